Background: an optimization exercise with open tools, aiming at small area, a short achievable clock period and few clock cycles per item. Do not read the settings as production practice.
In this exercise RTL edits were held to simulation tests only and were not proved equivalent to the original.
Order is by start time. A run may have started before the one above it ended, and the first run may already hold edits.
Not every run is shown, and edits may drop behaviour that the tests do not exercise.

`flow/run.sh`:
```
#!/bin/bash
# synth_recipe.tcl (not shown) runs the flow's synth.tcl, then flattens the netlist and writes it again
# the make line also repeats each setting of config.mk as NAME=value (left out here)
make -C /OpenROAD-flow-scripts/flow DESIGN_CONFIG=/design/flow/config.mk WORK_HOME=/design/flow/orfs CLKGATE_MAP_FILE= SYNTH_SCRIPT=/design/flow/synth_recipe.tcl finish
```
`flow/config.mk`:
```
export PLATFORM = sky130hd
export DESIGN_NAME = pid_heading_speed_controller
export DESIGN_NICKNAME = pid_heading_speed_controller
export VERILOG_FILES = /design/flow/design.v
export SDC_FILE = /design/flow/constraint.sdc
export NUM_CORES = 4
export LEC_CHECK = 0
export CAP_MARGIN = 20
export CORE_MARGIN = 2
export CORE_UTILIZATION = 40
export PLACE_DENSITY = 0.6
export SLEW_MARGIN = 20
```
`flow/constraint.sdc`:
```
create_clock -name core_clock -period 11.0 [get_ports {clk}]
set_input_delay 2.2000 -clock core_clock [delete_from_list [all_inputs] [get_ports {clk}]]
set_output_delay 2.2000 -clock core_clock [all_outputs]
set_load 0.01 [all_outputs]
```
`flow/design.v`:
```
package phsc_pkg;
    localparam int DATA_W    = 32;
    localparam int MUL_W     = 33;
    localparam int PROD_W    = 2 * MUL_W;
    localparam int INT_W     = 18;
    localparam int ACC_W     = DATA_W + 2;
    localparam int FRAC_W    = 16;
    localparam int TP_W      = 16;
    localparam int TR_W      = 31;
    localparam int THR_W     = 31;
    localparam int CFG_IDX_W = 3;
    localparam logic signed [INT_W-1:0] INT_MAX = 18'sd65536;
    localparam logic signed [INT_W-1:0] INT_MIN = -18'sd65536;
    localparam logic signed [DATA_W-1:0] Q_MAX = 32'sh7fff_ffff;
    localparam logic signed [DATA_W-1:0] Q_MIN = 32'sh8000_0000;
    localparam logic [CFG_IDX_W-1:0] REG_DISTANCE_GAIN      = 3'd0;
    localparam logic [CFG_IDX_W-1:0] REG_HEADING_P_GAIN     = 3'd1;
    localparam logic [CFG_IDX_W-1:0] REG_HEADING_I_GAIN     = 3'd2;
    localparam logic [CFG_IDX_W-1:0] REG_HEADING_D_GAIN     = 3'd3;
    localparam logic [CFG_IDX_W-1:0] REG_TICK_PERIOD        = 3'd4;
    localparam logic [CFG_IDX_W-1:0] REG_TICK_RATE          = 3'd5;
    localparam logic [CFG_IDX_W-1:0] REG_HEADING_THRESHOLD  = 3'd6;
    localparam logic [CFG_IDX_W-1:0] REG_DISTANCE_THRESHOLD = 3'd7;
    typedef struct packed {
        logic                    en;
        logic signed [MUL_W-1:0] a;
        logic signed [MUL_W-1:0] b;
    } mul_req_t;
    function automatic logic signed [DATA_W-1:0] sat_q(input logic signed [PROD_W-1:0] p);
        logic [PROD_W-DATA_W-FRAC_W:0] hi;
        hi = p[PROD_W-1:DATA_W+FRAC_W-1];
        if ((&hi) || (~|hi))
            sat_q = p[DATA_W+FRAC_W-1:FRAC_W];
        else if (p[PROD_W-1])
            sat_q = Q_MIN;
        else
            sat_q = Q_MAX;
    endfunction
    function automatic logic signed [DATA_W-1:0] sat_acc(input logic signed [ACC_W-1:0] v);
        logic [ACC_W-DATA_W:0] hi;
        hi = v[ACC_W-1:DATA_W-1];
        if ((&hi) || (~|hi))
            sat_acc = v[DATA_W-1:0];
        else if (v[ACC_W-1])
            sat_acc = Q_MIN;
        else
            sat_acc = Q_MAX;
    endfunction
endpackage
module phsc_booth #(
    parameter int AW = 32,
    parameter int BW = 32,
    parameter int D0 = 0,
    parameter int D1 = 16,
    parameter int OW = AW + 2*(D1-D0)
)(
    input  logic signed [AW-1:0] a,
    input  logic signed [BW-1:0] b,
    output logic signed [OW-1:0] y
);
    localparam int N = D1 - D0;
    function automatic logic [OW-1:0] cterm(input int n);
        cterm = '0;
        for (int k = 0; k < n; k++)
            if (AW + 2*k < OW) cterm = cterm - (OW'(1) << (AW + 2*k));
    endfunction
    logic [BW:0]   bx;
    logic [OW-1:0] rows [N];
    logic [OW-1:0] negv;
    logic [OW-1:0] acc  [N+1];
    assign bx = {b, 1'b0};
    genvar k;
    generate
        for (k = 0; k < N; k++) begin : g_row
            localparam int I = D0 + k;
            logic b0, b1, b2, one, two;
            logic [AW:0] mag, x;
            assign b0  = bx[2*I];
            assign b1  = bx[2*I+1];
            assign b2  = bx[2*I+2];
            assign one = b1 ^ b0;
            assign two = (b2 & ~b1 & ~b0) | (~b2 & b1 & b0);
            assign mag = ({(AW+1){one}} & {a[AW-1], a}) | ({(AW+1){two}} & {a, 1'b0});
            assign x   = mag ^ {(AW+1){b2}};
            assign rows[k] = OW'({~x[AW], x[AW-1:0]}) << (2*k);
        end
    endgenerate
    always_comb
    begin
        negv = '0;
        for (int j = 0; j < N; j++) negv[2*j] = bx[2*(D0+j)+2];
    end
    assign acc[0] = cterm(N) + negv;
    generate
        for (k = 0; k < N; k++) begin : g_acc
            assign acc[k+1] = acc[k] + rows[k];
        end
    endgenerate
    assign y = acc[N];
endmodule
module phsc_mulp #(
    parameter int AW = 32,
    parameter int BW = 32,
    parameter int NG = 2
)(
    input  logic                       clk,
    input  logic                       en,
    input  logic signed [AW-1:0]       a,
    input  logic signed [BW-1:0]       b,
    output logic signed [AW+BW-1:0]    p
);
    localparam int ND = BW / 2;
    localparam int PW = AW + BW;
    logic [PW-1:0] terms [NG];
    logic [PW-1:0] acc   [NG+1];
    genvar g;
    generate
        for (g = 0; g < NG; g++) begin : g_grp
            localparam int G0 = (g * ND) / NG;
            localparam int G1 = ((g + 1) * ND) / NG;
            localparam int GW = AW + 2*(G1 - G0);
            logic [GW-1:0] y;
            logic [GW-1:0] r;
            phsc_booth #(.AW(AW), .BW(BW), .D0(G0), .D1(G1), .OW(GW)) u_b (.a(a), .b(b), .y(y));
            always_ff @(posedge clk)
            begin
                if (en) r <= y;
            end
            if (GW + 2*G0 >= PW) begin : g_top
                assign terms[g] = PW'(r) << (2*G0);
            end else begin : g_ext
                assign terms[g] = PW'({{(PW-GW-2*G0){r[GW-1]}}, r}) << (2*G0);
            end
        end
    endgenerate
    assign acc[0] = '0;
    generate
        for (g = 0; g < NG; g++) begin : g_sum
            assign acc[g+1] = acc[g] + terms[g];
        end
    endgenerate
    assign p = acc[NG];
endmodule
module pid_heading_speed_controller
(
    input  logic                 clk,
    input  logic                 rst_n,
    input  logic                 cfg_we,
    input  logic [phsc_pkg::CFG_IDX_W-1:0] cfg_index,
    input  logic [phsc_pkg::DATA_W-1:0]    cfg_data,
    input  logic                 s_axis_tvalid,
    output logic                 s_axis_tready,
    input  logic [2*phsc_pkg::DATA_W-1:0]  s_axis_tdata,    
    output logic                 m_axis_tvalid,
    input  logic                 m_axis_tready,
    output logic [2*phsc_pkg::DATA_W-1:0]  m_axis_tdata     
);
    logic signed [31:0] dist_gain_reg, p_gain_reg, i_gain_reg, d_gain_reg;
    logic [15:0]        tick_period_reg;
    logic [30:0]        tick_rate_reg, head_thr_reg, dist_thr_reg;
    always_ff @(posedge clk or negedge rst_n)
    begin
        if (!rst_n)
        begin
            dist_gain_reg   <= '0;
            p_gain_reg      <= '0;
            i_gain_reg      <= '0;
            d_gain_reg      <= '0;
            tick_period_reg <= 16'd6554;
            tick_rate_reg   <= 31'd655360;
            head_thr_reg    <= 31'd3277;
            dist_thr_reg    <= 31'd3277;
        end
        else if (cfg_we)
        begin
            case (cfg_index)
                phsc_pkg::REG_DISTANCE_GAIN:      dist_gain_reg   <= cfg_data;
                phsc_pkg::REG_HEADING_P_GAIN:     p_gain_reg      <= cfg_data;
                phsc_pkg::REG_HEADING_I_GAIN:     i_gain_reg      <= cfg_data;
                phsc_pkg::REG_HEADING_D_GAIN:     d_gain_reg      <= cfg_data;
                phsc_pkg::REG_TICK_PERIOD:        tick_period_reg <= cfg_data[15:0];
                phsc_pkg::REG_TICK_RATE:          tick_rate_reg   <= cfg_data[30:0];
                phsc_pkg::REG_HEADING_THRESHOLD:  head_thr_reg    <= cfg_data[30:0];
                default:                          dist_thr_reg    <= cfg_data[30:0];
            endcase
        end
    end
    logic adv;             
    logic fire;            
    logic sk_valid, out_valid;
    logic v1, v2, v3, v4, v5;
    assign adv           = !sk_valid;
    assign s_axis_tready = !sk_valid;
    assign fire          = s_axis_tvalid && !sk_valid;
    always_ff @(posedge clk or negedge rst_n)
    begin
        if (!rst_n)
        begin
            v1 <= 1'b0;
            v2 <= 1'b0;
            v3 <= 1'b0;
            v4 <= 1'b0;
            v5 <= 1'b0;
        end
        else if (adv)
        begin
            v1 <= s_axis_tvalid;
            v2 <= v1;
            v3 <= v2;
            v4 <= v3;
            v5 <= v4;
        end
    end
    logic signed [31:0] h1, d1, l1;    
    always_ff @(posedge clk or negedge rst_n)
    begin
        if (!rst_n)
            h1 <= '0;
        else if (fire)
            h1 <= s_axis_tdata[63:32];
    end
    always_ff @(posedge clk)
    begin
        if (fire)
        begin
            d1 <= s_axis_tdata[31:0];
            l1 <= h1;
        end
    end
    logic signed [32:0] diff_wide;
    logic signed [31:0] diff1;
    logic [31:0]        h1_abs;
    logic               turn1, far1;
    assign diff_wide = {h1[31], h1} - {l1[31], l1};
    assign diff1     = phsc_pkg::sat_acc({diff_wide[32], diff_wide});
    assign h1_abs    = h1[31] ? 32'(-h1) : 32'(h1);
    assign turn1     = h1_abs > {1'b0, head_thr_reg};
    assign far1      = d1 > $signed({1'b0, dist_thr_reg});
    logic signed [63:0] p_kp;      
    logic signed [63:0] p_fwd;     
    logic signed [49:0] p_hdt;     
    phsc_mulp #(.AW(32), .BW(32), .NG(2)) u_kp  (.clk(clk), .en(adv), .a(h1), .b(p_gain_reg),    .p(p_kp));
    phsc_mulp #(.AW(32), .BW(32), .NG(2)) u_fwd (.clk(clk), .en(adv), .a(d1), .b(dist_gain_reg), .p(p_fwd));
    phsc_mulp #(.AW(32), .BW(18), .NG(1)) u_hdt (.clk(clk), .en(adv), .a(h1), .b({2'b00, tick_period_reg}), .p(p_hdt));
    logic signed [31:0] diff2;
    logic               upd2, fz2;
    always_ff @(posedge clk)
    begin
        if (adv)
        begin
            diff2 <= diff1;
            upd2  <= turn1 || far1;
            fz2   <= turn1;
        end
    end
    logic signed [17:0] integral_reg;
    logic signed [33:0] int_sum;
    logic signed [17:0] int_new;
    assign int_sum = {{16{integral_reg[17]}}, integral_reg} + {{18{p_hdt[49]}}, p_hdt[49:16]};
    always_comb
    begin
        if (int_sum > 34'sd65536)
            int_new = 18'sd65536;
        else if (int_sum < -34'sd65536)
            int_new = -18'sd65536;
        else
            int_new = int_sum[17:0];
    end
    always_ff @(posedge clk or negedge rst_n)
    begin
        if (!rst_n)
            integral_reg <= '0;
        else if (adv && v2)
            integral_reg <= int_new;
    end
    logic signed [31:0] tp2, fwd2;
    assign tp2  = phsc_pkg::sat_q({{2{p_kp[63]}}, p_kp});
    assign fwd2 = phsc_pkg::sat_q({{2{p_fwd[63]}}, p_fwd});
    logic signed [63:0] p_dr_full;
    phsc_mulp #(.AW(32), .BW(32), .NG(2)) u_dr (.clk(clk), .en(adv), .a(diff2), .b({1'b0, tick_rate_reg}), .p(p_dr_full));
    logic signed [31:0] tp3, candf3;
    logic               upd3;
    always_ff @(posedge clk)
    begin
        if (adv)
        begin
            tp3    <= tp2;
            candf3 <= fz2 ? 32'sd0 : fwd2;
            upd3   <= upd2;
        end
    end
    logic signed [31:0] deriv3;
    assign deriv3 = phsc_pkg::sat_q({{2{p_dr_full[63]}}, p_dr_full});
    logic signed [49:0] p_ki;      
    phsc_mulp #(.AW(32), .BW(18), .NG(1)) u_ki (.clk(clk), .en(adv), .a(i_gain_reg), .b(integral_reg), .p(p_ki));
    logic signed [31:0] deriv4, tp4, candf4;
    logic               upd4;
    always_ff @(posedge clk)
    begin
        if (adv)
        begin
            deriv4 <= deriv3;
            tp4    <= tp3;
            candf4 <= candf3;
            upd4   <= upd3;
        end
    end
    logic signed [31:0] ti4;
    assign ti4 = phsc_pkg::sat_q({{16{p_ki[49]}}, p_ki});
    logic signed [63:0] p_kd;      
    phsc_mulp #(.AW(32), .BW(32), .NG(2)) u_kd (.clk(clk), .en(adv), .a(deriv4), .b(d_gain_reg), .p(p_kd));
    logic signed [32:0] pi5;
    logic signed [31:0] candf5;
    logic               upd5;
    always_ff @(posedge clk)
    begin
        if (adv)
        begin
            pi5    <= {tp4[31], tp4} + {ti4[31], ti4};
            candf5 <= candf4;
            upd5   <= upd4;
        end
    end
    logic signed [31:0] td5, pid5;
    assign td5  = phsc_pkg::sat_q({{2{p_kd[63]}}, p_kd});
    assign pid5 = phsc_pkg::sat_acc({pi5[32], pi5} + {{2{td5[31]}}, td5});
    logic signed [31:0] held_fwd_reg, held_turn_reg;
    logic signed [31:0] sk_turn, sk_fwd;
    logic               sk_upd;
    logic               arrive, out_free, load;
    logic signed [31:0] c_turn, c_fwd;
    logic               c_upd;
    assign arrive   = adv && v5;
    assign out_free = !out_valid || m_axis_tready;
    assign load     = (sk_valid || arrive) && out_free;
    assign c_turn   = sk_valid ? sk_turn : pid5;
    assign c_fwd    = sk_valid ? sk_fwd  : candf5;
    assign c_upd    = sk_valid ? sk_upd  : upd5;
    always_ff @(posedge clk or negedge rst_n)
    begin
        if (!rst_n)
        begin
            out_valid     <= 1'b0;
            sk_valid      <= 1'b0;
            held_fwd_reg  <= '0;
            held_turn_reg <= '0;
        end
        else
        begin
            out_valid <= load || (out_valid && !m_axis_tready);
            if (sk_valid)
                sk_valid <= !out_free;
            else
                sk_valid <= arrive && !out_free;
            if (load && c_upd)
            begin
                held_fwd_reg  <= c_fwd;
                held_turn_reg <= c_turn;
            end
        end
    end
    always_ff @(posedge clk)
    begin
        if (!sk_valid && arrive && !out_free)
        begin
            sk_turn <= pid5;
            sk_fwd  <= candf5;
            sk_upd  <= upd5;
        end
    end
    assign m_axis_tvalid = out_valid;
    assign m_axis_tdata  = {held_turn_reg, held_fwd_reg};
endmodule
```
==> out/results.txt, run 1 <==
mean routed wirelength per cell - 24.8 um
Crit-path slowest cell - a2111oi_0
mux cell area share after synthesis - 1.96%
Syn. warnings - 16
Routed Antenna Nets - 0
synth unique cells - 103
grt ovf - 0
hold_buf cts - 0
CTS sink count - 1,137
XOR/XNOR Fraction of Synth Area - 3.26%
core area - 545,000 um2
post-synthesis cell area - 219,000 um2
P&R area growth vs syn - 4.44%
Synth top cells by count - nand2_1 (3,635), a21oi_1 (2,941), clkbuf_1 (2,716)
DRC Markers - 0
worst r2r dst - sk_turn[16]
nets@finish - 29,800
Die Y-Extent - 744 um
worst min path class - register to register
Yosys top cell area share - 17.1%
Synth area leaders - fa_1 (17%), edfxtp_1 (11%), ha_1 (8.9%), a21oi_1 (6.7%), nand2_1 (6.2%)
fmax - 0.110 GHz
initial core utilization - 40.2%
CP Data Required Time - 11.76 ns
Clk Latency, worst-skew pair - 0.96 ns
ratio of cells with drive above 1 in the final layout - 5.84%
fill count - 55,000
multi-input logic area - 168,000 um2
max_cap viols - 0
ys async rst share - 31.5%
largest area contributor in the netlist - fa_1
Hold Path Sink - candf4[17]
placer's final routability congestion estimate - 0.965
final count of hold timing violations - 0
Final min period - 9.08 ns
Final Cycle Share - 82.6%
clock-pin slew on the worst setup and hold paths - 0.06 ns
Rel. slew slack - 17.9%
setup TNS - 0 ns
CTS tree - done
Worst-Margin Slew - 1.23 ns
CP Data Arrival Time - 9.85 ns
vias - 214,000
Sequential Area - 32,600 um2
unrepaired setup endpoints after global routing - false
worst path buffer plus inverter count - 2
Hold Crit Depth - 0
worst reg2reg setup slack - 1.92 ns
critical path startpoint category - register
synthesized instance count - 28,500
PostCTS Resize Cnt - 0
critical path class - register to register
Largest delay share family, worst path - compound AO/OA/AOI/OAI gates
Die ar. - 554,000 um2
Post CTS Setup Buffer Count - 0
IO Pins - 170
cell row count - 271
Worst setup EP type - register
final setup fails - 0
Simple-Gate Fraction of Synth Area - 13.8%
Detail Placement HPWL - 579,000 um
crit-path max FO - 31
Final Max Tran Viols - 0
r2r worst-path depth - 29
clock buffer count from CTS - 155
slowest stage delay, CP - 0.76 ns
Die X - 744 um
Routed WL - 835,000 um
Post-synth EDFFs - 779
Layout Skew - 0.0913 ns
Port Buffer Count - 169
via/cell ratio - 6.35
H-tree levels - 4
vias in the first global route - 196,000
Pre-antenna DRT Iters - 7
synthesized netlist net count - 32,100
first-pass GRT wire length - 1,260,000 um
Tot GR Track Use - 29.1%
register bit count reported by yosys - 1,137
main combinational cell family by area after synthesis - compound AO/OA/AOI/OAI gates
pin count of the biggest net entering global routing - 154
root buffer cell - clkbuf_16
antenna violations before repair - 65
outcome - finished clean
Syn Area/Cell - 7.68 um2
Compound-Gate Fraction of Synth Area - 28.8%
adder-cell area share of the yosys netlist - 28.4%
CTS Buffer Depth - 4
Post-synth top flop - edfxtp_1
most common cell in the netlist - nand2_1
drt first-iter violations - 27,900
Hold Startpoint - candf3[17]
Seq/Total Area, Yosys - 14.8%
reg2reg start - u_kd.g_grp[0].r[17]
==> area by class of cell <==
class                           count  share of cell area [%]
Tap cell                         7234                    3.95
Multi-Input combinational cell  22200                    73.2
Inverter                         1948                    3.20
Sequential cell                  1137                    14.3
Clock inverter                     86                   0.470
Timing Repair Buffer              833                    2.94
Clock buffer                      196                    1.87
Antenna cell                      109                   0.119
==> layout by cell type (no fill, tap or decap), types with 149 or more instances in the layout <==
master	instances
fa_1	1876
o311a_1	263
clkbuf_16	161
nand3_1	170
maj3_1	522
nor2b_1	465
nand2_1	3626
dfrtp_1	235
o22ai_1	872
a211oi_1	521
a22oi_1	1362
nor3_1	169
a21oi_1	2941
xnor2_1	472
o221ai_1	154
ha_1	1551
edfxtp_1	779
inv_1	1920
a21o_1	401
o21ai_0	2045
buf_4	653
clkdlybuf4s50_1	149
a221oi_1	532
nor2_1	1749
xor2_1	343
mux2_2	250
and2_1	150
==> worst register-to-register path, delay by kind of cell, from the launching register on <==
family | cells | cell delay [ns]
and+or+nand+nor | 8 | 1.93
adders and majority gates | 3 | 1.05
xor gates and xnor gates | 2 | 0.32
DFF | 1 | 0.42
buffers and inverters | 2 | 0.59
AOI/OAI and AO/OA | 14 | 4.63
==> cells by family (layout without fill, tap and decap cells) <==
family	after synthesis	in the layout
AOI/OAI and AO/OA	9960	9960
and+or+nand+nor	7028	7028
buffers and inverters	5243	3063
adders and majority gates	3949	3949
DFF	1137	1137
xor gates and xnor gates	816	816
muxes	397	397
other	0	109
==> through the flow <==
stage	hold WS, ns	util (%)	worst slack, ns	instance area (um2)	std cells
6_report	0.402	42.0	1.92	229000	33700
5_1_grt	0.410	41.9	1.28	229000	33600
4_1_cts	0.406	41.9	1.99	229000	33600
3_5_place_dp	0.405	40.9	2.05	223000	33300
3_3_place_gp	0.402	40.9	2.12	223000	33300
2_1_floorplan	0.400	-	0.351	219000	28500
==> how the worst max path moves through the flow <==
| stage | slack [ns] | cells past startpoint | from | to |
|---|---|---|---|---|
| after detailed placement | 2.05 | 27 | u_kd.g_grp[0].r[16] | held_turn_reg[16] |
| after floorplan | 0.35 | 1 | sk_valid | candf3[0] |
| after global routing | 1.28 | 29 | u_kd.g_grp[0].r[17] | held_turn_reg[16] |
| after CTS | 1.99 | 27 | u_kd.g_grp[0].r[16] | held_turn_reg[16] |
| final | 1.92 | 29 | u_kd.g_grp[0].r[17] | sk_turn[16] |
| after global placement | 2.12 | 29 | u_kd.g_grp[0].r[17] | held_turn_reg[16] |
==> metal layers <==
layer / share of wire [%] / global-route usage [%] / wire length, um
met1: 42 / 40.8 / 352000
met2: 42 / 42.8 / 355000
met3: 11 / 6.50 / 91300
met4: 4.3 / 12.1 / 36200
met5: 0.063 / 0 / 522
Testbench counts, summed over its fixed seeds: cycles 4,848, items 4,800.
Power of run 1 is left out: the tool's default activity adds up to more than one toggle a clock period on the data nets, which glitch-free logic cannot reach.
## Run 2: large edit since run 1, in outline
flow/design.v: 373 -> 3413 lines; modules unchanged: 0
  phsc_benc: new, 19 lines
  phsc_csa_32x32: new, 982 lines, shown in part
  phsc_csae_32x32: new, 982 lines, not shown
  phsc_csa_32x18: new, 534 lines, not shown
  phsc_csae_32x18: new, 534 lines, not shown
  pid_heading_speed_controller: edited, 230 -> 313 lines
  removed: phsc_booth, phsc_mulp
==> module phsc_benc as of run 2 <==
module phsc_benc #(
    parameter int BW = 32
)(
    input  logic [BW-1:0]   b,
    output logic [BW/2-1:0] one,
    output logic [BW/2-1:0] two,
    output logic [BW/2-1:0] neg
);
    logic [BW:0] bx;
    assign bx = {b, 1'b0};
    genvar i;
    generate
        for (i = 0; i < BW/2; i++) begin : g_enc
            assign one[i] = bx[2*i+1] ^ bx[2*i];
            assign two[i] = (bx[2*i+2] & ~bx[2*i+1] & ~bx[2*i]) | (~bx[2*i+2] & bx[2*i+1] & bx[2*i]);
            assign neg[i] = bx[2*i+2];
        end
    endgenerate
endmodule
==> module phsc_csa_32x32 as of run 2, first 18 of 982 lines <==
module phsc_csa_32x32
(
    input  logic [31:0] a,
    input  logic [31:0] b,
    output logic [63:0] s,
    output logic [63:0] c
);
    logic [33:0] ax;    
    assign ax = {a[31], a, 1'b0};
    genvar i;
    logic [15:0] one, two, neg;
    phsc_benc #(.BW(32)) u_enc (.b(b), .one(one), .two(two), .neg(neg));
    logic [32:0] x [16];
    generate
        for (i = 0; i < 16; i++) begin : g_pp
            assign x[i] = (({33{one[i]}} & ax[33:1]) | ({33{two[i]}} & ax[32:0])) ^ {33{neg[i]}};
        end
    endgenerate
==> module pid_heading_speed_controller as of run 2 <==
module pid_heading_speed_controller
(
    input  logic                 clk,
    input  logic                 rst_n,
    input  logic                 cfg_we,
    input  logic [phsc_pkg::CFG_IDX_W-1:0] cfg_index,
    input  logic [phsc_pkg::DATA_W-1:0]    cfg_data,
    input  logic                 s_axis_tvalid,
    output logic                 s_axis_tready,
    input  logic [2*phsc_pkg::DATA_W-1:0]  s_axis_tdata,    
    output logic                 m_axis_tvalid,
    input  logic                 m_axis_tready,
    output logic [2*phsc_pkg::DATA_W-1:0]  m_axis_tdata     
);
    logic signed [31:0] dist_gain_reg, p_gain_reg, i_gain_reg, d_gain_reg;
    logic [15:0]        tick_period_reg;
    logic [30:0]        tick_rate_reg, head_thr_reg, dist_thr_reg;
    always_ff @(posedge clk or negedge rst_n)
    begin
        if (!rst_n)
        begin
            dist_gain_reg   <= '0;
            p_gain_reg      <= '0;
            i_gain_reg      <= '0;
            d_gain_reg      <= '0;
            tick_period_reg <= 16'd6554;
            tick_rate_reg   <= 31'd655360;
            head_thr_reg    <= 31'd3277;
            dist_thr_reg    <= 31'd3277;
        end
        else if (cfg_we)
        begin
            case (cfg_index)
                phsc_pkg::REG_DISTANCE_GAIN:      dist_gain_reg   <= cfg_data;
                phsc_pkg::REG_HEADING_P_GAIN:     p_gain_reg      <= cfg_data;
                phsc_pkg::REG_HEADING_I_GAIN:     i_gain_reg      <= cfg_data;
                phsc_pkg::REG_HEADING_D_GAIN:     d_gain_reg      <= cfg_data;
                phsc_pkg::REG_TICK_PERIOD:        tick_period_reg <= cfg_data[15:0];
                phsc_pkg::REG_TICK_RATE:          tick_rate_reg   <= cfg_data[30:0];
                phsc_pkg::REG_HEADING_THRESHOLD:  head_thr_reg    <= cfg_data[30:0];
                default:                          dist_thr_reg    <= cfg_data[30:0];
            endcase
        end
    end
    logic [15:0] kp_one, kp_two, kp_neg;
    logic [15:0] kd_one, kd_two, kd_neg;
    logic [15:0] kf_one, kf_two, kf_neg;
    logic [15:0] rt_one, rt_two, rt_neg;
    logic [8:0]  dt_one, dt_two, dt_neg;
    logic [15:0] kp_one_d, kp_two_d, kp_neg_d;
    logic [15:0] kd_one_d, kd_two_d, kd_neg_d;
    logic [15:0] kf_one_d, kf_two_d, kf_neg_d;
    logic [15:0] rt_one_d, rt_two_d, rt_neg_d;
    logic [8:0]  dt_one_d, dt_two_d, dt_neg_d;
    phsc_benc #(.BW(32)) u_enc_kp (.b(p_gain_reg),              .one(kp_one_d), .two(kp_two_d), .neg(kp_neg_d));
    phsc_benc #(.BW(32)) u_enc_kd (.b(d_gain_reg),              .one(kd_one_d), .two(kd_two_d), .neg(kd_neg_d));
    phsc_benc #(.BW(32)) u_enc_kf (.b(dist_gain_reg),           .one(kf_one_d), .two(kf_two_d), .neg(kf_neg_d));
    phsc_benc #(.BW(32)) u_enc_rt (.b({1'b0, tick_rate_reg}),   .one(rt_one_d), .two(rt_two_d), .neg(rt_neg_d));
    phsc_benc #(.BW(18)) u_enc_dt (.b({2'b00, tick_period_reg}), .one(dt_one_d), .two(dt_two_d), .neg(dt_neg_d));
    always_ff @(posedge clk)
    begin
        kp_one <= kp_one_d;
        kp_two <= kp_two_d;
        kp_neg <= kp_neg_d;
        kd_one <= kd_one_d;
        kd_two <= kd_two_d;
        kd_neg <= kd_neg_d;
        kf_one <= kf_one_d;
        kf_two <= kf_two_d;
        kf_neg <= kf_neg_d;
        rt_one <= rt_one_d;
        rt_two <= rt_two_d;
        rt_neg <= rt_neg_d;
        dt_one <= dt_one_d;
        dt_two <= dt_two_d;
        dt_neg <= dt_neg_d;
    end
    logic adv;             
    logic fire;            
    logic sk_valid, out_valid;
    logic v1, v2, v3, v4, v5, v6;
    assign adv           = !sk_valid;
    assign s_axis_tready = !sk_valid;
    assign fire          = s_axis_tvalid && !sk_valid;
    always_ff @(posedge clk or negedge rst_n)
    begin
        if (!rst_n)
        begin
            v1 <= 1'b0;
            v2 <= 1'b0;
            v3 <= 1'b0;
            v4 <= 1'b0;
            v5 <= 1'b0;
            v6 <= 1'b0;
        end
        else if (adv)
        begin
            v1 <= s_axis_tvalid;
            v2 <= v1;
            v3 <= v2;
            v4 <= v3;
            v5 <= v4;
            v6 <= v5;
        end
    end
    logic signed [31:0] h1, d1, l1;    
    always_ff @(posedge clk or negedge rst_n)
    begin
        if (!rst_n)
            h1 <= '0;
        else if (fire)
            h1 <= s_axis_tdata[63:32];
    end
    always_ff @(posedge clk)
    begin
        if (fire)
        begin
            d1 <= s_axis_tdata[31:0];
            l1 <= h1;
        end
    end
    logic signed [32:0] diff_wide;
    logic signed [31:0] diff1;
    logic [31:0]        h1_abs;
    logic               turn1, far1;
    assign diff_wide = {h1[31], h1} - {l1[31], l1};
    assign diff1     = phsc_pkg::sat_acc({diff_wide[32], diff_wide});
    assign h1_abs    = h1[31] ? 32'(-h1) : 32'(h1);
    assign turn1     = h1_abs > {1'b0, head_thr_reg};
    assign far1      = d1 > $signed({1'b0, dist_thr_reg});
    logic [49:0] hdt_s1, hdt_c1;   
    phsc_csae_32x18 u_hdt (.a(h1), .one(dt_one), .two(dt_two), .neg(dt_neg), .s(hdt_s1), .c(hdt_c1));
    logic signed [31:0] diff2, h2, d2;
    logic               upd2, fz2;
    logic [49:0]        hdt_s2, hdt_c2;
    logic signed [49:0] p_hdt;
    always_ff @(posedge clk)
    begin
        if (adv)
        begin
            hdt_s2 <= hdt_s1;
            hdt_c2 <= hdt_c1;
            diff2 <= diff1;
            h2    <= h1;
            d2    <= d1;
            upd2  <= turn1 || far1;
            fz2   <= turn1;
        end
    end
    logic signed [33:0] x2;
    logic signed [18:0] xc2;
    assign p_hdt = hdt_s2 + hdt_c2;
    assign x2 = p_hdt[49:16];
    always_comb
    begin
        if (x2 > 34'sd131072)
            xc2 = 19'sd131072;
        else if (x2 < -34'sd131072)
            xc2 = -19'sd131072;
        else
            xc2 = x2[18:0];
    end
    logic [63:0] dr_s2, dr_c2;     
    phsc_csae_32x32 u_dr (.a(diff2), .one(rt_one), .two(rt_two), .neg(rt_neg), .s(dr_s2), .c(dr_c2));
    logic signed [18:0] xc3;
    logic signed [31:0] h3, d3;
    logic               upd3, fz3;
    logic [63:0]        dr_s3, dr_c3;
    logic signed [63:0] p_dr;
    always_ff @(posedge clk)
    begin
        if (adv)
        begin
            dr_s3 <= dr_s2;
            dr_c3 <= dr_c2;
            xc3  <= xc2;
            h3   <= h2;
            d3   <= d2;
            upd3 <= upd2;
            fz3  <= fz2;
        end
    end
    logic signed [17:0] integral_reg;
    logic signed [19:0] int_sum;
    logic signed [17:0] int_new;
    assign int_sum = {{2{integral_reg[17]}}, integral_reg} + {xc3[18], xc3};
    always_comb
    begin
        if (int_sum > 20'sd65536)
            int_new = 18'sd65536;
        else if (int_sum < -20'sd65536)
            int_new = -18'sd65536;
        else
            int_new = int_sum[17:0];
    end
    always_ff @(posedge clk or negedge rst_n)
    begin
        if (!rst_n)
            integral_reg <= '0;
        else if (adv && v3)
            integral_reg <= int_new;
    end
    logic signed [31:0] deriv3;
    assign p_dr   = dr_s3 + dr_c3;
    assign deriv3 = phsc_pkg::sat_q({{2{p_dr[63]}}, p_dr});
    logic signed [31:0] deriv4, h4, d4;
    logic               upd4, fz4;
    always_ff @(posedge clk)
    begin
        if (adv)
        begin
            deriv4 <= deriv3;
            h4     <= h3;
            d4     <= d3;
            upd4   <= upd3;
            fz4    <= fz3;
        end
    end
    logic [63:0] kp_s4, kp_c4;     
    logic [49:0] ki_s4, ki_c4;     
    logic [63:0] kd_s4, kd_c4;     
    logic [63:0] fw_s4, fw_c4;     
    phsc_csae_32x32 u_kp  (.a(h4),         .one(kp_one), .two(kp_two), .neg(kp_neg), .s(kp_s4), .c(kp_c4));
    phsc_csa_32x18  u_ki  (.a(i_gain_reg), .b(integral_reg), .s(ki_s4), .c(ki_c4));
    phsc_csae_32x32 u_kd  (.a(deriv4),     .one(kd_one), .two(kd_two), .neg(kd_neg), .s(kd_s4), .c(kd_c4));
    phsc_csae_32x32 u_fwd (.a(d4),         .one(kf_one), .two(kf_two), .neg(kf_neg), .s(fw_s4), .c(fw_c4));
    logic        upd5, fz5;
    logic [63:0] kp_s5, kp_c5, kd_s5, kd_c5, fw_s5, fw_c5;
    logic [49:0] ki_s5, ki_c5;
    logic signed [63:0] p_kp, p_kd, p_fwd;
    logic signed [49:0] p_ki;
    always_ff @(posedge clk)
    begin
        if (adv)
        begin
            kp_s5 <= kp_s4;
            kp_c5 <= kp_c4;
            ki_s5 <= ki_s4;
            ki_c5 <= ki_c4;
            kd_s5 <= kd_s4;
            kd_c5 <= kd_c4;
            fw_s5 <= fw_s4;
            fw_c5 <= fw_c4;
            upd5  <= upd4;
            fz5   <= fz4;
        end
    end
    assign p_kp  = kp_s5 + kp_c5;
    assign p_ki  = ki_s5 + ki_c5;
    assign p_kd  = kd_s5 + kd_c5;
    assign p_fwd = fw_s5 + fw_c5;
    logic signed [31:0] tp6, ti6, td6, candf6;
    logic               upd6;
    always_ff @(posedge clk)
    begin
        if (adv)
        begin
            tp6    <= phsc_pkg::sat_q({{2{p_kp[63]}}, p_kp});
            ti6    <= phsc_pkg::sat_q({{16{p_ki[49]}}, p_ki});
            td6    <= phsc_pkg::sat_q({{2{p_kd[63]}}, p_kd});
            candf6 <= fz5 ? 32'sd0 : phsc_pkg::sat_q({{2{p_fwd[63]}}, p_fwd});
            upd6   <= upd5;
        end
    end
    logic signed [31:0] pid6;
    assign pid6 = phsc_pkg::sat_acc({{2{tp6[31]}}, tp6} + {{2{ti6[31]}}, ti6} + {{2{td6[31]}}, td6});
    logic signed [31:0] held_fwd_reg, held_turn_reg;
    logic signed [31:0] sk_turn, sk_fwd;
    logic               sk_upd;
    logic               arrive, out_free, load;
    logic signed [31:0] c_turn, c_fwd;
    logic               c_upd;
    assign arrive   = adv && v6;
    assign out_free = !out_valid || m_axis_tready;
    assign load     = (sk_valid || arrive) && out_free;
    assign c_turn   = sk_valid ? sk_turn : pid6;
    assign c_fwd    = sk_valid ? sk_fwd  : candf6;
    assign c_upd    = sk_valid ? sk_upd  : upd6;
    always_ff @(posedge clk or negedge rst_n)
    begin
        if (!rst_n)
        begin
            out_valid     <= 1'b0;
            sk_valid      <= 1'b0;
            held_fwd_reg  <= '0;
            held_turn_reg <= '0;
        end
        else
        begin
            out_valid <= load || (out_valid && !m_axis_tready);
            if (sk_valid)
                sk_valid <= !out_free;
            else
                sk_valid <= arrive && !out_free;
            if (load && c_upd)
            begin
                held_fwd_reg  <= c_fwd;
                held_turn_reg <= c_turn;
            end
        end
    end
    always_ff @(posedge clk)
    begin
        if (!sk_valid && arrive && !out_free)
        begin
            sk_turn <= pid6;
            sk_fwd  <= candf6;
            sk_upd  <= upd6;
        end
    end
    assign m_axis_tvalid = out_valid;
    assign m_axis_tdata  = {held_turn_reg, held_fwd_reg};
endmodule
--- a/flow/config.mk
+++ b/flow/config.mk
@@ -9,4 +9,5 @@
 export CORE_MARGIN = 2
 export CORE_UTILIZATION = 40
 export PLACE_DENSITY = 0.6
+export SETUP_SLACK_MARGIN = 5
 export SLEW_MARGIN = 20
==> out/results.txt, run 2 <==
Die Y-Extent - 695 um (-6.6%)
Largest delay share family, worst path - compound AO/OA/AOI/OAI gates
drt first-iter violations - 18,100 (-35%)
fill count - 45,300 (-18%)
mean routed wirelength per cell - 26.5 um (+7.1%)
reg2reg start - h1[0]
Port Buffer Count - 169 (unchanged)
first-pass GRT wire length - 983,000 um (-22%)
Final Max Tran Viols - 0 (unchanged)
ys async rst share - 19.9% (-12 points)
critical path startpoint category - register
most frequent cells in the layout - inv_1 (2,323), a22oi_1 (2,298), fa_1 (2,097)
Synth top cells by count - inv_1 (2,329), a22oi_1 (2,298), fa_1 (2,097)
Final min period - 5.56 ns (-3.52 ns)
worst path buffer plus inverter count - 1 (-1)
final count of hold timing violations - 0 (unchanged)
register bit count reported by yosys - 1,808 (+59%)
Die X - 695 um (-6.6%)
pin count of the biggest net entering global routing - 169 (+9.7%)
antenna violations before repair - 62 (-4.6%)
outcome - finished clean
Yosys top cell area share - 22.0% (+4.8 points)
placer's final routability congestion estimate - 0.921 (-4.6%)
Routed WL - 664,000 um (-20%)
Worst setup EP type - register
synth unique cells - 95 (-7.8%)
Detail Placement HPWL - 432,000 um (-25%)
CTS sink count - 1,808 (+59%)
Layout Skew - 0.133 ns (+0.0421 ns)
Pre-antenna DRT Iters - 7 (unchanged)
Syn. warnings - 7 (-9)
Syn Area/Cell - 9.88 um2 (+29%)
hold_buf cts - 0 (unchanged)
DRC Markers - 0 (unchanged)
most common cell in the netlist - inv_1
top layer in use - met5
CP Cell Sequence - inv_1, ha_1, nor2b_1, o21ai_0, a21boi_0, o211ai_1, a21oi_1, a22oi_1, o31ai_1, a221oi_1, nand2_1, nand3_1, o21ai_0, xnor2_1, nand2_1, a21oi_1
Crit-path slowest cell - dfrtp_1
root buffer cell - clkbuf_16
DRT met1 WL - 262,000 um (-26%)
largest area contributor in the netlist - fa_1
clock-pin slew on the worst setup and hold paths - 0.07 ns (about the same)
CTS Buffer Depth - 4 (unchanged)
Post-synth EDFFs - 1,234 (+58%)
synthesized netlist net count - 22,300 (-30%)
CP Data Arrival Time - 6.27 ns (-3.58 ns)
P&R area growth vs syn - 7.67%
vias in the first global route - 148,000 (-24%)
crit-path max FO - 22 (-29%)
vias - 149,000 (-31%)
Clk Latency, worst-skew pair - 1.01 ns (+0.05 ns)
via/cell ratio - 5.94 (-6.5%)
Hold Path Sink - kf_neg[15]
Post CTS Setup Buffer Count - 0 (unchanged)
grt ovf - 0 (unchanged)
Met2 Routed Length - 284,000 um (-20%)
fmax - 0.180 GHz (+63%)
Seq/Total Area, Yosys - 26.4% (+12 points)
H-tree levels - 4 (unchanged)
slowest stage delay, CP - 0.91 ns (+0.15 ns)
CP Data Required Time - 11.72 ns (-0.04 ns)
Hold Startpoint - dist_gain_reg[31]
r2r worst-path depth - 16 (-45%)
ratio of cells with drive above 1 in the final layout - 7.62% (+1.8 points)
Hold Crit Depth - 0 (unchanged)
core area - 475,000 um2 (-13%)
max_cap viols - 0 (unchanged)
unrepaired setup endpoints after global routing - false
post-synthesis cell area - 191,000 um2 (-13%)
CTS tree - done
Rel. slew slack - 20.6% (+2.7 points)
Final Cycle Share - 50.5% (-32 points)
Tot GR Track Use - 26.9% (-2.1 points)
met3 WL post-DR - 85,500 um (-6.4%)
PostCTS Resize Cnt - 0 (unchanged)
Worst-Margin Slew - 1.18 ns (-0.0510 ns)
final setup fails - 0 (unchanged)
initial core utilization - 40.2% (about the same)
commonest non-fill, non-tap cell in the layout - inv_1
Synth area leaders - fa_1 (22%), edfxtp_1 (19%), a22oi_1 (9.0%), xnor2_1 (6.9%), xor2_1 (5.8%)
Die ar. - 483,000 um2 (-13%)
Post-synth top flop - edfxtp_1
worst r2r dst - diff2[26]
nets@finish - 21,400 (-28%)
worst reg2reg setup slack - 5.44 ns (+3.52 ns)
cell row count - 253 (-6.6%)
IO Pins - 170 (unchanged)
Routed Antenna Nets - 0 (unchanged)
setup TNS - 0 ns (unchanged)
worst min path class - register to register
synthesized instance count - 19,300 (-32%)
clock buffer count from CTS - 216 (+39%)
critical path class - register to register
[run 2: changes by cell type after synthesis, moves of 455 or more]
| cell | change |
|---|---|
| a211oi_1 | -459 |
| a21oi_1 | -2158 |
| a221oi_1 | -481 |
| a22oi_1 | +936 |
| clkbuf_1 | -1243 |
| edfxtp_1 | +455 |
| ha_1 | -762 |
| nand2_1 | -2746 |
| nor2_1 | -1209 |
| o21ai_0 | -1249 |
| o22ai_1 | -753 |
| xnor2_1 | +1034 |
| xor2_1 | +919 |
[run 2: worst register-to-register path, cell delays in order (launching register included)]
cell and delay [ns]:
dfrtp_1 0.91, inv_1 0.29, ha_1 0.37, nor2b_1 0.12
o21ai_0 0.10, a21boi_0 0.28, o211ai_1 0.15, a21oi_1 0.24
a22oi_1 0.16, o31ai_1 0.59, a221oi_1 0.20, nand2_1 0.12
nand3_1 0.09, o21ai_0 0.21, xnor2_1 0.47, nand2_1 0.72
a21oi_1 0.34
[run 2: cell families after synthesis]
| family | Yosys count | synth area share [%] |
|---|---|---|
| AO/OA/AOI/OAI | 4926 | 17.4 |
| XOR/XNOR | 2769 | 12.7 |
| adder cells (fa/ha/maj) | 2971 | 27.6 |
| buffers and inverters | 4152 | 8.18 |
| flip-flops | 1808 | 26.4 |
| multiplexers | 368 | 2.12 |
| AND/OR/NAND/NOR | 2332 | 5.68 |
[run 2: cell type report]
cell class              instances  area [um2]  share of cell area [%]
inverters                    2344        8810                    4.28
clock inverters               155        1820                   0.883
diodes                         46         115                  0.0560
clock buffers                 250        5700                    2.77
repair buffers                682        5540                    2.69
flip-flops and latches       1808       50600                    24.6
well taps                    6375        7980                    3.88
multi-input cells           13400      125000                    60.9
[run 2: worst max path at each step]
| stage | start | cells past startpoint | slack, ns | end |
|---|---|---|---|---|
| floorplan | sk_valid | 4 | 5.05 | s_axis_tready |
| CTS | h1[0] | 16 | 5.47 | diff2[27] |
| global route | h1[0] | 16 | 5.03 | diff2[27] |
| detailed placement | h1[0] | 16 | 5.52 | diff2[27] |
| finish | h1[0] | 16 | 5.44 | diff2[26] |
| global placement | rt_neg[10] | 10 | 5.59 | dr_c3[34] |
[run 2: per-stage QoR]
stage	utilization [%]	cells	cell area [um2]	hold WS [ns]	setup WS, ns
3_5_place_dp	41.7	24600	198000	0.385	5.52
5_1_grt	43.3	25000	206000	0.396	5.03
2_1_floorplan	-	19300	191000	0.363	5.05
6_report	43.3	25000	206000	0.391	5.44
3_3_place_gp	41.7	24600	198000	0.374	5.59
4_1_cts	43.3	25000	206000	0.372	5.47
[run 2: layer usage]
metal | track usage (%) | vias up
li1 | - | 63900
met1 | 35.6 | 73300
met2 | 40.2 | 9246
met3 | 9.21 | 2007
met4 | 10.9 | 54
met5 | 0.320 | -
Testbench counts for the RTL of run 2, summed over its fixed seeds: cycles 4,856, items 4,800.
Power of run 2 is left out for the same reason.
==> inputs of run 3 (changes only) <==
--- a/flow/design.v
+++ b/flow/design.v
@@ -1,18 +1,6 @@
 package phsc_pkg;
     localparam int DATA_W    = 32;
-    localparam int MUL_W     = 33;
-    localparam int PROD_W    = 2 * MUL_W;
-    localparam int INT_W     = 18;
-    localparam int ACC_W     = DATA_W + 2;
-    localparam int FRAC_W    = 16;
-    localparam int TP_W      = 16;
-    localparam int TR_W      = 31;
-    localparam int THR_W     = 31;
     localparam int CFG_IDX_W = 3;
-    localparam logic signed [INT_W-1:0] INT_MAX = 18'sd65536;
-    localparam logic signed [INT_W-1:0] INT_MIN = -18'sd65536;
-    localparam logic signed [DATA_W-1:0] Q_MAX = 32'sh7fff_ffff;
-    localparam logic signed [DATA_W-1:0] Q_MIN = 32'sh8000_0000;
     localparam logic [CFG_IDX_W-1:0] REG_DISTANCE_GAIN      = 3'd0;
     localparam logic [CFG_IDX_W-1:0] REG_HEADING_P_GAIN     = 3'd1;
     localparam logic [CFG_IDX_W-1:0] REG_HEADING_I_GAIN     = 3'd2;
@@ -21,30 +9,29 @@
     localparam logic [CFG_IDX_W-1:0] REG_TICK_RATE          = 3'd5;
     localparam logic [CFG_IDX_W-1:0] REG_HEADING_THRESHOLD  = 3'd6;
     localparam logic [CFG_IDX_W-1:0] REG_DISTANCE_THRESHOLD = 3'd7;
-    typedef struct packed {
-        logic                    en;
-        logic signed [MUL_W-1:0] a;
-        logic signed [MUL_W-1:0] b;
-    } mul_req_t;
-    function automatic logic signed [DATA_W-1:0] sat_q(input logic signed [PROD_W-1:0] p);
-        logic [PROD_W-DATA_W-FRAC_W:0] hi;
-        hi = p[PROD_W-1:DATA_W+FRAC_W-1];
-        if ((&hi) || (~|hi))
-            sat_q = p[DATA_W+FRAC_W-1:FRAC_W];
-        else if (p[PROD_W-1])
-            sat_q = Q_MIN;
+    function automatic logic signed [31:0] sat_q48(input logic [47:0] p);
+        if ((&p[47:31]) || (~|p[47:31]))
+            sat_q48 = p[31:0];
+        else if (p[47])
+            sat_q48 = 32'sh8000_0000;
         else
-            sat_q = Q_MAX;
+            sat_q48 = 32'sh7fff_ffff;
     endfunction
-    function automatic logic signed [DATA_W-1:0] sat_acc(input logic signed [ACC_W-1:0] v);
-        logic [ACC_W-DATA_W:0] hi;
-        hi = v[ACC_W-1:DATA_W-1];
-        if ((&hi) || (~|hi))
-            sat_acc = v[DATA_W-1:0];
-        else if (v[ACC_W-1])
-            sat_acc = Q_MIN;
+    function automatic logic signed [31:0] sat_q34(input logic [33:0] p);
+        if ((&p[33:31]) || (~|p[33:31]))
+            sat_q34 = p[31:0];
+        else if (p[33])
+            sat_q34 = 32'sh8000_0000;
         else
-            sat_acc = Q_MAX;
+            sat_q34 = 32'sh7fff_ffff;
+    endfunction
+    function automatic logic signed [31:0] sat_acc(input logic signed [33:0] v);
+        if ((&v[33:31]) || (~|v[33:31]))
+            sat_acc = v[31:0];
+        else if (v[33])
+            sat_acc = 32'sh8000_0000;
+        else
+            sat_acc = 32'sh7fff_ffff;
     endfunction
 endpackage
 module phsc_benc #(
@@ -3098,6 +3085,33 @@
     assign s = {1'b1, ~x[8][32], w510, w508, w506, w504, w502, w500, w498, w496, w494, w492, w490, w488, w486, w484, w482, w480, w478, w476, w474, w472, w470, w468, w466, w464, w462, w460, w458, w456, w454, w452, w450, w448, w446, w444, w442, w440, w438, w436, w434, w432, w430, w428, w426, w424, w422, neg[1], x[0][1], x[0][0]};
     assign c = {1'b0, w512, w511, w509, w507, w505, w503, w501, w499, w497, w495, w493, w491, w489, w487, w485, w483, w481, w479, w477, w475, w473, w471, w469, w467, w465, w463, w461, w459, w457, w455, w453, w451, w449, w447, w445, w443, w441, w439, w437, w435, w433, w431, w429, w427, w425, w423, w421, 1'b0, neg[0]};
 endmodule
+module phsc_csreg #(
+    parameter int PW = 64,
+    parameter int LO = 16
+)(
+    input  logic              clk,
+    input  logic              en,
+    input  logic [PW-1:0]     s,
+    input  logic [PW-1:0]     c,
+    input  logic [PW-1:0]     t,
+    output logic [PW-LO-1:0]  p_hi
+);
+    logic [LO+1:0]    lo;
+    logic [PW-LO-1:0] rs, rc, rt;
+    logic [1:0]       rk;
+    assign lo = {2'b00, s[LO-1:0]} + {2'b00, c[LO-1:0]} + {2'b00, t[LO-1:0]};
+    always_ff @(posedge clk)
+    begin
+        if (en)
+        begin
+            rs <= s[PW-1:LO];
+            rc <= c[PW-1:LO];
+            rt <= t[PW-1:LO];
+            rk <= lo[LO+1:LO];
+        end
+    end
+    assign p_hi = rs + rc + rt + {{(PW-LO-2){1'b0}}, rk};
+endmodule
 module pid_heading_speed_controller
 (
     input  logic                 clk,
@@ -3179,9 +3193,10 @@
     logic fire;            
     logic sk_valid, out_valid;
     logic v1, v2, v3, v4, v5, v6;
+    logic in_ready;
     assign adv           = !sk_valid;
-    assign s_axis_tready = !sk_valid;
-    assign fire          = s_axis_tvalid && !sk_valid;
+    assign s_axis_tready = in_ready;
+    assign fire          = s_axis_tvalid && in_ready;
     always_ff @(posedge clk or negedge rst_n)
     begin
         if (!rst_n)
@@ -3204,6 +3219,7 @@
         end
     end
     logic signed [31:0] h1, d1, l1;    
+    logic signed [31:0] hm1;           
     always_ff @(posedge clk or negedge rst_n)
     begin
         if (!rst_n)
@@ -3215,31 +3231,30 @@
     begin
         if (fire)
         begin
-            d1 <= s_axis_tdata[31:0];
-            l1 <= h1;
+            d1  <= s_axis_tdata[31:0];
+            hm1 <= s_axis_tdata[63:32];
+            l1  <= h1;
         end
     end
     logic signed [32:0] diff_wide;
     logic signed [31:0] diff1;
-    logic [31:0]        h1_abs;
     logic               turn1, far1;
     assign diff_wide = {h1[31], h1} - {l1[31], l1};
     assign diff1     = phsc_pkg::sat_acc({diff_wide[32], diff_wide});
-    assign h1_abs    = h1[31] ? 32'(-h1) : 32'(h1);
-    assign turn1     = h1_abs > {1'b0, head_thr_reg};
+    logic signed [32:0] h1_pt;
+    assign h1_pt     = {h1[31], h1} + {2'b00, head_thr_reg};
+    assign turn1     = h1[31] ? h1_pt[32] : (h1 > $signed({1'b0, head_thr_reg}));
     assign far1      = d1 > $signed({1'b0, dist_thr_reg});
     logic [49:0] hdt_s1, hdt_c1;   
-    phsc_csae_32x18 u_hdt (.a(h1), .one(dt_one), .two(dt_two), .neg(dt_neg), .s(hdt_s1), .c(hdt_c1));
+    logic [33:0] hdt_hi;           
+    phsc_csae_32x18 u_hdt (.a(hm1), .one(dt_one), .two(dt_two), .neg(dt_neg), .s(hdt_s1), .c(hdt_c1));
+    phsc_csreg #(.PW(50)) r_hdt (.clk(clk), .en(adv), .s(hdt_s1), .c(hdt_c1), .t(50'd0), .p_hi(hdt_hi));
     logic signed [31:0] diff2, h2, d2;
     logic               upd2, fz2;
-    logic [49:0]        hdt_s2, hdt_c2;
-    logic signed [49:0] p_hdt;
     always_ff @(posedge clk)
     begin
         if (adv)
         begin
-            hdt_s2 <= hdt_s1;
-            hdt_c2 <= hdt_c1;
             diff2 <= diff1;
             h2    <= h1;
             d2    <= d1;
@@ -3249,8 +3264,7 @@
     end
     logic signed [33:0] x2;
     logic signed [18:0] xc2;
-    assign p_hdt = hdt_s2 + hdt_c2;
-    assign x2 = p_hdt[49:16];
+    assign x2 = hdt_hi;
     always_comb
     begin
         if (x2 > 34'sd131072)
@@ -3261,18 +3275,16 @@
             xc2 = x2[18:0];
     end
     logic [63:0] dr_s2, dr_c2;     
+    logic [47:0] dr_hi;
     phsc_csae_32x32 u_dr (.a(diff2), .one(rt_one), .two(rt_two), .neg(rt_neg), .s(dr_s2), .c(dr_c2));
+    phsc_csreg #(.PW(64)) r_dr (.clk(clk), .en(adv), .s(dr_s2), .c(dr_c2), .t(64'd0), .p_hi(dr_hi));
     logic signed [18:0] xc3;
     logic signed [31:0] h3, d3;
     logic               upd3, fz3;
-    logic [63:0]        dr_s3, dr_c3;
-    logic signed [63:0] p_dr;
     always_ff @(posedge clk)
     begin
         if (adv)
         begin
-            dr_s3 <= dr_s2;
-            dr_c3 <= dr_c2;
             xc3  <= xc2;
             h3   <= h2;
             d3   <= d2;
@@ -3301,8 +3313,7 @@
             integral_reg <= int_new;
     end
     logic signed [31:0] deriv3;
-    assign p_dr   = dr_s3 + dr_c3;
-    assign deriv3 = phsc_pkg::sat_q({{2{p_dr[63]}}, p_dr});
+    assign deriv3 = phsc_pkg::sat_q48(dr_hi);
     logic signed [31:0] deriv4, h4, d4;
     logic               upd4, fz4;
     always_ff @(posedge clk)
@@ -3324,41 +3335,31 @@
     phsc_csa_32x18  u_ki  (.a(i_gain_reg), .b(integral_reg), .s(ki_s4), .c(ki_c4));
     phsc_csae_32x32 u_kd  (.a(deriv4),     .one(kd_one), .two(kd_two), .neg(kd_neg), .s(kd_s4), .c(kd_c4));
     phsc_csae_32x32 u_fwd (.a(d4),         .one(kf_one), .two(kf_two), .neg(kf_neg), .s(fw_s4), .c(fw_c4));
-    logic        upd5, fz5;
-    logic [63:0] kp_s5, kp_c5, kd_s5, kd_c5, fw_s5, fw_c5;
-    logic [49:0] ki_s5, ki_c5;
-    logic signed [63:0] p_kp, p_kd, p_fwd;
-    logic signed [49:0] p_ki;
+    logic [47:0] kp_hi, kd_hi, kf_hi;
+    logic [33:0] ki_hi;
+    phsc_csreg #(.PW(64)) r_kp (.clk(clk), .en(adv), .s(kp_s4), .c(kp_c4), .t(64'd0), .p_hi(kp_hi));
+    phsc_csreg #(.PW(50)) r_ki (.clk(clk), .en(adv), .s(ki_s4), .c(ki_c4), .t(50'd0), .p_hi(ki_hi));
+    phsc_csreg #(.PW(64)) r_kd (.clk(clk), .en(adv), .s(kd_s4), .c(kd_c4), .t(64'd0), .p_hi(kd_hi));
+    phsc_csreg #(.PW(64)) r_kf (.clk(clk), .en(adv), .s(fw_s4), .c(fw_c4), .t(64'd0), .p_hi(kf_hi));
+    logic upd5, fz5;
     always_ff @(posedge clk)
     begin
         if (adv)
         begin
-            kp_s5 <= kp_s4;
-            kp_c5 <= kp_c4;
-            ki_s5 <= ki_s4;
-            ki_c5 <= ki_c4;
-            kd_s5 <= kd_s4;
-            kd_c5 <= kd_c4;
-            fw_s5 <= fw_s4;
-            fw_c5 <= fw_c4;
-            upd5  <= upd4;
-            fz5   <= fz4;
+            upd5 <= upd4;
+            fz5  <= fz4;
         end
     end
-    assign p_kp  = kp_s5 + kp_c5;
-    assign p_ki  = ki_s5 + ki_c5;
-    assign p_kd  = kd_s5 + kd_c5;
-    assign p_fwd = fw_s5 + fw_c5;
     logic signed [31:0] tp6, ti6, td6, candf6;
     logic               upd6;
     always_ff @(posedge clk)
     begin
         if (adv)
         begin
-            tp6    <= phsc_pkg::sat_q({{2{p_kp[63]}}, p_kp});
-            ti6    <= phsc_pkg::sat_q({{16{p_ki[49]}}, p_ki});
-            td6    <= phsc_pkg::sat_q({{2{p_kd[63]}}, p_kd});
-            candf6 <= fz5 ? 32'sd0 : phsc_pkg::sat_q({{2{p_fwd[63]}}, p_fwd});
+            tp6    <= phsc_pkg::sat_q48(kp_hi);
+            ti6    <= phsc_pkg::sat_q34(ki_hi);
+            td6    <= phsc_pkg::sat_q48(kd_hi);
+            candf6 <= fz5 ? 32'sd0 : phsc_pkg::sat_q48(kf_hi);
             upd6   <= upd5;
         end
     end
@@ -3382,6 +3383,7 @@
         begin
             out_valid     <= 1'b0;
             sk_valid      <= 1'b0;
+            in_ready      <= 1'b1;
             held_fwd_reg  <= '0;
             held_turn_reg <= '0;
         end
@@ -3389,9 +3391,15 @@
         begin
             out_valid <= load || (out_valid && !m_axis_tready);
             if (sk_valid)
+            begin
                 sk_valid <= !out_free;
+                in_ready <= out_free;
+            end
             else
+            begin
                 sk_valid <= arrive && !out_free;
+                in_ready <= !(arrive && !out_free);
+            end
             if (load && c_upd)
             begin
                 held_fwd_reg  <= c_fwd;
==> out/results.txt, run 3 <==
CP Data Required Time - 11.67 ns (-0.05 ns)
Final Max Tran Viols - 0 (unchanged)
initial core utilization - 40.1% (-0.10 points)
synthesized instance count - 18,800 (-2.5%)
Layout Skew - 0.0848 ns (-0.0485 ns)
grt ovf - 0 (unchanged)
Seq/Total Area, Yosys - 24.8% (-1.6 points)
hold_buf cts - 0 (unchanged)
Worst setup EP type - register
worst r2r dst - r_ki.rk[0]
r2r worst-path depth - 14 (-2)
Synth top cells by count - inv_1 (2,487), a22oi_1 (2,308), fa_1 (2,109)
register bit count reported by yosys - 1,661 (-8.1%)
CTS sink count - 1,661 (-8.1%)
Die ar. - 470,000 um2 (-2.8%)
Routed WL - 642,000 um (-3.3%)
CTS Buffer Depth - 4 (unchanged)
pre-CTS setup slack - 5.51 ns (-0.00872 ns)
Port Buffer Count - 169 (unchanged)
CP Data Arrival Time - 6.18 ns (-0.09 ns)
synth unique cells - 99 (+4.2%)
first-pass GRT wire length - 953,000 um (-3.1%)
drt first-iter violations - 16,800 (-7.0%)
Final Cycle Share - 50.1% (-0.43 points)
nets@finish - 20,900 (-2.2%)
mean routed wirelength per cell - 26.4 um (-0.50%)
synthesized netlist net count - 21,900 (-2.0%)
core area - 463,000 um2 (-2.6%)
Post-synth top flop - edfxtp_1
CTS tree - done
Synth area leaders - fa_1 (23%), edfxtp_1 (18%), a22oi_1 (9.3%), xnor2_1 (6.8%), xor2_1 (6.2%)
pin count of the biggest net entering global routing - 156 (-7.7%)
Syn. warnings - 9 (+2)
crit path launch - integral_reg[1]
Sequential Area - 46,100 um2 (-8.8%)
setup TNS - 0 ns (unchanged)
final setup fails - 0 (unchanged)
Hold Path Sink - kd_neg[15]
placer's final routability congestion estimate - 0.922 (+0.20%)
clock buffer count from CTS - 198 (-8.3%)
setup ws final - 5.49 ns (+0.0477 ns)
Syn Area/Cell - 9.85 um2 (-0.31%)
worst min path class - register to register
slowest stage delay, CP - 0.91 ns (about the same)
Hold Startpoint - d_gain_reg[31]
post-synthesis cell area - 186,000 um2 (-2.8%)
most common cell in the netlist - inv_1
via/cell ratio - 5.94 (+0.14%)
critical path startpoint category - register
vias - 145,000 (-2.7%)
unrepaired setup endpoints after global routing - false
multi-input logic area - 124,000 um2 (-1.2%)
Largest delay share family, worst path - adder cells
commonest non-fill, non-tap cell in the layout - inv_1
critical path class - register to register
worst path buffer plus inverter count - 3 (+2)
reg2reg start - integral_reg[1]
Final min period - 5.51 ns (-0.0477 ns)
clock-pin slew on the worst setup and hold paths - 0.07 ns (about the same)
vias in the first global route - 144,000 (-2.8%)
Routed Antenna Nets - 1 (+1)
IO Pins - 170 (unchanged)
worst reg2reg setup slack - 5.49 ns (+0.05 ns)
root buffer cell - clkbuf_16
fill count - 44,300 (-2.2%)
largest area contributor in the netlist - fa_1
crit-path max FO - 93 (+320%)
final count of hold timing violations - 0 (unchanged)
Crit-path slowest cell - buf_4
Worst-Margin Slew - 1.23 ns (+0.0449 ns)
outcome - complete, but fails checks
Hold Crit Depth - 0 (unchanged)
crit-path most repeated cell - fa_1
CP Cell Sequence - buf_4, a21oi_1, a21oi_1, o22ai_1, a21oi_1, fa_1, fa_1, fa_1, inv_1, fa_1, inv_1, ha_1, a2111oi_0, o21ai_0
max_cap viols - 0 (unchanged)
Pre-antenna DRT Iters - 9 (+2)
P&R area growth vs syn - 7.27%
fmax - 0.181 GHz (+0.87%)
most frequent cells in the layout - inv_1 (2,486), a22oi_1 (2,308), fa_1 (2,109)
Die X - 685 um (-1.4%)
Rel. slew slack - 17.8% (-2.8 points)
Die Y-Extent - 685 um (-1.4%)
antenna violations before repair - 42 (-32%)
ratio of cells with drive above 1 in the final layout - 7.33% (-0.28 points)
Post CTS Setup Buffer Count - 0 (unchanged)
layout check failures - antenna violations
ys async rst share - 21.7% (+1.8 points)
Detail Placement HPWL - 422,000 um (-2.1%)
H-tree levels - 4 (unchanged)
Tot GR Track Use - 26.6% (-0.27 points)
PostCTS Resize Cnt - 0 (unchanged)
Clk Latency, worst-skew pair - 0.95 ns (-0.06 ns)
DRC Markers - 0 (unchanged)
Post-synth EDFFs - 1,086 (-12%)
cell row count - 250 (-1.2%)
Yosys top cell area share - 22.7% (+0.76 points)
[run 3: cell count changes in the layout (fill, tap and decap cells not counted), sizes merged, moves of 57 or more]
cell,previous run,this run
nand2,889,704
nor2,600,431
o21ai,813,657
inv,2362,2512
edfxtp,1234,1086
o22ai,120,203
a21o,263,190
xnor2,1507,1438
a211oi,62,127
o211ai,98,34
o311a,20,77
[run 3: cell families after synthesis]
group | count (synthesis) | synth area share (%)
buf+inv | 4283 | 8.68
fa+ha+maj | 2975 | 28.5
flops | 1661 | 24.8
mux | 340 | 2.03
simple gates | 1914 | 4.92
xor+xnor | 2742 | 12.9
compound gates | 4926 | 18.2
[run 3: area by class of cell]
cell class / count / area share, %
Inverter: 2505 / 4.74
Clock inverter: 102 / 0.614
Multi-Input combinational cell: 12900 / 62.1
Sequential cell: 1661 / 23.2
Antenna cell: 60 / 0.0754
Timing Repair Buffer: 648 / 2.65
Clock buffer: 268 / 2.77
Tap cell: 6174 / 3.88
[run 3: worst max path at each step]
stage	depth (start not counted)	slack [ns]	endpoint
global placement	14	5.49	r_ki.rk[0]
CTS	14	5.55	r_ki.rk[0]
global route	15	5.15	r_ki.rk[0]
detailed placement	14	5.51	r_ki.rk[0]
finish	14	5.49	r_ki.rk[0]
floorplan	7	5.13	held_turn_reg[26]
[run 3: through the flow]
stage | cell area [um2] | cells | hold slack [ns] | utilization, %
final | 199000 | 24300 | 0.361 | 43.0
after global routing | 199000 | 24300 | 0.395 | 43.0
after CTS | 199000 | 24300 | 0.384 | 43.0
after detailed placement | 192000 | 23900 | 0.378 | 41.5
after global placement | 192000 | 23900 | 0.368 | 41.5
after floorplan | 186000 | 18800 | 0.363 | -
[run 3: routing by layer]
layer / wire length, um / vias up / track usage, %
met5: 166 / - / 0.143
met4: 32500 / 18 / 12.0
met3: 74000 / 1743 / 6.95
met2: 283000 / 8730 / 41.0
met1: 252000 / 71900 / 35.2
li1: - / 62200 / -
Testbench counts for the RTL of run 3, summed over its fixed seeds: cycles 4,856, items 4,800.
Power of run 3 is left out for the same reason.
==> inputs of run 4 (changes only) <==
--- a/flow/design.v
+++ b/flow/design.v
@@ -3126,69 +3126,81 @@
     input  logic                 m_axis_tready,
     output logic [2*phsc_pkg::DATA_W-1:0]  m_axis_tdata     
 );
-    logic signed [31:0] dist_gain_reg, p_gain_reg, i_gain_reg, d_gain_reg;
-    logic [15:0]        tick_period_reg;
-    logic [30:0]        tick_rate_reg, head_thr_reg, dist_thr_reg;
+    logic signed [31:0] i_gain_reg;
+    logic [30:0]        head_thr_reg, dist_thr_reg;
+    logic [15:0] kp_one, kp_two, kp_neg;
+    logic [15:0] kd_one, kd_two, kd_neg;
+    logic [15:0] kf_one, kf_two, kf_neg;
+    logic [15:0] rt_one, rt_two, rt_neg;
+    logic [8:0]  dt_one, dt_two, dt_neg;
+    logic [15:0] w_one, w_two, w_neg;      
+    logic [15:0] wr_one, wr_two, wr_neg;   
+    logic [8:0]  wt_one, wt_two, wt_neg;   
+    phsc_benc #(.BW(32)) u_enc_w  (.b(cfg_data),                .one(w_one),  .two(w_two),  .neg(w_neg));
+    phsc_benc #(.BW(32)) u_enc_wr (.b({1'b0, cfg_data[30:0]}),  .one(wr_one), .two(wr_two), .neg(wr_neg));
+    phsc_benc #(.BW(18)) u_enc_wt (.b({2'b00, cfg_data[15:0]}), .one(wt_one), .two(wt_two), .neg(wt_neg));
     always_ff @(posedge clk or negedge rst_n)
     begin
         if (!rst_n)
         begin
-            dist_gain_reg   <= '0;
-            p_gain_reg      <= '0;
-            i_gain_reg      <= '0;
-            d_gain_reg      <= '0;
-            tick_period_reg <= 16'd6554;
-            tick_rate_reg   <= 31'd655360;
-            head_thr_reg    <= 31'd3277;
-            dist_thr_reg    <= 31'd3277;
+            i_gain_reg   <= '0;
+            head_thr_reg <= 31'd3277;
+            dist_thr_reg <= 31'd3277;
+            kp_one <= '0;
+            kp_two <= '0;
+            kp_neg <= '0;
+            kd_one <= '0;
+            kd_two <= '0;
+            kd_neg <= '0;
+            kf_one <= '0;
+            kf_two <= '0;
+            kf_neg <= '0;
+            rt_one <= 16'h0600;
+            rt_two <= 16'h0100;
+            rt_neg <= 16'h0300;
+            dt_one <= 9'h002;
+            dt_two <= 9'h07d;
+            dt_neg <= 9'h02b;
         end
         else if (cfg_we)
         begin
             case (cfg_index)
-                phsc_pkg::REG_DISTANCE_GAIN:      dist_gain_reg   <= cfg_data;
-                phsc_pkg::REG_HEADING_P_GAIN:     p_gain_reg      <= cfg_data;
-                phsc_pkg::REG_HEADING_I_GAIN:     i_gain_reg      <= cfg_data;
-                phsc_pkg::REG_HEADING_D_GAIN:     d_gain_reg      <= cfg_data;
-                phsc_pkg::REG_TICK_PERIOD:        tick_period_reg <= cfg_data[15:0];
-                phsc_pkg::REG_TICK_RATE:          tick_rate_reg   <= cfg_data[30:0];
-                phsc_pkg::REG_HEADING_THRESHOLD:  head_thr_reg    <= cfg_data[30:0];
-                default:                          dist_thr_reg    <= cfg_data[30:0];
+                phsc_pkg::REG_DISTANCE_GAIN:
+                begin
+                    kf_one <= w_one;
+                    kf_two <= w_two;
+                    kf_neg <= w_neg;
+                end
+                phsc_pkg::REG_HEADING_P_GAIN:
+                begin
+                    kp_one <= w_one;
+                    kp_two <= w_two;
+                    kp_neg <= w_neg;
+                end
+                phsc_pkg::REG_HEADING_I_GAIN:     i_gain_reg <= cfg_data;
+                phsc_pkg::REG_HEADING_D_GAIN:
+                begin
+                    kd_one <= w_one;
+                    kd_two <= w_two;
+                    kd_neg <= w_neg;
+                end
+                phsc_pkg::REG_TICK_PERIOD:
+                begin
+                    dt_one <= wt_one;
+                    dt_two <= wt_two;
+                    dt_neg <= wt_neg;
+                end
+                phsc_pkg::REG_TICK_RATE:
+                begin
+                    rt_one <= wr_one;
+                    rt_two <= wr_two;
+                    rt_neg <= wr_neg;
+                end
+                phsc_pkg::REG_HEADING_THRESHOLD:  head_thr_reg <= cfg_data[30:0];
+                default:                          dist_thr_reg <= cfg_data[30:0];
             endcase
         end
     end
-    logic [15:0] kp_one, kp_two, kp_neg;
-    logic [15:0] kd_one, kd_two, kd_neg;
-    logic [15:0] kf_one, kf_two, kf_neg;
-    logic [15:0] rt_one, rt_two, rt_neg;
-    logic [8:0]  dt_one, dt_two, dt_neg;
-    logic [15:0] kp_one_d, kp_two_d, kp_neg_d;
-    logic [15:0] kd_one_d, kd_two_d, kd_neg_d;
-    logic [15:0] kf_one_d, kf_two_d, kf_neg_d;
-    logic [15:0] rt_one_d, rt_two_d, rt_neg_d;
-    logic [8:0]  dt_one_d, dt_two_d, dt_neg_d;
-    phsc_benc #(.BW(32)) u_enc_kp (.b(p_gain_reg),              .one(kp_one_d), .two(kp_two_d), .neg(kp_neg_d));
-    phsc_benc #(.BW(32)) u_enc_kd (.b(d_gain_reg),              .one(kd_one_d), .two(kd_two_d), .neg(kd_neg_d));
-    phsc_benc #(.BW(32)) u_enc_kf (.b(dist_gain_reg),           .one(kf_one_d), .two(kf_two_d), .neg(kf_neg_d));
-    phsc_benc #(.BW(32)) u_enc_rt (.b({1'b0, tick_rate_reg}),   .one(rt_one_d), .two(rt_two_d), .neg(rt_neg_d));
-    phsc_benc #(.BW(18)) u_enc_dt (.b({2'b00, tick_period_reg}), .one(dt_one_d), .two(dt_two_d), .neg(dt_neg_d));
-    always_ff @(posedge clk)
-    begin
-        kp_one <= kp_one_d;
-        kp_two <= kp_two_d;
-        kp_neg <= kp_neg_d;
-        kd_one <= kd_one_d;
-        kd_two <= kd_two_d;
-        kd_neg <= kd_neg_d;
-        kf_one <= kf_one_d;
-        kf_two <= kf_two_d;
-        kf_neg <= kf_neg_d;
-        rt_one <= rt_one_d;
-        rt_two <= rt_two_d;
-        rt_neg <= rt_neg_d;
-        dt_one <= dt_one_d;
-        dt_two <= dt_two_d;
-        dt_neg <= dt_neg_d;
-    end
     logic adv;             
     logic fire;            
     logic sk_valid, out_valid;
==> out/results.txt, run 4 <==
H-tree levels - 4 (unchanged)
Port Buffer Count - 169 (unchanged)
synth unique cells - 96 (-3.0%)
IO Pins - 170 (unchanged)
most common cell in the netlist - inv_1
Hold Crit Depth - 0 (unchanged)
P&R area growth vs syn - 7.05%
clock-pin slew on the worst setup and hold paths - 0.06 ns (about the same)
synthesized netlist net count - 21,900 (+0.13%)
fmax - 0.181 GHz (-0.28%)
hold_buf cts - 0 (unchanged)
pin count of the biggest net entering global routing - 163 (+4.5%)
worst reg2reg setup slack - 5.47 ns (-0.02 ns)
via/cell ratio - 6.06 (+2.0%)
Synth area leaders - fa_1 (23%), edfxtp_1 (18%), a22oi_1 (9.5%), xnor2_1 (6.9%), xor2_1 (5.9%)
placer's final routability congestion estimate - 0.929 (+0.68%)
Die X - 680 um (-0.79%)
Pre-antenna DRT Iters - 7 (-2)
Compound-Gate Fraction of Synth Area - 18.9% (+0.70 points)
commonest non-fill, non-tap cell in the layout - inv_1
final instance area - 196,000 um2 (-1.8%)
Seq/Total Area, Yosys - 23.8% (-0.97 points)
critical path class - register to register
core area - 456,000 um2 (-1.6%)
synthesized instance count - 18,900 (+0.15%)
Rel. slew slack - 20.9% (+3.1 points)
ys async rst share - 28.5% (+6.8 points)
Worst setup EP type - register
Hold Startpoint - h2[2]
Sequential Area - 43,600 um2 (-5.5%)
mux cell area share after synthesis - 1.55% (-0.47 points)
setup TNS - 0 ns (unchanged)
Tot GR Track Use - 27.8% (+1.1 points)
DRC Markers - 0 (unchanged)
adder-cell area share of the yosys netlist - 29.0% (+0.45 points)
Clk Latency, worst-skew pair - 0.96 ns (about the same)
Final min period - 5.53 ns (+0.0155 ns)
crit-path max FO - 15 (-84%)
Yosys top cell area share - 23.1% (+0.36 points)
worst r2r dst - r_dr.rc[18]
final count of hold timing violations - 0 (unchanged)
CP Data Arrival Time - 6.18 ns (about the same)
DP Area - 189,000 um2 (-1.7%)
root buffer cell - clkbuf_16
drt first-iter violations - 18,200 (+8.6%)
Worst-Margin Slew - 1.18 ns (-0.0454 ns)
initial core utilization - 40.1% (about the same)
multi-input logic area - 123,000 um2 (-0.56%)
largest area contributor in the netlist - fa_1
critical path startpoint category - register
reg2reg start - rt_neg[10]
post-synthesis cell area - 183,000 um2 (-1.6%)
Die ar. - 462,000 um2 (-1.6%)
Syn. warnings - 9 (unchanged)
worst min path class - register to register
GRT busiest layer - met2
Hold Path Sink - h3[2]
grt ovf - 0 (unchanged)
fill count - 43,700 (-1.4%)
XOR/XNOR Fraction of Synth Area - 12.8% (-0.15 points)
antenna violations before repair - 40 (-4.8%)
Detail Placement HPWL - 434,000 um (+2.6%)
Post-synth EDFFs - 1,086 (unchanged)
Layout Skew - 0.104 ns (+0.0189 ns)
Simple-Gate Fraction of Synth Area - 4.98% (+0.062 points)
first-pass GRT wire length - 972,000 um (+2.1%)
Routed Antenna Nets - 0 (-1)
Syn Area/Cell - 9.68 um2 (-1.7%)
grt met3 use - 7.36% (+0.41 points)
CP Data Required Time - 11.65 ns (-0.02 ns)
max_cap viols - 0 (unchanged)
ratio of cells with drive above 1 in the final layout - 7.21% (-0.12 points)
met2 usage - 40.9% (-0.10 points)
main combinational cell family by area after synthesis - adder cells
Final Max Tran Viols - 0 (unchanged)
r2r worst-path depth - 10 (-4)
most frequent cells in the layout - inv_1 (2,478), a22oi_1 (2,310), fa_1 (2,109)
clock buffer count from CTS - 188 (-5.1%)
register bit count reported by yosys - 1,518 (-8.6%)
final setup fails - 0 (unchanged)
Synth top cells by count - inv_1 (2,480), a22oi_1 (2,310), fa_1 (2,109)
Util after Layout - 42.9% (-0.079 points)
CTS sink count - 1,518 (-8.6%)
Routed WL - 656,000 um (+2.1%)
outcome - finished clean
mean routed wirelength per cell - 27.3 um (+3.4%)
CTS Buffer Depth - 4 (unchanged)
Die Y-Extent - 680 um (-0.79%)
nets@finish - 20,900 (-0.34%)
Final Cycle Share - 50.2% (+0.14 points)
vias in the first global route - 145,000 (+0.55%)
vias - 146,000 (+0.75%)
CTS tree - done
cell row count - 248 (-0.80%)
hold slack final - 0.404 ns (+0.0432 ns)
Post-synth top flop - edfxtp_1
met1 usage - 37.5% (+2.3 points)
unrepaired setup endpoints after global routing - false
[run 4: cell types whose count changed after synthesis, moves of 43 or more]
cell / change
a21oi_1: +46
buf_1: -43
clkbuf_1: +168
dfrtp_1: +65
dfxtp_1: -215
mux2_2: -88
nand2_1: +54
nand2b_1: -68
nand3b_1: -69
nor2_1: +140
o21ai_0: +43
xor2_1: -73
[run 4: timing repair]
item                                    4_1_cts  5_1_grt
gates resized for setup                       0        0
setup buffers                                 0        1
endpoints found under the setup margin        0        1
[run 4: worst max-delay path: stages, from the launching register on]
cell	delay, ns
dfrtp_1	0.91
clkinv_1	0.71
buf_4	0.48
xnor2_1	0.20
fa_1	0.44
fa_1	0.51
fa_1	0.44
fa_1	0.52
fa_1	0.54
inv_1	0.05
fa_1	0.46
[run 4: worst max path at each step]
stage,startpoint,end,slack [ns],depth (start not counted)
6_report,rt_neg[10],r_dr.rc[18],5.47,10
5_1_grt,integral_reg[8],r_ki.rk[0],5.18,19
4_1_cts,integral_reg[3],r_ki.rk[0],5.38,17
3_5_place_dp,integral_reg[3],r_ki.rk[0],5.38,17
3_3_place_gp,integral_reg[3],r_ki.rk[0],5.37,17
2_1_floorplan,m_axis_tready,sk_fwd[0],5.55,2
[run 4: final cells by class]
class                   instances  area share [%]
diodes                         20          0.0256
clock buffers                 238            2.64
clock inverters               112           0.670
inverters                    2498            4.80
multi-input cells           12900            62.9
flip-flops and latches       1518            22.3
well taps                    6000            3.84
repair buffers                687            2.85
[run 4: layer usage]
layer  vias to the layer above  wire length, um  part of all wire [%]
li1                      61900                -                     -
met1                     72800           262000                    40
met2                      9031           280000                    43
met3                      1784            76000                    12
met4                        30            37400                   5.7
met5                         -              245                 0.037
[run 4: kinds of logic (layout without fill, tap and decap cells)]
family	Yosys count	count (layout)
buffers and inverters	4404	3535
AND/OR/NAND/NOR	1993	1993
AO/OA/AOI/OAI	5054	5054
XOR/XNOR	2668	2668
flip-flops	1518	1518
multiplexers	259	259
other	0	20
adder cells (fa/ha/maj)	2973	2973
[run 4: metrics by stage]
step	setup slack, ns	std cells
floorplan	5.55	18900
global placement	5.37	23600
detailed placement	5.38	23600
CTS	5.38	24000
global route	5.18	24000
finish	5.47	24000
Testbench counts for the RTL of run 4, summed over its fixed seeds: cycles 4,856, items 4,800.
Power of run 4 is left out for the same reason.
==> inputs of run 5 (changes only) <==
--- a/flow/config.mk
+++ b/flow/config.mk
@@ -8,6 +8,8 @@
 export CAP_MARGIN = 20
 export CORE_MARGIN = 2
 export CORE_UTILIZATION = 40
+export CTS_CLUSTER_DIAMETER = 100
+export CTS_CLUSTER_SIZE = 30
 export PLACE_DENSITY = 0.6
 export SETUP_SLACK_MARGIN = 5
 export SLEW_MARGIN = 20
==> out/results.txt, run 5 <==
vias - 145,000 (-0.49%)
IO Pins - 170 (unchanged)
worst reg2reg setup slack - 5.41 ns (-0.07 ns)
Routed Antenna Nets - 0 (unchanged)
Syn. warnings - 9 (unchanged)
via/cell ratio - 6.08 (+0.28%)
first-pass GRT wire length - 968,000 um (-0.48%)
placer's final routability congestion estimate - 0.929 (unchanged)
Synth area leaders - fa_1 (23%), edfxtp_1 (18%), a22oi_1 (9.5%), xnor2_1 (6.9%), xor2_1 (5.9%)
Die ar. - 462,000 um2 (unchanged)
setup TNS - 0 ns (unchanged)
r2r worst-path depth - 17 (+7)
Hold Crit Depth - 0 (unchanged)
reg2reg start - integral_reg[7]
Clk Latency, worst-skew pair - 1.00 ns (+0.04 ns)
clock buffer count from CTS - 93 (-51%)
H-tree levels - 3 (-1)
initial core utilization - 40.1% (unchanged)
pin count of the biggest net entering global routing - 163 (unchanged)
Post CTS Setup Buffer Count - 0 (unchanged)
Tot GR Track Use - 27.6% (-0.12 points)
ratio of cells with drive above 1 in the final layout - 6.43% (-0.78 points)
CP Cell Sequence - clkinv_1, nor2_1, nand2_1, a21oi_1, nor2_1, a221oi_1, ha_1, fa_1, fa_1, inv_1, fa_1, inv_1, ha_1, a211o_1, o211ai_1, a21oi_1, a221o_1
Worst-Margin Slew - 1.17 ns (-0.0110 ns)
synthesized instance count - 18,900 (unchanged)
fmax - 0.179 GHz (-1.2%)
Layout Skew - 0.182 ns (+0.0787 ns)
Port Buffer Count - 169 (unchanged)
Seq/Total Area, Yosys - 23.8% (unchanged)
cell row count - 248 (unchanged)
CP Data Arrival Time - 6.34 ns (+0.16 ns)
Final min period - 5.59 ns (+0.0678 ns)
Pre-antenna DRT Iters - 7 (unchanged)
synthesized netlist net count - 21,900 (unchanged)
antenna violations before repair - 39 (-2.5%)
slowest stage delay, CP - 0.91 ns (about the same)
commonest non-fill, non-tap cell in the layout - inv_1
post-synthesis cell area - 183,000 um2 (unchanged)
CP Data Required Time - 11.75 ns (+0.10 ns)
crit-path max FO - 67 (+52)
hold_buf cts - 0 (unchanged)
Die X - 680 um (unchanged)
Final Max Tran Viols - 0 (unchanged)
core area - 456,000 um2 (unchanged)
register bit count reported by yosys - 1,518 (unchanged)
Post-synth top flop - edfxtp_1
final setup fails - 0 (unchanged)
most common cell in the netlist - inv_1
outcome - finished clean
unrepaired setup endpoints after global routing - false
worst path buffer plus inverter count - 3 (unchanged)
CTS tree - done
Rel. slew slack - 21.7% (+0.74 points)
synth unique cells - 96 (unchanged)
critical path startpoint category - register
PostCTS Resize Cnt - 0 (unchanged)
Final Cycle Share - 50.9% (+0.62 points)
drt first-iter violations - 18,500 (+1.6%)
grt ovf - 0 (unchanged)
Worst setup EP type - register
Yosys top cell area share - 23.1% (unchanged)
critical path class - register to register
max_cap viols - 0 (unchanged)
vias in the first global route - 144,000 (-0.74%)
Largest delay share family, worst path - adder cells
Syn Area/Cell - 9.68 um2 (unchanged)
worst min path class - register to register
Routed WL - 653,000 um (-0.41%)
Synth top cells by count - inv_1 (2,480), a22oi_1 (2,310), fa_1 (2,109)
Die Y-Extent - 680 um (unchanged)
nets@finish - 20,800 (-0.46%)
largest area contributor in the netlist - fa_1
CTS Buffer Depth - 4 (unchanged)
DRC Markers - 0 (unchanged)
Crit-path slowest cell - dfrtp_4
P&R area growth vs syn - 5.45%
crit-path most repeated cell - fa_1
final count of hold timing violations - 0 (unchanged)
root buffer cell - clkbuf_16
Hold Path Sink - h4[8]
Post-synth EDFFs - 1,086 (unchanged)
ys async rst share - 28.5% (unchanged)
worst r2r dst - r_ki.rk[0]
clock-pin slew on the worst setup and hold paths - 0.12 ns (+0.06 ns)
mean routed wirelength per cell - 27.4 um (+0.36%)
most frequent cells in the layout - inv_1 (2,478), a22oi_1 (2,310), fa_1 (2,109)
Hold Startpoint - h3[8]
CTS sink count - 1,518 (unchanged)
Detail Placement HPWL - 434,000 um (unchanged)
[run 5: cell count changes in the layout (fill, tap and decap cells not counted), moves of 10 or more]
cell,delta
bufinv_16,-15
clkbuf_8,-15
clkinv_4,-10
clkinv_2,-25
clkinvlp_4,-17
clkbuf_1,-21
clkinv_8,+11
clkbuf_16,-97
clkinv_16,+10
[run 5: cells by family after synthesis]
| family | Yosys count | synth area share [%] |
|---|---|---|
| AOI/OAI and AO/OA | 5054 | 18.9 |
| buffers and inverters | 4404 | 9.07 |
| adders and majority gates | 2973 | 29.0 |
| xor gates and xnor gates | 2668 | 12.8 |
| and+or+nand+nor | 1993 | 4.98 |
| DFF | 1518 | 23.8 |
| muxes | 259 | 1.55 |
[run 5: worst max path at each step]
stage	startpoint	to	slack, ns	cells past startpoint
6_report	integral_reg[7]	r_ki.rk[0]	5.41	17
3_5_place_dp	integral_reg[3]	r_ki.rk[0]	5.38	17
5_1_grt	integral_reg[7]	r_ki.rk[0]	5.07	17
3_3_place_gp	integral_reg[3]	r_ki.rk[0]	5.37	17
4_1_cts	integral_reg[3]	r_ki.rk[0]	5.50	17
2_1_floorplan	m_axis_tready	sk_fwd[0]	5.55	2
[run 5: layer usage]
layer | track usage [%] | routed length, um | share of wire (%) | vias up
met5 | 0.0312 | 181 | 0.028 | -
met4 | 13.1 | 36100 | 5.5 | 26
met3 | 7.45 | 76600 | 12 | 1689
met2 | 41.0 | 279000 | 43 | 9103
met1 | 37.4 | 261000 | 40 | 72500
li1 | - | - | - | 61600
[run 5: cell type report]
type                    count  area (um2)
diodes                     18        45.0
clock buffers             105        2450
fillers                 43900      263000
inverters                2498        9390
flip-flops and latches   1518       43600
clock inverters            63        1130
repair buffers            686        5560
well taps                6000        7510
multi-input cells       12900      123000
[run 5: through the flow]
stage | worst slack [ns] | util, % | instances | area [um2] | hold slack, ns
6_report | 5.41 | 42.3 | 23800 | 193000 | 0.408
5_1_grt | 5.07 | 42.3 | 23800 | 193000 | 0.431
4_1_cts | 5.50 | 42.3 | 23800 | 193000 | 0.424
3_5_place_dp | 5.38 | 41.5 | 23600 | 189000 | 0.405
3_3_place_gp | 5.37 | 41.5 | 23600 | 189000 | 0.401
2_1_floorplan | 5.55 | - | 18900 | 183000 | 0.400
Power of run 5 is left out for the same reason.
==> inputs of run 6 (changes only) <==
--- a/flow/design.v
+++ b/flow/design.v
@@ -3112,6 +3112,33 @@
     end
     assign p_hi = rs + rc + rt + {{(PW-LO-2){1'b0}}, rk};
 endmodule
+module phsc_csreg2 #(
+    parameter int PW = 64,
+    parameter int LO = 16
+)(
+    input  logic              clk,
+    input  logic              en,
+    input  logic [PW-1:0]     s,
+    input  logic [PW-1:0]     c,
+    output logic [PW-LO-1:0]  p_hi
+);
+    logic [LO:0]      lo;
+    logic [PW-LO-1:0] rs, rc;
+    logic             rk;
+    logic [PW-LO:0]   sum;
+    assign lo = {1'b0, s[LO-1:0]} + {1'b0, c[LO-1:0]};
+    always_ff @(posedge clk)
+    begin
+        if (en)
+        begin
+            rs <= s[PW-1:LO];
+            rc <= c[PW-1:LO];
+            rk <= lo[LO];
+        end
+    end
+    assign sum  = {rs, 1'b1} + {rc, rk};
+    assign p_hi = sum[PW-LO:1];
+endmodule
 module pid_heading_speed_controller
 (
     input  logic                 clk,
@@ -3260,7 +3287,7 @@
     logic [49:0] hdt_s1, hdt_c1;   
     logic [33:0] hdt_hi;           
     phsc_csae_32x18 u_hdt (.a(hm1), .one(dt_one), .two(dt_two), .neg(dt_neg), .s(hdt_s1), .c(hdt_c1));
-    phsc_csreg #(.PW(50)) r_hdt (.clk(clk), .en(adv), .s(hdt_s1), .c(hdt_c1), .t(50'd0), .p_hi(hdt_hi));
+    phsc_csreg2 #(.PW(50)) r_hdt (.clk(clk), .en(adv), .s(hdt_s1), .c(hdt_c1), .p_hi(hdt_hi));
     logic signed [31:0] diff2, h2, d2;
     logic               upd2, fz2;
     always_ff @(posedge clk)
@@ -3289,7 +3316,7 @@
     logic [63:0] dr_s2, dr_c2;     
     logic [47:0] dr_hi;
     phsc_csae_32x32 u_dr (.a(diff2), .one(rt_one), .two(rt_two), .neg(rt_neg), .s(dr_s2), .c(dr_c2));
-    phsc_csreg #(.PW(64)) r_dr (.clk(clk), .en(adv), .s(dr_s2), .c(dr_c2), .t(64'd0), .p_hi(dr_hi));
+    phsc_csreg2 #(.PW(64)) r_dr (.clk(clk), .en(adv), .s(dr_s2), .c(dr_c2), .p_hi(dr_hi));
     logic signed [18:0] xc3;
     logic signed [31:0] h3, d3;
     logic               upd3, fz3;
@@ -3317,12 +3344,25 @@
         else
             int_new = int_sum[17:0];
     end
+    logic [8:0] in_one, in_two, in_neg;
+    logic [8:0] in_one_d, in_two_d, in_neg_d;
+    phsc_benc #(.BW(18)) u_enc_in (.b(int_new), .one(in_one_d), .two(in_two_d), .neg(in_neg_d));
     always_ff @(posedge clk or negedge rst_n)
     begin
         if (!rst_n)
+        begin
             integral_reg <= '0;
+            in_one       <= '0;
+            in_two       <= '0;
+            in_neg       <= '0;
+        end
         else if (adv && v3)
+        begin
             integral_reg <= int_new;
+            in_one       <= in_one_d;
+            in_two       <= in_two_d;
+            in_neg       <= in_neg_d;
+        end
     end
     logic signed [31:0] deriv3;
     assign deriv3 = phsc_pkg::sat_q48(dr_hi);
@@ -3344,15 +3384,15 @@
     logic [63:0] kd_s4, kd_c4;     
     logic [63:0] fw_s4, fw_c4;     
     phsc_csae_32x32 u_kp  (.a(h4),         .one(kp_one), .two(kp_two), .neg(kp_neg), .s(kp_s4), .c(kp_c4));
-    phsc_csa_32x18  u_ki  (.a(i_gain_reg), .b(integral_reg), .s(ki_s4), .c(ki_c4));
+    phsc_csae_32x18 u_ki  (.a(i_gain_reg), .one(in_one), .two(in_two), .neg(in_neg), .s(ki_s4), .c(ki_c4));
     phsc_csae_32x32 u_kd  (.a(deriv4),     .one(kd_one), .two(kd_two), .neg(kd_neg), .s(kd_s4), .c(kd_c4));
     phsc_csae_32x32 u_fwd (.a(d4),         .one(kf_one), .two(kf_two), .neg(kf_neg), .s(fw_s4), .c(fw_c4));
     logic [47:0] kp_hi, kd_hi, kf_hi;
     logic [33:0] ki_hi;
-    phsc_csreg #(.PW(64)) r_kp (.clk(clk), .en(adv), .s(kp_s4), .c(kp_c4), .t(64'd0), .p_hi(kp_hi));
-    phsc_csreg #(.PW(50)) r_ki (.clk(clk), .en(adv), .s(ki_s4), .c(ki_c4), .t(50'd0), .p_hi(ki_hi));
-    phsc_csreg #(.PW(64)) r_kd (.clk(clk), .en(adv), .s(kd_s4), .c(kd_c4), .t(64'd0), .p_hi(kd_hi));
-    phsc_csreg #(.PW(64)) r_kf (.clk(clk), .en(adv), .s(fw_s4), .c(fw_c4), .t(64'd0), .p_hi(kf_hi));
+    phsc_csreg2 #(.PW(64)) r_kp (.clk(clk), .en(adv), .s(kp_s4), .c(kp_c4), .p_hi(kp_hi));
+    phsc_csreg2 #(.PW(50)) r_ki (.clk(clk), .en(adv), .s(ki_s4), .c(ki_c4), .p_hi(ki_hi));
+    phsc_csreg2 #(.PW(64)) r_kd (.clk(clk), .en(adv), .s(kd_s4), .c(kd_c4), .p_hi(kd_hi));
+    phsc_csreg2 #(.PW(64)) r_kf (.clk(clk), .en(adv), .s(fw_s4), .c(fw_c4), .p_hi(kf_hi));
     logic upd5, fz5;
     always_ff @(posedge clk)
     begin
==> out/results.txt, run 6 <==
Worst setup EP type - register
synthesized instance count - 17,700 (-6.3%)
unrepaired setup endpoints after global routing - false
Syn Area/Cell - 10.1 um2 (+4.1%)
most frequent cells in the layout - a22oi_1 (2,497), inv_1 (2,467), fa_1 (2,103)
Post-synth EDFFs - 1,086 (unchanged)
Simple-Gate Fraction of Synth Area - 4.06% (-0.92 points)
drt first-iter violations - 15,800 (-15%)
clock-pin slew on the worst setup and hold paths - 0.10 ns (-0.02 ns)
CP Data Arrival Time - 6.01 ns (-0.33 ns)
CTS sink count - 1,535 (+1.1%)
adder-cell area share of the yosys netlist - 29.4% (+0.48 points)
Rel. slew slack - 12.7% (-9.0 points)
via/cell ratio - 5.95 (-2.0%)
crit-path max FO - 14 (-79%)
Routed Antenna Nets - 0 (unchanged)
commonest non-fill, non-tap cell in the layout - a22oi_1
vias - 135,000 (-6.5%)
antenna violations before repair - 52 (+33%)
grt met3 use - 7.52% (+0.071 points)
Post CTS Setup Buffer Count - 0 (unchanged)
met1 usage - 35.9% (-1.5 points)
Die X - 671 um (-1.3%)
fmax - 0.187 GHz (+4.4%)
Port Buffer Count - 169 (unchanged)
Clk Latency, worst-skew pair - 0.95 ns (-0.05 ns)
post-synthesis cell area - 178,000 um2 (-2.5%)
hold_buf cts - 0 (unchanged)
H-tree levels - 3 (unchanged)
register bit count reported by yosys - 1,535 (+1.1%)
critical path startpoint category - register
outcome - finished clean
setup ws final - 5.64 ns (+0.236 ns)
Synth area leaders - fa_1 (24%), edfxtp_1 (18%), a22oi_1 (11%), xnor2_1 (8.8%), dfrtp_1 (5.9%)
Die ar. - 451,000 um2 (-2.5%)
Die Y-Extent - 671 um (-1.3%)
root buffer cell - clkbuf_16
synth unique cells - 101 (+5.2%)
crit-path most repeated cell - fa_1
worst path buffer plus inverter count - 3 (unchanged)
grt ovf - 0 (unchanged)
most common cell in the netlist - a22oi_1
main combinational cell family by area after synthesis - adder cells
Synth top cells by count - a22oi_1 (2,497), inv_1 (2,471), fa_1 (2,103)
Post-synth top flop - edfxtp_1
pre-CTS setup slack - 5.66 ns (+0.272 ns)
fill count - 42,500 (-3.3%)
Pre-antenna DRT Iters - 8 (+1)
Syn. warnings - 7 (-2)
Worst-Margin Slew - 1.30 ns (+0.131 ns)
mean routed wirelength per cell - 27.1 um (-0.92%)
Final min period - 5.36 ns (-0.236 ns)
Largest delay share family, worst path - adder cells
setup TNS - 0 ns (unchanged)
placer's final routability congestion estimate - 0.947 (+2.0%)
Tot GR Track Use - 26.9% (-0.77 points)
critical path class - register to register
clock buffer count from CTS - 95 (+2.2%)
core area - 444,000 um2 (-2.5%)
Final Max Tran Viols - 0 (unchanged)
mux cell area share after synthesis - 1.70% (+0.14 points)
first-pass GRT wire length - 916,000 um (-5.3%)
GRT busiest layer - met2
CP Cell Sequence - clkinv_1, buf_4, xnor2_1, fa_1, fa_1, fa_1, fa_1, inv_1, fa_1
ratio of cells with drive above 1 in the final layout - 6.28% (-0.14 points)
Yosys top cell area share - 23.6% (+0.54 points)
Layout Skew - 0.124 ns (-0.0582 ns)
ys async rst share - 29.3% (+0.79 points)
initial core utilization - 40.1% (about the same)
Detail Placement HPWL - 415,000 um (-4.3%)
pin count of the biggest net entering global routing - 168 (+3.1%)
synthesized netlist net count - 20,700 (-5.5%)
IO Pins - 170 (unchanged)
final count of hold timing violations - 0 (unchanged)
P&R area growth vs syn - 5.62%
vias in the first global route - 136,000 (-5.0%)
hold slack final - 0.403 ns (-0.00466 ns)
Compound-Gate Fraction of Synth Area - 17.0% (-1.9 points)
nets@finish - 19,700 (-5.0%)
PostCTS Resize Cnt - 0 (unchanged)
cell row count - 245 (-1.2%)
Crit-path slowest cell - dfrtp_1
XOR/XNOR Fraction of Synth Area - 14.4% (+1.6 points)
largest area contributor in the netlist - fa_1
Final Cycle Share - 48.7% (-2.1 points)
Util after Layout - 42.3% (+0.045 points)
Routed WL - 618,000 um (-5.4%)
max_cap viols - 0 (unchanged)
CTS tree - done
met2 usage - 41.1% (+0.085 points)
DRC Markers - 0 (unchanged)
worst min path class - register to register
slowest stage delay, CP - 0.93 ns (+0.02 ns)
Seq/Total Area, Yosys - 24.6% (+0.86 points)
CTS Buffer Depth - 4 (unchanged)
CP Data Required Time - 11.65 ns (-0.10 ns)
final setup fails - 0 (unchanged)
==> run 6: layout make-up <==
| cell class | instances | area (um2) | area share [%] |
|---|---|---|---|
| multi-input cells | 12000 | 119000 | 63.1 |
| flip-flops and latches | 1535 | 44000 | 23.4 |
| inverters | 2483 | 9330 | 4.96 |
| well taps | 5928 | 7420 | 3.94 |
| repair buffers | 614 | 5010 | 2.67 |
| clock buffers | 113 | 2500 | 1.33 |
| clock inverters | 60 | 993 | 0.528 |
| diodes | 46 | 115 | 0.0612 |
==> run 6: worst reg2reg max path: cells and delay by family (launching register included) <==
kind	cells	cell delay (ns)
flops	1	0.93
fa+ha+maj	5	2.48
xor+xnor	1	0.25
buf+inv	3	1.45
==> run 6: path summary, 6_finish.rpt <==
| check | startpoint | to | slack [ns] | cells after the start |
|---|---|---|---|---|
| worst min-delay path | h3[31] | h4[31] | 0.40 | 0 |
| max in group asynchronous | rst_n | kp_neg[9] | 7.55 | 3 |
| worst max-delay path | kp_neg[13] | r_kp.rc[27] | 5.64 | 9 |
| worst max register to register | kp_neg[13] | r_kp.rc[27] | 5.64 | 9 |
| min in group asynchronous | rst_n | held_fwd_reg[17] | 1.24 | 1 |
| worst min register to register | h3[31] | h4[31] | 0.40 | 0 |
==> run 6: per-layer routing <==
metal	wire length (um)	vias up
li1	-	57400
met1	246000	68200
met2	271000	8188
met3	72300	1625
met4	27500	26
met5	178	-
==> run 6: cell families after synthesis <==
kind of cell             Yosys count
XOR/XNOR                        2924
AND/OR/NAND/NOR                 1484
AO/OA/AOI/OAI                   4357
buffers and inverters           4167
multiplexers                     275
flip-flops                      1535
adder cells (fa/ha/maj)         2929
==> run 6: through the flow <==
stage / instance area (um2) / cells
6_report: 188000 / 22700
5_1_grt: 188000 / 22700
4_1_cts: 188000 / 22700
3_5_place_dp: 184000 / 22500
3_3_place_gp: 184000 / 22500
2_1_floorplan: 178000 / 17700
Testbench counts for the RTL of run 6, summed over its fixed seeds: cycles 4,856, items 4,800.
Power of run 6 is left out for the same reason.
==> inputs of run 7 (changes only) <==
==> flow/flow/run.sh (new file) <==
#!/bin/bash
# standard layout, with timing repair aiming below the clock period (setup margin in ns)
set -euo pipefail
MARGIN=$(cat flow/margin.txt)
bash standard.sh SETUP_SLACK_MARGIN=$MARGIN finish > flow_make.log 2>&1
==> flow/flow/margin.txt (new file) <==
6
==> flow/standard.sh (new file) <==
#!/bin/bash
# synth_recipe.tcl (not shown) runs the flow's synth.tcl, then flattens the netlist and writes it again
# the make line also repeats each setting of config.mk as NAME=value (left out here)
make -C /OpenROAD-flow-scripts/flow DESIGN_CONFIG=/design/flow/config.mk WORK_HOME=/design/flow/orfs CLKGATE_MAP_FILE= SYNTH_SCRIPT=/design/flow/synth_recipe.tcl "${@:-finish}"
--- a/flow/config.mk
+++ b/flow/config.mk
@@ -9,7 +9,6 @@
 export CORE_MARGIN = 2
 export CORE_UTILIZATION = 40
 export CTS_CLUSTER_DIAMETER = 100
-export CTS_CLUSTER_SIZE = 30
+export CTS_CLUSTER_SIZE = 24
 export PLACE_DENSITY = 0.6
-export SETUP_SLACK_MARGIN = 5
 export SLEW_MARGIN = 20
removed: flow/run.sh
==> out/results.txt, run 7 <==
IO Pins - 170 (unchanged)
Hold Crit Depth - 0 (unchanged)
multi-input logic area - 119,000 um2 (+0.11%)
fill count - 42,600 (+0.33%)
critical path startpoint category - register
placer's final routability congestion estimate - 0.935 (-1.3%)
Die Y-Extent - 671 um (unchanged)
final count of hold timing violations - 0 (unchanged)
P&R area growth vs syn - 5.88%
synthesized netlist net count - 20,700 (unchanged)
Rel. slew slack - 17.2% (+4.5 points)
cell row count - 245 (unchanged)
Final min period - 4.94 ns (-0.421 ns)
clock-pin slew on the worst setup and hold paths - 0.10 ns (about the same)
Worst setup EP type - register
synthesized instance count - 17,700 (unchanged)
critical path class - register to register
Sequential Area - 44,000 um2 (about the same)
Post-synth top flop - edfxtp_1
clock buffer count from CTS - 101 (+6.3%)
worst reg2reg setup slack - 6.06 ns (+0.42 ns)
Port Buffer Count - 169 (unchanged)
Pre-antenna DRT Iters - 7 (-1)
vias - 136,000 (+0.14%)
CTS sink count - 1,535 (unchanged)
Final Max Tran Viols - 0 (unchanged)
antenna violations before repair - 71 (+37%)
Yosys top cell area share - 23.6% (unchanged)
Synth top cells by count - a22oi_1 (2,497), inv_1 (2,471), fa_1 (2,103)
Seq/Total Area, Yosys - 24.6% (unchanged)
Syn. warnings - 7 (unchanged)
H-tree levels - 3 (unchanged)
Layout Skew - 0.0673 ns (-0.0569 ns)
post-synthesis cell area - 178,000 um2 (unchanged)
first-pass GRT wire length - 921,000 um (+0.49%)
pin count of the biggest net entering global routing - 152 (-9.5%)
vias in the first global route - 137,000 (+0.45%)
core area - 444,000 um2 (unchanged)
Die X - 671 um (unchanged)
Clk Latency, worst-skew pair - 0.92 ns (-0.03 ns)
crit-path max FO - 16 (+2)
largest area contributor in the netlist - fa_1
CTS Buffer Depth - 4 (unchanged)
Synth area leaders - fa_1 (24%), edfxtp_1 (18%), a22oi_1 (11%), xnor2_1 (8.8%), dfrtp_1 (5.9%)
hold_buf cts - 0 (unchanged)
ys async rst share - 29.3% (unchanged)
setup TNS - 0 ns (unchanged)
unrepaired setup endpoints after global routing - false
mean routed wirelength per cell - 27.3 um (+0.71%)
Tot GR Track Use - 27.1% (+0.20 points)
CP Data Required Time - 11.61 ns (-0.04 ns)
root buffer cell - clkbuf_16
Hold Startpoint - d3[6]
Hold Path Sink - d4[6]
Routed WL - 623,000 um (+0.90%)
CTS tree - done
grt ovf - 0 (unchanged)
worst min path class - register to register
Worst-Margin Slew - 1.24 ns (-0.0635 ns)
register bit count reported by yosys - 1,535 (unchanged)
outcome - finished clean
most common cell in the netlist - a22oi_1
ratio of cells with drive above 1 in the final layout - 6.63% (+0.35 points)
max_cap viols - 0 (unchanged)
DRC Markers - 0 (unchanged)
Routed Antenna Nets - 0 (unchanged)
CP Data Arrival Time - 5.55 ns (-0.46 ns)
final setup fails - 0 (unchanged)
synth unique cells - 101 (unchanged)
Detail Placement HPWL - 416,000 um (+0.11%)
nets@finish - 19,800 (+0.23%)
Util after Layout - 42.5% (+0.10 points)
Final Cycle Share - 44.9% (-3.8 points)
most frequent cells in the layout - a22oi_1 (2,497), inv_1 (2,465), fa_1 (2,103)
initial core utilization - 40.1% (unchanged)
Post-synth EDFFs - 1,086 (unchanged)
Die ar. - 451,000 um2 (unchanged)
reg2reg start - rt_neg[13]
commonest non-fill, non-tap cell in the layout - a22oi_1
via/cell ratio - 5.95 (about the same)
Syn Area/Cell - 10.1 um2 (unchanged)
drt first-iter violations - 15,700 (-0.37%)
fmax - 0.203 GHz (+8.5%)
r2r worst-path depth - 10 (+1)
worst r2r dst - r_dr.rc[24]
run 7: logic make-up (layout without fill, tap and decap cells):
kind of cell | after synthesis | after routing | synth area share, %
other cells | 0 | 39 | 0
xor+xnor | 2924 | 2924 | 14.4
fa+ha+maj | 2929 | 2929 | 29.4
compound gates | 4357 | 4358 | 17.0
flops | 1535 | 1535 | 24.6
mux | 275 | 275 | 1.70
buf+inv | 4167 | 3317 | 8.80
simple gates | 1484 | 1484 | 4.06
run 7: worst max path at each step:
stage	slack (ns)	from	to	depth (start not counted)
global route	5.97	tp6[3]	held_turn_reg[12]	15
finish	6.06	rt_neg[13]	r_dr.rc[24]	10
CTS	6.00	r_kf.rc[18]	candf6[29]	13
floorplan	6.09	s_axis_tvalid	d1[0]	3
global placement	5.33	kf_neg[7]	r_kf.rc[16]	10
detailed placement	5.29	kf_neg[7]	r_kf.rc[18]	10
run 7: area by class of cell:
cell class	count	share of cell area, %
clock buffer	134	1.43
tap	5928	3.93
antenna	39	0.0518
timing repair buffer	652	2.86
inverter	2483	4.96
multi-input combinational	12000	63.0
sequential	1535	23.3
clock inverter	48	0.378
run 7: critical path, stage by stage, from the launching register on:
cell	delay, ns
dfrtp_1	0.37
buf_4	0.25
inv_1	0.78
buf_4	0.38
xnor2_1	0.20
fa_1	0.50
fa_1	0.44
fa_1	0.52
fa_1	0.54
inv_1	0.06
fa_1	0.55
run 7: metal layers:
layer	vias up	track usage [%]	part of all wire [%]
met2	7971	41.4	44
met4	44	11.2	4.8
met3	1670	7.05	11
li1	57500	-	-
met5	-	0.128	0.061
met1	68500	36.4	40
run 7: metrics by stage:
step / std cells / setup slack (ns) / area (um2) / hold WS (ns)
global placement: 22500 / 5.33 / 184000 / 0.400
detailed placement: 22500 / 5.29 / 185000 / 0.405
global route: 22800 / 5.97 / 188000 / 0.424
finish: 22800 / 6.06 / 189000 / 0.408
CTS: 22700 / 6.00 / 188000 / 0.407
floorplan: 17700 / 6.09 / 178000 / 0.400
run 7: repair_timing:
item,4_1_cts,5_1_grt
setup buffers,1,27
gates resized for setup,12,56
pin swaps,0,6
cloned,0,2
setup endpoints to repair,123,237
Power of run 7 is left out for the same reason.
==> inputs of run 8 (changes only) <==
==> flow/flow/margin.txt (replaced) <==
6.5
==> out/results.txt, run 8 <==
critical path startpoint category - register
CTS Buffer Depth - 4 (unchanged)
IO Pins - 170 (unchanged)
outcome - finished clean
drt first-iter violations - 18,400 (+17%)
Port Buffer Count - 169 (unchanged)
Hold Startpoint - candf6[4]
max_cap viols - 0 (unchanged)
DRC Markers - 0 (unchanged)
nets@finish - 20,100 (+1.6%)
Post-synth top flop - edfxtp_1
CTS tree - done
main combinational cell family by area after synthesis - adder cells
Synth top cells by count - a22oi_1 (2,497), inv_1 (2,471), fa_1 (2,103)
Simple-Gate Fraction of Synth Area - 4.06% (unchanged)
final count of hold timing violations - 0 (unchanged)
synthesized netlist net count - 20,700 (unchanged)
CTS sink count - 1,535 (unchanged)
Yosys top cell area share - 23.6% (unchanged)
initial core utilization - 40.1% (unchanged)
root buffer cell - clkbuf_16
ys async rst share - 29.3% (unchanged)
first-pass GRT wire length - 941,000 um (+2.2%)
CP Data Arrival Time - 5.38 ns (-0.17 ns)
adder-cell area share of the yosys netlist - 29.4% (unchanged)
antenna violations before repair - 71 (unchanged)
Syn Area/Cell - 10.1 um2 (unchanged)
mean routed wirelength per cell - 28.1 um (+2.9%)
largest area contributor in the netlist - fa_1
Seq/Total Area, Yosys - 24.6% (unchanged)
hold slack final - 0.359 ns (-0.0487 ns)
unrepaired setup endpoints after global routing - true
Post-synth EDFFs - 1,086 (unchanged)
worst min path class - register to register
Worst-Margin Slew - 1.27 ns (+0.0343 ns)
crit path launch - r_hdt.rs[1]
via/cell ratio - 6.01 (+1.0%)
grt ovf - 0 (unchanged)
Die Y-Extent - 671 um (unchanged)
reg2reg start - r_hdt.rs[1]
vias - 139,000 (+2.5%)
setup TNS - 0 ns (unchanged)
Pre-antenna DRT Iters - 7 (unchanged)
Detail Placement HPWL - 422,000 um (+1.5%)
Tot GR Track Use - 27.7% (+0.65 points)
clock buffer count from CTS - 102 (+0.99%)
Worst setup EP type - register
ratio of cells with drive above 1 in the final layout - 11.5% (+4.8 points)
CP Data Required Time - 11.65 ns (+0.04 ns)
Synth area leaders - fa_1 (24%), edfxtp_1 (18%), a22oi_1 (11%), xnor2_1 (8.8%), dfrtp_1 (5.9%)
vias in the first global route - 139,000 (+1.4%)
register bit count reported by yosys - 1,535 (unchanged)
Compound-Gate Fraction of Synth Area - 17.0% (unchanged)
core area - 444,000 um2 (unchanged)
critical path class - register to register
Routed WL - 650,000 um (+4.4%)
post-synthesis cell area - 178,000 um2 (unchanged)
XOR/XNOR Fraction of Synth Area - 14.4% (unchanged)
Final Cycle Share - 43.0% (-1.9 points)
final setup fails - 0 (unchanged)
cell row count - 245 (unchanged)
Die X - 671 um (unchanged)
most common cell in the netlist - a22oi_1
mux cell area share after synthesis - 1.70% (unchanged)
Final Max Tran Viols - 0 (unchanged)
commonest non-fill, non-tap cell in the layout - inv_1
Clk Latency, worst-skew pair - 0.98 ns (+0.06 ns)
Final min period - 4.72 ns (-0.213 ns)
Routed Antenna Nets - 0 (unchanged)
fill count - 41,600 (-2.3%)
fmax - 0.212 GHz (+4.5%)
clock-pin slew on the worst setup and hold paths - 0.10 ns (about the same)
Layout Skew - 0.107 ns (+0.0392 ns)
synthesized instance count - 17,700 (unchanged)
Syn. warnings - 7 (unchanged)
most frequent cells in the layout - inv_1 (2,397), a22oi_1 (2,338), fa_1 (2,000)
synth unique cells - 101 (unchanged)
crit-path max FO - 3 (-13)
H-tree levels - 3 (unchanged)
Die ar. - 451,000 um2 (unchanged)
Rel. slew slack - 15.3% (-1.9 points)
pin count of the biggest net entering global routing - 151 (-0.66%)
placer's final routability congestion estimate - 0.928 (-0.73%)
P&R area growth vs syn - 10.5%
[run 8: worst paths after layout]
check | cells after the start | to | slack, ns
max | 13 | xc3[1] | 6.28
min | 0 | sk_fwd[4] | 0.36
max reg2reg | 13 | xc3[1] | 6.28
min reg2reg | 0 | sk_fwd[4] | 0.36
max in group asynchronous | 3 | dt_neg[2] | 7.59
min in group asynchronous | 1 | held_turn_reg[31] | 1.18
[run 8: worst max-delay path, cell delays in order (launching register included)]
cell and delay, ns:
edfxtp_1 0.44, ha_4 0.27, nor2b_1 0.12, o21a_1 0.20
o21a_1 0.21, or4_4 0.51, o311ai_4 0.09, o2111a_1 0.23
nand4_1 0.14, o41ai_2 0.41, o211ai_1 0.14, or4b_1 0.48
or4_4 0.50, a21oi_4 0.62
[run 8: cell type report]
class                   count  area (um2)  share of cell area, %
repair inverters            1        7.51                0.00382
well taps                5928        7420                   3.77
diodes                     46         115                 0.0585
clock inverters            51         782                  0.397
repair buffers            960       11100                   5.63
flip-flops and latches   1535       44200                   22.4
multi-input cells       12000      121000                   61.6
inverters                2483        9380                   4.77
clock buffers             133        2710                   1.38
[run 8: kinds of logic (layout without fill, tap and decap cells)]
family | after synthesis | after routing
AOI/OAI and AO/OA | 4357 | 4360
xor gates and xnor gates | 2924 | 2924
adders and majority gates | 2929 | 2929
buffers and inverters | 4167 | 3628
DFF | 1535 | 1535
muxes | 275 | 275
other | 0 | 46
and+or+nand+nor | 1484 | 1487
[run 8: per-stage QoR]
| stage | instance area (um2) | instances | worst slack [ns] | util [%] |
|---|---|---|---|---|
| after floorplan | 178000 | 17700 | 6.49 | - |
| after global placement | 185000 | 22500 | 4.43 | 41.6 |
| after detailed placement | 185000 | 22500 | 5.24 | 41.6 |
| after CTS | 192000 | 22900 | 6.27 | 43.2 |
| after global routing | 197000 | 23100 | 6.17 | 44.3 |
| final | 197000 | 23100 | 6.28 | 44.3 |
[run 8: routing by layer]
| metal | track usage [%] | vias to the layer above | part of all wire, % |
|---|---|---|---|
| met3 | 8.73 | 2024 | 13 |
| met2 | 41.4 | 8988 | 43 |
| met1 | 36.2 | 69800 | 38 |
| li1 | - | 58200 | - |
| met5 | 0.340 | - | 0.036 |
| met4 | 13.8 | 32 | 5.9 |
[run 8: what timing repair did]
action | 4_1_cts | 5_1_grt
cloned | 24 | 42
setup buffers | 110 | 157
resized for setup | 549 | 754
endpoints found under the setup margin | 538 | 388
pin swaps | 77 | 330
hold endpoints to repair | 0 | 0
hold buffers | 0 | 0
Power of run 8 is left out for the same reason.
==> inputs of run 9 (changes only) <==
--- a/flow/design.v
+++ b/flow/design.v
@@ -3301,36 +3301,34 @@
             fz2   <= turn1;
         end
     end
-    logic signed [33:0] x2;
-    logic signed [18:0] xc2;
-    assign x2 = hdt_hi;
-    always_comb
-    begin
-        if (x2 > 34'sd131072)
-            xc2 = 19'sd131072;
-        else if (x2 < -34'sd131072)
-            xc2 = -19'sd131072;
-        else
-            xc2 = x2[18:0];
-    end
     logic [63:0] dr_s2, dr_c2;     
     logic [47:0] dr_hi;
     phsc_csae_32x32 u_dr (.a(diff2), .one(rt_one), .two(rt_two), .neg(rt_neg), .s(dr_s2), .c(dr_c2));
     phsc_csreg2 #(.PW(64)) r_dr (.clk(clk), .en(adv), .s(dr_s2), .c(dr_c2), .p_hi(dr_hi));
-    logic signed [18:0] xc3;
+    logic signed [33:0] x3;            
     logic signed [31:0] h3, d3;
     logic               upd3, fz3;
     always_ff @(posedge clk)
     begin
         if (adv)
         begin
-            xc3  <= xc2;
+            x3   <= hdt_hi;
             h3   <= h2;
             d3   <= d2;
             upd3 <= upd2;
             fz3  <= fz2;
         end
     end
+    logic signed [18:0] xc3;
+    always_comb
+    begin
+        if (x3 > 34'sd131072)
+            xc3 = 19'sd131072;
+        else if (x3 < -34'sd131072)
+            xc3 = -19'sd131072;
+        else
+            xc3 = x3[18:0];
+    end
     logic signed [17:0] integral_reg;
     logic signed [19:0] int_sum;
     logic signed [17:0] int_new;
==> out/results.txt, run 9 <==
final setup fails - 0 (unchanged)
core area - 446,000 um2 (+0.41%)
Routed WL - 660,000 um (+1.4%)
via/cell ratio - 6.00 (-0.17%)
register bit count reported by yosys - 1,550 (+0.98%)
Tot GR Track Use - 27.7% (about the same)
Seq/Total Area, Yosys - 24.7% (+0.071 points)
DP Area - 186,000 um2 (+0.65%)
Rel. slew slack - 12.7% (-2.6 points)
crit path launch - x3[3]
CP Data Required Time - 11.88 ns (+0.23 ns)
Clk Latency, worst-skew pair - 0.97 ns (about the same)
synth unique cells - 98 (-3.0%)
critical path class - register to register
reg2reg start - x3[3]
Worst-Margin Slew - 1.31 ns (+0.0384 ns)
largest area contributor in the netlist - fa_1
ys async rst share - 29.0% (-0.28 points)
cell row count - 245 (unchanged)
final count of hold timing violations - 0 (unchanged)
Final min period - 4.70 ns (-0.0231 ns)
most common cell in the netlist - a22oi_1
pin count of the biggest net entering global routing - 187 (+24%)
Post-synth EDFFs - 1,101 (+1.4%)
synthesized instance count - 17,800 (+0.86%)
Die ar. - 454,000 um2 (+0.73%)
worst path buffer plus inverter count - 1 (+1)
Yosys top cell area share - 23.5% (-0.17 points)
Synth area leaders - fa_1 (23%), edfxtp_1 (18%), a22oi_1 (10%), xnor2_1 (8.0%), xor2_1 (6.3%)
CTS tree - done
Port Buffer Count - 169 (unchanged)
critical path startpoint category - register
crit-path most repeated cell - o21ai_2
Worst setup EP type - register
Hold Startpoint - h2[13]
first-pass GRT wire length - 946,000 um (+0.52%)
post-synthesis cell area - 179,000 um2 (+0.74%)
hold_buf cts - 0 (unchanged)
vias - 140,000 (+0.62%)
drt first-iter violations - 18,500 (+0.53%)
pre-CTS setup slack - 5.48 ns (+0.240 ns)
most frequent cells in the layout - inv_1 (2,402), a22oi_1 (2,320), fa_1 (2,013)
vias in the first global route - 139,000 (+0.30%)
Pre-antenna DRT Iters - 7 (unchanged)
CTS sink count - 1,550 (+0.98%)
Detail Placement HPWL - 419,000 um (-0.64%)
Largest delay share family, worst path - compound AO/OA/AOI/OAI gates
Routed Antenna Nets - 0 (unchanged)
slowest stage delay, CP - 0.43 ns (-0.19 ns)
Post-synth top flop - edfxtp_1
unrepaired setup endpoints after global routing - true
Die Y-Extent - 674 um (+0.36%)
Synth top cells by count - a22oi_1 (2,500), inv_1 (2,493), fa_1 (2,103)
antenna violations before repair - 58 (-18%)
ratio of cells with drive above 1 in the final layout - 12.0% (+0.50 points)
commonest non-fill, non-tap cell in the layout - inv_1
P&R area growth vs syn - 11.2%
H-tree levels - 3 (unchanged)
Crit-path slowest cell - o32a_4
DRC Markers - 0 (unchanged)
Layout Skew - 0.0916 ns (-0.0149 ns)
IO Pins - 170 (unchanged)
synthesized netlist net count - 20,800 (+0.73%)
fmax - 0.213 GHz (+0.49%)
grt ovf - 0 (unchanged)
Syn. warnings - 7 (unchanged)
Final Cycle Share - 42.7% (-0.21 points)
CP Data Arrival Time - 5.58 ns (+0.20 ns)
nets@finish - 20,300 (+0.98%)
mean routed wirelength per cell - 28.3 um (+0.64%)
initial core utilization - 40.2% (+0.13 points)
setup ws final - 6.30 ns (+0.0231 ns)
clock buffer count from CTS - 108 (+5.9%)
max_cap viols - 0 (unchanged)
CP Cell Sequence - nor4_2, nand4_1, o41a_1, o21ai_4, and2_4, ha_4, a21o_1, a21oi_2, o21ai_2, a221o_1, a211oi_4, o21ai_2, xor2_2, or3_4, o32a_4, buf_12, or2_4, o21ai_2
fin cells - 23,300 (+0.80%)
CTS Buffer Depth - 4 (unchanged)
Util after Layout - 44.7% (+0.45 points)
worst min path class - register to register
final instance area - 200,000 um2 (+1.4%)
Final Max Tran Viols - 0 (unchanged)
clock-pin slew on the worst setup and hold paths - 0.09 ns (about the same)
outcome - finished clean
crit-path max FO - 6 (+3)
root buffer cell - clkbuf_16
Syn Area/Cell - 10.1 um2 (-0.12%)
Die X - 674 um (+0.36%)
DP Cell Count - 22,700 (+0.54%)
placer's final routability congestion estimate - 0.938 (+1.1%)
run 9: cell count changes in the layout (fill, tap and decap cells not counted), moves of 23 or more:
cell	change
buf_12	+28
o21ai_2	+31
nor2_1	+26
nand2_1	+45
xor2_1	+129
o31ai_1	+30
clkbuf_16	+23
nand4_1	+29
xnor2_1	-146
mux2i_1	+24
o21bai_1	-24
maj3_1	+24
buf_4	+40
run 9: per-stage QoR:
| step | setup TNS (ns) | hold slack, ns |
|---|---|---|
| final | 0 | 0.350 |
| after global routing | 0 | 0.366 |
| after CTS | 0 | 0.350 |
| after detailed placement | 0 | 0.405 |
| after global placement | 0 | 0.400 |
| after floorplan | -3960.94 | 0.400 |
run 9: per-layer routing:
layer  share of wire, %  routed length, um  track usage (%)
met1                 39             257000             37.2
met2                 42             280000             40.9
met3                 12              82300             7.84
met4                6.1              40100             13.9
met5              0.057                379           0.0638
run 9: logic make-up after synthesis:
logic type               after synthesis  share of synthesized area, %
multiplexers                         308                          1.87
buffers and inverters               4212                          8.86
adder cells (fa/ha/maj)             2953                          29.4
AND/OR/NAND/NOR                     1538                          4.11
flip-flops                          1550                          24.7
AO/OA/AOI/OAI                       4339                          16.8
XOR/XNOR                            2923                          14.3
run 9: repair_timing:
action / 4_1_cts / 5_1_grt
setup endpoints to repair: 409 / 393
pin swaps: 73 / 296
setup buffers: 131 / 189
gates resized for setup: 572 / 788
gates cloned: 29 / 54
run 9: worst paths after layout:
check	to	slack, ns	depth (start not counted)
max	in_two[0]	6.30	18
min	h3[13]	0.35	0
max reg2reg	in_two[0]	6.30	18
min reg2reg	h3[13]	0.35	0
max in group asynchronous	kp_two[14]	7.56	3
min in group asynchronous	held_fwd_reg[28]	1.17	1
run 9: cell type report:
| cell class | instances | area (um2) |
|---|---|---|
| sequential | 1550 | 44600 |
| clock inverter | 59 | 931 |
| fill | 41600 | 246000 |
| tap | 5928 | 7420 |
| timing repair buffer | 1025 | 12300 |
| clock buffer | 140 | 2920 |
| multi-input combinational | 12100 | 122000 |
| inverter | 2504 | 9450 |
| antenna | 25 | 62.6 |
run 9: worst register-to-register path, stage by stage, from the launching register on:
cell and delay [ns]:
edfxtp_1 0.40, nor4_2 0.30, nand4_1 0.20, o41a_1 0.41
o21ai_4 0.22, and2_4 0.19, ha_4 0.20, a21o_1 0.16
a21oi_2 0.16, o21ai_2 0.07, a221o_1 0.42, a211oi_4 0.27
o21ai_2 0.13, xor2_2 0.18, or3_4 0.40, o32a_4 0.43
buf_12 0.15, or2_4 0.23, o21ai_2 0.10
Testbench counts for the RTL of run 9, summed over its fixed seeds: cycles 4,856, items 4,800.
Power of run 9 is left out for the same reason.
==> inputs of run 10 (changes only) <==
--- a/flow/design.v
+++ b/flow/design.v
@@ -3319,32 +3319,23 @@
             fz3  <= fz2;
         end
     end
-    logic signed [18:0] xc3;
-    always_comb
-    begin
-        if (x3 > 34'sd131072)
-            xc3 = 19'sd131072;
-        else if (x3 < -34'sd131072)
-            xc3 = -19'sd131072;
-        else
-            xc3 = x3[18:0];
-    end
     logic signed [17:0] integral_reg;
     logic signed [19:0] int_sum;
+    logic               x_hi, x_lo, int_hi, int_lo;
     logic signed [17:0] int_new;
-    assign int_sum = {{2{integral_reg[17]}}, integral_reg} + {xc3[18], xc3};
-    always_comb
-    begin
-        if (int_sum > 20'sd65536)
-            int_new = 18'sd65536;
-        else if (int_sum < -20'sd65536)
-            int_new = -18'sd65536;
-        else
-            int_new = int_sum[17:0];
-    end
+    assign x_hi    = x3 > 34'sd131072;
+    assign x_lo    = x3 < -34'sd131072;
+    assign int_sum = {{2{integral_reg[17]}}, integral_reg} + {x3[18], x3[18:0]};
+    assign int_hi  = x_hi || (!x_lo && (int_sum > 20'sd65536));
+    assign int_lo  = x_lo || (!x_hi && (int_sum < -20'sd65536));
+    assign int_new = int_hi ? 18'sd65536 : (int_lo ? -18'sd65536 : int_sum[17:0]);
     logic [8:0] in_one, in_two, in_neg;
     logic [8:0] in_one_d, in_two_d, in_neg_d;
-    phsc_benc #(.BW(18)) u_enc_in (.b(int_new), .one(in_one_d), .two(in_two_d), .neg(in_neg_d));
+    logic [8:0] is_one, is_two, is_neg;
+    phsc_benc #(.BW(18)) u_enc_in (.b(int_sum[17:0]), .one(is_one), .two(is_two), .neg(is_neg));
+    assign in_one_d = (int_hi || int_lo) ? 9'h100 : is_one;
+    assign in_two_d = (int_hi || int_lo) ? 9'h000 : is_two;
+    assign in_neg_d = int_lo ? 9'h100 : (int_hi ? 9'h000 : is_neg);
     always_ff @(posedge clk or negedge rst_n)
     begin
         if (!rst_n)
==> out/results.txt, run 10 <==
via/cell ratio - 6.01 (about the same)
worst r2r dst - r_kd.rk
met3 WL post-DR - 83,500 um (+1.6%)
Routed WL - 636,000 um (-3.7%)
most common cell in the netlist - a22oi_1
r2r worst-path depth - 14 (-4)
synthesized netlist net count - 20,300 (-2.6%)
antenna violations before repair - 52 (-10%)
Yosys top cell area share - 23.8% (+0.37 points)
Worst setup EP type - register
cell row count - 244 (-0.41%)
Rel. slew slack - 13.7% (+0.97 points)
Final min period - 4.55 ns (-0.155 ns)
Hold Startpoint - d3[21]
Post-synth top flop - edfxtp_1
most frequent cells in the layout - a22oi_1 (2,331), inv_1 (2,217), fa_1 (2,042)
CTS Buffer Depth - 4 (unchanged)
mean routed wirelength per cell - 28.1 um (-0.94%)
Final Cycle Share - 41.3% (-1.4 points)
top layer in use - met5
core area - 441,000 um2 (-1.2%)
fin cells - 22,700 (-2.8%)
CTS sink count - 1,560 (+0.65%)
fill count - 41,300 (-0.88%)
crit-path max FO - 32 (+26)
ys async rst share - 29.4% (+0.46 points)
synth unique cells - 97 (-1.0%)
H-tree levels - 3 (unchanged)
register bit count reported by yosys - 1,560 (+0.65%)
vias in the first global route - 136,000 (-2.3%)
post-synthesis cell area - 177,000 um2 (-1.6%)
max_cap viols - 0 (unchanged)
Seq/Total Area, Yosys - 25.2% (+0.53 points)
unrepaired setup endpoints after global routing - true
Tot GR Track Use - 27.2% (-0.53 points)
vias - 136,000 (-2.7%)
first-pass GRT wire length - 913,000 um (-3.4%)
Synth top cells by count - a22oi_1 (2,498), inv_1 (2,255), fa_1 (2,103)
synthesized instance count - 17,300 (-3.1%)
IO Pins - 170 (unchanged)
Die X - 668 um (-0.78%)
fmax - 0.220 GHz (+3.4%)
commonest non-fill, non-tap cell in the layout - a22oi_1
DRC Markers - 0 (unchanged)
critical path startpoint category - register
Synth area leaders - fa_1 (24%), edfxtp_1 (19%), a22oi_1 (11%), xnor2_1 (8.6%), xor2_1 (6.1%)
Met2 Routed Length - 270,000 um (-3.3%)
final setup fails - 0 (unchanged)
Hold Path Sink - d4[21]
reg2reg start - deriv4[4]
Die Y-Extent - 668 um (-0.78%)
CP Data Required Time - 11.65 ns (-0.23 ns)
pin count of the biggest net entering global routing - 181 (-3.2%)
worst reg2reg setup slack - 6.45 ns (+0.15 ns)
Pre-antenna DRT Iters - 19 (+12)
worst min path class - register to register
ratio of cells with drive above 1 in the final layout - 10.5% (-1.5 points)
initial core utilization - 40.1% (-0.14 points)
clock-pin slew on the worst setup and hold paths - 0.10 ns (about the same)
DP Cell Count - 22,200 (-2.3%)
setup ws final - 6.45 ns (+0.155 ns)
Detail Placement HPWL - 405,000 um (-3.2%)
P&R area growth vs syn - 10.2%
pre-CTS setup slack - 5.65 ns (+0.175 ns)
largest area contributor in the netlist - fa_1
Port Buffer Count - 169 (unchanged)
critical path class - register to register
drt first-iter violations - 17,200 (-7.1%)
CTS tree - done
Die ar. - 447,000 um2 (-1.6%)
Routed Antenna Nets - 0 (unchanged)
final count of hold timing violations - 0 (unchanged)
grt ovf - 0 (unchanged)
Layout Skew - 0.100 ns (+0.00873 ns)
Clk Latency, worst-skew pair - 0.97 ns (about the same)
Syn Area/Cell - 10.2 um2 (+1.6%)
Hold Crit Depth - 0 (unchanged)
clock buffer count from CTS - 103 (-4.6%)
root buffer cell - clkbuf_16
placer's final routability congestion estimate - 0.928 (-1.0%)
DRT met1 WL - 249,000 um (-3.4%)
CP Data Arrival Time - 5.19 ns (-0.39 ns)
Syn. warnings - 7 (unchanged)
Final Max Tran Viols - 0 (unchanged)
Post-synth EDFFs - 1,101 (unchanged)
Worst-Margin Slew - 1.29 ns (-0.0238 ns)
nets@finish - 19,700 (-3.1%)
outcome - finished clean
==> run 10: cell count changes after synthesis, moves of 34 or more <==
cell      before   now
and2_1        75    25
inv_1       2493  2255
xnor2_1     1638  1731
o21ai_0      594   512
clkbuf_1    1505  1471
a21oi_1      473   568
a21o_1       257   215
nand2_1      592   546
xor2_1      1285  1226
o21ai_1       25    65
==> run 10: kinds of logic (layout without fill, tap and decap cells) <==
logic type | count (synthesis) | in the layout | synth area share [%]
AOI/OAI and AO/OA | 4267 | 4270 | 16.7
xor gates and xnor gates | 2957 | 2957 | 14.7
adders and majority gates | 2928 | 2928 | 29.7
buffers and inverters | 3938 | 3371 | 8.41
DFF | 1560 | 1560 | 25.2
muxes | 276 | 276 | 1.71
other | 0 | 38 | 0
and+or+nand+nor | 1347 | 1350 | 3.60
==> run 10: worst max-delay path by stage <==
stage	start	end	slack [ns]	cells past startpoint
global route	diff2[20]	r_dr.rc[16]	6.44	13
global placement	rt_neg[2]	r_dr.rk	5.63	13
finish	deriv4[4]	r_kd.rk	6.45	14
floorplan	sk_valid	candf6[0]	-3.96	1
CTS	kf_two[8]	r_kf.rc[18]	6.46	10
detailed placement	kf_neg[7]	r_kf.rc[16]	5.65	10
==> run 10: layout make-up <==
class	instances	area, um2	share of cell area [%]
multi-input combinational	11800	119000	61.3
sequential	1560	44800	23.0
timing repair buffer	918	10800	5.56
inverter	2267	8560	4.40
tap	5904	7390	3.80
clock buffer	139	2830	1.45
clock inverter	47	718	0.369
antenna	38	95.1	0.0489
==> run 10: layer usage <==
layer  global-route usage (%)  vias to the layer above
met2                     40.1                     8782
met5                   0.0868                        -
met4                     11.9                       36
met3                     8.92                     1828
li1                         -                    56800
met1                     36.3                    68600
==> run 10: timing repair <==
action / 4_1_cts / 5_1_grt
hold buffers: 0 / 0
resized for setup: 423 / 753
setup endpoints to repair: 393 / 417
pin swaps: 36 / 177
cloned: 17 / 45
setup buffers: 58 / 157
==> run 10: stage by stage <==
stage               setup TNS (ns)  cell area [um2]  utilization [%]  hold slack [ns]
CTS                              0           189000             43.0            0.420
detailed placement               0           183000             41.6            0.405
global route                     0           195000             44.2            0.431
floorplan                 -3865.32           177000                -            0.400
finish                           0           195000             44.2            0.418
global placement                 0           183000             41.6            0.401
==> run 10: worst max-delay path: stages, from the launching register on <==
cell and delay, ns:
edfxtp_1 0.35, buf_4 0.52, a22oi_1 0.21, xnor2_1 0.18, ha_1 0.33, fa_1 0.48
fa_1 0.53, inv_1 0.06, fa_1 0.56, inv_1 0.06, ha_1 0.26, o21a_1 0.13
o21a_1 0.12, a311oi_2 0.29, o21ai_0 0.17
Testbench counts for the RTL of run 10, summed over its fixed seeds: cycles 4,856, items 4,800.
Power of run 10 is left out for the same reason.
==> inputs of run 11 (changes only) <==
--- a/flow/config.mk
+++ b/flow/config.mk
@@ -10,5 +10,5 @@
 export CORE_UTILIZATION = 40
 export CTS_CLUSTER_DIAMETER = 100
 export CTS_CLUSTER_SIZE = 24
-export PLACE_DENSITY = 0.6
+export PLACE_DENSITY = 0.68
 export SLEW_MARGIN = 20
==> out/results.txt, run 11 <==
Worst-Margin Slew - 1.24 ns (-0.0459 ns)
nets@finish - 19,600 (-0.066%)
mean routed wirelength per cell - 27.2 um (-3.1%)
unrepaired setup endpoints after global routing - true
DRC Markers - 0 (unchanged)
DP Cell Count - 22,200 (+0.023%)
largest area contributor in the netlist - fa_1
via/cell ratio - 6.05 (+0.81%)
CTS Buffer Depth - 4 (unchanged)
IO Pins - 170 (unchanged)
ys async rst share - 29.4% (unchanged)
Pre-antenna DRT Iters - 8 (-11)
core area - 441,000 um2 (unchanged)
Routed WL - 616,000 um (-3.2%)
pin count of the biggest net entering global routing - 176 (-2.8%)
synth unique cells - 97 (unchanged)
commonest non-fill, non-tap cell in the layout - a22oi_1
Tot GR Track Use - 26.2% (-0.99 points)
vias in the first global route - 137,000 (+0.55%)
worst min path class - register to register
vias - 137,000 (+0.78%)
fmax - 0.222 GHz (+0.73%)
worst r2r dst - r_kd.rc[19]
clock-pin slew on the worst setup and hold paths - 0.10 ns (about the same)
Syn Area/Cell - 10.2 um2 (unchanged)
crit-path max FO - 4 (-88%)
Rel. slew slack - 17.4% (+3.7 points)
Final min period - 4.51 ns (-0.0331 ns)
first-pass GRT wire length - 890,000 um (-2.5%)
CTS sink count - 1,560 (unchanged)
Final Cycle Share - 41.0% (-0.30 points)
H-tree levels - 3 (unchanged)
worst reg2reg setup slack - 6.49 ns (+0.03 ns)
critical path startpoint category - register
clock buffer count from CTS - 98 (-4.9%)
Worst setup EP type - register
critical path class - register to register
Final Max Tran Viols - 0 (unchanged)
Yosys top cell area share - 23.8% (unchanged)
register bit count reported by yosys - 1,560 (unchanged)
CP Data Required Time - 11.59 ns (-0.06 ns)
Syn. warnings - 7 (unchanged)
Die X - 668 um (unchanged)
grt ovf - 0 (unchanged)
final count of hold timing violations - 0 (unchanged)
outcome - finished clean
synthesized netlist net count - 20,300 (unchanged)
Synth area leaders - fa_1 (24%), edfxtp_1 (19%), a22oi_1 (11%), xnor2_1 (8.6%), xor2_1 (6.1%)
grt met3 use - 7.90% (-1.0 points)
Post-synth EDFFs - 1,101 (unchanged)
Routed Antenna Nets - 0 (unchanged)
Clk Latency, worst-skew pair - 0.97 ns (about the same)
CP Data Arrival Time - 5.11 ns (-0.08 ns)
cell row count - 244 (unchanged)
CTS tree - done
ratio of cells with drive above 1 in the final layout - 10.4% (-0.092 points)
P&R area growth vs syn - 10.1% (about the same)
Hold Crit Depth - 0 (unchanged)
initial core utilization - 40.1% (unchanged)
Detail Placement HPWL - 396,000 um (-2.3%)
Hold Startpoint - h3[7]
Die Y-Extent - 668 um (unchanged)
reg2reg start - deriv4[27]
most common cell in the netlist - a22oi_1
max_cap viols - 0 (unchanged)
r2r worst-path depth - 12 (-2)
GRT busiest layer - met2
most frequent cells in the layout - a22oi_1 (2,338), inv_1 (2,222), fa_1 (2,029)
final setup fails - 0 (unchanged)
Seq/Total Area, Yosys - 25.2% (unchanged)
Layout Skew - 0.134 ns (+0.0333 ns)
synthesized instance count - 17,300 (unchanged)
Post-synth top flop - edfxtp_1
Synth top cells by count - a22oi_1 (2,498), inv_1 (2,255), fa_1 (2,103)
drt first-iter violations - 19,400 (+13%)
post-synthesis cell area - 177,000 um2 (unchanged)
Hold Path Sink - h4[7]
met1 usage - 33.6% (-2.6 points)
antenna violations before repair - 58 (+12%)
root buffer cell - clkbuf_16
Die ar. - 447,000 um2 (unchanged)
placer's final routability congestion estimate - 0.942 (+1.5%)
Util after Layout - 44.1% (about the same)
fin cells - 22,600 (-0.031%)
Port Buffer Count - 169 (unchanged)
met2 usage - 39.9% (-0.29 points)
## run 11: cell counts after synthesis
No cell type changed its count.
## run 11: worst max path at each step
stage	startpoint	to	cells after the start
finish	deriv4[27]	r_kd.rc[19]	12
global route	d4[26]	r_kf.rc[17]	14
CTS	deriv4[28]	r_kd.rc[18]	14
detailed placement	kf_neg[7]	r_kf.rc[18]	9
global placement	kf_neg[7]	r_kf.rc[17]	9
floorplan	sk_valid	candf6[0]	1
## run 11: final cells by class
cell class / count / area, um2
Inverter: 2267 / 8560
Tap cell: 5904 / 7390
Timing Repair inverter: 1 / 7.51
Multi-Input combinational cell: 11800 / 119000
Sequential cell: 1560 / 44800
Timing Repair Buffer: 910 / 10900
Fill cell: 40600 / 246000
Clock buffer: 142 / 2720
Antenna cell: 46 / 115
Clock inverter: 37 / 636
## run 11: metrics by stage
stage                     TNS (ns)  area (um2)  setup WS [ns]  hold slack (ns)
after floorplan           -3865.32      177000          -3.96            0.400
after global placement           0      183000           5.64            0.402
after detailed placement         0      183000           5.54            0.405
after CTS                        0      189000           6.42            0.352
after global routing             0      194000           6.36            0.373
final                            0      194000           6.49            0.361
## run 11: critical path, stage by stage, from the launching register on
cell      delay, ns
edfxtp_1       0.47
buf_12         0.18
buf_4          0.13
a22oi_2        0.22
xnor2_2        0.10
fa_1           0.51
inv_2          0.05
fa_1           0.46
fa_1           0.43
fa_1           0.48
fa_1           0.55
inv_1          0.05
fa_1           0.50
## run 11: cells by family (layout without fill, tap and decap cells)
family                   after synthesis  in the layout  share of synthesized area (%)
adder cells (fa/ha/maj)             2928           2928                           29.7
AO/OA/AOI/OAI                       4267           4269                           16.7
AND/OR/NAND/NOR                     1347           1350                           3.60
other                                  0             46                              0
flip-flops                          1560           1560                           25.2
XOR/XNOR                            2957           2957                           14.7
buffers and inverters               3938           3357                           8.41
multiplexers                         276            276                           1.71
## run 11: layer usage
metal | wire length, um | vias up
met4 | 39200 | 32
met2 | 269000 | 9474
met3 | 79500 | 2278
met5 | 374 | -
met1 | 228000 | 68500
li1 | - | 56800
## run 11: repair_timing
action / CTS / global route
hold buffers: 0 / 0
pin swaps: 68 / 212
setup buffers: 53 / 140
cloned: 16 / 54
gates resized for setup: 500 / 721
setup endpoints to repair: 372 / 413
Power of run 11 is left out for the same reason.
==> inputs of run 12 (changes only) <==
--- a/flow/config.mk
+++ b/flow/config.mk
@@ -7,8 +7,8 @@
 export LEC_CHECK = 0
 export CAP_MARGIN = 20
 export CORE_MARGIN = 2
-export CORE_UTILIZATION = 40
+export CORE_UTILIZATION = 50
 export CTS_CLUSTER_DIAMETER = 100
 export CTS_CLUSTER_SIZE = 24
-export PLACE_DENSITY = 0.68
+export PLACE_DENSITY = 0.65
 export SLEW_MARGIN = 20
==> out/results.txt, run 12 <==
Routed Antenna Nets - 0 (unchanged)
Util after Layout - 54.9% (+11 points)
Routed WL - 605,000 um (-1.8%)
Largest delay share family, worst path - adder cells
fill count - 30,300 (-25%)
worst min path class - register to register
most common cell in the netlist - a22oi_1
ys async rst share - 29.4% (unchanged)
CP Cell Sequence - buf_6, buf_4, buf_4, bufbuf_16, a22oi_1, xor2_1, fa_1, fa_1, fa_1, fa_1, inv_1, fa_1
synth unique cells - 97 (unchanged)
synthesized instance count - 17,300 (unchanged)
register bit count reported by yosys - 1,560 (unchanged)
setup TNS - 0 ns (unchanged)
Die Y-Extent - 598 um (-10%)
Die X - 598 um (-10%)
CTS sink count - 1,560 (unchanged)
Worst-Margin Slew - 1.31 ns (+0.0674 ns)
vias in the first global route - 136,000 (-1.0%)
worst path buffer plus inverter count - 5 (+1)
ratio of cells with drive above 1 in the final layout - 11.0% (+0.58 points)
post-synthesis cell area - 177,000 um2 (unchanged)
first-pass GRT wire length - 880,000 um (-1.2%)
nets@finish - 19,600 (+0.010%)
P&R area growth vs syn - 9.51%
met1 usage - 43.0% (+9.3 points)
unrepaired setup endpoints after global routing - true
synthesized netlist net count - 20,300 (unchanged)
antenna violations before repair - 46 (-21%)
grt met3 use - 10.8% (+2.9 points)
CP Data Arrival Time - 5.09 ns (-0.02 ns)
Tot GR Track Use - 32.6% (+6.4 points)
Synth top cells by count - a22oi_1 (2,498), inv_1 (2,255), fa_1 (2,103)
mean routed wirelength per cell - 28.2 um (+3.7%)
DP Area - 182,000 um2 (-0.91%)
cell row count - 218 (-11%)
r2r worst-path depth - 12 (unchanged)
final count of hold timing violations - 0 (unchanged)
met2 usage - 48.3% (+8.5 points)
drt first-iter violations - 18,500 (-4.9%)
clock-pin slew on the worst setup and hold paths - 0.10 ns (about the same)
Seq/Total Area, Yosys - 25.2% (unchanged)
vias - 135,000 (-1.2%)
CTS Buffer Depth - 4 (unchanged)
DRC Markers - 0 (unchanged)
outcome - finished clean
grt ovf - 0 (unchanged)
crit-path most repeated cell - fa_1
Die ar. - 358,000 um2 (-20%)
slowest stage delay, CP - 0.55 ns (about the same)
Final Max Tran Viols - 0 (unchanged)
Synth area leaders - fa_1 (24%), edfxtp_1 (19%), a22oi_1 (11%), xnor2_1 (8.6%), xor2_1 (6.1%)
crit path launch - h4[17]
largest area contributor in the netlist - fa_1
most frequent cells in the layout - a22oi_1 (2,320), inv_1 (2,228), fa_1 (2,041)
crit-path max FO - 16 (+12)
H-tree levels - 3 (unchanged)
core area - 352,000 um2 (-20%)
Post-synth EDFFs - 1,101 (unchanged)
commonest non-fill, non-tap cell in the layout - a22oi_1
IO Pins - 170 (unchanged)
Layout Skew - 0.122 ns (-0.0122 ns)
worst r2r dst - r_kp.rc[8]
CTS tree - done
GRT busiest layer - met2
clock buffer count from CTS - 102 (+4.1%)
Port Buffer Count - 169 (unchanged)
Pre-antenna DRT Iters - 10 (+2)
Syn. warnings - 7 (unchanged)
worst reg2reg setup slack - 6.49 ns (about the same)
pin count of the biggest net entering global routing - 175 (-0.57%)
Yosys top cell area share - 23.8% (unchanged)
final instance area - 193,000 um2 (-0.55%)
placer's final routability congestion estimate - 0.940 (-0.21%)
hold slack final - 0.374 ns (+0.0129 ns)
Final min period - 4.51 ns (-0.00497 ns)
reg2reg start - h4[17]
Crit-path slowest cell - fa_1
critical path class - register to register
max_cap viols - 0 (unchanged)
Syn Area/Cell - 10.2 um2 (unchanged)
Worst path depth - 12 (unchanged)
final setup fails - 0 (unchanged)
Detail Placement HPWL - 382,000 um (-3.6%)
Clk Latency, worst-skew pair - 0.96 ns (about the same)
Final Cycle Share - 41.0% (-0.045 points)
root buffer cell - clkbuf_16
critical path startpoint category - register
Rel. slew slack - 12.2% (-5.1 points)
CP Data Required Time - 11.58 ns (about the same)
fmax - 0.222 GHz (+0.11%)
Worst setup endpoint - r_kp.rc[8]
Post-synth top flop - edfxtp_1
Worst setup EP type - register
initial core utilization - 50.1% (+10 points)
via/cell ratio - 6.31 (+4.2%)
[run 12: cell counts after synthesis]
Identical to the previous run, type by type.
[run 12: cell type report]
| cell class | instances | area, um2 | area share (%) |
|---|---|---|---|
| multi-input combinational | 11800 | 120000 | 61.9 |
| clock inverter | 51 | 805 | 0.416 |
| sequential | 1560 | 44900 | 23.2 |
| inverter | 2267 | 8550 | 4.42 |
| timing repair buffer | 907 | 10700 | 5.54 |
| tap | 4730 | 5920 | 3.06 |
| clock buffer | 134 | 2790 | 1.44 |
| antenna | 31 | 77.6 | 0.0401 |
[run 12: logic make-up (layout without fill, tap and decap cells)]
logic type,after synthesis,after routing,synth area share (%)
flip-flops,1560,1560,25.2
buffers and inverters,3938,3359,8.41
XOR/XNOR,2957,2957,14.7
AND/OR/NAND/NOR,1347,1349,3.60
AO/OA/AOI/OAI,4267,4272,16.7
other,0,31,0
multiplexers,276,276,1.71
adder cells (fa/ha/maj),2928,2928,29.7
[run 12: worst min path at each step]
stage	to	depth (start not counted)	start	slack (ns)
after floorplan	d3[0]	0	d2[0]	0.40
after global placement	d4[26]	0	d3[26]	0.40
after detailed placement	d3[10]	0	d2[10]	0.40
after CTS	h4[6]	0	h3[6]	0.39
after global routing	d3[4]	0	d2[4]	0.38
final	d3[4]	0	d2[4]	0.37
[run 12: routing by layer]
layer  up-vias  wire length [um]
met5         -               391
met4        38             33300
met3      1975             82300
met2      9176            260000
met1     67400            229000
li1      56800                 -
[run 12: timing repair]
item | CTS | global route
setup buffers | 112 | 138
pin swaps | 34 | 174
endpoints found under the setup margin | 379 | 401
cloned | 16 | 50
gates resized for setup | 442 | 752
hold buffers | 0 | 0
[run 12: through the flow]
step / worst slack, ns / cells
2_1_floorplan: -3.96 / 17300
5_1_grt: 6.40 / 21400
3_5_place_dp: 5.63 / 20900
4_1_cts: 6.49 / 21200
6_report: 6.49 / 21500
3_3_place_gp: 5.67 / 20900
Power of run 12 is left out for the same reason.

[separate check: timing with driven ports]
The flow's constraints put no driver on any port. The routed layouts listed below were extracted and timed again, unchanged, in two steps. Step 1, drivers: a clkbuf_16 drives clk and a buf_2 each remaining input, both assumed. Step 2 adds t to the input delays and takes it off the output delays; t is the mean of the earliest and latest rising clock arrival at the registers after step 1. Input paths then give back, and output paths get back, about the clock's delay inside the block. a / b / c = ideal ports / drivers / drivers and shift; a / b = the first two.
run | shift t [ns] | setup WS [ns] | worst data-port slew with drivers (ns) | pins driven straight from the clock port
run 1 | 1.023 | 1.917 / 1.917 / 1.917 | 0.27 | 1
run 2 | 1.067 | 5.441 / 5.441 / 5.441 | 0.37 | 1
run 3 | 1.026 | 5.489 / 5.489 / 5.489 | 0.05 | 1
run 4 | 1.020 | 5.473 / 5.473 / 5.473 | 0.09 | 1
run 5 | 1.046 | 5.405 / 5.405 / 5.405 | 0.08 | 1
run 6 | 1.016 | 5.641 / 5.641 / 5.641 | 0.20 | 1
run 7 | 1.006 | 6.062 / 6.062 / 6.062 | 0.35 | 1
run 8 | 1.050 | 6.275 / 6.275 / 5.961 | 0.32 | 1
run 9 | 1.048 | 6.298 / 6.298 / 5.709 | 0.20 | 1
run 10 | 1.039 | 6.453 / 6.453 / 5.656 | 0.32 | 1
run 11 | 1.020 | 6.486 / 6.486 / 6.251 | 0.31 | 1
run 12 | 1.028 | 6.491 / 6.491 / 5.972 | 0.08 | 1
The setup slack of run 10, which loses most, moves by 0.000 ns with the drivers and by -0.797 ns with both steps.
